What follows belongs to an exercise in optimizing a design on an open flow for small area, a short achievable clock period and few clock cycles per item; a production flow would make more cautious choices. In this exercise RTL edits were held to simulation tests only and were not proved equivalent to the original. The runs stand in the order in which they began. Some may have run side by side, so a run need not build on the results above it, and the first need not be the original design. The series may have gaps, and a smaller design here may also do less where the tests do not look. Power figures rest on the tool's default switching activity, not on a simulated workload.

File: flow/run.sh
#!/bin/bash
# synth_recipe.tcl (not shown) runs the flow's synth.tcl, then flattens the netlist and writes it again
# the make line also repeats each setting of config.mk as NAME=value (left out here)
make -C /OpenROAD-flow-scripts/flow DESIGN_CONFIG=/design/flow/config.mk WORK_HOME=/design/flow/orfs CLKGATE_MAP_FILE= SYNTH_SCRIPT=/design/flow/synth_recipe.tcl finish
File: flow/config.mk
export PLATFORM = sky130hd
export DESIGN_NAME = minimal_standard_lcg_sampler
export DESIGN_NICKNAME = minimal_standard_lcg_sampler
export VERILOG_FILES = /design/flow/design.v
export SDC_FILE = /design/flow/constraint.sdc
export NUM_CORES = 4
export LEC_CHECK = 0
export CAP_MARGIN = 20
export CORE_MARGIN = 2
export CORE_UTILIZATION = 40
export SLEW_MARGIN = 20
File: flow/constraint.sdc
create_clock -name core_clock -period 8.0 [get_ports {aclk}]
set_input_delay 1.6000 -clock core_clock [delete_from_list [all_inputs] [get_ports {aclk}]]
set_output_delay 1.6000 -clock core_clock [all_outputs]
set_load 0.01 [all_outputs]
File: flow/design.v
package mlcg_pkg;
    localparam int unsigned VAL_W = 31;
    localparam int unsigned MUL_W = 15;
    localparam int unsigned PROD_W = VAL_W + MUL_W;
    localparam int unsigned SUM_W = 35;
    localparam int unsigned CNT_W = 4;
    localparam int unsigned MAX_CATEGORIES = 8;
    localparam int unsigned AW = (MAX_CATEGORIES > 1) ? $clog2(MAX_CATEGORIES) : 1;
    localparam logic [MUL_W-1:0] MULTIPLIER = 15'd16807;
    localparam logic [VAL_W-1:0] MODULUS = 31'h7FFF_FFFF;
    localparam logic [SUM_W-1:0] NEG_MODULUS = ~{4'b0000, MODULUS} + 35'd1;
    localparam logic [1:0] FUNC_UNIFORM = 2'd0;
    localparam logic [1:0] FUNC_CATEG = 2'd1;
    localparam logic [1:0] FUNC_BERN = 2'd2;
    localparam logic [1:0] FUNC_LOAD = 2'd3;
    localparam logic [1:0] REG_SEED = 2'd0;
    localparam logic [1:0] REG_THRESH = 2'd1;
    localparam logic [1:0] REG_COUNT = 2'd2;
    typedef enum logic [2:0] {
        OP_NONE   = 3'd0,
        OP_MUL    = 3'd1,
        OP_FOLD   = 3'd2,
        OP_REDUCE = 3'd3,
        OP_ACCUM  = 3'd4,
        OP_BERN   = 3'd5
    } op_t;
    typedef struct packed {
        op_t  op;
        logic clear_acc;
    } dp_cmd_t;
endpackage
module mlcg_wram #(
    parameter int unsigned DEPTH = 8
) (
    input  logic                                          aclk,
    input  logic                                          we,
    input  logic [((DEPTH > 1) ? $clog2(DEPTH) : 1)-1:0] waddr,
    input  logic [mlcg_pkg::VAL_W-1:0]                    wdata,
    input  logic [((DEPTH > 1) ? $clog2(DEPTH) : 1)-1:0] raddr,
    output logic [mlcg_pkg::VAL_W-1:0]                    rdata
);
    logic [mlcg_pkg::VAL_W-1:0] mem [DEPTH];
    logic [mlcg_pkg::VAL_W-1:0] rdata_reg;
    always_ff @(posedge aclk) begin
        if (we) begin
            mem[waddr] <= wdata;
        end
        rdata_reg <= mem[raddr];
    end
    assign rdata = rdata_reg;
endmodule
module mlcg_datapath (
    input  logic                        aclk,
    input  logic                        aresetn,
    input  mlcg_pkg::dp_cmd_t           cmd,
    input  logic [mlcg_pkg::VAL_W-1:0]  weight,
    input  logic [mlcg_pkg::VAL_W-1:0]  threshold,
    input  logic                        seed_we,
    input  logic [mlcg_pkg::VAL_W-1:0]  seed,
    output logic [mlcg_pkg::VAL_W-1:0]  value,
    output logic                        le
);
    logic [mlcg_pkg::VAL_W-1:0]  x_reg, x_next;
    logic [mlcg_pkg::PROD_W-1:0] prod_reg, prod_next;
    logic [mlcg_pkg::SUM_W-1:0]  acc_reg, acc_next;
    logic [mlcg_pkg::SUM_W-1:0]  add_a, add_b, add_sum, cmp_b;
    always_comb begin
        add_a = acc_reg;
        add_b = '0;
        unique case (cmd.op)
            mlcg_pkg::OP_FOLD: begin
                add_a = mlcg_pkg::SUM_W'(prod_reg[mlcg_pkg::VAL_W-1:0]);
                add_b = mlcg_pkg::SUM_W'(prod_reg[mlcg_pkg::PROD_W-1:mlcg_pkg::VAL_W]);
            end
            mlcg_pkg::OP_REDUCE: add_b = mlcg_pkg::NEG_MODULUS;
            mlcg_pkg::OP_ACCUM:  add_b = mlcg_pkg::SUM_W'(weight);
            default:             add_b = '0;
        endcase
    end
    assign add_sum = add_a + add_b;
    assign cmp_b   = (cmd.op == mlcg_pkg::OP_ACCUM) ? add_sum
                                                    : mlcg_pkg::SUM_W'(threshold);
    assign le      = mlcg_pkg::SUM_W'(x_reg) <= cmp_b;
    always_comb begin
        x_next    = x_reg;
        prod_next = prod_reg;
        acc_next  = acc_reg;
        if (cmd.op == mlcg_pkg::OP_MUL) begin
            prod_next = x_reg * mlcg_pkg::MULTIPLIER;
        end
        if (cmd.op == mlcg_pkg::OP_REDUCE) begin
            x_next = add_sum[mlcg_pkg::SUM_W-1] ? acc_reg[mlcg_pkg::VAL_W-1:0]
                                                : add_sum[mlcg_pkg::VAL_W-1:0];
        end
        if (cmd.op == mlcg_pkg::OP_FOLD || cmd.op == mlcg_pkg::OP_ACCUM) begin
            acc_next = add_sum;
        end else if (cmd.clear_acc) begin
            acc_next = '0;
        end
        if (seed_we) begin
            x_next = seed;
        end
    end
    always_ff @(posedge aclk) begin
        if (!aresetn) begin
            x_reg <= mlcg_pkg::VAL_W'(1);
        end else begin
            x_reg <= x_next;
        end
        prod_reg <= prod_next;
        acc_reg  <= acc_next;
    end
    assign value = x_reg;
endmodule
module mlcg_ctrl (
    input  logic                        aclk,
    input  logic                        aresetn,
    input  logic                        s_valid,
    output logic                        s_ready,
    input  logic [1:0]                  s_func,
    input  logic [2:0]                  s_entry_index,
    input  logic [mlcg_pkg::VAL_W-1:0]  s_weight_value,
    output logic                        m_valid,
    input  logic                        m_ready,
    output logic [mlcg_pkg::VAL_W-1:0]  m_random_value,
    output logic [3:0]                  m_category,
    output logic                        m_flag,
    input  logic [mlcg_pkg::CNT_W-1:0]  category_count,
    input  logic [mlcg_pkg::VAL_W-1:0]  value,
    input  logic                        le,
    output mlcg_pkg::dp_cmd_t           cmd,
    output logic                        ram_we,
    output logic [mlcg_pkg::AW-1:0]     ram_waddr,
    output logic [mlcg_pkg::VAL_W-1:0]  ram_wdata,
    output logic [mlcg_pkg::AW-1:0]     ram_raddr
);
    typedef enum logic [5:0] {
        ST_IDLE   = 6'b000001,
        ST_MUL    = 6'b000010,
        ST_FOLD   = 6'b000100,
        ST_REDUCE = 6'b001000,
        ST_WALK   = 6'b010000,
        ST_FIN    = 6'b100000
    } state_t;
    state_t                      state_reg, state_next;
    logic [1:0]                  func_reg, func_next;
    logic [mlcg_pkg::CNT_W-1:0]  cnt_reg, cnt_next, cnt_inc;
    logic [3:0]                  cat_reg, cat_next;
    logic [mlcg_pkg::CNT_W-1:0]  n_used;
    logic                        m_valid_reg, m_valid_next;
    logic [mlcg_pkg::VAL_W-1:0]  m_value_reg, m_value_next;
    logic [3:0]                  m_cat_reg, m_cat_next;
    logic                        m_flag_reg, m_flag_next;
    logic [mlcg_pkg::AW+2:0]     waddr_wide;
    logic [mlcg_pkg::AW+mlcg_pkg::CNT_W-1:0] raddr_wide;
    logic                        idx_ok;
    assign n_used = (32'(category_count) > mlcg_pkg::MAX_CATEGORIES)
                    ? mlcg_pkg::CNT_W'(mlcg_pkg::MAX_CATEGORIES) : category_count;
    assign cnt_inc = cnt_reg + mlcg_pkg::CNT_W'(1);
    assign waddr_wide = {{mlcg_pkg::AW{1'b0}}, s_entry_index};
    assign raddr_wide = {{mlcg_pkg::AW{1'b0}}, cnt_next};
    assign ram_waddr  = waddr_wide[mlcg_pkg::AW-1:0];
    assign ram_raddr  = raddr_wide[mlcg_pkg::AW-1:0];
    assign ram_wdata  = s_weight_value;
    assign idx_ok     = 32'(s_entry_index) < mlcg_pkg::MAX_CATEGORIES;
    assign s_ready = (state_reg == ST_IDLE);
    always_comb begin
        state_next    = state_reg;
        func_next     = func_reg;
        cnt_next      = cnt_reg;
        cat_next      = cat_reg;
        cmd.op        = mlcg_pkg::OP_NONE;
        cmd.clear_acc = 1'b0;
        ram_we        = 1'b0;
        m_valid_next  = m_valid_reg && !m_ready;
        m_value_next  = m_value_reg;
        m_cat_next    = m_cat_reg;
        m_flag_next   = m_flag_reg;
        unique case (state_reg)
            ST_IDLE: begin
                if (s_valid) begin
                    func_next = s_func;
                    if (s_func == mlcg_pkg::FUNC_LOAD) begin
                        ram_we     = idx_ok;
                        cat_next   = 4'd0;
                        state_next = ST_FIN;
                    end else begin
                        state_next = ST_MUL;
                    end
                end
            end
            ST_MUL: begin
                cmd.op     = mlcg_pkg::OP_MUL;
                state_next = ST_FOLD;
            end
            ST_FOLD: begin
                cmd.op     = mlcg_pkg::OP_FOLD;
                state_next = ST_REDUCE;
            end
            ST_REDUCE: begin
                cmd.op        = mlcg_pkg::OP_REDUCE;
                cmd.clear_acc = 1'b1;
                cnt_next      = '0;
                cat_next      = (func_reg == mlcg_pkg::FUNC_CATEG) ? 4'd1 : 4'd0;
                if (func_reg == mlcg_pkg::FUNC_CATEG && n_used != '0) begin
                    state_next = ST_WALK;
                end else begin
                    state_next = ST_FIN;
                end
            end
            ST_WALK: begin
                cmd.op = mlcg_pkg::OP_ACCUM;
                if (le) begin
                    cat_next   = 4'(cnt_inc);
                    state_next = ST_FIN;
                end else if (cnt_inc == n_used) begin
                    cat_next   = 4'(n_used + mlcg_pkg::CNT_W'(1));
                    state_next = ST_FIN;
                end else begin
                    cnt_next = cnt_inc;
                end
            end
            ST_FIN: begin
                cmd.op = (func_reg == mlcg_pkg::FUNC_BERN) ? mlcg_pkg::OP_BERN
                                                           : mlcg_pkg::OP_NONE;
                if (!m_valid_reg || m_ready) begin
                    m_valid_next = 1'b1;
                    m_value_next = value;
                    m_cat_next   = cat_reg;
                    m_flag_next  = (func_reg == mlcg_pkg::FUNC_BERN) && le;
                    state_next   = ST_IDLE;
                end
            end
            default: state_next = ST_IDLE;
        endcase
    end
    always_ff @(posedge aclk) begin
        if (!aresetn) begin
            state_reg   <= ST_IDLE;
            m_valid_reg <= 1'b0;
        end else begin
            state_reg   <= state_next;
            m_valid_reg <= m_valid_next;
        end
        func_reg    <= func_next;
        cnt_reg     <= cnt_next;
        cat_reg     <= cat_next;
        m_value_reg <= m_value_next;
        m_cat_reg   <= m_cat_next;
        m_flag_reg  <= m_flag_next;
    end
    assign m_valid        = m_valid_reg;
    assign m_random_value = m_value_reg;
    assign m_category     = m_cat_reg;
    assign m_flag         = m_flag_reg;
endmodule
module minimal_standard_lcg_sampler (
    input  logic                        aclk,
    input  logic                        aresetn,
    input  logic                        psel,
    input  logic                        penable,
    input  logic                        pwrite,
    input  logic [3:0]                  paddr,
    input  logic [31:0]                 pwdata,
    output logic [31:0]                 prdata,
    output logic                        pready,
    input  logic                        s_valid,
    output logic                        s_ready,
    input  logic [1:0]                  s_func,
    input  logic [2:0]                  s_entry_index,
    input  logic [mlcg_pkg::VAL_W-1:0]  s_weight_value,
    output logic                        m_valid,
    input  logic                        m_ready,
    output logic [mlcg_pkg::VAL_W-1:0]  m_random_value,
    output logic [3:0]                  m_category,
    output logic                        m_flag
);
    logic [mlcg_pkg::VAL_W-1:0] seed_reg, seed_next;
    logic [mlcg_pkg::VAL_W-1:0] thresh_reg, thresh_next;
    logic [mlcg_pkg::CNT_W-1:0] count_reg, count_next;
    logic                       cfg_we, seed_we;
    logic [1:0]                 reg_idx;
    mlcg_pkg::dp_cmd_t          cmd;
    logic [mlcg_pkg::VAL_W-1:0] value;
    logic                       le;
    logic                       ram_we;
    logic [mlcg_pkg::AW-1:0]    ram_waddr, ram_raddr;
    logic [mlcg_pkg::VAL_W-1:0] ram_wdata, ram_rdata;
    assign pready  = 1'b1;
    assign reg_idx = paddr[3:2];
    assign cfg_we  = psel && penable && pwrite;
    assign seed_we = cfg_we && (reg_idx == mlcg_pkg::REG_SEED);
    always_comb begin
        seed_next   = seed_reg;
        thresh_next = thresh_reg;
        count_next  = count_reg;
        if (cfg_we) begin
            unique case (reg_idx)
                mlcg_pkg::REG_SEED:   seed_next   = pwdata[mlcg_pkg::VAL_W-1:0];
                mlcg_pkg::REG_THRESH: thresh_next = pwdata[mlcg_pkg::VAL_W-1:0];
                mlcg_pkg::REG_COUNT:  count_next  = pwdata[mlcg_pkg::CNT_W-1:0];
                default: ;
            endcase
        end
    end
    always_comb begin
        unique case (reg_idx)
            mlcg_pkg::REG_SEED:   prdata = 32'(seed_reg);
            mlcg_pkg::REG_THRESH: prdata = 32'(thresh_reg);
            mlcg_pkg::REG_COUNT:  prdata = 32'(count_reg);
            default:              prdata = '0;
        endcase
    end
    always_ff @(posedge aclk) begin
        if (!aresetn) begin
            seed_reg   <= mlcg_pkg::VAL_W'(1);
            thresh_reg <= '0;
            count_reg  <= '0;
        end else begin
            seed_reg   <= seed_next;
            thresh_reg <= thresh_next;
            count_reg  <= count_next;
        end
    end
    mlcg_wram #(
        .DEPTH (mlcg_pkg::MAX_CATEGORIES)
    ) u_wram (
        .aclk  (aclk),
        .we    (ram_we),
        .waddr (ram_waddr),
        .wdata (ram_wdata),
        .raddr (ram_raddr),
        .rdata (ram_rdata)
    );
    mlcg_datapath u_datapath (
        .aclk      (aclk),
        .aresetn   (aresetn),
        .cmd       (cmd),
        .weight    (ram_rdata),
        .threshold (thresh_reg),
        .seed_we   (seed_we),
        .seed      (pwdata[mlcg_pkg::VAL_W-1:0]),
        .value     (value),
        .le        (le)
    );
    mlcg_ctrl u_ctrl (
        .aclk           (aclk),
        .aresetn        (aresetn),
        .s_valid        (s_valid),
        .s_ready        (s_ready),
        .s_func         (s_func),
        .s_entry_index  (s_entry_index),
        .s_weight_value (s_weight_value),
        .m_valid        (m_valid),
        .m_ready        (m_ready),
        .m_random_value (m_random_value),
        .m_category     (m_category),
        .m_flag         (m_flag),
        .category_count (count_reg),
        .value          (value),
        .le             (le),
        .cmd            (cmd),
        .ram_we         (ram_we),
        .ram_waddr      (ram_waddr),
        .ram_wdata      (ram_wdata),
        .ram_raddr      (ram_raddr)
    );
endmodule
==> flow_summary_export.csv, run 1 <==
group,metric,value,unit
placed_design,hpwl,62000,µm
floorplan,core_area,75700,µm²
cells_and_area,drive_gt1_frac,0.0683,
logic_synthesis,synth_edf_count,372,
routing,drtIter0Drc,1569,
setup_path,timing.rr.end,"u_wram.rdata_reg[23]$_DFF_P_",
hold_path,hold_path.class,"register to register",
setup_path,reg2reg_slack,0.56,ns
timing,min_period,7.44,ns
floorplan,die_width,280,µm
routing,routedWlPerCell,22.4,µm
status,status,"complete, no violations",
clock_network,cts_htree_levels,2,
setup_path,path_buf_inv,2,
logic_synthesis,ys_seq_elements,510,
pwr,power_density,162,nW/µm²
timing,hold_violations,0,
global_routing,grt_start_max_net_pins,129,
cells_and_area,largest_reg_flops,248,
floorplan,rows,101,
timing,setup-violations-final,0,
clock_network,clkTransAtPathRegs,0.06,ns
timing,drv_slew,0,
logic_synthesis,yosys_warnings,4,
logic_synthesis,dominantRegCellSynth,"edfxtp_1",
cells_and_area,fin_util,0.463,
placed_design,dp_cells,3793,
timing,grt_setup_unrepaired,"false",
global_routing,grt_pass1_vias,21822,
pwr,ir_drop,0.178,mV
logic_synthesis,synthCells,2731,
timing,fin_worst_skew,0.0350,ns
cells_and_area,nets,3337,
setup_path,cpLargestDelayFamily,"simple AND/OR/NAND/NOR gates",
logic_synthesis,ys_seq_area_frac,0.458,
floorplan,die_y,280,µm
cells_and_area,n_antenna_cell,0,
cells_and_area,fin_cells,3890,
flow_run,maxCapViolCount,0,
timing,tightest_slew,1.05,ns
clock_network,cts_tree,"done",
global_routing,grtUsageTotal,0.223,
timing,period_share,0.930,
logic_synthesis,synth_cell_types,74,
pwr,leakage,0.0151,µW
floorplan,num_io_pins,150,
setup_path,timing.rr.start,"u_ctrl.state_reg[0]$_SDFFE_PN1P_",
cells_and_area,areaGrowthSynthToFinish,15.1,%
clock_network,cts_root_buf,"clkbuf_16",
setup_path,ff2ff_path_depth,25,
routing,routed_wl,87000,µm
setup_path,critPathLaunch,"u_ctrl.state_reg[0]$_SDFFE_PN1P_",
routing,detail_route.first_pass.iterations,5,
logic_synthesis,synthArstFlopShare,0,
setup_path,cp_num_cells,25,
placed_design,gp_congestion,0.937,
routing,via_per_inst,5.56,
setup_path,cp.required,8.50,ns
routing,drc,0,
floorplan,start_util,0.402,
clock_network,cts_setup_buffers,0,
logic_synthesis,synthesis.nets,3199,
floorplan,die-area,78300,µm²
routing,ant_nets,0,
clock_network,clockBufferDepth,3,
placed_design,post_dp_cell_area,33300,µm²
timing,tns,0,ns
logic_synthesis,syn_avg_cell_area,11.1,µm²
cells_and_area,design_area,35000,µm²
setup_path,cp-endpoint,"u_wram.rdata_reg[23]$_DFF_P_",
clock_network,clock_latency,0.63,ns
logic_synthesis,synth_area,30400,µm²
clock_network,cts_sinks,510,
global_routing,grt_overflow,0,
timing,fmax,134,MHz
setup_path,start_kind,"register",
setup_path,criticalPathCategory,"register to register",
setup_path,cp_max_fo,19,
routing,vias,21646,
hold_path,hold_path_depth,0,
setup_path,cpMaxStageDelayCell,"mux2_2",
global_routing,antenna_found_initial,4,
setup_path,crit_arrival,7.94,ns
pwr,power,5690,µW
timing,slew_headroom,0.300,
clock_network,cts_made_buffers,52,
setup_path,slowest_delay,0.61,ns
placed_design,port_buffers,144,
global_routing,grt_pass1_wl,132000,µm
setup_path,endpoint_kind,"register",
what timing repair did:
action                                  CTS  global route
endpoints found under the hold margin     0             0
hold buffers                              0             0
endpoints found under the setup margin    0            15
gates resized for setup                   0             2
worst reg2reg max path, stage by stage (launching register included):
cell       delay [ns]
dfxtp_1          0.34
nor4_2           0.35
and3b_1          0.34
a221o_1          0.22
ha_1             0.31
inv_1            0.11
fa_1             0.47
nor2b_1          0.21
o2111ai_2        0.16
and3b_1          0.25
o31ai_1          0.28
a21boi_0         0.21
o21bai_1         0.20
xor2_1           0.44
mux2i_1          0.15
ha_1             0.31
nand4_1          0.11
or3_1            0.40
nor2_1           0.19
a211o_1          0.26
nand2_1          0.15
nor4b_4          0.46
mux2_2           0.61
buf_4            0.31
o211a_1          0.14
nor4_1           0.33
cell families (layout without fill, tap and decap cells):
group                      after synthesis  count (layout)  share of synthesized area
xor gates and xnor gates                73              73                     0.0210
DFF                                    510             510                      0.458
other                                    2               2                   0.000247
adders and majority gates              389             389                      0.193
muxes                                   78              78                     0.0259
buffers and inverters                  347             528                     0.0452
and+or+nand+nor                        765             765                      0.124
AOI/OAI and AO/OA                      567             567                      0.133
routing by layer:
layer / vias to the layer above / wire length (µm) / GRT usage
met1: 10748 / 37000 / 0.289
met4: 6 / 3560 / 0.0873
met2: 633 / 42000 / 0.378
met3: 156 / 4330 / 0.0276
li1: 10103 / - / -
met5: - / 42 / 0
where the power goes:
group          switching (µW)  internal, µW  total, µW
sequential               15.2          2860       2870
combinational             208           151        359
clock                    1080          1380       2460
total                    1300          4390       5690
cells in the mapped netlist (28+ instances only):
| cell | count | area (µm²) |
|---|---|---|
| a211oi_1 | 102 | 766 |
| a21boi_0 | 95 | 713 |
| a21o_1 | 53 | 398 |
| a21oi_1 | 86 | 430 |
| and2_1 | 28 | 175 |
| and3_1 | 113 | 707 |
| clkbuf_1 | 93 | 349 |
| dfxtp_1 | 138 | 2760 |
| edfxtp_1 | 372 | 11200 |
| fa_1 | 134 | 2680 |
| ha_1 | 255 | 3190 |
| inv_1 | 214 | 803 |
| mux2i_1 | 72 | 721 |
| nand2_1 | 301 | 1130 |
| nand3_1 | 58 | 290 |
| nor2_1 | 105 | 394 |
| nor2b_1 | 44 | 275 |
| nor4_1 | 32 | 200 |
| o211a_1 | 32 | 320 |
| o211ai_1 | 41 | 308 |
| o21ai_0 | 55 | 275 |
| xnor2_1 | 50 | 438 |
layout by cell type, fill, tap and decap left out, types with 63 or more instances in the layout:
| cell | Yosys | routed |
|---|---|---|
| edfxtp_1 | 372 | 372 |
| nand2_1 | 301 | 301 |
| ha_1 | 255 | 255 |
| inv_1 | 214 | 212 |
| clkdlybuf4s50_1 | 0 | 142 |
| dfxtp_1 | 138 | 138 |
| fa_1 | 134 | 134 |
| and3_1 | 113 | 113 |
| a211oi_1 | 102 | 102 |
| nor2_1 | 105 | 98 |
| a21boi_0 | 95 | 95 |
| a21oi_1 | 86 | 85 |
| mux2i_1 | 72 | 71 |
| buf_4 | 3 | 63 |
per-stage QoR:
step | hold slack (ns) | setup slack, ns
final | 0.420 | 0.561
after global routing | 0.425 | 0.101
after CTS | 0.421 | 0.560
after detailed placement | 0.406 | 0.613
after global placement | 0.406 | 0.635
after floorplan | 0.400 | 1.55
layout make-up:
cell class / instances / area [µm²]
inverters: 215 / 812
flip-flops and latches: 510 / 13900
well taps: 978 / 1220
clock buffers: 73 / 1490
multi-input cells: 1874 / 15200
repair buffers: 216 / 2080
fillers: 6833 / 40700
clock inverters: 24 / 259
worst min-delay path by stage:
stage,from,to,slack [ns]
after floorplan,u_ctrl.cat_reg[0]$_DFFE_PP_,u_ctrl.m_cat_reg[0]$_DFFE_PP_,0.40
after global placement,u_ctrl.cat_reg[0]$_DFFE_PP_,u_ctrl.m_cat_reg[0]$_DFFE_PP_,0.41
after detailed placement,u_ctrl.cat_reg[0]$_DFFE_PP_,u_ctrl.m_cat_reg[0]$_DFFE_PP_,0.41
after CTS,u_ctrl.cat_reg[0]$_DFFE_PP_,u_ctrl.m_cat_reg[0]$_DFFE_PP_,0.42
after global routing,u_ctrl.cat_reg[1]$_DFFE_PP_,u_ctrl.m_cat_reg[1]$_DFFE_PP_,0.42
final,u_ctrl.cat_reg[1]$_DFFE_PP_,u_ctrl.m_cat_reg[1]$_DFFE_PP_,0.42
Testbench counts, summed over its fixed seeds: cycles 86,760, items 16,000.
==> run 2, diff against run 1 <==
==> flow/design.v (replaced) <==
package mlcg_pkg;
    localparam int unsigned VAL_W = 31;
    localparam int unsigned CNT_W = 4;
    localparam int unsigned MAX_CATEGORIES = 8;
    localparam logic [1:0] FUNC_UNIFORM = 2'd0;
    localparam logic [1:0] FUNC_CATEG = 2'd1;
    localparam logic [1:0] FUNC_BERN = 2'd2;
    localparam logic [1:0] FUNC_LOAD = 2'd3;
    localparam logic [1:0] REG_SEED = 2'd0;
    localparam logic [1:0] REG_THRESH = 2'd1;
    localparam logic [1:0] REG_COUNT = 2'd2;
    localparam logic [VAL_W-1:0] NEXT_OF_ONE = 31'd16807;
endpackage
module mlcg_wram (
    input  logic              aclk,
    input  logic              we,
    input  logic [2:0]        waddr,
    input  logic [30:0]       wdata,
    output logic [8*31-1:0]   w_flat
);
    for (genvar k = 0; k < 8; k++) begin : g_word
        logic [30:0] word;
        always_ff @(posedge aclk) begin
            if (we && waddr == 3'(k)) begin
                word <= wdata;
            end
        end
        assign w_flat[31*k +: 31] = word;
    end
endmodule
module mlcg_step (
    input  logic [30:0] x,
    output logic [30:0] y
);
    logic [30:0] t0, t1, t2, t3, t4, t5;
    logic [30:0] s1, c1, s2, c2, s3, c3, s4, c4;
    logic [30:0] m1, m2, m3, m4;
    logic [31:0] inc;
    logic        eac;
    assign t0 = {x[16:0], x[30:17]};
    assign t1 = {x[21:0], x[30:22]};
    assign t2 = ~{x[23:0], x[30:24]};
    assign t3 = {x[25:0], x[30:26]};
    assign t4 = {x[27:0], x[30:28]};
    assign t5 = ~x;
    assign s1 = t0 ^ t1 ^ t2;
    assign m1 = (t0 & t1) | (t0 & t2) | (t1 & t2);
    assign c1 = {m1[29:0], m1[30]};
    assign s2 = t3 ^ t4 ^ t5;
    assign m2 = (t3 & t4) | (t3 & t5) | (t4 & t5);
    assign c2 = {m2[29:0], m2[30]};
    assign s3 = s1 ^ c1 ^ s2;
    assign m3 = (s1 & c1) | (s1 & s2) | (c1 & s2);
    assign c3 = {m3[29:0], m3[30]};
    assign s4 = s3 ^ c3 ^ c2;
    assign m4 = (s3 & c3) | (s3 & c2) | (c3 & c2);
    assign c4 = {m4[29:0], m4[30]};
    assign inc = {1'b0, s4} + {1'b0, c4} + 32'd1;
    assign eac = inc[31];
    assign y   = s4 + c4 + {30'd0, eac};
endmodule
module mlcg_catsel (
    input  logic [30:0]      x,
    input  logic [8*31-1:0]  w_flat,
    input  logic [3:0]       count,
    output logic [3:0]       cat
);
    logic [31:0] ps [8];
    logic [31:0] pc [8];
    logic [31:0] nw [8];
    logic [31:0] mj [8];
    logic [31:0] dsum [8];
    logic [7:0]  ge, lt;
    logic [3:0]  n;
    assign n = (count > 4'd8) ? 4'd8 : count;
    always_comb begin
        for (int k = 0; k < 8; k++) begin
            nw[k] = ~{1'b0, w_flat[31*k +: 31]};
        end
        ps[0] = {1'b0, x};
        pc[0] = nw[0];
        mj[0] = '0;
        for (int k = 1; k < 8; k++) begin
            ps[k] = ps[k-1] ^ pc[k-1] ^ nw[k];
            mj[k] = (ps[k-1] & pc[k-1]) | (ps[k-1] & nw[k]) | (pc[k-1] & nw[k]);
            pc[k] = {mj[k][30:0], 1'b1};
        end
        for (int k = 0; k < 8; k++) begin
            dsum[k] = ps[k] + pc[k];
            ge[k]   = ~dsum[k][31];
        end
        lt[0] = ge[0] && (n > 4'd0);
        for (int k = 1; k < 8; k++) begin
            lt[k] = lt[k-1] && ge[k] && (n > 4'(k));
        end
        cat = 4'd1;
        for (int k = 0; k < 8; k++) begin
            if (lt[k]) cat = 4'(k + 2);
        end
    end
endmodule
module minimal_standard_lcg_sampler (
    input  logic                        aclk,
    input  logic                        aresetn,
    input  logic                        psel,
    input  logic                        penable,
    input  logic                        pwrite,
    input  logic [3:0]                  paddr,
    input  logic [31:0]                 pwdata,
    output logic [31:0]                 prdata,
    output logic                        pready,
    input  logic                        s_valid,
    output logic                        s_ready,
    input  logic [1:0]                  s_func,
    input  logic [2:0]                  s_entry_index,
    input  logic [mlcg_pkg::VAL_W-1:0]  s_weight_value,
    output logic                        m_valid,
    input  logic                        m_ready,
    output logic [mlcg_pkg::VAL_W-1:0]  m_random_value,
    output logic [3:0]                  m_category,
    output logic                        m_flag
);
    logic [30:0]     seed_reg, thresh_reg;
    logic [3:0]      count_reg;
    logic            cfg_we, seed_we;
    logic [1:0]      reg_idx;
    logic [30:0]     x_reg, nx_reg, nx_step;
    logic            nx_stale;
    logic            m_valid_reg, m_flag_reg;
    logic [3:0]      m_cat_reg, cat;
    logic            accept, step, load;
    logic [8*31-1:0] w_flat;
    assign pready  = 1'b1;
    assign reg_idx = paddr[3:2];
    assign cfg_we  = psel && penable && pwrite;
    assign seed_we = cfg_we && (reg_idx == mlcg_pkg::REG_SEED);
    always_ff @(posedge aclk) begin
        if (!aresetn) begin
            seed_reg   <= 31'd1;
            thresh_reg <= '0;
            count_reg  <= '0;
        end else if (cfg_we) begin
            case (reg_idx)
                mlcg_pkg::REG_SEED:   seed_reg   <= pwdata[30:0];
                mlcg_pkg::REG_THRESH: thresh_reg <= pwdata[30:0];
                mlcg_pkg::REG_COUNT:  count_reg  <= pwdata[3:0];
                default: ;
            endcase
        end
    end
    always_comb begin
        case (reg_idx)
            mlcg_pkg::REG_SEED:   prdata = {1'b0, seed_reg};
            mlcg_pkg::REG_THRESH: prdata = {1'b0, thresh_reg};
            mlcg_pkg::REG_COUNT:  prdata = {28'd0, count_reg};
            default:              prdata = '0;
        endcase
    end
    assign s_ready = (!m_valid_reg || m_ready) && !nx_stale;
    assign accept  = s_valid && s_ready;
    assign step    = accept && (s_func != mlcg_pkg::FUNC_LOAD);
    assign load    = accept && (s_func == mlcg_pkg::FUNC_LOAD);
    mlcg_step u_step (
        .x (nx_reg),
        .y (nx_step)
    );
    always_ff @(posedge aclk) begin
        if (!aresetn) begin
            x_reg    <= 31'd1;
            nx_reg   <= mlcg_pkg::NEXT_OF_ONE;
            nx_stale <= 1'b0;
        end else if (seed_we) begin
            x_reg    <= pwdata[30:0];
            nx_reg   <= pwdata[30:0];
            nx_stale <= 1'b1;
        end else if (nx_stale) begin
            nx_reg   <= nx_step;
            nx_stale <= 1'b0;
        end else if (step) begin
            x_reg    <= nx_reg;
            nx_reg   <= nx_step;
        end
    end
    mlcg_wram u_wram (
        .aclk   (aclk),
        .we     (load),
        .waddr  (s_entry_index),
        .wdata  (s_weight_value),
        .w_flat (w_flat)
    );
    mlcg_catsel u_cat (
        .x      (nx_reg),
        .w_flat (w_flat),
        .count  (count_reg),
        .cat    (cat)
    );
    always_ff @(posedge aclk) begin
        if (!aresetn) begin
            m_valid_reg <= 1'b0;
        end else begin
            m_valid_reg <= accept || (m_valid_reg && !m_ready);
        end
        if (accept) begin
            m_cat_reg  <= (s_func == mlcg_pkg::FUNC_CATEG) ? cat : 4'd0;
            m_flag_reg <= (s_func == mlcg_pkg::FUNC_BERN) && (nx_reg <= thresh_reg);
        end
    end
    assign m_valid        = m_valid_reg;
    assign m_random_value = x_reg;
    assign m_category     = m_cat_reg;
    assign m_flag         = m_flag_reg;
endmodule
==> flow_summary_export.csv, run 2 <==
group,metric,value,unit
cells_and_area,largest_reg_flops,248,
cells_and_area,areaGrowthSynthToFinish,14.9,%
routing,via_per_inst,5.10,
routing,drc,0,
cells_and_area,nets,3773,
routing,vias,20687,
logic_synthesis,synthTopCellsByArea,"edfxtp_1, fa_1, ha_1",
global_routing,grt_start_max_net_pins,102,
logic_synthesis,synthCells,2847,
logic_synthesis,syn_avg_cell_area,10.5,µm²
global_routing,grt_pass1_wl,125000,µm
timing,period_share,0.945,
setup_path,criticalPathCategory,"register to register",
timing,fin_worst_skew,0.0192,ns
logic_synthesis,dominantRegCellSynth,"edfxtp_1",
global_routing,antenna_found_initial,2,
logic_synthesis,synth_area,30000,µm²
setup_path,endpoint_kind,"register",
status,status,"complete, no violations",
timing,min_period,7.56,ns
global_routing,grt_pass1_vias,22144,
logic_synthesis,yosysTopAreaCell,"edfxtp_1",
cells_and_area,nFillCells,6953,
clock_network,cts_root_buf,"clkbuf_16",
logic_synthesis,synth_edf_count,253,
logic_synthesis,yosysMostFrequentCell,"inv_1",
clock_network,cts_sinks,383,
cells_and_area,final_cell_mix,"inv_1, fa_1, ha_1",
cells_and_area,n_antenna_cell,0,
routing,routedWlPerCell,19.4,µm
floorplan,num_io_pins,150,
setup_path,ff2ff_path_depth,23,
floorplan,die_width,278,µm
clock_network,cts_htree_levels,2,
setup_path,start_kind,"register",
global_routing,grtUsageTotal,0.208,
global_routing,grt_overflow,0,
floorplan,start_util,0.403,
timing,fmax,132,MHz
timing,slew_headroom,0.296,
setup_path,cp_max_fo,10,
setup_path,cp.required,8.49,ns
timing,hold_violations,0,
setup_path,crit_arrival,8.05,ns
routing,detail_route.first_pass.iterations,6,
logic_synthesis,yosys-top-cells-count,"inv_1, fa_1, ha_1",
clock_network,cts_made_buffers,47,
floorplan,die-area,77100,µm²
routing,ant_nets,0,
clock_network,clockBufferDepth,3,
hold_path,hold_path_depth,2,
floorplan,core_area,74300,µm²
cells_and_area,layout_commonest_cell,"inv_1",
logic_synthesis,synthArstFlopShare,0,
clock_network,clkTransAtPathRegs,0.06,ns
routing,drtIter0Drc,1396,
routing,routed_wl,78500,µm
placed_design,port_buffers,144,
clock_network,cts_tree,"done",
floorplan,die_y,278,µm
cells_and_area,regMostFlops,"u_wram.g_word.word",
placed_design,hpwl,63700,µm
logic_synthesis,synth_top_area_share,0.254,
timing,grt_setup_unrepaired,"false",
logic_synthesis,ys_seq_elements,383,
clock_network,holdBufCountCts,0,
logic_synthesis,synth_cell_types,67,
flow_run,maxCapViolCount,0,
hold_path,hold_path.class,"register to register",
timing,tightest_slew,1.06,ns
cells_and_area,drive_gt1_frac,0.0519,
timing,drv_slew,0,
logic_synthesis,yosys_warnings,8,
logic_synthesis,synthesis.nets,3572,
timing,setup-violations-final,0,
setup_path,reg2reg_slack,0.44,ns
timing,tns,0,ns
logic_synthesis,ys_seq_area_frac,0.340,
placed_design,gp_congestion,0.887,
floorplan,rows,100,
clock_network,clock_latency,0.59,ns
## run 2: cell families after synthesis
logic type | synth area share
mux | 0.0198
xor+xnor | 0.0112
simple gates | 0.0759
fa+ha+maj | 0.354
compound gates | 0.107
other cells | 0.000251
buf+inv | 0.0914
flops | 0.340
## run 2: routing by layer
layer  global-route usage  wire, µm  up-vias
met4               0.0437      1370        2
met1                0.283     35000    10357
met3               0.0309      4210       88
met2                0.354     37900      472
met5                    0        16        -
li1                     -         -     9768
## run 2: layout make-up
type / instances / area, µm² / share of cell area
well taps: 969 / 1210 / 0.0352
flip-flops and latches: 383 / 10200 / 0.296
clock buffers: 60 / 1310 / 0.0380
multi-input cells: 1736 / 17100 / 0.496
clock inverters: 25 / 189 / 0.00549
repair buffers: 208 / 1910 / 0.0556
inverters: 672 / 2520 / 0.0733
## run 2: worst paths after layout
check	startpoint	to
min	seed_reg[17]$_SDFFE_PN0P_	seed_reg[17]$_SDFFE_PN0P_
max reg2reg	nx_reg[19]$_SDFFE_PN0P_	nx_reg[22]$_SDFFE_PN0P_
max	nx_reg[19]$_SDFFE_PN0P_	nx_reg[22]$_SDFFE_PN0P_
min reg2reg	seed_reg[17]$_SDFFE_PN0P_	seed_reg[17]$_SDFFE_PN0P_
## run 2: repair_timing
item / 4_1_cts / 5_1_grt
setup buffers: 0 / 0
resized for setup: 0 / 1
endpoints found under the setup margin: 0 / 2
## run 2: worst max-delay path, cell delays in order, from the launching register on
cell and delay, ns:
dfxtp_1 0.81, fa_1 0.53, inv_1 0.08, fa_1 0.45
fa_1 0.49, ha_1 0.38, nor2b_1 0.18, o21bai_1 0.20
o41ai_1 0.45, o21ai_0 0.30, a21oi_1 0.22, o21ai_0 0.20
fa_1 0.50, fa_1 0.43, a211oi_1 0.39, o211ai_1 0.23
nand4_1 0.21, buf_4 0.14, a21oi_1 0.07, o21ai_1 0.35
o21ai_0 0.23, a31oi_1 0.25, xor2_1 0.12, a221oi_1 0.27
## run 2: stage by stage
step | hold WS (ns) | cells | utilization | setup WS, ns | area [µm²]
final | 0.464 | 4053 | 0.463 | 0.438 | 34400
after global routing | 0.484 | 4053 | 0.463 | 0.0637 | 34400
after CTS | 0.463 | 4053 | 0.463 | 0.381 | 34400
after detailed placement | 0.456 | 3968 | 0.443 | 0.421 | 32900
after global placement | 0.449 | 3968 | 0.443 | 0.520 | 32900
after floorplan | 0.440 | 2847 | - | 1.63 | 30000
Testbench counts for the RTL of run 2, summed over its fixed seeds: cycles 16,032, items 16,000.
Power of run 2 is left out: the tool's default activity adds up to more than one toggle a clock period on the data nets, which glitch-free logic cannot reach.
==> run 3, diff against run 2 <==
--- a/flow/design.v
+++ b/flow/design.v
@@ -13,19 +13,49 @@
 endpackage
 module mlcg_wram (
     input  logic              aclk,
+    input  logic              aresetn,
     input  logic              we,
     input  logic [2:0]        waddr,
     input  logic [30:0]       wdata,
-    output logic [8*31-1:0]   w_flat
-);
-    for (genvar k = 0; k < 8; k++) begin : g_word
-        logic [30:0] word;
+    output logic [4*31-1:0]   we_flat,
+    output logic [4*32-1:0]   u_flat,
+    output logic              ld_pend
+);
+    logic [30:0] w_even [4];
+    logic [31:0] u_pair [4];
+    logic [1:0]  j;
+    logic        odd;
+    logic [31:0] opa, opb, cs_s, cs_m, cs_c, u_new;
+    logic [2:0]  ld_idx;
+    logic [30:0] ld_val;
+    always_ff @(posedge aclk) begin
+        if (!aresetn) begin
+            ld_pend <= 1'b0;
+        end else begin
+            ld_pend <= we;
+        end
+        ld_idx <= waddr;
+        ld_val <= wdata;
+    end
+    assign j   = ld_idx[2:1];
+    assign odd = ld_idx[0];
+    assign opa   = odd ? {1'b0, w_even[j]} : u_pair[j];
+    assign opb   = odd ? 32'd0 : ~{1'b0, w_even[j]};
+    assign cs_s  = {1'b0, ld_val} ^ opa ^ opb;
+    assign cs_m  = ({1'b0, ld_val} & opa) | ({1'b0, ld_val} & opb) | (opa & opb);
+    assign cs_c  = {cs_m[30:0], !odd};
+    assign u_new = cs_s + cs_c;
+    for (genvar k = 0; k < 4; k++) begin : g_pair
         always_ff @(posedge aclk) begin
-            if (we && waddr == 3'(k)) begin
-                word <= wdata;
+            if (ld_pend && j == 2'(k)) begin
+                u_pair[k] <= u_new;
+                if (!odd) begin
+                    w_even[k] <= ld_val;
+                end
             end
         end
-        assign w_flat[31*k +: 31] = word;
+        assign we_flat[31*k +: 31] = w_even[k];
+        assign u_flat[32*k +: 32]  = u_pair[k];
     end
 endmodule
 module mlcg_step (
@@ -35,8 +65,6 @@
     logic [30:0] t0, t1, t2, t3, t4, t5;
     logic [30:0] s1, c1, s2, c2, s3, c3, s4, c4;
     logic [30:0] m1, m2, m3, m4;
-    logic [31:0] inc;
-    logic        eac;
     assign t0 = {x[16:0], x[30:17]};
     assign t1 = {x[21:0], x[30:22]};
     assign t2 = ~{x[23:0], x[30:24]};
@@ -55,47 +83,81 @@
     assign s4 = s3 ^ c3 ^ c2;
     assign m4 = (s3 & c3) | (s3 & c2) | (c3 & c2);
     assign c4 = {m4[29:0], m4[30]};
-    assign inc = {1'b0, s4} + {1'b0, c4} + 32'd1;
-    assign eac = inc[31];
-    assign y   = s4 + c4 + {30'd0, eac};
+    logic [30:0] gp [6];
+    logic [30:0] pp [6];
+    logic [30:0] cy;
+    logic        eac;
+    always_comb begin
+        gp[0] = s4 & c4;
+        pp[0] = s4 ^ c4;
+        for (int l = 0; l < 5; l++) begin
+            for (int i = 0; i < 31; i++) begin
+                if (i >= (1 << l)) begin
+                    gp[l+1][i] = gp[l][i] | (pp[l][i] & gp[l][i - (1 << l)]);
+                    pp[l+1][i] = pp[l][i] & pp[l][i - (1 << l)];
+                end else begin
+                    gp[l+1][i] = gp[l][i];
+                    pp[l+1][i] = pp[l][i];
+                end
+            end
+        end
+        eac   = gp[5][30] | pp[5][30];
+        cy[0] = eac;
+        for (int i = 1; i < 31; i++) begin
+            cy[i] = gp[5][i-1] | (pp[5][i-1] & eac);
+        end
+    end
+    assign y = pp[0] ^ cy;
 endmodule
 module mlcg_catsel (
     input  logic [30:0]      x,
-    input  logic [8*31-1:0]  w_flat,
+    input  logic [4*31-1:0]  we_flat,
+    input  logic [4*32-1:0]  u_flat,
     input  logic [3:0]       count,
     output logic [3:0]       cat
 );
-    logic [31:0] ps [8];
-    logic [31:0] pc [8];
-    logic [31:0] nw [8];
-    logic [31:0] mj [8];
-    logic [31:0] dsum [8];
-    logic [7:0]  ge, lt;
+    logic [32:0] nx;
+    logic [32:0] wz [4];
+    logic [32:0] uz [4];
+    logic [32:0] es [3:8];
+    logic [32:0] ec [3:8];
+    logic [32:0] em [3:8];
+    logic [32:0] esum [3:8];
+    logic [8:1]  neg, lt;
     logic [3:0]  n;
-    assign n = (count > 4'd8) ? 4'd8 : count;
+    assign n  = (count > 4'd8) ? 4'd8 : count;
+    assign nx = ~{2'b00, x};
     always_comb begin
-        for (int k = 0; k < 8; k++) begin
-            nw[k] = ~{1'b0, w_flat[31*k +: 31]};
-        end
-        ps[0] = {1'b0, x};
-        pc[0] = nw[0];
-        mj[0] = '0;
-        for (int k = 1; k < 8; k++) begin
-            ps[k] = ps[k-1] ^ pc[k-1] ^ nw[k];
-            mj[k] = (ps[k-1] & pc[k-1]) | (ps[k-1] & nw[k]) | (pc[k-1] & nw[k]);
-            pc[k] = {mj[k][30:0], 1'b1};
-        end
-        for (int k = 0; k < 8; k++) begin
-            dsum[k] = ps[k] + pc[k];
-            ge[k]   = ~dsum[k][31];
-        end
-        lt[0] = ge[0] && (n > 4'd0);
-        for (int k = 1; k < 8; k++) begin
-            lt[k] = lt[k-1] && ge[k] && (n > 4'(k));
+        for (int k = 0; k < 4; k++) begin
+            wz[k] = {2'b00, we_flat[31*k +: 31]};
+            uz[k] = {1'b0, u_flat[32*k +: 32]};
+        end
+        es[3] = uz[0] ^ nx ^ wz[1];
+        em[3] = (uz[0] & nx) | (uz[0] & wz[1]) | (nx & wz[1]);
+        ec[3] = {em[3][31:0], 1'b1};
+        es[4] = uz[0] ^ nx ^ uz[1];
+        em[4] = (uz[0] & nx) | (uz[0] & uz[1]) | (nx & uz[1]);
+        ec[4] = {em[4][31:0], 1'b1};
+        for (int k = 5; k <= 8; k++) begin
+            es[k] = es[2*((k-1)/2)] ^ ec[2*((k-1)/2)] ^ ((k % 2) ? wz[(k-1)/2] : uz[(k-1)/2]);
+            em[k] = (es[2*((k-1)/2)] & ec[2*((k-1)/2)])
+                  | (es[2*((k-1)/2)] & ((k % 2) ? wz[(k-1)/2] : uz[(k-1)/2]))
+                  | (ec[2*((k-1)/2)] & ((k % 2) ? wz[(k-1)/2] : uz[(k-1)/2]));
+            ec[k] = {em[k][31:0], 1'b0};
+        end
+        neg[1] = we_flat[30:0] < x;
+        neg[2] = u_flat[31:0] < {1'b0, x};
+        for (int k = 3; k <= 8; k++) begin
+            esum[k] = es[k] + ec[k];
+            neg[k]  = esum[k][32];
+        end
+        lt[1] = neg[1] && (n > 4'd0);
+        for (int k = 2; k <= 8; k++) begin
+            lt[k] = lt[k-1] && neg[k] && (n >= 4'(k));
         end
         cat = 4'd1;
-        for (int k = 0; k < 8; k++) begin
-            if (lt[k]) cat = 4'(k + 2);
+        for (int k = 1; k <= 8; k++) begin
+            if (lt[k]) cat = 4'(k + 1);
         end
     end
 endmodule
@@ -126,10 +188,12 @@
     logic [1:0]      reg_idx;
     logic [30:0]     x_reg, nx_reg, nx_step;
     logic            nx_stale;
+    logic            ld_pend;
     logic            m_valid_reg, m_flag_reg;
     logic [3:0]      m_cat_reg, cat;
     logic            accept, step, load;
-    logic [8*31-1:0] w_flat;
+    logic [4*31-1:0] we_flat;
+    logic [4*32-1:0] u_flat;
     assign pready  = 1'b1;
     assign reg_idx = paddr[3:2];
     assign cfg_we  = psel && penable && pwrite;
@@ -156,7 +220,8 @@
             default:              prdata = '0;
         endcase
     end
-    assign s_ready = (!m_valid_reg || m_ready) && !nx_stale;
+    assign s_ready = (!m_valid_reg || m_ready) && !nx_stale
+                     && !(ld_pend && s_func == mlcg_pkg::FUNC_CATEG);
     assign accept  = s_valid && s_ready;
     assign step    = accept && (s_func != mlcg_pkg::FUNC_LOAD);
     assign load    = accept && (s_func == mlcg_pkg::FUNC_LOAD);
@@ -183,14 +248,18 @@
     end
     mlcg_wram u_wram (
         .aclk   (aclk),
+        .aresetn(aresetn),
         .we     (load),
         .waddr  (s_entry_index),
         .wdata  (s_weight_value),
-        .w_flat (w_flat)
+        .we_flat(we_flat),
+        .u_flat (u_flat),
+        .ld_pend(ld_pend)
     );
     mlcg_catsel u_cat (
         .x      (nx_reg),
-        .w_flat (w_flat),
+        .we_flat(we_flat),
+        .u_flat (u_flat),
         .count  (count_reg),
         .cat    (cat)
     );
==> flow_summary_export.csv, run 3 <==
group,metric,value,unit
status,status,"complete, no violations",
setup_path,criticalPathCategory,"register to register",
logic_synthesis,yosys-top-cells-count,"inv_1, fa_1, ha_1",
logic_synthesis,synth_area,33900,µm²
logic_synthesis,dominantRegCellSynth,"edfxtp_1",
cells_and_area,largest_reg_flops,128,
floorplan,die-area,87100,µm²
global_routing,grtUsageTotal,0.232,
global_routing,antenna_found_initial,0,
setup_path,endpoint_kind,"register",
routing,detail_route.first_pass.iterations,5,
timing,tns,0,ns
logic_synthesis,syn_avg_cell_area,10.9,µm²
timing,fin_ws,1.99,ns
cells_and_area,areaGrowthSynthToFinish,13.3,%
timing,setup-violations-final,0,
setup_path,cp_max_fo,36,
cells_and_area,drive_gt1_frac,0.0773,
setup_path,crit_arrival,6.38,ns
timing,drv_slew,0,
placed_design,dp_slack,2.02,ns
floorplan,rows,106,
logic_synthesis,synthesis.nets,3862,
floorplan,die_y,295,µm
clock_network,holdBufCountCts,0,
clock_network,cts_root_buf,"clkbuf_16",
global_routing,grt_overflow,0,
global_routing,grt_pass1_wl,151000,µm
hold_path,hold_path.class,"register to register",
cells_and_area,nets,3993,
timing,period_share,0.751,
cells_and_area,final_cell_mix,"inv_1, fa_1, ha_1",
floorplan,die_width,295,µm
clock_network,cts_htree_levels,2,
routing,vias,23611,
logic_synthesis,ys_seq_elements,422,
cells_and_area,regMostFlops,"u_wram.u_pair",
timing,grt_setup_unrepaired,"false",
setup_path,cp.required,8.37,ns
floorplan,start_util,0.404,
placed_design,port_buffers,144,
logic_synthesis,yosys_warnings,14,
logic_synthesis,synthTopCellsByArea,"edfxtp_1, fa_1, ha_1",
routing,drtIter0Drc,1575,
clock_network,cts_tree,"done",
global_routing,grt_start_max_net_pins,69,
floorplan,num_io_pins,150,
flow_run,maxCapViolCount,0,
logic_synthesis,synthCells,3103,
timing,fmax,166,MHz
clock_network,cts_made_buffers,48,
logic_synthesis,ys_seq_area_frac,0.325,
cells_and_area,layout_commonest_cell,"inv_1",
routing,drc,0,
timing,hold_violations,0,
logic_synthesis,synth_edf_count,257,
clock_network,cts_sinks,422,
routing,ant_nets,0,
cells_and_area,n_antenna_cell,0,
global_routing,grt_pass1_vias,24288,
logic_synthesis,synthArstFlopShare,0,
clock_network,clockBufferDepth,3,
timing,timing.hold.ws,0.456,ns
logic_synthesis,synth_cell_types,87,
logic_synthesis,yosysTopAreaCell,"edfxtp_1",
clock_network,clock_latency,0.61,ns
timing,slew_headroom,0.357,
cells_and_area,fin_util,0.458,
routing,routed_wl,99100,µm
timing,fin_worst_skew,0.0236,ns
clock_network,cts_setup_buffers,0,
timing,min_period,6.01,ns
floorplan,core_area,83800,µm²
clock_network,clkTransAtPathRegs,0.06,ns
setup_path,start_kind,"register",
logic_synthesis,yosysMostFrequentCell,"inv_1",
clock_network,cts.repair.resized,0,
routing,via_per_inst,5.36,
placed_design,gp_congestion,0.936,
logic_synthesis,synth_top_area_share,0.228,
placed_design,hpwl,77800,µm
routing,routedWlPerCell,22.5,µm
timing,tightest_slew,0.940,ns
## run 3: through the flow
| step | instances | cell area (µm²) |
|---|---|---|
| 6_report | 4407 | 38400 |
| 5_1_grt | 4407 | 38400 |
| 4_1_cts | 4407 | 38400 |
| 3_5_place_dp | 4318 | 36700 |
| 3_3_place_gp | 4318 | 36700 |
| 2_1_floorplan | 3103 | 33900 |
## run 3: cell families after synthesis
group	synth area share
AOI/OAI and AO/OA	0.116
xor gates and xnor gates	0.0165
adders and majority gates	0.326
buffers and inverters	0.0659
DFF	0.325
muxes	0.0616
other	0.000222
and+or+nand+nor	0.0878
## run 3: per-layer routing
layer	vias to the layer above	track usage	share of wire
met3	95	0.0314	0.055
met5	-	0	0
met2	637	0.380	0.46
met1	11868	0.326	0.46
li1	11011	-	-
met4	0	0.0593	0.026
## run 3: path summary, 6_finish.rpt
kind / startpoint / end / slack [ns] / depth (start not counted)
worst max-delay path: u_wram.ld_idx[1]$_DFF_P_ / u_wram.u_pair[1][31]$_DFFE_PP_ / 1.99 / 16
worst min-delay path: seed_reg[0]$_SDFFE_PN1P_ / seed_reg[0]$_SDFFE_PN1P_ / 0.46 / 1
worst max register to register: u_wram.ld_idx[1]$_DFF_P_ / u_wram.u_pair[1][31]$_DFFE_PP_ / 1.99 / 16
worst min register to register: seed_reg[0]$_SDFFE_PN1P_ / seed_reg[0]$_SDFFE_PN1P_ / 0.46 / 1
## run 3: final cells by class
cell class,count,area (µm²)
fillers,7801,45400
clock buffers,60,1350
multi-input cells,2091,20700
repair buffers,175,1660
flip-flops and latches,422,11000
inverters,496,1860
clock inverters,29,390
well taps,1134,1420
## run 3: critical path, cell delays in order, from the launching register on
cell and delay (ns):
dfxtp_4 0.84, buf_4 0.69, mux4_2 0.64, mux2i_1 0.21, fa_1 0.43, inv_1 0.06
ha_1 0.28, a21o_1 0.19, a21oi_1 0.32, a21oi_1 0.16, or2b_1 0.28, o2111ai_2 0.12
a21oi_1 0.26, or4_1 0.49, a31o_1 0.25, a21oi_1 0.22, xnor2_1 0.25
Testbench counts for the RTL of run 3, summed over its fixed seeds: cycles 16,534, items 16,000.
Power of run 3 is left out for the same reason.
==> run 4, diff against run 3 <==
--- a/flow/config.mk
+++ b/flow/config.mk
@@ -5,7 +5,9 @@
 export SDC_FILE = /design/flow/constraint.sdc
 export NUM_CORES = 4
 export LEC_CHECK = 0
+export ABC_CLOCK_PERIOD_IN_PS = 4000
 export CAP_MARGIN = 20
 export CORE_MARGIN = 2
-export CORE_UTILIZATION = 40
+export CORE_UTILIZATION = 55
+export SETUP_SLACK_MARGIN = 3.5
 export SLEW_MARGIN = 20
==> flow_summary_export.csv, run 4 <==
group,metric,value,unit
logic_synthesis,syn_avg_cell_area,10.9,µm²
routing,wl_met1,46200,µm
cells_and_area,fin_cells,4302,
clock_network,cts_htree_levels,2,
timing,tns,0,ns
timing,setup-violations-final,0,
timing,fin_worst_skew,0.0193,ns
cells_and_area,layout_commonest_cell,"inv_1",
timing,period_share,0.602,
setup_path,ff2ff_path_depth,19,
placed_design,port_buffers,144,
floorplan,core_area,61400,µm²
cells_and_area,regArea,11100,µm²
logic_synthesis,yosys_warnings,14,
routing,ant_nets,0,
routing,dr.max_layer_used,"met4",
cells_and_area,areaGrowthSynthToFinish,25.2,%
setup_path,start_kind,"register",
logic_synthesis,yosysMostFrequentCell,"inv_1",
routing,routedWlPerCell,25.8,µm
logic_synthesis,ys_seq_elements,422,
logic_synthesis,synthTopCellsByArea,"edfxtp_1, fa_1, ha_1",
floorplan,rows,91,
routing,routed_wl,111000,µm
setup_path,cp.required,8.33,ns
timing,drv_slew,0,
hold_path,hold_path.class,"register to register",
flow_run,maxCapViolCount,0,
logic_synthesis,synthesis.nets,3862,
logic_synthesis,synthArstFlopShare,0,
setup_path,endpoint_kind,"register",
cells_and_area,nFillCells,4574,
logic_synthesis,synthCells,3103,
routing,detail_route.first_pass.iterations,6,
floorplan,num_io_pins,150,
clock_network,cts_made_buffers,48,
clock_network,clock_latency,0.60,ns
logic_synthesis,yosys-top-cells-count,"inv_1, fa_1, ha_1",
logic_synthesis,synth_area,33900,µm²
cells_and_area,fin_util,0.691,
placed_design,post_dp_cell_area,36400,µm²
global_routing,grt_start_max_net_pins,96,
floorplan,die-area,63600,µm²
clock_network,clockBufferDepth,3,
routing,wl_met3,9850,µm
logic_synthesis,yosysTopAreaCell,"edfxtp_1",
routing,via_per_inst,6.04,
logic_synthesis,ys_seq_area_frac,0.325,
setup_path,criticalPathCategory,"register to register",
floorplan,die_y,252,µm
cells_and_area,multiInputGateArea,22800,µm²
setup_path,crit_arrival,5.14,ns
clock_network,cts_sinks,422,
cells_and_area,largest_reg_flops,128,
setup_path,cp_max_fo,4,
cells_and_area,drive_gt1_frac,0.235,
timing,slew_headroom,0.291,
global_routing,grtUsageTotal,0.353,
clock_network,cts_tree,"done",
clock_network,cts_root_buf,"clkbuf_16",
timing,fmax,208,MHz
cells_and_area,nets,4233,
logic_synthesis,synth_edf_count,257,
global_routing,antenna_found_initial,1,
placed_design,hpwl,80200,µm
timing,grt_setup_unrepaired,"true",
timing,tightest_slew,1.06,ns
global_routing,grt_pass1_vias,26393,
routing,vias,25985,
logic_synthesis,synth_cell_types,87,
floorplan,die_width,252,µm
routing,drtIter0Drc,2477,
timing,hold_violations,0,
routing,drc,0,
logic_synthesis,dominantRegCellSynth,"edfxtp_1",
cells_and_area,n_antenna_cell,0,
placed_design,gp_congestion,0.962,
cells_and_area,final_cell_mix,"inv_1, fa_1, ha_1",
hold_path,hold_path_depth,2,
logic_synthesis,synth_top_area_share,0.228,
placed_design,dp_cells,3987,
cells_and_area,regMostFlops,"u_wram.u_pair",
global_routing,grt_overflow,0,
status,status,"complete, no violations",
cells_and_area,design_area,42400,µm²
routing,wl_met2,50500,µm
clock_network,clkTransAtPathRegs,0.06,ns
timing,min_period,4.81,ns
global_routing,grt_pass1_wl,165000,µm
floorplan,start_util,0.552,
## run 4: cell counts after synthesis
Identical to the previous run, type by type.
## run 4: cells by family after synthesis
| logic type | count (synthesis) | synth area share |
|---|---|---|
| buf+inv | 590 | 0.0659 |
| mux | 130 | 0.0616 |
| xor+xnor | 64 | 0.0165 |
| other cells | 2 | 0.000222 |
| fa+ha+maj | 680 | 0.326 |
| compound gates | 581 | 0.116 |
| flops | 422 | 0.325 |
| simple gates | 634 | 0.0878 |
## run 4: through the flow
step	setup WS (ns)	hold slack (ns)
after floorplan	3.50	0.425
after global placement	2.15	0.437
after detailed placement	2.07	0.444
after CTS	3.19	0.458
after global routing	3.05	0.489
final	3.19	0.462
## run 4: cell type report
| type | count | area share |
|---|---|---|
| Multi-Input combinational cell | 2091 | 0.537 |
| Tap cell | 790 | 0.0233 |
| Clock inverter | 21 | 0.00416 |
| Timing Repair Buffer | 415 | 0.0955 |
| Sequential cell | 422 | 0.262 |
| Clock buffer | 67 | 0.0315 |
| Inverter | 496 | 0.0464 |
## run 4: path summary, 6_finish.rpt
| check | startpoint | to | slack [ns] |
|---|---|---|---|
| hold reg to reg | seed_reg[30]$_SDFFE_PN0P_ | seed_reg[30]$_SDFFE_PN0P_ | 0.46 |
| setup / recovery | u_wram.ld_idx[1]$_DFF_P_ | u_wram.u_pair[2][30]$_DFFE_PP_ | 3.19 |
| hold / removal | seed_reg[30]$_SDFFE_PN0P_ | seed_reg[30]$_SDFFE_PN0P_ | 0.46 |
| setup reg to reg | u_wram.ld_idx[1]$_DFF_P_ | u_wram.u_pair[2][30]$_DFFE_PP_ | 3.19 |
## run 4: critical path, stage by stage (launching register included)
cell and delay, ns:
dfxtp_4 0.41, buf_12 0.14, buf_12 0.10, mux4_2 0.53, or2_4 0.27, fa_2 0.50
buf_6 0.14, fa_2 0.40, nor2b_4 0.14, o21ai_4 0.09, a211o_4 0.38, a21oi_4 0.25
o31ai_2 0.09, buf_4 0.16, a21oi_4 0.16, a22oi_2 0.10, buf_6 0.15, o2111ai_4 0.23
a21oi_4 0.12, xnor2_4 0.16
## run 4: layer usage
layer | track usage | vias to the layer above
li1 | - | 11490
met1 | 0.503 | 13173
met2 | 0.550 | 1128
met3 | 0.0561 | 194
met4 | 0.126 | 0
met5 | 0 | -
## run 4: what timing repair did
item                                    in CTS  in global routing
hold buffers                                 0                  0
setup buffers                              164                 57
pin swaps                                  169                140
resized for setup                          418                151
cloned                                       6                  0
endpoints found under the setup margin     147                 84
Power of run 4 is left out for the same reason.
==> run 5, diff against run 4 <==
--- a/flow/design.v
+++ b/flow/design.v
@@ -9,7 +9,6 @@
     localparam logic [1:0] REG_SEED = 2'd0;
     localparam logic [1:0] REG_THRESH = 2'd1;
     localparam logic [1:0] REG_COUNT = 2'd2;
-    localparam logic [VAL_W-1:0] NEXT_OF_ONE = 31'd16807;
 endpackage
 module mlcg_wram (
     input  logic              aclk,
@@ -18,14 +17,14 @@
     input  logic [2:0]        waddr,
     input  logic [30:0]       wdata,
     output logic [4*31-1:0]   we_flat,
-    output logic [4*32-1:0]   u_flat,
-    output logic              ld_pend
+    output logic [4*32-1:0]   u_flat
 );
     logic [30:0] w_even [4];
     logic [31:0] u_pair [4];
     logic [1:0]  j;
     logic        odd;
     logic [31:0] opa, opb, cs_s, cs_m, cs_c, u_new;
+    logic        ld_pend;
     logic [2:0]  ld_idx;
     logic [30:0] ld_val;
     always_ff @(posedge aclk) begin
@@ -186,12 +185,12 @@
     logic [3:0]      count_reg;
     logic            cfg_we, seed_we;
     logic [1:0]      reg_idx;
-    logic [30:0]     x_reg, nx_reg, nx_step;
-    logic            nx_stale;
-    logic            ld_pend;
+    logic [30:0]     x_reg, x_step, m_value_reg;
+    logic            b_valid;
+    logic [1:0]      b_func;
     logic            m_valid_reg, m_flag_reg;
     logic [3:0]      m_cat_reg, cat;
-    logic            accept, step, load;
+    logic            adv, accept, step, load;
     logic [4*31-1:0] we_flat;
     logic [4*32-1:0] u_flat;
     assign pready  = 1'b1;
@@ -220,30 +219,22 @@
             default:              prdata = '0;
         endcase
     end
-    assign s_ready = (!m_valid_reg || m_ready) && !nx_stale
-                     && !(ld_pend && s_func == mlcg_pkg::FUNC_CATEG);
+    assign adv     = !m_valid_reg || m_ready;
+    assign s_ready = !b_valid || adv;
     assign accept  = s_valid && s_ready;
     assign step    = accept && (s_func != mlcg_pkg::FUNC_LOAD);
     assign load    = accept && (s_func == mlcg_pkg::FUNC_LOAD);
     mlcg_step u_step (
-        .x (nx_reg),
-        .y (nx_step)
+        .x (x_reg),
+        .y (x_step)
     );
     always_ff @(posedge aclk) begin
         if (!aresetn) begin
-            x_reg    <= 31'd1;
-            nx_reg   <= mlcg_pkg::NEXT_OF_ONE;
-            nx_stale <= 1'b0;
+            x_reg <= 31'd1;
         end else if (seed_we) begin
-            x_reg    <= pwdata[30:0];
-            nx_reg   <= pwdata[30:0];
-            nx_stale <= 1'b1;
-        end else if (nx_stale) begin
-            nx_reg   <= nx_step;
-            nx_stale <= 1'b0;
+            x_reg <= pwdata[30:0];
         end else if (step) begin
-            x_reg    <= nx_reg;
-            nx_reg   <= nx_step;
+            x_reg <= x_step;
         end
     end
     mlcg_wram u_wram (
@@ -253,11 +244,10 @@
         .waddr  (s_entry_index),
         .wdata  (s_weight_value),
         .we_flat(we_flat),
-        .u_flat (u_flat),
-        .ld_pend(ld_pend)
+        .u_flat (u_flat)
     );
     mlcg_catsel u_cat (
-        .x      (nx_reg),
+        .x      (x_reg),
         .we_flat(we_flat),
         .u_flat (u_flat),
         .count  (count_reg),
@@ -265,17 +255,27 @@
     );
     always_ff @(posedge aclk) begin
         if (!aresetn) begin
+            b_valid     <= 1'b0;
             m_valid_reg <= 1'b0;
         end else begin
-            m_valid_reg <= accept || (m_valid_reg && !m_ready);
-        end
-        if (accept) begin
-            m_cat_reg  <= (s_func == mlcg_pkg::FUNC_CATEG) ? cat : 4'd0;
-            m_flag_reg <= (s_func == mlcg_pkg::FUNC_BERN) && (nx_reg <= thresh_reg);
+            if (s_ready) begin
+                b_valid <= s_valid;
+            end
+            if (adv) begin
+                m_valid_reg <= b_valid;
+            end
+        end
+        if (s_ready) begin
+            b_func <= s_func;
+        end
+        if (adv && b_valid) begin
+            m_value_reg <= x_reg;
+            m_cat_reg   <= (b_func == mlcg_pkg::FUNC_CATEG) ? cat : 4'd0;
+            m_flag_reg  <= (b_func == mlcg_pkg::FUNC_BERN) && (x_reg <= thresh_reg);
         end
     end
     assign m_valid        = m_valid_reg;
-    assign m_random_value = x_reg;
+    assign m_random_value = m_value_reg;
     assign m_category     = m_cat_reg;
     assign m_flag         = m_flag_reg;
 endmodule
--- a/flow/config.mk
+++ b/flow/config.mk
@@ -5,7 +5,6 @@
 export SDC_FILE = /design/flow/constraint.sdc
 export NUM_CORES = 4
 export LEC_CHECK = 0
-export ABC_CLOCK_PERIOD_IN_PS = 4000
 export CAP_MARGIN = 20
 export CORE_MARGIN = 2
 export CORE_UTILIZATION = 55
==> flow_summary_export.csv, run 5 <==
group,metric,value,unit
setup_path,start_kind,"register",
logic_synthesis,yosysMostFrequentCell,"inv_1",
status,status,"complete, no violations",
floorplan,die-area,63000,µm²
setup_path,reg2reg_slack,3.09,ns
floorplan,die_width,251,µm
setup_path,cpMaxStageDelayCell,"fa_2",
timing,fin_worst_skew,0.0229,ns
cells_and_area,multiInputGateArea,21900,µm²
global_routing,use_met1,0.494,
placed_design,gp_congestion,0.935,
cells_and_area,nets,4145,
setup_path,cp_num_cells,17,
global_routing,use_met3,0.0624,
clock_network,cts_root_buf,"clkbuf_16",
floorplan,num_io_pins,150,
logic_synthesis,synth_top_area_share,0.260,
clock_network,cts_htree_levels,2,
floorplan,die_y,251,µm
logic_synthesis,yosys_warnings,14,
global_routing,use_met2,0.549,
floorplan,rows,90,
timing,period_share,0.614,
cells_and_area,nFillCells,4493,
routing,routed_wl,109000,µm
cells_and_area,layout_commonest_cell,"inv_1",
logic_synthesis,ys_seq_elements,424,
logic_synthesis,synth_area,33600,µm²
placed_design,hpwl,78700,µm
setup_path,ff2ff_path_depth,17,
timing,setup-violations-final,0,
cells_and_area,regMostFlops,"u_wram.u_pair",
timing,slew_headroom,0.339,
setup_path,critPathLaunch,"u_wram.ld_idx[2]$_DFF_P_",
setup_path,cp_max_fo,6,
global_routing,grt_pass1_wl,162000,µm
setup_path,endpoint_kind,"register",
logic_synthesis,synthesis.nets,3784,
floorplan,start_util,0.556,
cells_and_area,regArea,11500,µm²
timing,min_period,4.91,ns
logic_synthesis,synthArstFlopShare,0,
clock_network,clock_latency,0.62,ns
global_routing,grtUsageTotal,0.349,
global_routing,antenna_found_initial,0,
routing,via_per_inst,6.02,
logic_synthesis,syn_avg_cell_area,11.1,µm²
clock_network,holdBufCountCts,0,
logic_synthesis,yosys-top-cells-count,"inv_1, fa_1, ha_1",
routing,routedWlPerCell,25.9,µm
setup_path,cpLargestDelayFamily,"compound AO/OA/AOI/OAI gates",
cells_and_area,largest_reg_flops,128,
logic_synthesis,ys_seq_area_frac,0.340,
cells_and_area,drive_gt1_frac,0.221,
logic_synthesis,dominantRegCellSynth,"edfxtp_1",
timing,hold_violations,0,
routing,detail_route.first_pass.iterations,6,
setup_path,cp.required,8.34,ns
global_routing,grt_pass1_vias,25857,
flow_run,maxCapViolCount,0,
logic_synthesis,yosysTopAreaCell,"edfxtp_1",
timing,fmax,203,MHz
logic_synthesis,synth_cell_types,69,
setup_path,timing.rr.start,"u_wram.ld_idx[2]$_DFF_P_",
timing,grt_setup_unrepaired,"true",
setup_path,crit_chain,"buf_12, mux4_2, or2_4, fa_2, inv_2, ha_4, a21o_1, a21o_4, a2111oi_4, or4_4, a21o_4, a21oi_4, a2111oi_4, buf_6, nand4b_1, a31oi_4, xnor2_4",
routing,vias,25351,
setup_path,timing.rr.end,"u_wram.u_pair[3][31]$_DFFE_PP_",
setup_path,criticalPathCategory,"register to register",
setup_path,cp-endpoint,"u_wram.u_pair[3][31]$_DFFE_PP_",
global_routing,grt_start_max_net_pins,63,
global_routing,grt_overflow,0,
clock_network,cts_tree,"done",
timing,tightest_slew,0.979,ns
placed_design,port_buffers,144,
clock_network,cts_sinks,424,
cells_and_area,final_cell_mix,"inv_1, fa_1, ha_1",
timing,drv_slew,0,
clock_network,cts_made_buffers,49,
routing,drc,0,
timing,tns,0,ns
cells_and_area,areaGrowthSynthToFinish,24.3,%
logic_synthesis,synthTopCellsByArea,"edfxtp_1, fa_1, ha_1",
hold_path,hold_path.class,"register to register",
clock_network,clkTransAtPathRegs,0.06,ns
global_routing,grt.busiest_layer,"met2",
logic_synthesis,synth_edf_count,290,
setup_path,slowest_delay,0.56,ns
setup_path,crit_arrival,5.25,ns
cells_and_area,n_antenna_cell,0,
routing,ant_nets,0,
floorplan,core_area,60400,µm²
logic_synthesis,synthCells,3025,
clock_network,clockBufferDepth,3,
setup_path,path_buf_inv,3,
routing,drtIter0Drc,2110,
run 5: changes by cell type in the layout (fill, tap and decap cells not counted), moves of 19 or more:
cell | previous run | this run
edfxtp_1 | 257 | 290
a31oi_1 | 31 | 11
a21boi_0 | 59 | 3
dfxtp_1 | 136 | 101
o21ai_1 | 10 | 29
buf_4 | 207 | 187
nand2_1 | 273 | 220
a21oi_1 | 89 | 166
run 5: through the flow:
step	setup WS, ns	instance area (µm²)	util	cells	hold slack [ns]
5_1_grt	3.03	41700	0.691	4209	0.468
2_1_floorplan	3.46	33900	-	3025	0.436
6_report	3.09	41700	0.691	4209	0.454
3_3_place_gp	1.95	36300	0.601	3904	0.440
4_1_cts	3.11	40600	0.673	4167	0.454
3_5_place_dp	1.87	36300	0.601	3904	0.446
run 5: worst min path at each step:
stage,startpoint,endpoint,depth (start not counted)
after floorplan,seed_reg[10]$_SDFFE_PN0P_,seed_reg[10]$_SDFFE_PN0P_,2
after global placement,seed_reg[7]$_SDFFE_PN0P_,seed_reg[7]$_SDFFE_PN0P_,2
after detailed placement,seed_reg[23]$_SDFFE_PN0P_,seed_reg[23]$_SDFFE_PN0P_,2
after CTS,seed_reg[7]$_SDFFE_PN0P_,seed_reg[7]$_SDFFE_PN0P_,2
after global routing,seed_reg[21]$_SDFFE_PN0P_,seed_reg[21]$_SDFFE_PN0P_,2
final,seed_reg[7]$_SDFFE_PN0P_,seed_reg[7]$_SDFFE_PN0P_,2
run 5: worst min-delay path, cell delays in order, from the launching register on:
cell and delay (ns):
dfxtp_1 0.30, nand2_1 0.05, a21oi_1 0.05
run 5: cell families (layout without fill, tap and decap cells):
kind of cell	Yosys count	count (layout)	share of synthesized area
buf+inv	575	977	0.0646
compound gates	565	565	0.106
other cells	2	2	0.000224
mux	132	132	0.0629
fa+ha+maj	680	680	0.330
simple gates	594	594	0.0834
xor+xnor	53	53	0.0138
flops	424	424	0.340
run 5: per-layer routing:
layer  routed length, µm  part of all wire
met5                   0                 0
met3                9900             0.091
met2               49500              0.45
met1               45200              0.42
met4                4270             0.039
run 5: layout make-up:
class | count | share of cell area
sequential | 424 | 0.276
clock buffer | 68 | 0.0340
clock inverter | 24 | 0.00579
inverter | 501 | 0.0480
multi-input combinational | 2026 | 0.525
tap | 782 | 0.0235
timing repair buffer | 384 | 0.0878
run 5: timing repair:
action	4_1_cts	5_1_grt
resized for setup	282	164
gates cloned	2	0
endpoints found under the setup margin	147	93
setup buffers	169	42
pin swaps	108	135
Testbench counts for the RTL of run 5, summed over its fixed seeds: cycles 16,064, items 16,000.
Power of run 5 is left out for the same reason.
==> run 6, diff against run 5 <==
--- a/flow/config.mk
+++ b/flow/config.mk
@@ -7,6 +7,6 @@
 export LEC_CHECK = 0
 export CAP_MARGIN = 20
 export CORE_MARGIN = 2
-export CORE_UTILIZATION = 55
-export SETUP_SLACK_MARGIN = 3.5
+export CORE_UTILIZATION = 60
+export SETUP_SLACK_MARGIN = 4.5
 export SLEW_MARGIN = 20
==> flow_summary_export.csv, run 6 <==
group,metric,value,unit
clock_network,cts_made_buffers,47,
logic_synthesis,dominantRegCellSynth,"edfxtp_1",
logic_synthesis,yosysMostFrequentCell,"inv_1",
logic_synthesis,synthesis.nets,3784,
floorplan,die_width,240,µm
global_routing,antenna_found_initial,0,
routing,drtIter0Drc,2534,
logic_synthesis,synth_top_area_share,0.260,
setup_path,endpoint_kind,"register",
timing,setup-violations-final,0,
timing,drv_slew,0,
placed_design,port_buffers,144,
placed_design,hpwl,77400,µm
cells_and_area,final_cell_mix,"inv_1, fa_1, ha_1",
logic_synthesis,yosys_warnings,14,
cells_and_area,multiInputGateArea,22100,µm²
cells_and_area,layout_commonest_cell,"inv_1",
cells_and_area,n_antenna_cell,0,
floorplan,die-area,57800,µm²
cells_and_area,regMostFlops,"u_wram.u_pair",
routing,routedWlPerCell,26.4,µm
clock_network,clkTransAtPathRegs,0.07,ns
clock_network,cts_tree,"done",
routing,vias,25924,
setup_path,cp.required,8.33,ns
cells_and_area,nets,4180,
cells_and_area,nFillCells,3653,
global_routing,grtUsageTotal,0.385,
timing,tns,0,ns
clock_network,cts_htree_levels,2,
flow_run,maxCapViolCount,0,
timing,fmax,201,MHz
timing,fin_worst_skew,0.0297,ns
routing,routed_wl,111000,µm
logic_synthesis,ys_seq_area_frac,0.340,
logic_synthesis,synth_cell_types,69,
timing,grt_setup_unrepaired,"true",
timing,period_share,0.623,
routing,ant_nets,0,
floorplan,rows,86,
global_routing,grt_start_max_net_pins,75,
clock_network,holdBufCountCts,0,
setup_path,criticalPathCategory,"register to register",
floorplan,start_util,0.608,
setup_path,crit_arrival,5.31,ns
logic_synthesis,synth_area,33600,µm²
global_routing,grt_pass1_wl,161000,µm
timing,slew_headroom,0.213,
global_routing,grt_overflow,0,
clock_network,cts_sinks,424,
timing,tightest_slew,1.15,ns
clock_network,cts_root_buf,"clkbuf_16",
logic_synthesis,syn_avg_cell_area,11.1,µm²
logic_synthesis,synth_edf_count,290,
timing,hold_violations,0,
cells_and_area,areaGrowthSynthToFinish,26.0,%
floorplan,core_area,55200,µm²
logic_synthesis,synthArstFlopShare,0,
floorplan,num_io_pins,150,
setup_path,start_kind,"register",
status,status,"complete, no violations",
clock_network,clockBufferDepth,3,
clock_network,clock_latency,0.61,ns
cells_and_area,largest_reg_flops,128,
placed_design,gp_congestion,0.968,
floorplan,die_y,240,µm
logic_synthesis,synthCells,3025,
cells_and_area,drive_gt1_frac,0.250,
logic_synthesis,ys_seq_elements,424,
global_routing,grt_pass1_vias,26423,
routing,drc,0,
cells_and_area,regArea,11500,µm²
hold_path,hold_path.class,"register to register",
logic_synthesis,yosysTopAreaCell,"edfxtp_1",
routing,via_per_inst,6.16,
cells_and_area,fin_util,0.766,
setup_path,cp_max_fo,7,
routing,detail_route.first_pass.iterations,6,
logic_synthesis,yosys-top-cells-count,"inv_1, fa_1, ha_1",
logic_synthesis,synthTopCellsByArea,"edfxtp_1, fa_1, ha_1",
timing,min_period,4.98,ns
## run 6: cell counts after synthesis
Identical to the previous run, type by type.
## run 6: logic make-up (layout without fill, tap and decap cells)
logic type,Yosys count,after routing,synth area share
buffers and inverters,575,1010,0.0646
XOR/XNOR,53,53,0.0138
other,2,2,0.000224
flip-flops,424,424,0.340
AND/OR/NAND/NOR,594,594,0.0834
AO/OA/AOI/OAI,565,565,0.106
multiplexers,132,132,0.0629
adder cells (fa/ha/maj),680,680,0.330
## run 6: cell type report
type,count,area share
repair buffers,421,0.0969
clock buffers,63,0.0302
inverters,501,0.0475
well taps,748,0.0221
multi-input cells,2026,0.524
clock inverters,25,0.00734
flip-flops and latches,424,0.272
## run 6: path summary, 6_finish.rpt
check	from	to	slack, ns	cells after the start
min reg2reg	seed_reg[8]$_SDFFE_PN0P_	seed_reg[8]$_SDFFE_PN0P_	0.46	2
max reg2reg	u_wram.ld_idx[2]$_DFF_P_	u_wram.u_pair[1][29]$_DFFE_PP_	3.02	19
min	seed_reg[8]$_SDFFE_PN0P_	seed_reg[8]$_SDFFE_PN0P_	0.46	2
max	u_wram.ld_idx[2]$_DFF_P_	u_wram.u_pair[1][29]$_DFFE_PP_	3.02	19
## run 6: routing by layer
metal	routed length, µm	GRT usage	vias up
met5	0	0	-
met4	5580	0.184	0
met3	11700	0.106	275
met2	51500	0.601	1310
met1	42200	0.499	13061
li1	-	-	11278
## run 6: worst max-delay path, stage by stage (launching register included)
cell	delay [ns]
dfxtp_4	0.44
buf_12	0.16
mux4_2	0.51
or2_4	0.25
fa_1	0.55
inv_1	0.06
ha_1	0.26
a21o_1	0.14
a21o_1	0.19
a2111oi_4	0.08
buf_4	0.17
or4_4	0.55
a21o_4	0.26
a21oi_4	0.20
a2111oi_4	0.05
buf_6	0.16
buf_6	0.13
nor2_4	0.14
mux2i_4	0.28
nor2_4	0.08
## run 6: per-stage QoR
stage / std cells / setup WS [ns] / hold slack (ns) / instance area, µm²
after global routing: 4208 / 2.94 / 0.481 / 42300
after global placement: 3871 / 2.27 / 0.440 / 36500
final: 4208 / 3.02 / 0.458 / 42300
after floorplan: 3025 / 3.48 / 0.436 / 34300
after detailed placement: 3871 / 2.22 / 0.447 / 36500
after CTS: 4149 / 3.07 / 0.455 / 41000
## run 6: what timing repair did
| action | in CTS | in global routing |
|---|---|---|
| setup buffers | 182 | 59 |
| setup endpoints to repair | 179 | 179 |
| cloned | 8 | 0 |
| pin swaps | 152 | 125 |
| hold endpoints to repair | 0 | 0 |
| gates resized for setup | 436 | 186 |
Power of run 6 is left out for the same reason.
==> run 7, diff against run 6 <==
--- a/flow/config.mk
+++ b/flow/config.mk
@@ -7,6 +7,6 @@
 export LEC_CHECK = 0
 export CAP_MARGIN = 20
 export CORE_MARGIN = 2
-export CORE_UTILIZATION = 60
-export SETUP_SLACK_MARGIN = 4.5
+export CORE_UTILIZATION = 65
+export SETUP_SLACK_MARGIN = 3.5
 export SLEW_MARGIN = 20
==> flow_summary_export.csv, run 7 <==
group,metric,value,unit
clock_network,cts_root_buf,"clkbuf_16",
hold_path,hold_path.class,"register to register",
floorplan,die_y,231,µm
floorplan,core_area,51200,µm²
global_routing,grt_overflow,0,
timing,fin_worst_skew,0.0228,ns
routing,vias,26600,
placed_design,hpwl,76000,µm
cells_and_area,largest_reg_flops,128,
floorplan,die-area,53500,µm²
logic_synthesis,synth_area,33600,µm²
setup_path,timing.rr.start,"u_wram.ld_idx[2]$_DFF_P_",
logic_synthesis,synthArstFlopShare,0,
cells_and_area,layout_commonest_cell,"inv_1",
routing,ant_nets,0,
setup_path,cpMaxStageDelayCell,"fa_1",
timing,drv_slew,0,
logic_synthesis,yosysMostFrequentCell,"inv_1",
logic_synthesis,ys_seq_area_frac,0.340,
global_routing,antenna_found_initial,1,
status,status,"complete, no violations",
cells_and_area,n_antenna_cell,0,
setup_path,criticalPathCategory,"register to register",
logic_synthesis,syn_avg_cell_area,11.1,µm²
floorplan,num_io_pins,150,
setup_path,slowest_delay,0.57,ns
placed_design,port_buffers,144,
routing,via_per_inst,6.44,
timing,slew_headroom,0.274,
setup_path,cp.required,8.32,ns
cells_and_area,drive_gt1_frac,0.223,
setup_path,crit_chain,"buf_12, buf_6, mux4_2, or2_4, fa_1, inv_1, ha_1, a21o_1, a21o_1, a2111oi_4, buf_4, or4_4, a21o_4, a21oi_4, a2111oi_4, buf_6, nand4b_1, a31oi_4, xnor2_4",
logic_synthesis,dominantRegCellSynth,"edfxtp_1",
routing,routed_wl,111000,µm
logic_synthesis,synthCells,3025,
clock_network,holdBufCountCts,0,
routing,drtIter0Drc,2866,
timing,tightest_slew,1.08,ns
floorplan,start_util,0.655,
clock_network,clockBufferDepth,3,
clock_network,cts_sinks,424,
logic_synthesis,ys_seq_elements,424,
setup_path,ff2ff_path_depth,19,
setup_path,timing.rr.end,"u_wram.u_pair[1][31]$_DFFE_PP_",
routing,drc,0,
clock_network,cts_tree,"done",
cells_and_area,nets,4175,
logic_synthesis,synth_cell_types,69,
cells_and_area,areaGrowthSynthToFinish,24.3,%
cells_and_area,final_cell_mix,"inv_1, fa_1, ha_1",
global_routing,grt_pass1_vias,27472,
global_routing,grtUsageTotal,0.421,
timing,fmax,200,MHz
logic_synthesis,yosysTopAreaCell,"edfxtp_1",
global_routing,grt_pass1_wl,165000,µm
timing,hold_violations,0,
logic_synthesis,synthesis.nets,3784,
setup_path,critPathLaunch,"u_wram.ld_idx[2]$_DFF_P_",
global_routing,grt_start_max_net_pins,69,
floorplan,die_width,231,µm
setup_path,cp-endpoint,"u_wram.u_pair[1][31]$_DFFE_PP_",
timing,tns,0,ns
timing,grt_setup_unrepaired,"true",
flow_run,maxCapViolCount,0,
placed_design,gp_congestion,0.976,
logic_synthesis,yosys-top-cells-count,"inv_1, fa_1, ha_1",
routing,detail_route.first_pass.iterations,8,
routing,routedWlPerCell,26.9,µm
cells_and_area,regMostFlops,"u_wram.u_pair",
setup_path,reg2reg_slack,3.00,ns
floorplan,rows,83,
logic_synthesis,synthTopCellsByArea,"edfxtp_1, fa_1, ha_1",
clock_network,cts_made_buffers,45,
clock_network,clkTransAtPathRegs,0.07,ns
logic_synthesis,synth_edf_count,290,
logic_synthesis,yosys_warnings,14,
timing,period_share,0.625,
clock_network,clock_latency,0.60,ns
timing,setup-violations-final,0,
setup_path,endpoint_kind,"register",
logic_synthesis,synth_top_area_share,0.260,
setup_path,crit_arrival,5.32,ns
setup_path,cp_max_fo,5,
timing,min_period,5.00,ns
setup_path,start_kind,"register",
clock_network,cts_htree_levels,2,
==> run 7: cell counts after synthesis <==
Identical to the previous run, type by type.
==> run 7: cells by family after synthesis <==
group | Yosys count | share of synthesized area
buffers and inverters | 575 | 0.0646
flip-flops | 424 | 0.340
adder cells (fa/ha/maj) | 680 | 0.330
multiplexers | 132 | 0.0629
XOR/XNOR | 53 | 0.0138
AND/OR/NAND/NOR | 594 | 0.0834
AO/OA/AOI/OAI | 565 | 0.106
other | 2 | 0.000224
==> run 7: worst min-delay path by stage <==
stage,start,to,slack [ns],cells after the start
floorplan,seed_reg[10]$_SDFFE_PN0P_,seed_reg[10]$_SDFFE_PN0P_,0.44,2
global placement,seed_reg[13]$_SDFFE_PN0P_,seed_reg[13]$_SDFFE_PN0P_,0.44,2
detailed placement,seed_reg[4]$_SDFFE_PN0P_,seed_reg[4]$_SDFFE_PN0P_,0.45,2
CTS,seed_reg[19]$_SDFFE_PN0P_,seed_reg[19]$_SDFFE_PN0P_,0.46,2
global route,seed_reg[28]$_SDFFE_PN0P_,seed_reg[28]$_SDFFE_PN0P_,0.48,2
finish,seed_reg[7]$_SDFFE_PN0P_,seed_reg[7]$_SDFFE_PN0P_,0.46,2
==> run 7: per-layer routing <==
layer | share of wire | up-vias | wire length, µm | GRT usage
met3 | 0.13 | 406 | 14100 | 0.127
li1 | - | 11259 | - | -
met4 | 0.062 | 2 | 6930 | 0.218
met2 | 0.45 | 1643 | 49500 | 0.643
met5 | 0.000090 | - | 10 | 0
met1 | 0.37 | 13290 | 40700 | 0.549
==> run 7: what timing repair did <==
item,4_1_cts,5_1_grt
cloned,2,1
endpoints found under the setup margin,159,97
pin swaps,142,85
gates resized for setup,344,116
setup buffers,215,33
==> run 7: final cells by class <==
cell class / instances / area, µm²
Multi-Input combinational cell: 2026 / 21800
Sequential cell: 424 / 11500
Fill cell: 2954 / 9500
Timing Repair Buffer: 418 / 4020
Inverter: 501 / 2010
Clock buffer: 58 / 1240
Tap cell: 680 / 851
Clock inverter: 23 / 235
==> run 7: metrics by stage <==
step / util / hold slack [ns] / cell area (µm²) / setup WS, ns / cells
after detailed placement: 0.705 / 0.449 / 36100 / 1.61 / 3798
after CTS: 0.797 / 0.458 / 40800 / 3.18 / 4096
final: 0.815 / 0.457 / 41700 / 3.00 / 4130
after global placement: 0.705 / 0.440 / 36100 / 1.71 / 3798
after global routing: 0.815 / 0.478 / 41700 / 2.96 / 4130
after floorplan: - / 0.436 / 33900 / 3.46 / 3025
==> run 7: worst max-delay path: cells and delay by family, from the launching register on <==
| kind | cells | cell delay (ns) |
|---|---|---|
| compound gates | 7 | 1.52 |
| fa+ha+maj | 2 | 0.83 |
| buf+inv | 5 | 0.73 |
| simple gates | 3 | 0.61 |
| mux | 1 | 0.50 |
| flops | 1 | 0.38 |
| xor+xnor | 1 | 0.14 |
Power of run 7 is left out for the same reason.
==> run 8, diff against run 7 <==
--- a/flow/config.mk
+++ b/flow/config.mk
@@ -7,6 +7,6 @@
 export LEC_CHECK = 0
 export CAP_MARGIN = 20
 export CORE_MARGIN = 2
-export CORE_UTILIZATION = 65
-export SETUP_SLACK_MARGIN = 3.5
+export CORE_UTILIZATION = 55
+export SETUP_SLACK_MARGIN = 2.5
 export SLEW_MARGIN = 20
==> flow_summary_export.csv, run 8 <==
group,metric,value,unit
clock_network,cts_root_buf,"clkbuf_16",
clock_network,holdBufCountCts,0,
setup_path,cp.required,8.52,ns
logic_synthesis,synth_edf_count,290,
cells_and_area,nets,4011,
setup_path,crit_arrival,5.91,ns
global_routing,grtUsageTotal,0.334,
clock_network,cts_sinks,424,
clock_network,clockBufferDepth,3,
setup_path,cp_max_fo,9,
cells_and_area,final_cell_mix,"inv_1, fa_1, ha_1",
placed_design,gp_congestion,0.958,
cells_and_area,drive_gt1_frac,0.110,
timing,slew_headroom,0.242,
timing,fin_worst_skew,0.0224,ns
global_routing,antenna_found_initial,1,
timing,period_share,0.673,
placed_design,port_buffers,144,
timing,setup-violations-final,0,
timing,drv_slew,0,
flow_run,maxCapViolCount,0,
floorplan,start_util,0.556,
clock_network,cts_tree,"done",
logic_synthesis,yosys-top-cells-count,"inv_1, fa_1, ha_1",
logic_synthesis,syn_avg_cell_area,11.1,µm²
logic_synthesis,synthArstFlopShare,0,
timing,tns,0,ns
cells_and_area,layout_commonest_cell,"inv_1",
status,status,"complete, no violations",
floorplan,die_width,251,µm
clock_network,cts_htree_levels,2,
logic_synthesis,synth_area,33600,µm²
hold_path,hold_path.class,"register to register",
global_routing,grt_overflow,0,
logic_synthesis,synthTopCellsByArea,"edfxtp_1, fa_1, ha_1",
routing,ant_nets,0,
cells_and_area,multiInputGateArea,20300,µm²
timing,min_period,5.38,ns
global_routing,grt_start_max_net_pins,62,
setup_path,start_kind,"register",
timing,grt_setup_unrepaired,"true",
floorplan,die_y,251,µm
global_routing,grt_pass1_wl,155000,µm
logic_synthesis,synth_top_area_share,0.260,
logic_synthesis,dominantRegCellSynth,"edfxtp_1",
routing,detail_route.first_pass.iterations,5,
logic_synthesis,synthCells,3025,
placed_design,hpwl,79800,µm
hold_path,hold_path_depth,2,
timing,tightest_slew,1.14,ns
logic_synthesis,yosysTopAreaCell,"edfxtp_1",
routing,drtIter0Drc,1975,
clock_network,clkTransAtPathRegs,0.07,ns
routing,routedWlPerCell,25.3,µm
cells_and_area,areaGrowthSynthToFinish,15.2,%
logic_synthesis,yosysMostFrequentCell,"inv_1",
clock_network,cts_made_buffers,47,
setup_path,criticalPathCategory,"register to register",
cells_and_area,regArea,11400,µm²
routing,vias,24387,
routing,via_per_inst,5.99,
setup_path,endpoint_kind,"register",
cells_and_area,regMostFlops,"u_wram.u_pair",
timing,fmax,186,MHz
cells_and_area,n_antenna_cell,0,
routing,routed_wl,103000,µm
timing,hold_violations,0,
cells_and_area,largest_reg_flops,128,
global_routing,grt_pass1_vias,24880,
routing,drc,0,
logic_synthesis,yosys_warnings,14,
logic_synthesis,synth_cell_types,69,
cells_and_area,nFillCells,4809,
floorplan,die-area,63000,µm²
logic_synthesis,synthesis.nets,3784,
floorplan,core_area,60400,µm²
clock_network,clock_latency,0.62,ns
floorplan,rows,90,
logic_synthesis,ys_seq_elements,424,
floorplan,num_io_pins,150,
logic_synthesis,ys_seq_area_frac,0.340,
setup_path,ff2ff_path_depth,18,
==> run 8: cell counts after synthesis <==
Identical to the previous run, type by type.
==> run 8: layout make-up <==
| type | instances | area share |
|---|---|---|
| multi-input combinational | 2026 | 0.526 |
| sequential | 424 | 0.296 |
| timing repair buffer | 252 | 0.0607 |
| inverter | 501 | 0.0500 |
| clock buffer | 59 | 0.0326 |
| tap | 782 | 0.0253 |
| clock inverter | 29 | 0.0101 |
==> run 8: routing by layer <==
layer	up-vias	track usage	wire, µm
li1	10917	-	-
met3	143	0.0574	8230
met2	892	0.525	47100
met5	-	0	0
met1	12435	0.480	44500
met4	0	0.0934	3010
==> run 8: worst paths after layout <==
path	start	to	slack, ns
worst min-delay path	seed_reg[29]$_SDFFE_PN0P_	seed_reg[29]$_SDFFE_PN0P_	0.45
worst max-delay path	x_reg[18]$_SDFFE_PN0P_	x_reg[13]$_SDFFE_PN0P_	2.62
worst max register to register	x_reg[18]$_SDFFE_PN0P_	x_reg[13]$_SDFFE_PN0P_	2.62
worst min register to register	seed_reg[29]$_SDFFE_PN0P_	seed_reg[29]$_SDFFE_PN0P_	0.45
==> run 8: cell families (layout without fill, tap and decap cells) <==
logic type / Yosys count / count (layout) / share of synthesized area
flip-flops: 424 / 424 / 0.340
multiplexers: 132 / 132 / 0.0629
AND/OR/NAND/NOR: 594 / 594 / 0.0834
buffers and inverters: 575 / 841 / 0.0646
XOR/XNOR: 53 / 53 / 0.0138
other: 2 / 2 / 0.000224
AO/OA/AOI/OAI: 565 / 565 / 0.106
adder cells (fa/ha/maj): 680 / 680 / 0.330
==> run 8: timing repair <==
action / 4_1_cts / 5_1_grt
gates cloned: 0 / 0
setup buffers: 33 / 21
resized for setup: 38 / 47
hold endpoints to repair: 0 / 0
endpoints found under the setup margin: 75 / 51
pin swaps: 2 / 7
==> run 8: critical path, stage by stage (launching register included) <==
cell	delay, ns
dfxtp_1	0.31
buf_4	0.28
inv_1	0.23
fa_1	0.57
fa_1	0.44
fa_1	0.54
inv_1	0.04
ha_1	0.43
nand2_2	0.19
or3_1	0.37
o21ai_1	0.08
a21o_2	0.19
o22ai_4	0.14
nor4_4	0.36
o32a_1	0.36
buf_4	0.16
xor2_1	0.29
nor2_1	0.08
o32ai_1	0.21
==> run 8: per-stage QoR <==
step / worst slack, ns / cells / area [µm²] / util / hold slack [ns]
after floorplan: 2.58 / 3025 / 33600 / - / 0.436
after global placement: 1.61 / 3931 / 36200 / 0.599 / 0.440
after detailed placement: 1.59 / 3931 / 36200 / 0.599 / 0.446
after CTS: 2.50 / 4052 / 38300 / 0.634 / 0.454
after global routing: 2.48 / 4073 / 38600 / 0.640 / 0.471
final: 2.62 / 4073 / 38600 / 0.640 / 0.453
Power of run 8 is not shown: the default activity estimate is doubtful for this run.
==> run 9, diff against run 8 <==
--- a/flow/design.v
+++ b/flow/design.v
@@ -91,9 +91,9 @@
         pp[0] = s4 ^ c4;
         for (int l = 0; l < 5; l++) begin
             for (int i = 0; i < 31; i++) begin
-                if (i >= (1 << l)) begin
-                    gp[l+1][i] = gp[l][i] | (pp[l][i] & gp[l][i - (1 << l)]);
-                    pp[l+1][i] = pp[l][i] & pp[l][i - (1 << l)];
+                if (((i >> l) & 1) == 1) begin
+                    gp[l+1][i] = gp[l][i] | (pp[l][i] & gp[l][((i >> l) << l) - 1]);
+                    pp[l+1][i] = pp[l][i] & pp[l][((i >> l) << l) - 1];
                 end else begin
                     gp[l+1][i] = gp[l][i];
                     pp[l+1][i] = pp[l][i];
--- a/flow/config.mk
+++ b/flow/config.mk
@@ -5,8 +5,9 @@
 export SDC_FILE = /design/flow/constraint.sdc
 export NUM_CORES = 4
 export LEC_CHECK = 0
+export ABC_AREA = 1
 export CAP_MARGIN = 20
 export CORE_MARGIN = 2
 export CORE_UTILIZATION = 55
-export SETUP_SLACK_MARGIN = 2.5
+export SETUP_SLACK_MARGIN = 3.5
 export SLEW_MARGIN = 20
==> flow_summary_export.csv, run 9 <==
group,metric,value,unit
cells_and_area,regMostFlops,"u_wram.u_pair",
routing,drc,0,
timing,tightest_slew,0.835,ns
logic_synthesis,ys_seq_elements,424,
logic_synthesis,yosys_warnings,14,
clock_network,cts_htree_levels,2,
logic_synthesis,yosys-top-cells-count,"inv_1, nand2_1, fa_1",
setup_path,start_kind,"register",
clock_network,cts_made_buffers,50,
clock_network,clkTransAtPathRegs,0.06,ns
floorplan,rows,90,
cells_and_area,drive_gt1_frac,0.192,
global_routing,grt_pass1_wl,170000,µm
setup_path,slowest_delay,0.56,ns
global_routing,grt_overflow,0,
setup_path,cp.required,8.48,ns
logic_synthesis,dominantRegCellSynth,"edfxtp_1",
setup_path,crit_arrival,4.99,ns
logic_synthesis,synth_area,33500,µm²
timing,drv_slew,0,
timing,min_period,4.51,ns
logic_synthesis,synthCells,3565,
setup_path,criticalPathCategory,"register to register",
routing,drtIter0Drc,2718,
logic_synthesis,synth_edf_count,290,
floorplan,die_y,251,µm
timing,fmax,222,MHz
logic_synthesis,synthTopCellsByArea,"edfxtp_1, fa_1, ha_1",
logic_synthesis,ys_seq_area_frac,0.340,
logic_synthesis,synthArstFlopShare,0,
setup_path,reg2reg_slack,3.49,ns
timing,hold_violations,0,
logic_synthesis,synth_top_area_share,0.260,
timing,slew_headroom,0.443,
routing,vias,28006,
floorplan,die-area,62900,µm²
floorplan,start_util,0.556,
global_routing,grt_start_max_net_pins,61,
floorplan,core_area,60200,µm²
clock_network,clockBufferDepth,3,
routing,routed_wl,119000,µm
routing,routedWlPerCell,24.8,µm
clock_network,cts_tree,"done",
cells_and_area,nets,4725,
routing,ant_nets,0,
timing,grt_setup_unrepaired,"true",
floorplan,die_width,251,µm
setup_path,cp_max_fo,5,
flow_run,maxCapViolCount,0,
setup_path,endpoint_kind,"register",
clock_network,cts_sinks,424,
cells_and_area,regArea,11500,µm²
floorplan,num_io_pins,150,
cells_and_area,largest_reg_flops,128,
cells_and_area,multiInputGateArea,21000,µm²
routing,via_per_inst,5.85,
placed_design,hpwl,81900,µm
cells_and_area,final_cell_mix,"inv_1, nand2_1, fa_1",
global_routing,antenna_found_initial,1,
timing,period_share,0.564,
cells_and_area,fin_cells,4791,
routing,detail_route.first_pass.iterations,5,
placed_design,dp_cells,4460,
setup_path,cpMaxStageDelayCell,"fa_1",
placed_design,gp_congestion,0.971,
timing,tns,0,ns
cells_and_area,layout_commonest_cell,"inv_1",
cells_and_area,nFillCells,4558,
logic_synthesis,synth_cell_types,51,
logic_synthesis,synthesis.nets,4324,
timing,fin_worst_skew,0.0169,ns
logic_synthesis,yosysMostFrequentCell,"inv_1",
timing,setup-violations-final,0,
cells_and_area,areaGrowthSynthToFinish,25.6,%
clock_network,clock_latency,0.61,ns
global_routing,grt_pass1_vias,27571,
hold_path,hold_path.class,"register to register",
global_routing,grtUsageTotal,0.367,
status,status,"complete, no violations",
placed_design,port_buffers,144,
setup_path,crit_chain,"clkinvlp_4, buf_4, buf_4, fa_1, fa_1, fa_1, inv_1, ha_2, nand2_2, nor2_4, nand2_4, nor2_4, nand2_4, nand2_8, nand2_4, nand3_4, buf_12, fa_2, nand2_1, o211ai_1",
logic_synthesis,yosysTopAreaCell,"edfxtp_1",
clock_network,cts_root_buf,"clkbuf_16",
logic_synthesis,syn_avg_cell_area,9.40,µm²
run 9: cell count changes in the layout (fill, tap and decap cells not counted), moves of 63 or more:
cell	before	now
inv_1	485	602
a21o_1	97	10
nand2_1	229	535
mux2i_1	69	0
buf_4	97	217
mux4_2	63	0
o21ai_0	73	167
a21oi_1	196	272
nand3_1	28	92
run 9: cell type report:
class,instances,area share
sequential,424,0.273
inverter,664,0.0631
clock buffer,72,0.0344
clock inverter,21,0.00669
timing repair inverter,2,0.000446
antenna,2,0.000119
tap,782,0.0232
multi-input combinational,2397,0.499
timing repair buffer,427,0.100
run 9: metal layers:
metal | vias up | share of wire | GRT usage
met1 | 13738 | 0.40 | 0.506
li1 | 12543 | - | -
met2 | 1419 | 0.45 | 0.574
met4 | 0 | 0.053 | 0.161
met5 | - | 0 | 0
met3 | 306 | 0.096 | 0.0641
run 9: worst max-delay path: cells and delay by family (launching register included):
kind	cells	cell delay [ns]
compound gates	1	0.08
fa+ha+maj	5	2.33
buf+inv	5	0.70
flops	1	0.35
simple gates	9	0.91
run 9: path summary, 6_finish.rpt:
path | startpoint | endpoint | cells past startpoint
worst min register to register | seed_reg[29]$_SDFFE_PN0P_ | seed_reg[29]$_SDFFE_PN0P_ | 2
worst max register to register | x_reg[7]$_SDFFE_PN0P_ | x_reg[0]$_SDFFE_PN1P_ | 20
worst max-delay path | x_reg[7]$_SDFFE_PN0P_ | x_reg[0]$_SDFFE_PN1P_ | 20
worst min-delay path | seed_reg[29]$_SDFFE_PN0P_ | seed_reg[29]$_SDFFE_PN0P_ | 2
run 9: logic make-up (layout without fill, tap and decap cells):
family                   Yosys count  count (layout)  synth area share
XOR/XNOR                          34              34           0.00889
adder cells (fa/ha/maj)          680             680             0.330
buffers and inverters            744            1186            0.0844
AO/OA/AOI/OAI                    680             680             0.113
other                              2               4          0.000224
AND/OR/NAND/NOR                 1001            1001             0.124
flip-flops                       424             424             0.340
run 9: per-stage QoR:
stage	utilization	cell area, µm²	setup slack, ns	hold WS, ns
3_3_place_gp	0.598	36000	2.17	0.449
2_1_floorplan	-	33500	3.52	0.441
5_1_grt	0.698	42100	3.31	0.479
3_5_place_dp	0.599	36100	2.08	0.453
6_report	0.699	42100	3.49	0.461
4_1_cts	0.667	40200	3.42	0.461
run 9: repair_timing:
| item | 4_1_cts | 5_1_grt |
|---|---|---|
| setup buffers | 146 | 81 |
| gates resized for setup | 333 | 297 |
| pin swaps | 35 | 122 |
| hold buffers | 0 | 0 |
| endpoints found under the setup margin | 167 | 131 |
| cloned | 5 | 4 |
Testbench counts for the RTL of run 9, summed over its fixed seeds: cycles 16,064, items 16,000.
Power of run 9 is not shown: the default activity estimate is doubtful for this run.
==> run 10, diff against run 9 <==
--- a/flow/config.mk
+++ b/flow/config.mk
@@ -9,5 +9,6 @@
 export CAP_MARGIN = 20
 export CORE_MARGIN = 2
 export CORE_UTILIZATION = 55
+export CTS_BUF_LIST = sky130_fd_sc_hd__clkbuf_4 sky130_fd_sc_hd__clkbuf_8
 export SETUP_SLACK_MARGIN = 3.5
 export SLEW_MARGIN = 20
==> flow_summary_export.csv, run 10 <==
group,metric,value,unit
status,status,"complete, no violations",
setup_path,slowest_delay,0.56,ns
global_routing,antenna_found_initial,2,
logic_synthesis,yosysMostFrequentCell,"inv_1",
setup_path,cp.required,8.59,ns
routing,drtIter0Drc,2705,
logic_synthesis,synth_edf_count,290,
cells_and_area,nets,4771,
logic_synthesis,yosysTopAreaCell,"edfxtp_1",
logic_synthesis,synthCells,3565,
setup_path,cpMaxStageDelayCell,"fa_1",
clock_network,clockBufferDepth,3,
timing,slew_headroom,0.419,
global_routing,grtUsageTotal,0.368,
setup_path,timing.rr.start,"x_reg[0]$_SDFFE_PN1P_",
placed_design,hpwl,81900,µm
flow_run,maxCapViolCount,0,
clock_network,cts_root_buf,"clkbuf_8",
timing,tightest_slew,0.872,ns
hold_path,holdPathEnd,"seed_reg[29]$_SDFFE_PN0P_",
logic_synthesis,synthArstFlopShare,0,
setup_path,start_kind,"register",
logic_synthesis,ys_seq_elements,424,
logic_synthesis,synthTopCellsByArea,"edfxtp_1, fa_1, ha_1",
floorplan,num_io_pins,150,
clock_network,cts_htree_levels,3,
cells_and_area,largest_reg_flops,128,
logic_synthesis,synth_area,33500,µm²
cells_and_area,regMostFlops,"u_wram.u_pair",
setup_path,reg2reg_slack,3.40,ns
setup_path,endpoint_kind,"register",
cells_and_area,layout_commonest_cell,"inv_1",
timing,fmax,217,MHz
floorplan,die_width,251,µm
routing,routedWlPerCell,24.5,µm
routing,via_per_inst,5.82,
logic_synthesis,synth_top_area_share,0.260,
setup_path,crit_chain,"clkinvlp_4, buf_4, fa_1, fa_1, fa_1, inv_1, ha_4, a21o_1, nand2_1, nand2_1, nand2_1, nand2_1, a21oi_4, nand2_8, nand2_4, nand3_4, buf_12, buf_12, nand2_2, nand2_1, nand2_1, nand3_2, a21oi_1",
clock_network,cts_sinks,424,
floorplan,rows,90,
logic_synthesis,dominantRegCellSynth,"edfxtp_1",
clock_network,clkTransAtPathRegs,0.07,ns
setup_path,crit_arrival,5.20,ns
cells_and_area,areaGrowthSynthToFinish,25.9,%
cells_and_area,final_cell_mix,"inv_1, nand2_1, fa_1",
global_routing,grt_overflow,0,
routing,detail_route.first_pass.iterations,6,
timing,period_share,0.576,
floorplan,die-area,62900,µm²
routing,drc,0,
hold_path,hold_path.class,"register to register",
cells_and_area,drive_gt1_frac,0.206,
placed_design,dp_slack,2.08,ns
clock_network,clock_latency,0.69,ns
clock_network,cts_tree,"done",
setup_path,path_buf_inv,5,
logic_synthesis,ys_seq_area_frac,0.340,
global_routing,grt_pass1_wl,170000,µm
setup_path,cp_max_fo,8,
timing,tns,0,ns
placed_design,gp_congestion,0.971,
setup_path,timing.rr.end,"x_reg[11]$_SDFFE_PN0P_",
floorplan,core_area,60200,µm²
routing,ant_nets,0,
setup_path,ff2ff_path_depth,23,
global_routing,grt_pass1_vias,27867,
logic_synthesis,synth_cell_types,51,
timing,setup-violations-final,0,
global_routing,grt_start_max_net_pins,61,
timing,hold_violations,0,
floorplan,die_y,251,µm
timing,drv_slew,0,
logic_synthesis,yosys_warnings,14,
clock_network,holdBufCountCts,0,
timing,fin_worst_skew,0.0338,ns
timing,min_period,4.60,ns
placed_design,port_buffers,144,
hold_path,min-delay-start,"seed_reg[29]$_SDFFE_PN0P_",
logic_synthesis,syn_avg_cell_area,9.40,µm²
hold_path,hold_path_depth,2,
logic_synthesis,yosys-top-cells-count,"inv_1, nand2_1, fa_1",
setup_path,criticalPathCategory,"register to register",
setup_path,cpLargestDelayFamily,"adder cells",
clock_network,cts_made_buffers,79,
timing,grt_setup_unrepaired,"true",
logic_synthesis,synthesis.nets,4324,
setup_path,critPathMostFrequentCell,"nand2_1",
floorplan,start_util,0.556,
routing,routed_wl,119000,µm
routing,vias,28285,
timing,fin_ws,3.40,ns
run 10: worst max path at each step:
stage	slack [ns]	end	from	cells past startpoint
after floorplan	3.52	x_reg[1]$_SDFFE_PN0P_	x_reg[0]$_SDFFE_PN1P_	21
after global placement	2.17	x_reg[21]$_SDFFE_PN0P_	x_reg[2]$_SDFFE_PN0P_	22
after detailed placement	2.08	x_reg[21]$_SDFFE_PN0P_	x_reg[2]$_SDFFE_PN0P_	22
after CTS	3.45	u_wram.w_even[1][15]$_DFFE_PP_	u_wram.ld_idx[1]$_DFF_P_	28
after global routing	3.26	x_reg[11]$_SDFFE_PN0P_	x_reg[0]$_SDFFE_PN1P_	23
final	3.40	x_reg[11]$_SDFFE_PN0P_	x_reg[0]$_SDFFE_PN1P_	23
run 10: kinds of logic after synthesis:
| logic type | after synthesis | synth area share |
|---|---|---|
| buffers and inverters | 744 | 0.0844 |
| and+or+nand+nor | 1001 | 0.124 |
| AOI/OAI and AO/OA | 680 | 0.113 |
| DFF | 424 | 0.340 |
| adders and majority gates | 680 | 0.330 |
| other | 2 | 0.000224 |
| xor gates and xnor gates | 34 | 0.00889 |
run 10: area by class of cell:
| cell class | count | area, µm² |
|---|---|---|
| clock inverter | 31 | 355 |
| fill | 4594 | 18000 |
| timing repair inverter | 2 | 16.3 |
| sequential | 424 | 11500 |
| tap | 782 | 978 |
| multi-input combinational | 2397 | 20900 |
| inverter | 664 | 2660 |
| antenna | 1 | 2.50 |
| timing repair buffer | 444 | 4370 |
| clock buffer | 114 | 1410 |
run 10: timing repair:
item                                    in CTS  in global routing
gates resized for setup                    319                306
pin swaps                                   41                135
setup buffers                              161                 83
cloned                                       5                  4
endpoints found under the setup margin     167                193
run 10: per-layer routing:
metal / GRT usage / routed length [µm] / vias to the layer above
met4: 0.162 / 6480 / 2
met2: 0.574 / 53200 / 1447
met3: 0.0826 / 13000 / 323
met1: 0.497 / 46400 / 13873
li1: - / - / 12640
met5: 0 / 13 / -
run 10: worst min-delay path, cell delays in order, from the launching register on:
cell	delay, ns
dfxtp_1	0.31
nand2_1	0.06
a21oi_1	0.05
run 10: through the flow:
stage	instance area [µm²]	instances	hold slack (ns)	util
3_5_place_dp	36100	4460	0.453	0.599
3_3_place_gp	36000	4459	0.449	0.598
2_1_floorplan	33500	3565	0.441	-
5_1_grt	42200	4859	0.480	0.700
4_1_cts	40300	4771	0.461	0.668
6_report	42200	4859	0.461	0.700
Power of run 10 is not shown: the default activity estimate is doubtful for this run.
==> run 11, diff against run 10 <==
--- a/flow/config.mk
+++ b/flow/config.mk
@@ -9,6 +9,5 @@
 export CAP_MARGIN = 20
 export CORE_MARGIN = 2
 export CORE_UTILIZATION = 55
-export CTS_BUF_LIST = sky130_fd_sc_hd__clkbuf_4 sky130_fd_sc_hd__clkbuf_8
-export SETUP_SLACK_MARGIN = 3.5
+export SETUP_SLACK_MARGIN = 4.0
 export SLEW_MARGIN = 20
==> flow_summary_export.csv, run 11 <==
group,metric,value,unit
status,status,"complete, no violations",
global_routing,grtUsageTotal,0.380,
clock_network,clockBufferDepth,3,
floorplan,die_y,251,µm
cells_and_area,largest_reg_flops,128,
logic_synthesis,synthesis.nets,4324,
logic_synthesis,synth_xor_xnor_area_share,0.00889,
timing,tns,0,ns
logic_synthesis,syn_avg_cell_area,9.40,µm²
cells_and_area,areaGrowthSynthToFinish,31.0,%
routing,vias,28557,
floorplan,die-area,62900,µm²
timing,timing.hold.ws,0.463,ns
logic_synthesis,synthCells,3565,
setup_path,start_kind,"register",
timing,fmax,221,MHz
logic_synthesis,synth-simple-area-share,0.124,
global_routing,grt_pass1_wl,176000,µm
floorplan,core_area,60200,µm²
setup_path,cp.required,8.34,ns
logic_synthesis,ys_seq_area_frac,0.340,
timing,min_period,4.52,ns
logic_synthesis,synth.area.mux_share,0,
global_routing,grt_overflow,0,
flow_run,maxCapViolCount,0,
clock_network,cts_made_buffers,50,
cells_and_area,final_cell_mix,"inv_1, nand2_1, fa_1",
routing,drc,0,
logic_synthesis,synth_top_area_share,0.260,
timing,setup-violations-final,0,
routing,ant_nets,0,
floorplan,num_io_pins,150,
floorplan,die_width,251,µm
logic_synthesis,synth_comb_area_leader,"adder cells",
timing,grt_setup_unrepaired,"true",
clock_network,cts_sinks,424,
logic_synthesis,synth_edf_count,290,
logic_synthesis,dominantRegCellSynth,"edfxtp_1",
floorplan,rows,90,
logic_synthesis,yosysTopAreaCell,"edfxtp_1",
cells_and_area,nets,4757,
routing,drtIter0Drc,2804,
global_routing,antenna_found_initial,2,
logic_synthesis,ys_seq_elements,424,
timing,slew_headroom,0.316,
timing,hold_violations,0,
clock_network,holdBufCountCts,0,
logic_synthesis,yosys-top-cells-count,"inv_1, nand2_1, fa_1",
clock_network,clkTransAtPathRegs,0.06,ns
global_routing,grt_pass1_vias,28616,
floorplan,start_util,0.556,
setup_path,crit_arrival,4.86,ns
cells_and_area,drive_gt1_frac,0.261,
placed_design,hpwl,82200,µm
logic_synthesis,yosys_warnings,14,
logic_synthesis,yosysMostFrequentCell,"inv_1",
cells_and_area,n_antenna_cell,0,
timing,tightest_slew,1.02,ns
routing,via_per_inst,5.92,
logic_synthesis,synth-compound-area-share,0.113,
cells_and_area,layout_commonest_cell,"inv_1",
clock_network,clock_latency,0.62,ns
timing,fin_worst_skew,0.0293,ns
clock_network,cts_tree,"done",
routing,detail_route.first_pass.iterations,6,
routing,routed_wl,122000,µm
logic_synthesis,synth-adder-area-share,0.330,
logic_synthesis,synth_area,33500,µm²
setup_path,cp_max_fo,5,
cells_and_area,regMostFlops,"u_wram.u_pair",
cells_and_area,nFillCells,4237,
hold_path,hold_path.class,"register to register",
clock_network,cts_root_buf,"clkbuf_16",
logic_synthesis,synth_cell_types,51,
setup_path,criticalPathCategory,"register to register",
logic_synthesis,synthArstFlopShare,0,
timing,period_share,0.565,
clock_network,cts_htree_levels,2,
global_routing,grt_start_max_net_pins,63,
hold_path,hold_path_depth,2,
placed_design,gp_congestion,0.997,
routing,routedWlPerCell,25.3,µm
placed_design,port_buffers,144,
logic_synthesis,synthTopCellsByArea,"edfxtp_1, fa_1, ha_1",
timing,drv_slew,0,
setup_path,endpoint_kind,"register",
setup_path,ff2ff_path_depth,25,
run 11: cell counts after synthesis:
No cell type changed its count.
run 11: worst paths after layout:
kind / startpoint / end / slack, ns
setup / recovery: u_wram.ld_idx[1]$_DFF_P_ / u_wram.u_pair[1][18]$_DFFE_PP_ / 3.48
hold / removal: seed_reg[25]$_SDFFE_PN0P_ / seed_reg[25]$_SDFFE_PN0P_ / 0.46
setup reg to reg: u_wram.ld_idx[1]$_DFF_P_ / u_wram.u_pair[1][18]$_DFFE_PP_ / 3.48
hold reg to reg: seed_reg[25]$_SDFFE_PN0P_ / seed_reg[25]$_SDFFE_PN0P_ / 0.46
run 11: final cells by class:
type	count	area, µm²	share of cell area
Clock buffer	69	1460	0.0331
Tap cell	782	978	0.0223
Timing Repair inverter	2	16.3	0.000370
Multi-Input combinational cell	2398	22400	0.510
Timing Repair Buffer	458	4560	0.104
Inverter	664	2710	0.0617
Clock inverter	24	269	0.00613
Sequential cell	424	11500	0.262
run 11: through the flow:
| step | area [µm²] | worst slack [ns] | utilization | std cells |
|---|---|---|---|---|
| 3_3_place_gp | 36200 | 2.40 | 0.601 | 4443 |
| 5_1_grt | 43900 | 3.42 | 0.729 | 4821 |
| 2_1_floorplan | 33800 | 3.96 | - | 3565 |
| 4_1_cts | 42200 | 3.70 | 0.700 | 4763 |
| 3_5_place_dp | 36200 | 2.32 | 0.602 | 4443 |
| 6_report | 43900 | 3.48 | 0.729 | 4821 |
run 11: what timing repair did:
item / in CTS / in global routing
setup endpoints to repair: 183 / 166
gates resized for setup: 716 / 307
cloned: 13 / 4
setup buffers: 214 / 54
pin swaps: 192 / 141
run 11: kinds of logic (layout without fill, tap and decap cells):
family	Yosys count	in the layout
simple gates	1001	1002
fa+ha+maj	680	680
flops	424	424
compound gates	680	680
other cells	2	2
buf+inv	744	1217
xor+xnor	34	34
run 11: routing by layer:
layer,track usage,share of wire,vias to the layer above
met1,0.505,0.39,14030
met4,0.191,0.058,2
li1,-,-,12639
met3,0.0663,0.097,377
met5,0,0.000098,-
met2,0.605,0.46,1509
run 11: worst max-delay path, stage by stage (launching register included):
cell,delay (ns)
dfxtp_2,0.34
buf_12,0.14
clkinvlp_4,0.12
buf_12,0.14
nor2_4,0.14
clkinvlp_4,0.14
buf_6,0.15
buf_6,0.13
nor2_4,0.09
a221oi_2,0.05
o21ai_1,0.12
o21ai_2,0.10
fa_1,0.54
buf_4,0.17
fa_2,0.37
o21ai_4,0.17
a21oi_2,0.09
buf_6,0.13
o21ai_4,0.22
buf_4,0.17
a21oi_2,0.07
o21ai_2,0.19
nand2_2,0.09
nand2_4,0.10
a21oi_4,0.07
xor2_4,0.19
Power of run 11 is not shown: default switching activity piles up to over one toggle a cycle in this logic, so the estimate is an artifact.
==> run 12, diff against run 11 <==
--- a/flow/config.mk
+++ b/flow/config.mk
@@ -9,5 +9,6 @@
 export CAP_MARGIN = 20
 export CORE_MARGIN = 2
 export CORE_UTILIZATION = 55
-export SETUP_SLACK_MARGIN = 4.0
+export SETUP_SLACK_MARGIN = 3.5
 export SLEW_MARGIN = 20
+export TNS_END_PERCENT = 10
==> flow_summary_export.csv, run 12 <==
group,metric,value,unit
logic_synthesis,syn_avg_cell_area,9.40,µm²
flow_run,maxCapViolCount,0,
timing,hold_violations,0,
global_routing,grt_pass1_vias,27445,
logic_synthesis,synthArstFlopShare,0,
logic_synthesis,yosys-top-cells-count,"inv_1, nand2_1, fa_1",
clock_network,clockBufferDepth,3,
logic_synthesis,ys_seq_elements,424,
hold_path,hold_path.class,"register to register",
cells_and_area,regMostFlops,"u_wram.u_pair",
cells_and_area,layout_commonest_cell,"inv_1",
routing,via_per_inst,5.83,
setup_path,endpoint_kind,"register",
clock_network,clkTransAtPathRegs,0.06,ns
logic_synthesis,ys_seq_area_frac,0.340,
logic_synthesis,synth_top_area_share,0.260,
routing,ant_nets,0,
logic_synthesis,synthesis.nets,4324,
timing,fmax,220,MHz
logic_synthesis,yosys_warnings,14,
timing,min_period,4.54,ns
setup_path,start_kind,"register",
floorplan,num_io_pins,150,
routing,drtIter0Drc,2737,
setup_path,criticalPathCategory,"register to register",
timing,fin_worst_skew,0.0171,ns
setup_path,cp_max_fo,12,
clock_network,holdBufCountCts,0,
setup_path,crit_arrival,4.87,ns
setup_path,slowest_delay,0.57,ns
timing,period_share,0.567,
status,status,"complete, no violations",
clock_network,cts_sinks,424,
routing,vias,27812,
setup_path,cp.required,8.33,ns
clock_network,clock_latency,0.61,ns
setup_path,cp_num_cells,21,
routing,routed_wl,117000,µm
clock_network,cts_htree_levels,2,
placed_design,hpwl,81900,µm
clock_network,cts_root_buf,"clkbuf_16",
floorplan,die_width,251,µm
timing,setup-violations-final,0,
logic_synthesis,synthTopCellsByArea,"edfxtp_1, fa_1, ha_1",
routing,routedWlPerCell,24.5,µm
global_routing,grtUsageTotal,0.363,
placed_design,gp_congestion,0.971,
setup_path,cpMaxStageDelayCell,"fa_1",
logic_synthesis,synthCells,3565,
logic_synthesis,synth_edf_count,290,
placed_design,port_buffers,144,
floorplan,die_y,251,µm
floorplan,core_area,60200,µm²
logic_synthesis,synth_area,33500,µm²
routing,drc,0,
setup_path,path_buf_inv,6,
cells_and_area,largest_reg_flops,128,
timing,drv_slew,0,
cells_and_area,areaGrowthSynthToFinish,23.9,%
global_routing,grt_pass1_wl,168000,µm
cells_and_area,nFillCells,4661,
cells_and_area,nets,4705,
timing,tightest_slew,0.841,ns
cells_and_area,drive_gt1_frac,0.174,
logic_synthesis,synth_cell_types,51,
logic_synthesis,dominantRegCellSynth,"edfxtp_1",
global_routing,antenna_found_initial,1,
floorplan,rows,90,
logic_synthesis,yosysTopAreaCell,"edfxtp_1",
global_routing,grt_overflow,0,
cells_and_area,fin_util,0.689,
floorplan,start_util,0.556,
routing,detail_route.first_pass.iterations,8,
hold_path,hold_path_depth,2,
clock_network,cts_tree,"done",
logic_synthesis,yosysMostFrequentCell,"inv_1",
setup_path,cpLargestDelayFamily,"simple AND/OR/NAND/NOR gates",
timing,slew_headroom,0.439,
clock_network,cts_made_buffers,50,
global_routing,grt_start_max_net_pins,61,
setup_path,ff2ff_path_depth,21,
setup_path,crit_chain,"buf_12, clkinvlp_4, nor2_4, clkinvlp_4, buf_12, clkbuf_16, nor2_1, a221oi_1, o211ai_1, o21ai_1, fa_1, inv_1, ha_4, nand2_2, nor4_4, nand2_1, nand3_4, nand2_2, o211ai_1, a21oi_2, xor2_2",
timing,tns,0,ns
cells_and_area,final_cell_mix,"inv_1, nand2_1, fa_1",
floorplan,die-area,62900,µm²
timing,grt_setup_unrepaired,"true",
[run 12: cell families after synthesis]
logic type / share of synthesized area
AO/OA/AOI/OAI: 0.113
XOR/XNOR: 0.00889
adder cells (fa/ha/maj): 0.330
buffers and inverters: 0.0844
flip-flops: 0.340
other: 0.000224
AND/OR/NAND/NOR: 0.124
[run 12: metrics by stage]
step	hold slack (ns)	instances	setup WS (ns)	area, µm²
final	0.460	4771	3.46	41500
after floorplan	0.441	3565	3.52	33500
after detailed placement	0.453	4460	2.08	36100
after CTS	0.461	4695	3.36	39900
after global routing	0.479	4769	3.32	41500
after global placement	0.449	4459	2.17	36000
[run 12: tightest hold or removal path, delay by kind of cell (launching register included)]
family / cells / cell delay [ns]
DFF: 1 / 0.31
AOI/OAI and AO/OA: 1 / 0.05
and+or+nand+nor: 1 / 0.06
[run 12: routing by layer]
metal / vias up / track usage / share of wire
met5: - / 0 / 0
met4: 0 / 0.144 / 0.050
met3: 289 / 0.0704 / 0.094
met2: 1378 / 0.573 / 0.45
met1: 13659 / 0.497 / 0.41
li1: 12486 / - / -
[run 12: final timing paths]
path	from	end	slack [ns]
min	seed_reg[29]$_SDFFE_PN0P_	seed_reg[29]$_SDFFE_PN0P_	0.46
max reg2reg	u_wram.ld_idx[1]$_DFF_P_	u_wram.u_pair[0][31]$_DFFE_PP_	3.46
max	u_wram.ld_idx[1]$_DFF_P_	u_wram.u_pair[0][31]$_DFFE_PP_	3.46
min reg2reg	seed_reg[29]$_SDFFE_PN0P_	seed_reg[29]$_SDFFE_PN0P_	0.46
[run 12: cell type report]
cell class,count,area [µm²],area share
clock inverter,21,282,0.00678
clock buffer,72,1450,0.0349
tap,782,978,0.0236
sequential,424,11500,0.276
multi-input combinational,2397,20700,0.498
antenna,2,5.00,0.000121
inverter,664,2670,0.0644
timing repair inverter,3,30.0,0.000723
timing repair buffer,406,3940,0.0950
[run 12: what timing repair did]
item                       4_1_cts  5_1_grt
setup buffers                  139       67
pin swaps                       28      104
resized for setup              289      237
setup endpoints to repair      167      137
gates cloned                     3        7
Power of run 12 is not shown: the default activity estimate is doubtful for this run.
==> run 13, diff against run 12 <==
--- a/flow/design.v
+++ b/flow/design.v
@@ -85,25 +85,17 @@
     logic [30:0] gp [6];
     logic [30:0] pp [6];
     logic [30:0] cy;
-    logic        eac;
     always_comb begin
         gp[0] = s4 & c4;
         pp[0] = s4 ^ c4;
         for (int l = 0; l < 5; l++) begin
             for (int i = 0; i < 31; i++) begin
-                if (((i >> l) & 1) == 1) begin
-                    gp[l+1][i] = gp[l][i] | (pp[l][i] & gp[l][((i >> l) << l) - 1]);
-                    pp[l+1][i] = pp[l][i] & pp[l][((i >> l) << l) - 1];
-                end else begin
-                    gp[l+1][i] = gp[l][i];
-                    pp[l+1][i] = pp[l][i];
-                end
-            end
-        end
-        eac   = gp[5][30] | pp[5][30];
-        cy[0] = eac;
-        for (int i = 1; i < 31; i++) begin
-            cy[i] = gp[5][i-1] | (pp[5][i-1] & eac);
+                gp[l+1][i] = gp[l][i] | (pp[l][i] & gp[l][(i + 31 - (1 << l)) % 31]);
+                pp[l+1][i] = pp[l][i] & pp[l][(i + 31 - (1 << l)) % 31];
+            end
+        end
+        for (int i = 0; i < 31; i++) begin
+            cy[i] = gp[5][(i + 30) % 31] | pp[5][(i + 30) % 31];
         end
     end
     assign y = pp[0] ^ cy;
--- a/flow/config.mk
+++ b/flow/config.mk
@@ -11,4 +11,3 @@
 export CORE_UTILIZATION = 55
 export SETUP_SLACK_MARGIN = 3.5
 export SLEW_MARGIN = 20
-export TNS_END_PERCENT = 10
==> flow_summary_export.csv, run 13 <==
group,metric,value,unit
status,status,"complete, no violations",
routing,wl_met1,48000,µm
routing,wl_met3,10700,µm
routing,dr.max_layer_used,"met5",
placed_design,hpwl,90500,µm
logic_synthesis,synthTopCellsByArea,"edfxtp_1, fa_1, ha_1",
setup_path,endpoint_kind,"primary output",
global_routing,grt_pass1_vias,28401,
clock_network,cts_made_buffers,49,
flow_run,maxCapViolCount,0,
timing,tightest_slew,0.967,ns
timing,tns,0,ns
routing,ant_nets,0,
routing,via_per_inst,5.90,
setup_path,start_kind,"input pin",
hold_path,hold_path.class,"register to register",
clock_network,cts_sinks,424,
setup_path,cp.required,6.40,ns
cells_and_area,regMostFlops,"u_wram.u_pair",
logic_synthesis,syn_avg_cell_area,9.28,µm²
clock_network,cts_tree,"done",
cells_and_area,fin_util,0.665,
cells_and_area,fin_cells,4787,
timing,hold_violations,0,
routing,routed_wl,119000,µm
floorplan,die_y,253,µm
cells_and_area,layout_commonest_cell,"inv_1",
timing,slew_headroom,0.354,
routing,drc,0,
logic_synthesis,synth_cell_types,55,
timing,setup-violations-final,0,
logic_synthesis,yosys_warnings,14,
logic_synthesis,dominantRegCellSynth,"edfxtp_1",
logic_synthesis,synth_top_area_share,0.256,
placed_design,dp_cells,4578,
cells_and_area,largest_reg_flops,128,
floorplan,start_util,0.554,
floorplan,die_width,253,µm
logic_synthesis,ys_seq_area_frac,0.335,
floorplan,die-area,63800,µm²
global_routing,grt_pass1_wl,173000,µm
routing,routedWlPerCell,24.8,µm
logic_synthesis,synthArstFlopShare,0,
cells_and_area,final_cell_mix,"inv_1, nand2_1, fa_1",
placed_design,gp_congestion,1.04,
timing,timing.hold.ws,0.463,ns
floorplan,core_area,61400,µm²
timing,drv_slew,0,
placed_design,port_buffers,144,
clock_network,cts_htree_levels,2,
logic_synthesis,yosysTopAreaCell,"edfxtp_1",
routing,vias,28222,
clock_network,clock_latency,0.62,ns
logic_synthesis,synth_area,34000,µm²
global_routing,grtUsageTotal,0.370,
global_routing,grt_start_max_net_pins,52,
setup_path,crit_arrival,2.88,ns
timing,min_period,4.48,ns
cells_and_area,areaGrowthSynthToFinish,20.1,%
clock_network,clockBufferDepth,3,
timing,grt_setup_unrepaired,"true",
cells_and_area,nets,4711,
global_routing,antenna_found_initial,2,
logic_synthesis,yosysMostFrequentCell,"inv_1",
logic_synthesis,yosys-top-cells-count,"inv_1, nand2_1, fa_1",
floorplan,rows,91,
cells_and_area,drive_gt1_frac,0.145,
logic_synthesis,ys_seq_elements,424,
floorplan,num_io_pins,150,
logic_synthesis,synth_edf_count,290,
logic_synthesis,synthCells,3662,
routing,wl_met2,54300,µm
timing,fmax,223,MHz
global_routing,grt_overflow,0,
routing,detail_route.first_pass.iterations,6,
setup_path,cp_max_fo,15,
timing,period_share,0.560,
setup_path,criticalPathCategory,"input pin to primary output",
clock_network,clkTransAtPathRegs,0.06,ns
logic_synthesis,synthesis.nets,4420,
clock_network,cts_root_buf,"clkbuf_16",
routing,drtIter0Drc,2775,
timing,fin_worst_skew,0.0452,ns
-- run 13: cell count changes after synthesis, moves of 15 or more --
cell and delta:
nor2_1 +50, a31oi_1 +27, o21ai_0 +23, nand3_1 -69, nand2_1 +38, inv_1 +15
-- run 13: cell families after synthesis --
| kind of cell | Yosys count | synth area share |
|---|---|---|
| AOI/OAI and AO/OA | 761 | 0.127 |
| adders and majority gates | 679 | 0.325 |
| buffers and inverters | 751 | 0.0835 |
| other | 2 | 0.000221 |
| DFF | 424 | 0.335 |
| xor gates and xnor gates | 42 | 0.0108 |
| and+or+nand+nor | 1003 | 0.118 |
-- run 13: worst paths after layout --
check                                        end                      from  slack (ns)  depth (start not counted)
hold reg to reg         seed_reg[5]$_SDFFE_PN0P_  seed_reg[5]$_SDFFE_PN0P_        0.46                          2
setup reg to reg  u_wram.u_pair[1][31]$_DFFE_PP_  u_wram.ld_idx[1]$_DFF_P_        3.54                         21
hold / removal          seed_reg[5]$_SDFFE_PN0P_  seed_reg[5]$_SDFFE_PN0P_        0.46                          2
setup / recovery                       prdata[2]                  paddr[3]        3.52                          6
-- run 13: what timing repair did --
action	4_1_cts	5_1_grt
pin swaps	11	49
setup endpoints to repair	166	130
resized for setup	274	248
cloned	3	3
setup buffers	54	54
hold buffers	0	0
-- run 13: area by class of cell --
class	instances	area, µm²
multi-input combinational	2487	20900
tap	790	988
fill	4886	20600
timing repair buffer	311	3110
inverter	677	2680
timing repair inverter	3	25.0
clock inverter	33	309
antenna	3	7.51
clock buffer	59	1350
sequential	424	11400
-- run 13: critical path, stage by stage --
cell and delay (ns):
dlygate4sd2_1 0.32, nor2_4 0.21, bufbuf_16 0.32, nand2_1 0.10, o221ai_4 0.07, clkdlybuf4s15_2 0.25
-- run 13: metal layers --
layer / vias up / GRT usage
met5: - / 0
met4: 2 / 0.160
met3: 296 / 0.0660
met2: 1375 / 0.589
met1: 13895 / 0.499
li1: 12654 / -
-- run 13: stage by stage --
stage	setup WS, ns	area [µm²]
floorplan	4.12	34000
global placement	2.34	36600
detailed placement	2.32	36600
CTS	3.46	39500
global route	3.40	40800
finish	3.52	40800
Testbench counts for the RTL of run 13, summed over its fixed seeds: cycles 16,064, items 16,000.
Power of run 13 is left out: the tool's default activity adds up to more than one toggle a clock period on the data nets, which glitch-free logic cannot reach.
==> run 14, diff against run 13 <==
--- a/flow/design.v
+++ b/flow/design.v
@@ -182,7 +182,13 @@
     logic [1:0]      b_func;
     logic            m_valid_reg, m_flag_reg;
     logic [3:0]      m_cat_reg, cat;
-    logic            adv, accept, step, load;
+    logic            k_valid, k_flag;
+    logic [3:0]      k_cat;
+    logic [30:0]     k_value;
+    logic            b_adv, pop, b_flag;
+    logic [3:0]      b_cat;
+    logic            accept, step, load;
+    logic [31:0]     prdata_next;
     logic [4*31-1:0] we_flat;
     logic [4*32-1:0] u_flat;
     assign pready  = 1'b1;
@@ -205,14 +211,18 @@
     end
     always_comb begin
         case (reg_idx)
-            mlcg_pkg::REG_SEED:   prdata = {1'b0, seed_reg};
-            mlcg_pkg::REG_THRESH: prdata = {1'b0, thresh_reg};
-            mlcg_pkg::REG_COUNT:  prdata = {28'd0, count_reg};
-            default:              prdata = '0;
+            mlcg_pkg::REG_SEED:   prdata_next = {1'b0, seed_reg};
+            mlcg_pkg::REG_THRESH: prdata_next = {1'b0, thresh_reg};
+            mlcg_pkg::REG_COUNT:  prdata_next = {28'd0, count_reg};
+            default:              prdata_next = '0;
         endcase
     end
-    assign adv     = !m_valid_reg || m_ready;
-    assign s_ready = !b_valid || adv;
+    always_ff @(posedge aclk) begin
+        prdata <= prdata_next;
+    end
+    assign pop     = m_valid_reg && m_ready;
+    assign b_adv   = b_valid && !k_valid;
+    assign s_ready = !b_valid || !k_valid;
     assign accept  = s_valid && s_ready;
     assign step    = accept && (s_func != mlcg_pkg::FUNC_LOAD);
     assign load    = accept && (s_func == mlcg_pkg::FUNC_LOAD);
@@ -245,25 +255,32 @@
         .count  (count_reg),
         .cat    (cat)
     );
+    assign b_cat  = (b_func == mlcg_pkg::FUNC_CATEG) ? cat : 4'd0;
+    assign b_flag = (b_func == mlcg_pkg::FUNC_BERN) && (x_reg <= thresh_reg);
     always_ff @(posedge aclk) begin
         if (!aresetn) begin
             b_valid     <= 1'b0;
             m_valid_reg <= 1'b0;
+            k_valid     <= 1'b0;
         end else begin
             if (s_ready) begin
                 b_valid <= s_valid;
             end
-            if (adv) begin
-                m_valid_reg <= b_valid;
-            end
+            m_valid_reg <= b_adv || k_valid || (m_valid_reg && !pop);
+            k_valid     <= (b_adv && m_valid_reg && !pop) || (k_valid && !pop);
         end
         if (s_ready) begin
             b_func <= s_func;
         end
-        if (adv && b_valid) begin
-            m_value_reg <= x_reg;
-            m_cat_reg   <= (b_func == mlcg_pkg::FUNC_CATEG) ? cat : 4'd0;
-            m_flag_reg  <= (b_func == mlcg_pkg::FUNC_BERN) && (x_reg <= thresh_reg);
+        if (k_valid ? pop : (b_adv && (!m_valid_reg || pop))) begin
+            m_value_reg <= k_valid ? k_value : x_reg;
+            m_cat_reg   <= k_valid ? k_cat   : b_cat;
+            m_flag_reg  <= k_valid ? k_flag  : b_flag;
+        end
+        if (b_adv && m_valid_reg && !pop) begin
+            k_value <= x_reg;
+            k_cat   <= b_cat;
+            k_flag  <= b_flag;
         end
     end
     assign m_valid        = m_valid_reg;
==> flow_summary_export.csv, run 14 <==
group,metric,value,unit
cells_and_area,fin_cells,5075,
routing,routedWlPerCell,25.1,µm
global_routing,grtUsageTotal,0.374,
floorplan,start_util,0.557,
cells_and_area,n_antenna_cell,0,
cells_and_area,nets,4932,
timing,min_period,4.51,ns
cells_and_area,fin_util,0.699,
logic_synthesis,yosys_warnings,14,
cells_and_area,regMostFlops,"u_wram.u_pair",
global_routing,grt_pass1_wl,186000,µm
timing,period_share,0.564,
setup_path,crit_chain,"buf_8, clkinvlp_4, nor2_4, inv_4, o211ai_1, o21ai_1, nand2_1, o21ai_2, fa_1, inv_1, ha_2, inv_1, fa_2, o21ai_4, a21oi_4, o21ai_4, nand2_2, nand2_2, nand2_2, nand2_4, a21boi_4, xnor2_1",
logic_synthesis,synthTopCellsByArea,"edfxtp_1, fa_1, ha_1",
setup_path,criticalPathCategory,"register to register",
clock_network,cts_made_buffers,54,
placed_design,hpwl,93600,µm
logic_synthesis,ys_seq_elements,492,
global_routing,grt_overflow,0,
floorplan,die-area,67500,µm²
logic_synthesis,dominantRegCellSynth,"edfxtp_1",
clock_network,cts_htree_levels,2,
logic_synthesis,synth_area,36000,µm²
timing,grt_setup_unrepaired,"true",
global_routing,grt_start_max_net_pins,71,
timing,fmax,222,MHz
logic_synthesis,yosysMostFrequentCell,"inv_1",
floorplan,die_width,260,µm
setup_path,cp.required,8.34,ns
clock_network,clockBufferDepth,3,
clock_network,cts_root_buf,"clkbuf_16",
cells_and_area,drive_gt1_frac,0.198,
clock_network,holdBufCountCts,0,
global_routing,antenna_found_initial,6,
setup_path,start_kind,"register",
setup_path,critPathMostFrequentCell,"nand2_2",
global_routing,grt_pass1_vias,30738,
cells_and_area,multiInputGateArea,22200,µm²
clock_network,clock_latency,0.64,ns
setup_path,cp_max_fo,5,
setup_path,cpMaxStageDelayCell,"xnor2_1",
timing,drv_slew,0,
placed_design,gp_congestion,0.999,
floorplan,die_y,260,µm
clock_network,cts_sinks,492,
global_routing,use_met3,0.0781,
placed_design,dp_cells,4751,
flow_run,maxCapViolCount,0,
global_routing,use_met2,0.623,
cells_and_area,nFillCells,4823,
routing,vias,30089,
logic_synthesis,syn_avg_cell_area,9.52,µm²
logic_synthesis,yosysTopAreaCell,"edfxtp_1",
logic_synthesis,synth_cell_types,52,
setup_path,crit_arrival,4.86,ns
logic_synthesis,synthesis.nets,4536,
floorplan,num_io_pins,150,
logic_synthesis,yosys-top-cells-count,"inv_1, nand2_1, a21oi_1",
cells_and_area,largest_reg_flops,128,
logic_synthesis,synthArstFlopShare,0,
setup_path,cpLargestDelayFamily,"adder cells",
setup_path,path_buf_inv,5,
routing,drtIter0Drc,2907,
cells_and_area,layout_commonest_cell,"inv_1",
routing,drc,0,
setup_path,slowest_delay,0.58,ns
placed_design,port_buffers,144,
setup_path,endpoint_kind,"register",
status,status,"complete, no violations",
timing,hold_violations,0,
logic_synthesis,ys_seq_area_frac,0.364,
timing,slew_headroom,0.301,
floorplan,core_area,64600,µm²
routing,routed_wl,127000,µm
routing,ant_nets,0,
floorplan,rows,93,
logic_synthesis,synthCells,3778,
cells_and_area,final_cell_mix,"inv_1, nand2_1, fa_1",
clock_network,clkTransAtPathRegs,0.06,ns
global_routing,use_met1,0.468,
routing,detail_route.first_pass.iterations,7,
hold_path,hold_path.class,"register to register",
clock_network,cts_tree,"done",
timing,tightest_slew,1.05,ns
timing,fin_worst_skew,0.0328,ns
logic_synthesis,synth_top_area_share,0.272,
logic_synthesis,synth_edf_count,326,
routing,via_per_inst,5.93,
cells_and_area,regArea,13100,µm²
global_routing,grt.busiest_layer,"met2",
cells_and_area,areaGrowthSynthToFinish,25.5,%
timing,setup-violations-final,0,
timing,tns,0,ns
run 14: cell types whose count changed after synthesis, moves of 10 or more:
| cell | before | now |
|---|---|---|
| nor2_1 | 251 | 213 |
| o21ai_1 | 15 | 5 |
| o21ai_0 | 244 | 298 |
| dfxtp_1 | 134 | 166 |
| clkbuf_1 | 60 | 72 |
| a21oi_1 | 320 | 345 |
| edfxtp_1 | 290 | 326 |
run 14: layout make-up:
type	count	share of cell area
tap	855	0.0237
clock buffer	78	0.0362
timing repair inverter	1	0.000111
inverter	673	0.0592
multi-input combinational	2532	0.492
timing repair buffer	420	0.0889
sequential	492	0.291
clock inverter	24	0.00820
run 14: metal layers:
metal | vias up | share of wire | wire length, µm
met5 | - | 0.00037 | 47
met4 | 8 | 0.059 | 7470
met3 | 371 | 0.088 | 11200
met2 | 1513 | 0.47 | 60100
met1 | 14855 | 0.38 | 48600
li1 | 13342 | - | -
run 14: cells by family after synthesis:
logic type	synth area share
AND/OR/NAND/NOR	0.109
AO/OA/AOI/OAI	0.131
buffers and inverters	0.0790
adder cells (fa/ha/maj)	0.307
flip-flops	0.364
XOR/XNOR	0.00998
other	0.000209
run 14: repair_timing:
item                       4_1_cts  5_1_grt
pin swaps                       22      102
resized for setup              383      320
setup endpoints to repair      129      110
setup buffers                  109      109
cloned                           0        2
run 14: final timing paths:
| path | from | endpoint | slack, ns | cells after the start |
|---|---|---|---|---|
| worst max-delay path | u_wram.ld_idx[1]$_DFF_P_ | u_wram.u_pair[0][16]$_DFFE_PP_ | 3.49 | 22 |
| worst min-delay path | seed_reg[29]$_SDFFE_PN0P_ | prdata[29]$_DFF_P_ | 0.46 | 2 |
| worst max register to register | u_wram.ld_idx[1]$_DFF_P_ | u_wram.u_pair[0][16]$_DFFE_PP_ | 3.49 | 22 |
| worst min register to register | seed_reg[29]$_SDFFE_PN0P_ | prdata[29]$_DFF_P_ | 0.46 | 2 |
run 14: stage by stage:
| step | hold slack (ns) | instance area, µm² | setup WS, ns |
|---|---|---|---|
| after floorplan | 0.429 | 36000 | 4.01 |
| after global placement | 0.437 | 38700 | 2.32 |
| after detailed placement | 0.444 | 38700 | 2.34 |
| after CTS | 0.458 | 42900 | 3.44 |
| after global routing | 0.477 | 45100 | 3.38 |
| final | 0.459 | 45100 | 3.49 |
run 14: worst register-to-register path: stages, from the launching register on:
cell and delay (ns):
dfxtp_2 0.33, buf_8 0.16, clkinvlp_4 0.18, nor2_4 0.22, inv_4 0.08, o211ai_1 0.20, o21ai_1 0.12, nand2_1 0.12
o21ai_2 0.09, fa_1 0.47, inv_1 0.08, ha_2 0.19, inv_1 0.06, fa_2 0.39, o21ai_4 0.23, a21oi_4 0.10
o21ai_4 0.20, nand2_2 0.09, nand2_2 0.08, nand2_2 0.08, nand2_4 0.12, a21boi_4 0.09, xnor2_1 0.58
Testbench counts for the RTL of run 14, summed over its fixed seeds: cycles 16,064, items 16,000.
Power of run 14 is left out for the same reason.
==> run 15, diff against run 14 <==
==> flow/design.v: back to that of run 13 <==
--- a/flow/config.mk
+++ b/flow/config.mk
@@ -9,5 +9,5 @@
 export CAP_MARGIN = 20
 export CORE_MARGIN = 2
 export CORE_UTILIZATION = 55
-export SETUP_SLACK_MARGIN = 3.5
+export SETUP_SLACK_MARGIN = 4.0
 export SLEW_MARGIN = 20
==> flow_summary_export.csv, run 15 <==
group,metric,value,unit
timing,grt_setup_unrepaired,"true",
logic_synthesis,syn_avg_cell_area,9.28,µm²
routing,vias,30069,
global_routing,grt_pass1_vias,29959,
timing,min_period,4.30,ns
global_routing,antenna_found_initial,1,
cells_and_area,final_cell_mix,"inv_1, nand2_1, fa_1",
logic_synthesis,ys_seq_elements,424,
cells_and_area,fin_cells,4999,
hold_path,hold_path.class,"register to register",
floorplan,rows,91,
clock_network,holdBufCountCts,0,
cells_and_area,nFillCells,4157,
routing,via_per_inst,6.02,
floorplan,start_util,0.554,
setup_path,cp.required,8.48,ns
routing,ant_nets,0,
floorplan,die_y,253,µm
clock_network,clock_latency,0.62,ns
logic_synthesis,yosys_warnings,14,
logic_synthesis,yosysTopAreaCell,"edfxtp_1",
placed_design,port_buffers,144,
placed_design,gp_congestion,1.04,
setup_path,criticalPathCategory,"register to register",
status,status,"complete, no violations",
logic_synthesis,synth_cell_types,55,
placed_design,dp_cells,4578,
floorplan,die-area,63800,µm²
timing,drv_slew,0,
timing,tightest_slew,1.10,ns
clock_network,cts_sinks,424,
flow_run,maxCapViolCount,0,
timing,fin_worst_skew,0.0425,ns
logic_synthesis,synthCells,3662,
cells_and_area,layout_commonest_cell,"inv_1",
global_routing,grt_overflow,0,
cells_and_area,largest_reg_flops,128,
setup_path,crit_arrival,4.78,ns
setup_path,start_kind,"register",
placed_design,hpwl,90500,µm
routing,detail_route.first_pass.iterations,6,
clock_network,cts_tree,"done",
logic_synthesis,synth_area,34000,µm²
global_routing,grt_pass1_wl,185000,µm
logic_synthesis,synthesis.nets,4420,
global_routing,grtUsageTotal,0.397,
clock_network,cts_made_buffers,49,
logic_synthesis,dominantRegCellSynth,"edfxtp_1",
logic_synthesis,yosysMostFrequentCell,"inv_1",
cells_and_area,multiInputGateArea,23900,µm²
timing,fmax,233,MHz
cells_and_area,regMostFlops,"u_wram.u_pair",
routing,drtIter0Drc,2974,
routing,routed_wl,131000,µm
clock_network,clockBufferDepth,3,
logic_synthesis,ys_seq_area_frac,0.335,
cells_and_area,regArea,11400,µm²
logic_synthesis,synthArstFlopShare,0,
global_routing,grt_start_max_net_pins,52,
cells_and_area,areaGrowthSynthToFinish,35.4,%
setup_path,endpoint_kind,"register",
routing,routedWlPerCell,26.2,µm
floorplan,num_io_pins,150,
cells_and_area,nets,4924,
logic_synthesis,synth_top_area_share,0.256,
routing,drc,0,
timing,hold_violations,0,
setup_path,reg2reg_slack,3.70,ns
logic_synthesis,yosys-top-cells-count,"inv_1, nand2_1, fa_1",
timing,setup-violations-final,0,
setup_path,cp_max_fo,5,
logic_synthesis,synth_edf_count,290,
timing,tns,0,ns
clock_network,cts_htree_levels,2,
timing,period_share,0.537,
clock_network,clkTransAtPathRegs,0.06,ns
logic_synthesis,synthTopCellsByArea,"edfxtp_1, fa_1, ha_1",
timing,slew_headroom,0.267,
clock_network,cts_root_buf,"clkbuf_16",
floorplan,die_width,253,µm
cells_and_area,drive_gt1_frac,0.308,
floorplan,core_area,61400,µm²
run 15: cell types whose count changed after synthesis, moves of 7 or more:
cell / previous run / this run
o21ai_0: 298 / 244
o21ai_1: 5 / 15
clkbuf_1: 72 / 60
nor3_1: 20 / 28
edfxtp_1: 326 / 290
nor2_1: 213 / 251
dfxtp_1: 166 / 134
a31oi_1: 52 / 43
inv_1: 664 / 671
a21oi_1: 345 / 320
run 15: per-stage QoR:
step / cell area (µm²) / utilization / hold slack [ns] / setup slack [ns]
finish: 46000 / 0.750 / 0.466 / 3.70
detailed placement: 36600 / 0.597 / 0.452 / 2.32
global placement: 36600 / 0.597 / 0.448 / 2.34
global route: 46000 / 0.750 / 0.483 / 3.56
floorplan: 34000 / - / 0.441 / 4.12
CTS: 43100 / 0.702 / 0.461 / 3.77
run 15: critical path: stages, from the launching register on:
cell and delay, ns:
dfxtp_2 0.35, buf_12 0.13, clkinvlp_4 0.20, buf_4 0.20
fa_1 0.52, fa_1 0.44, fa_1 0.50, inv_1 0.07
ha_4 0.33, nand2_4 0.09, nor2_4 0.18, inv_2 0.09
nor2_2 0.12, inv_1 0.08, nor3_2 0.19, nor2_4 0.09
a31oi_4 0.16, a21oi_1 0.09, o21ai_1 0.21, a31oi_1 0.11
run 15: path summary, 6_finish.rpt:
check                             from                   endpoint  cells after the start
min          seed_reg[12]$_SDFFE_PN0P_  seed_reg[12]$_SDFFE_PN0P_                      2
min reg2reg  seed_reg[12]$_SDFFE_PN0P_  seed_reg[12]$_SDFFE_PN0P_                      2
max reg2reg      x_reg[3]$_SDFFE_PN0P_     x_reg[16]$_SDFFE_PN0P_                     19
max              x_reg[3]$_SDFFE_PN0P_     x_reg[16]$_SDFFE_PN0P_                     19
run 15: per-layer routing:
layer	track usage	up-vias	routed length (µm)
met5	0	-	0
met1	0.525	14731	49400
met3	0.0793	458	13500
li1	-	13103	-
met4	0.205	0	8810
met2	0.622	1777	59000
run 15: what timing repair did:
item,in CTS,in global routing
cloned,9,6
setup buffers,218,94
pin swaps,222,246
gates resized for setup,946,523
setup endpoints to repair,187,151
run 15: area by class of cell:
cell class              instances  area share
diodes                          2    0.000109
inverters                     677      0.0594
repair inverters                5    0.000979
flip-flops and latches        424       0.249
well taps                     790      0.0215
repair buffers                522       0.113
clock inverters                33     0.00672
clock buffers                  59      0.0293
multi-input cells            2487       0.520
run 15: cell families after synthesis:
kind of cell | count (synthesis) | synth area share
flip-flops | 424 | 0.335
buffers and inverters | 751 | 0.0835
XOR/XNOR | 42 | 0.0108
adder cells (fa/ha/maj) | 679 | 0.325
other | 2 | 0.000221
AO/OA/AOI/OAI | 761 | 0.127
AND/OR/NAND/NOR | 1003 | 0.118
Testbench counts for the RTL of run 15, summed over its fixed seeds: cycles 16,064, items 16,000.
Power of run 15 is left out for the same reason.
==> run 16, diff against run 15 <==
--- a/flow/config.mk
+++ b/flow/config.mk
@@ -9,5 +9,7 @@
 export CAP_MARGIN = 20
 export CORE_MARGIN = 2
 export CORE_UTILIZATION = 55
-export SETUP_SLACK_MARGIN = 4.0
+export CTS_CLUSTER_DIAMETER = 120
+export CTS_CLUSTER_SIZE = 30
+export SETUP_SLACK_MARGIN = 3.5
 export SLEW_MARGIN = 20
==> flow_summary_export.csv, run 16 <==
group,metric,value,unit
routing,via_per_inst,5.86,
global_routing,grt_pass1_wl,170000,µm
global_routing,grt_start_max_net_pins,52,
logic_synthesis,synth_cell_types,55,
logic_synthesis,synth_top_area_share,0.256,
setup_path,crit_chain,"clkinvlp_4, buf_4, fa_1, fa_1, fa_1, inv_1, ha_4, nand2_1, nand2_1, inv_1, nor2_1, nor2_2, o21ai_2, o21bai_1, nor2_2, o21ai_2, a21oi_1, o21ai_1, a31oi_1",
cells_and_area,final_cell_mix,"inv_1, nand2_1, fa_1",
logic_synthesis,dominantRegCellSynth,"edfxtp_1",
setup_path,critPathMostFrequentCell,"fa_1",
clock_network,cts_root_buf,"clkbuf_16",
logic_synthesis,syn_avg_cell_area,9.28,µm²
clock_network,cts_htree_levels,1,
floorplan,core_area,61400,µm²
logic_synthesis,yosysMostFrequentCell,"inv_1",
logic_synthesis,synthArstFlopShare,0,
cells_and_area,n_antenna_cell,0,
flow_run,maxCapViolCount,0,
logic_synthesis,synth_xor_xnor_area_share,0.0108,
timing,tns,0,ns
global_routing,antenna_found_initial,0,
floorplan,rows,91,
logic_synthesis,yosysTopAreaCell,"edfxtp_1",
timing,drv_slew,0,
timing,fin_worst_skew,0.0270,ns
cells_and_area,largest_reg_flops,128,
timing,tightest_slew,1.02,ns
cells_and_area,layout_commonest_cell,"inv_1",
cells_and_area,drive_gt1_frac,0.133,
routing,routedWlPerCell,24.6,µm
clock_network,clock_latency,0.59,ns
clock_network,cts_sinks,424,
logic_synthesis,synthesis.nets,4420,
placed_design,dp_slack,2.32,ns
status,status,"complete, no violations",
global_routing,grt_overflow,0,
setup_path,slowest_delay,0.57,ns
setup_path,timing.rr.start,"x_reg[10]$_SDFFE_PN0P_",
placed_design,gp_congestion,1.04,
logic_synthesis,synth_area,34000,µm²
logic_synthesis,synth_comb_area_leader,"adder cells",
clock_network,clkTransAtPathRegs,0.12,ns
logic_synthesis,synth.area.mux_share,0,
global_routing,use_met2,0.576,
routing,detail_route.first_pass.iterations,7,
global_routing,grt_pass1_vias,27906,
logic_synthesis,synth-compound-area-share,0.127,
setup_path,cpMaxStageDelayCell,"fa_1",
clock_network,cts_made_buffers,18,
logic_synthesis,ys_seq_area_frac,0.335,
global_routing,grt.busiest_layer,"met2",
floorplan,die_width,253,µm
logic_synthesis,yosys-top-cells-count,"inv_1, nand2_1, fa_1",
timing,slew_headroom,0.322,
routing,drtIter0Drc,2597,
logic_synthesis,synth-simple-area-share,0.118,
hold_path,hold_path_depth,2,
logic_synthesis,synth-adder-area-share,0.325,
timing,setup-violations-final,0,
timing,fin_ws,3.49,ns
logic_synthesis,yosys_warnings,14,
global_routing,use_met1,0.500,
routing,routed_wl,116000,µm
routing,drc,0,
global_routing,grtUsageTotal,0.363,
timing,period_share,0.563,
setup_path,start_kind,"register",
cells_and_area,regMostFlops,"u_wram.u_pair",
floorplan,start_util,0.554,
timing,grt_setup_unrepaired,"true",
placed_design,port_buffers,144,
floorplan,die-area,63800,µm²
clock_network,holdBufCountCts,0,
cells_and_area,nets,4673,
clock_network,clockBufferDepth,3,
timing,min_period,4.51,ns
hold_path,holdPathEnd,"seed_reg[21]$_SDFFE_PN0P_",
setup_path,cp.required,8.46,ns
logic_synthesis,ys_seq_elements,424,
floorplan,num_io_pins,150,
floorplan,die_y,253,µm
logic_synthesis,synthCells,3662,
logic_synthesis,synth_edf_count,290,
timing,hold_violations,0,
hold_path,min-delay-start,"seed_reg[21]$_SDFFE_PN0P_",
setup_path,criticalPathCategory,"register to register",
global_routing,use_met3,0.0549,
cells_and_area,nFillCells,5012,
routing,ant_nets,0,
hold_path,hold_path.class,"register to register",
logic_synthesis,synthTopCellsByArea,"edfxtp_1, fa_1, ha_1",
clock_network,cts_tree,"done",
setup_path,reg2reg_slack,3.49,ns
cells_and_area,areaGrowthSynthToFinish,17.0,%
timing,fmax,222,MHz
routing,vias,27656,
setup_path,cp_max_fo,4,
setup_path,crit_arrival,4.97,ns
setup_path,endpoint_kind,"register",
setup_path,timing.rr.end,"x_reg[11]$_SDFFE_PN0P_",
setup_path,ff2ff_path_depth,19,
placed_design,hpwl,90500,µm
run 16: cell count changes in the layout (fill, tap and decap cells not counted), moves of 37 or more:
cell / before / now
inv_1: 553 / 633
buf_4: 265 / 127
nor2_1: 146 / 192
nor2_4: 73 / 21
o21ai_2: 67 / 30
inv_2: 76 / 10
buf_6: 48 / 6
o21ai_0: 104 / 172
nand2_1: 519 / 613
a21oi_1: 222 / 275
nand2_2: 81 / 17
run 16: per-layer routing:
layer / share of wire / routed length [µm] / vias to the layer above
li1: - / - / 12528
met1: 0.42 / 48500 / 13634
met2: 0.46 / 53100 / 1252
met3: 0.078 / 9070 / 242
met4: 0.048 / 5610 / 0
met5: 0 / 0 / -
run 16: cells by family (layout without fill, tap and decap cells):
kind of cell | count (synthesis) | count (layout)
xor+xnor | 42 | 42
flops | 424 | 424
fa+ha+maj | 679 | 679
simple gates | 1003 | 1003
buf+inv | 751 | 1016
compound gates | 761 | 761
other cells | 2 | 2
run 16: worst max-delay path by stage:
stage | start | end | slack [ns] | depth (start not counted)
2_1_floorplan | u_wram.ld_idx[1]$_DFF_P_ | u_wram.u_pair[0][30]$_DFFE_PP_ | 4.12 | 25
3_3_place_gp | x_reg[0]$_SDFFE_PN1P_ | x_reg[18]$_SDFFE_PN0P_ | 2.34 | 17
3_5_place_dp | u_wram.ld_idx[1]$_DFF_P_ | u_wram.u_pair[2][31]$_DFFE_PP_ | 2.32 | 19
4_1_cts | x_reg[1]$_SDFFE_PN0P_ | x_reg[21]$_SDFFE_PN0P_ | 3.43 | 17
5_1_grt | x_reg[3]$_SDFFE_PN0P_ | x_reg[3]$_SDFFE_PN0P_ | 3.35 | 18
6_report | x_reg[10]$_SDFFE_PN0P_ | x_reg[11]$_SDFFE_PN0P_ | 3.49 | 19
run 16: repair_timing:
| action | CTS | global route |
|---|---|---|
| setup endpoints to repair | 166 | 133 |
| pin swaps | 12 | 55 |
| setup buffers | 56 | 48 |
| resized for setup | 280 | 251 |
| gates cloned | 2 | 1 |
run 16: layout make-up:
type	count	area, µm²	area share
tap	790	988	0.0249
sequential	424	11400	0.288
inverter	677	2690	0.0677
timing repair inverter	1	7.51	0.000189
timing repair buffer	306	3010	0.0758
clock inverter	5	110	0.00277
clock buffer	27	505	0.0127
multi-input combinational	2487	21000	0.528
run 16: critical path, delay by kind of cell, from the launching register on:
family | cells | cell delay [ns]
adder cells (fa/ha/maj) | 4 | 1.90
AND/OR/NAND/NOR | 5 | 0.56
buffers and inverters | 4 | 0.52
AO/OA/AOI/OAI | 6 | 1.01
flip-flops | 1 | 0.37
run 16: through the flow:
step	instance area (µm²)	std cells	utilization	hold slack [ns]
detailed placement	36600	4578	0.597	0.452
floorplan	34000	3662	-	0.441
finish	39700	4717	0.648	0.472
global route	39700	4717	0.648	0.485
CTS	38500	4668	0.627	0.470
global placement	36600	4577	0.597	0.448
Power of run 16 is left out for the same reason.
==> run 17, diff against run 16 <==
--- a/flow/config.mk
+++ b/flow/config.mk
@@ -9,7 +9,5 @@
 export CAP_MARGIN = 20
 export CORE_MARGIN = 2
 export CORE_UTILIZATION = 55
-export CTS_CLUSTER_DIAMETER = 120
-export CTS_CLUSTER_SIZE = 30
-export SETUP_SLACK_MARGIN = 3.5
+export SETUP_SLACK_MARGIN = 3.0
 export SLEW_MARGIN = 20
==> flow_summary_export.csv, run 17 <==
group,metric,value,unit
status,status,"complete, no violations",
floorplan,core_area,61400,µm²
routing,routedWlPerCell,24.4,µm
clock_network,clockBufferDepth,3,
logic_synthesis,synthesis.nets,4420,
hold_path,hold_path_depth,2,
cells_and_area,design_area,38800,µm²
logic_synthesis,yosysTopAreaCell,"edfxtp_1",
logic_synthesis,ys_seq_area_frac,0.335,
placed_design,dp_cells,4578,
global_routing,grt_overflow,0,
setup_path,timing.rr.end,"x_reg[21]$_SDFFE_PN0P_",
cells_and_area,drive_gt1_frac,0.0678,
cells_and_area,final_cell_mix,"inv_1, nand2_1, fa_1",
logic_synthesis,synth_edf_count,290,
logic_synthesis,synth_area,34000,µm²
routing,via_per_inst,5.85,
global_routing,grtUsageTotal,0.365,
clock_network,cts_sinks,424,
clock_network,holdBufCountCts,0,
setup_path,ff2ff_path_depth,15,
routing,vias,27485,
timing,fmax,202,MHz
flow_run,maxCapViolCount,0,
timing,tns,0,ns
floorplan,die_y,253,µm
setup_path,start_kind,"register",
global_routing,grt_pass1_wl,171000,µm
floorplan,die-area,63800,µm²
cells_and_area,fin_cells,4699,
floorplan,die_width,253,µm
floorplan,rows,91,
setup_path,timing.rr.start,"x_reg[15]$_SDFFE_PN0P_",
clock_network,cts_htree_levels,2,
timing,min_period,4.95,ns
setup_path,endpoint_kind,"register",
timing,timing.hold.ws,0.462,ns
clock_network,clock_latency,0.62,ns
timing,setup-violations-final,0,
logic_synthesis,yosys-top-cells-count,"inv_1, nand2_1, fa_1",
cells_and_area,layout_commonest_cell,"inv_1",
timing,drv_slew,0,
setup_path,crit_arrival,5.41,ns
timing,grt_setup_unrepaired,"false",
logic_synthesis,yosysMostFrequentCell,"inv_1",
logic_synthesis,synth_cell_types,55,
clock_network,clkTransAtPathRegs,0.06,ns
logic_synthesis,syn_avg_cell_area,9.28,µm²
clock_network,cts_tree,"done",
clock_network,cts_made_buffers,49,
global_routing,grt_start_max_net_pins,52,
logic_synthesis,dominantRegCellSynth,"edfxtp_1",
floorplan,num_io_pins,150,
global_routing,antenna_found_initial,0,
setup_path,cp_max_fo,7,
logic_synthesis,synthArstFlopShare,0,
timing,period_share,0.619,
routing,detail_route.first_pass.iterations,6,
global_routing,grt_pass1_vias,27932,
cells_and_area,regMostFlops,"u_wram.u_pair",
logic_synthesis,synth_top_area_share,0.256,
placed_design,port_buffers,144,
timing,tightest_slew,0.984,ns
cells_and_area,largest_reg_flops,128,
clock_network,cts_root_buf,"clkbuf_16",
logic_synthesis,yosys_warnings,14,
logic_synthesis,synthCells,3662,
routing,ant_nets,0,
routing,drtIter0Drc,2685,
routing,routed_wl,115000,µm
floorplan,start_util,0.554,
logic_synthesis,synthTopCellsByArea,"edfxtp_1, fa_1, ha_1",
logic_synthesis,ys_seq_elements,424,
hold_path,holdPathEnd,"seed_reg[5]$_SDFFE_PN0P_",
routing,drc,0,
setup_path,reg2reg_slack,3.05,ns
hold_path,min-delay-start,"seed_reg[5]$_SDFFE_PN0P_",
placed_design,post_dp_cell_area,36600,µm²
cells_and_area,nets,4625,
setup_path,cp.required,8.46,ns
cells_and_area,areaGrowthSynthToFinish,14.1,%
placed_design,gp_congestion,1.04,
timing,slew_headroom,0.344,
setup_path,criticalPathCategory,"register to register",
hold_path,hold_path.class,"register to register",
timing,fin_worst_skew,0.0464,ns
placed_design,hpwl,90500,µm
timing,hold_violations,0,
[run 17: cells by family (layout without fill, tap and decap cells)]
logic type / Yosys count / after routing / synth area share
other: 2 / 3 / 0.000221
XOR/XNOR: 42 / 42 / 0.0108
buffers and inverters: 751 / 997 / 0.0835
adder cells (fa/ha/maj): 679 / 679 / 0.325
flip-flops: 424 / 424 / 0.335
AND/OR/NAND/NOR: 1003 / 1003 / 0.118
AO/OA/AOI/OAI: 761 / 761 / 0.127
[run 17: how the worst max path moves through the flow]
stage                              from                              to  slack (ns)
2_1_floorplan  u_wram.ld_idx[1]$_DFF_P_  u_wram.u_pair[0][30]$_DFFE_PP_        4.12
3_3_place_gp      x_reg[0]$_SDFFE_PN1P_          x_reg[18]$_SDFFE_PN0P_        2.34
3_5_place_dp   u_wram.ld_idx[1]$_DFF_P_  u_wram.u_pair[2][31]$_DFFE_PP_        2.32
4_1_cts                        paddr[2]                      prdata[26]        2.97
5_1_grt                        paddr[2]                      prdata[11]        3.01
6_report         x_reg[15]$_SDFFE_PN0P_          x_reg[21]$_SDFFE_PN0P_        3.05
[run 17: cell type report]
class	instances	area, µm²
timing repair buffer	227	2160
clock buffer	59	1350
clock inverter	33	309
inverter	677	2590
fill	5095	22600
timing repair inverter	1	7.51
sequential	424	11400
multi-input combinational	2487	20000
antenna	1	2.50
tap	790	988
[run 17: timing repair]
action | in CTS | in global routing
gates cloned | 1 | 0
setup buffers | 14 | 13
endpoints found under the setup margin | 134 | 77
pin swaps | 0 | 1
resized for setup | 40 | 81
[run 17: per-layer routing]
| metal | track usage | wire [µm] | vias to the layer above |
|---|---|---|---|
| met5 | 0 | 0 | - |
| met4 | 0.149 | 5190 | 0 |
| met3 | 0.0620 | 9800 | 268 |
| met2 | 0.584 | 52600 | 1265 |
| met1 | 0.494 | 47200 | 13494 |
| li1 | - | - | 12458 |
[run 17: through the flow]
step / util / setup slack [ns]
floorplan: - / 4.12
global placement: 0.597 / 2.34
detailed placement: 0.597 / 2.32
CTS: 0.627 / 2.97
global route: 0.632 / 3.01
finish: 0.632 / 3.05
[run 17: worst max-delay path: stages (launching register included)]
cell	delay [ns]
dfxtp_1	0.33
buf_4	0.26
inv_1	0.24
fa_1	0.60
fa_1	0.44
fa_1	0.54
inv_1	0.04
ha_1	0.41
a21oi_1	0.33
o21ai_0	0.19
a21oi_1	0.36
o21ai_0	0.22
nor2_1	0.22
nor2_1	0.09
o21ai_1	0.37
a31oi_1	0.14
Power of run 17 is left out for the same reason.
==> run 18, diff against run 17 <==
--- a/flow/config.mk
+++ b/flow/config.mk
@@ -9,5 +9,7 @@
 export CAP_MARGIN = 20
 export CORE_MARGIN = 2
 export CORE_UTILIZATION = 55
-export SETUP_SLACK_MARGIN = 3.0
+export CTS_CLUSTER_DIAMETER = 100
+export CTS_CLUSTER_SIZE = 22
+export SETUP_SLACK_MARGIN = 3.5
 export SLEW_MARGIN = 20
==> flow_summary_export.csv, run 18 <==
group,metric,value,unit
status,status,"complete, no violations",
global_routing,grt_start_max_net_pins,52,
flow_run,maxCapViolCount,0,
routing,drc,0,
floorplan,die-area,63800,µm²
logic_synthesis,yosys_warnings,14,
clock_network,cts_made_buffers,26,
logic_synthesis,yosys-top-cells-count,"inv_1, nand2_1, fa_1",
cells_and_area,areaGrowthSynthToFinish,17.7,%
timing,tightest_slew,1.00,ns
routing,via_per_inst,5.88,
global_routing,grt_pass1_vias,28086,
placed_design,dp_slack,2.32,ns
logic_synthesis,syn_avg_cell_area,9.28,µm²
routing,detail_route.first_pass.iterations,6,
logic_synthesis,yosysMostFrequentCell,"inv_1",
cells_and_area,drive_gt1_frac,0.139,
placed_design,hpwl,90500,µm
setup_path,criticalPathCategory,"register to register",
clock_network,clkTransAtPathRegs,0.10,ns
clock_network,cts_tree,"done",
timing,min_period,4.43,ns
setup_path,start_kind,"register",
logic_synthesis,synth_cell_types,55,
global_routing,antenna_found_initial,0,
global_routing,use_met3,0.0633,
floorplan,die_width,253,µm
routing,vias,27871,
clock_network,clockBufferDepth,3,
logic_synthesis,dominantRegCellSynth,"edfxtp_1",
global_routing,grtUsageTotal,0.365,
cells_and_area,layout_commonest_cell,"inv_1",
logic_synthesis,synth_edf_count,290,
logic_synthesis,ys_seq_elements,424,
timing,slew_headroom,0.331,
logic_synthesis,synth_area,34000,µm²
timing,period_share,0.553,
cells_and_area,largest_reg_flops,128,
hold_path,hold_path_depth,2,
global_routing,grt_overflow,0,
logic_synthesis,synth_top_area_share,0.256,
global_routing,use_met2,0.580,
timing,drv_slew,0,
floorplan,core_area,61400,µm²
logic_synthesis,synth_comb_area_leader,"adder cells",
cells_and_area,regMostFlops,"u_wram.u_pair",
timing,fmax,226,MHz
timing,tns,0,ns
cells_and_area,final_cell_mix,"inv_1, nand2_1, fa_1",
setup_path,timing.rr.end,"x_reg[11]$_SDFFE_PN0P_",
cells_and_area,design_area,40000,µm²
logic_synthesis,yosysTopAreaCell,"edfxtp_1",
logic_synthesis,synthTopCellsByArea,"edfxtp_1, fa_1, ha_1",
cells_and_area,nets,4688,
floorplan,die_y,253,µm
floorplan,start_util,0.554,
logic_synthesis,synthArstFlopShare,0,
hold_path,hold_path.class,"register to register",
logic_synthesis,synthesis.nets,4420,
placed_design,gp_congestion,1.04,
timing,grt_setup_unrepaired,"true",
timing,fin_worst_skew,0.0289,ns
clock_network,clock_latency,0.62,ns
placed_design,port_buffers,144,
logic_synthesis,synth.area.mux_share,0,
routing,routed_wl,117000,µm
routing,drtIter0Drc,2671,
cells_and_area,n_antenna_cell,0,
logic_synthesis,synth_xor_xnor_area_share,0.0108,
logic_synthesis,synth-compound-area-share,0.127,
timing,hold_violations,0,
hold_path,holdPathEnd,"seed_reg[5]$_SDFFE_PN0P_",
clock_network,cts_root_buf,"clkbuf_16",
setup_path,cp.required,8.52,ns
routing,routedWlPerCell,24.8,µm
setup_path,endpoint_kind,"register",
setup_path,timing.rr.start,"x_reg[12]$_SDFFE_PN0P_",
setup_path,ff2ff_path_depth,18,
timing,setup-violations-final,0,
clock_network,cts_sinks,424,
logic_synthesis,synth-simple-area-share,0.118,
setup_path,crit_arrival,4.94,ns
placed_design,post_dp_cell_area,36600,µm²
clock_network,cts_htree_levels,1,
setup_path,reg2reg_slack,3.57,ns
routing,ant_nets,0,
floorplan,num_io_pins,150,
timing,fin_ws,3.57,ns
logic_synthesis,ys_seq_area_frac,0.335,
global_routing,grt.busiest_layer,"met2",
setup_path,cp_max_fo,7,
global_routing,use_met1,0.495,
global_routing,grt_pass1_wl,171000,µm
hold_path,min-delay-start,"seed_reg[5]$_SDFFE_PN0P_",
logic_synthesis,synth-adder-area-share,0.325,
logic_synthesis,synthCells,3662,
floorplan,rows,91,
[run 18: changes by cell type in the layout (fill, tap and decap cells not counted), moves of 21 or more]
cell	previous run	this run
o21ai_1	28	52
nor2_1	237	193
ha_1	330	308
a21oi_2	12	40
a21oi_1	310	274
buf_4	72	135
o21ai_2	7	30
o21ai_0	227	177
inv_1	661	634
ha_4	0	23
clkbuf_16	51	30
nor2_2	13	42
[run 18: through the flow]
stage	instances	util	hold slack (ns)
floorplan	3662	-	0.441
global route	4739	0.652	0.483
detailed placement	4578	0.597	0.452
CTS	4689	0.632	0.467
global placement	4577	0.597	0.448
finish	4739	0.652	0.467
[run 18: cells by family after synthesis]
kind of cell,count (synthesis)
DFF,424
and+or+nand+nor,1003
adders and majority gates,679
xor gates and xnor gates,42
AOI/OAI and AO/OA,761
buffers and inverters,751
other,2
[run 18: repair_timing]
action                                 4_1_cts  5_1_grt
setup endpoints to repair                  166      134
resized for setup                          299      231
endpoints found under the hold margin        0        0
setup buffers                               62       47
gates cloned                                 2        3
pin swaps                                    9       41
hold buffers                                 0        0
[run 18: cell type report]
type                    instances  area [µm²]
clock buffers                  38         748
clock inverters                 9         115
fillers                      5014       21400
inverters                     677        2680
multi-input cells            2487       21000
flip-flops and latches        424       11400
well taps                     790         988
repair buffers                312        3060
repair inverters                2        16.3
[run 18: worst max-delay path by stage]
stage	start	to	slack, ns	depth (start not counted)
floorplan	u_wram.ld_idx[1]$_DFF_P_	u_wram.u_pair[0][30]$_DFFE_PP_	4.12	25
global placement	x_reg[0]$_SDFFE_PN1P_	x_reg[18]$_SDFFE_PN0P_	2.34	17
detailed placement	u_wram.ld_idx[1]$_DFF_P_	u_wram.u_pair[2][31]$_DFFE_PP_	2.32	19
CTS	x_reg[1]$_SDFFE_PN0P_	x_reg[18]$_SDFFE_PN0P_	3.47	19
global route	u_wram.ld_idx[2]$_DFF_P_	u_wram.u_pair[2][30]$_DFFE_PP_	3.38	23
finish	x_reg[12]$_SDFFE_PN0P_	x_reg[11]$_SDFFE_PN0P_	3.57	18
[run 18: worst max-delay path, cell delays in order, from the launching register on]
cell and delay, ns:
dfxtp_1 0.43, buf_4 0.32, fa_1 0.50, fa_1 0.53
fa_1 0.57, inv_1 0.07, ha_4 0.29, nand2_1 0.07
nand2_1 0.12, inv_1 0.08, nor2_1 0.04, nor2_2 0.18
o21ai_2 0.12, o21bai_2 0.24, nor2_4 0.19, o21ai_4 0.10
a21oi_1 0.13, o21ai_0 0.13, a31oi_1 0.21
[run 18: metal layers]
metal / vias to the layer above / share of wire
li1: 12588 / -
met1: 13775 / 0.41
met2: 1266 / 0.45
met3: 242 / 0.083
met4: 0 / 0.049
met5: - / 0
Power of run 18 is left out for the same reason.
==> run 19, diff against run 18 <==
--- a/flow/config.mk
+++ b/flow/config.mk
@@ -11,5 +11,5 @@
 export CORE_UTILIZATION = 55
 export CTS_CLUSTER_DIAMETER = 100
 export CTS_CLUSTER_SIZE = 22
-export SETUP_SLACK_MARGIN = 3.5
+export SETUP_SLACK_MARGIN = 3.75
 export SLEW_MARGIN = 20
==> flow_summary_export.csv, run 19 <==
group,metric,value,unit
setup_path,critPathMostFrequentCell,"fa_1",
placed_design,hpwl,90500,µm
clock_network,holdBufCountCts,0,
cells_and_area,regMostFlops,"u_wram.u_pair",
timing,tns,0,ns
logic_synthesis,yosys-top-cells-count,"inv_1, nand2_1, fa_1",
timing,grt_setup_unrepaired,"true",
routing,via_per_inst,5.93,
setup_path,cpMaxStageDelayCell,"fa_1",
clock_network,cts_htree_levels,1,
logic_synthesis,synth_top_area_share,0.256,
setup_path,criticalPathCategory,"register to register",
logic_synthesis,synthesis.nets,4420,
cells_and_area,nets,4806,
cells_and_area,drive_gt1_frac,0.223,
timing,slew_headroom,0.347,
setup_path,crit_arrival,4.88,ns
logic_synthesis,yosysTopAreaCell,"edfxtp_1",
logic_synthesis,synth_edf_count,290,
cells_and_area,largest_reg_flops,128,
timing,drv_slew,0,
setup_path,path_buf_inv,4,
logic_synthesis,synthTopCellsByArea,"edfxtp_1, fa_1, ha_1",
floorplan,die_width,253,µm
logic_synthesis,yosys_warnings,14,
logic_synthesis,ys_seq_elements,424,
floorplan,die-area,63800,µm²
logic_synthesis,ys_seq_area_frac,0.335,
logic_synthesis,synth_cell_types,55,
flow_run,maxCapViolCount,0,
global_routing,grt_start_max_net_pins,52,
timing,period_share,0.544,
clock_network,cts_made_buffers,26,
routing,drc,0,
floorplan,start_util,0.554,
status,status,"complete, no violations",
clock_network,cts_root_buf,"clkbuf_16",
logic_synthesis,syn_avg_cell_area,9.28,µm²
clock_network,clkTransAtPathRegs,0.10,ns
timing,tightest_slew,0.979,ns
setup_path,cp_max_fo,4,
routing,vias,28789,
global_routing,grt_pass1_vias,28926,
routing,routedWlPerCell,25.2,µm
hold_path,hold_path.class,"register to register",
clock_network,clock_latency,0.62,ns
routing,drtIter0Drc,2910,
global_routing,grtUsageTotal,0.379,
timing,fin_worst_skew,0.0302,ns
global_routing,antenna_found_initial,0,
routing,detail_route.first_pass.iterations,7,
cells_and_area,areaGrowthSynthToFinish,24.9,%
logic_synthesis,synthArstFlopShare,0,
cells_and_area,layout_commonest_cell,"inv_1",
setup_path,start_kind,"register",
placed_design,gp_congestion,1.04,
setup_path,cp.required,8.53,ns
floorplan,num_io_pins,150,
clock_network,cts_sinks,424,
timing,hold_violations,0,
floorplan,rows,91,
timing,min_period,4.35,ns
routing,ant_nets,0,
logic_synthesis,synth_area,34000,µm²
floorplan,core_area,61400,µm²
timing,fmax,230,MHz
global_routing,grt_overflow,0,
logic_synthesis,dominantRegCellSynth,"edfxtp_1",
cells_and_area,final_cell_mix,"inv_1, nand2_1, fa_1",
setup_path,cpLargestDelayFamily,"adder cells",
clock_network,clockBufferDepth,3,
clock_network,cts_tree,"done",
setup_path,crit_chain,"buf_12, clkinvlp_4, buf_4, fa_1, fa_1, fa_1, inv_1, ha_4, nand2_1, nand2_1, a21oi_2, a21boi_4, o21bai_4, nor2_4, o21ai_4, a21oi_1, o21ai_1, a31oi_1",
routing,routed_wl,123000,µm
timing,setup-violations-final,0,
global_routing,grt_pass1_wl,177000,µm
setup_path,endpoint_kind,"register",
floorplan,die_y,253,µm
placed_design,port_buffers,144,
logic_synthesis,yosysMostFrequentCell,"inv_1",
setup_path,slowest_delay,0.55,ns
logic_synthesis,synthCells,3662,
cells_and_area,nFillCells,4665,
## run 19: layout make-up
cell class / instances / area, µm² / share of cell area
inverter: 677 / 2690 / 0.0634
sequential: 424 / 11400 / 0.270
multi-input combinational: 2487 / 22300 / 0.525
clock buffer: 38 / 748 / 0.0176
timing repair inverter: 2 / 18.8 / 0.000442
tap: 790 / 988 / 0.0233
timing repair buffer: 430 / 4170 / 0.0982
antenna: 1 / 2.50 / 0.0000590
clock inverter: 9 / 115 / 0.00271
## run 19: routing by layer
metal / vias to the layer above / GRT usage / wire (µm)
met5: - / 0 / 0
met4: 0 / 0.170 / 6890
met3: 329 / 0.0791 / 11600
met2: 1456 / 0.601 / 55700
met1: 14184 / 0.504 / 48400
li1: 12820 / - / -
## run 19: worst paths after layout
kind,startpoint,end,slack (ns),cells after the start
worst max-delay path,x_reg[1]$_SDFFE_PN0P_,x_reg[11]$_SDFFE_PN0P_,3.65,18
worst max register to register,x_reg[1]$_SDFFE_PN0P_,x_reg[11]$_SDFFE_PN0P_,3.65,18
worst min-delay path,seed_reg[5]$_SDFFE_PN0P_,seed_reg[5]$_SDFFE_PN0P_,0.47,2
worst min register to register,seed_reg[5]$_SDFFE_PN0P_,seed_reg[5]$_SDFFE_PN0P_,0.47,2
## run 19: per-stage QoR
step	setup slack (ns)	hold WS, ns	cell area [µm²]	util	instances
floorplan	4.12	0.441	34000	-	3662
global placement	2.34	0.448	36600	0.597	4577
detailed placement	2.32	0.452	36600	0.597	4578
finish	3.65	0.466	42400	0.692	4858
global route	3.53	0.483	42400	0.692	4857
CTS	3.69	0.467	40400	0.658	4768
## run 19: cell families (layout without fill, tap and decap cells)
logic type                 after synthesis  count (layout)  synth area share
and+or+nand+nor                       1003            1003             0.118
AOI/OAI and AO/OA                      761             761             0.127
buffers and inverters                  751            1156            0.0835
adders and majority gates              679             679             0.325
DFF                                    424             424             0.335
xor gates and xnor gates                42              42            0.0108
other                                    2               3          0.000221
## run 19: worst reg2reg max path, stage by stage (launching register included)
cell and delay [ns]:
dfxtp_2 0.36, buf_12 0.13, clkinvlp_4 0.14, buf_4 0.16, fa_1 0.50, fa_1 0.53
fa_1 0.55, inv_1 0.07, ha_4 0.28, nand2_1 0.07, nand2_1 0.12, a21oi_2 0.21
a21boi_4 0.24, o21bai_4 0.11, nor2_4 0.23, o21ai_4 0.12, a21oi_1 0.14, o21ai_1 0.11
a31oi_1 0.21
## run 19: what timing repair did
action	CTS	global route
setup buffers	137	87
gates cloned	6	2
endpoints found under the setup margin	179	143
pin swaps	67	159
gates resized for setup	591	396
Power of run 19 is left out for the same reason.
==> run 20, diff against run 19 <==
--- a/flow/config.mk
+++ b/flow/config.mk
@@ -11,5 +11,6 @@
 export CORE_UTILIZATION = 55
 export CTS_CLUSTER_DIAMETER = 100
 export CTS_CLUSTER_SIZE = 22
-export SETUP_SLACK_MARGIN = 3.75
+export SETUP_SLACK_MARGIN = 3.5
 export SLEW_MARGIN = 20
+export TNS_END_PERCENT = 10
==> flow_summary_export.csv, run 20 <==
group,metric,value,unit
setup_path,endpoint_kind,"primary output",
setup_path,criticalPathCategory,"input pin to primary output",
timing,timing.hold.ws,0.468,ns
setup_path,timing.rr.start,"x_reg[2]$_SDFFE_PN0P_",
cells_and_area,regArea,11400,µm²
logic_synthesis,syn_avg_cell_area,9.28,µm²
timing,hold_violations,0,
floorplan,rows,91,
clock_network,holdBufCountCts,0,
routing,wl_met3,10100,µm
timing,setup-violations-final,0,
routing,dr.max_layer_used,"met4",
timing,grt_setup_unrepaired,"true",
global_routing,grt_overflow,0,
placed_design,port_buffers,144,
routing,wl_met2,53200,µm
cells_and_area,nets,4691,
cells_and_area,largest_reg_flops,128,
timing,slew_headroom,0.333,
routing,vias,27814,
placed_design,hpwl,90500,µm
logic_synthesis,synth_area,34000,µm²
timing,tightest_slew,0.999,ns
logic_synthesis,yosys-top-cells-count,"inv_1, nand2_1, fa_1",
floorplan,core_area,61400,µm²
routing,routedWlPerCell,24.6,µm
setup_path,crit_arrival,2.89,ns
routing,ant_nets,0,
floorplan,num_io_pins,150,
logic_synthesis,yosysTopAreaCell,"edfxtp_1",
logic_synthesis,synthesis.nets,4420,
timing,tns,0,ns
cells_and_area,nFillCells,5021,
placed_design,gp_congestion,1.04,
hold_path,hold_path_depth,2,
logic_synthesis,synth_cell_types,55,
clock_network,cts_htree_levels,1,
clock_network,clockBufferDepth,3,
timing,fin_ws,3.51,ns
logic_synthesis,ys_seq_area_frac,0.335,
clock_network,cts_made_buffers,26,
global_routing,grt_start_max_net_pins,52,
logic_synthesis,synth_top_area_share,0.256,
routing,drtIter0Drc,2712,
logic_synthesis,yosysMostFrequentCell,"inv_1",
cells_and_area,n_antenna_cell,0,
global_routing,antenna_found_initial,0,
floorplan,die_y,253,µm
hold_path,holdPathEnd,"seed_reg[21]$_SDFFE_PN0P_",
cells_and_area,multiInputGateArea,20900,µm²
timing,min_period,4.49,ns
routing,routed_wl,117000,µm
logic_synthesis,dominantRegCellSynth,"edfxtp_1",
timing,fmax,223,MHz
cells_and_area,fin_cells,4742,
clock_network,cts_root_buf,"clkbuf_16",
placed_design,dp_slack,2.32,ns
clock_network,cts_tree,"done",
global_routing,grt_pass1_vias,27750,
hold_path,hold_path.class,"register to register",
hold_path,min-delay-start,"seed_reg[21]$_SDFFE_PN0P_",
setup_path,start_kind,"input pin",
setup_path,ff2ff_path_depth,19,
floorplan,die_width,253,µm
floorplan,die-area,63800,µm²
setup_path,timing.rr.end,"x_reg[14]$_SDFFE_PN0P_",
cells_and_area,areaGrowthSynthToFinish,17.7,%
logic_synthesis,synth_edf_count,290,
timing,period_share,0.561,
clock_network,clock_latency,0.62,ns
cells_and_area,regMostFlops,"u_wram.u_pair",
cells_and_area,drive_gt1_frac,0.138,
floorplan,start_util,0.554,
setup_path,reg2reg_slack,3.53,ns
timing,fin_worst_skew,0.0304,ns
routing,detail_route.first_pass.iterations,5,
timing,drv_slew,0,
global_routing,grt_pass1_wl,170000,µm
clock_network,cts_sinks,424,
flow_run,maxCapViolCount,0,
logic_synthesis,ys_seq_elements,424,
routing,via_per_inst,5.87,
routing,wl_met1,47800,µm
cells_and_area,final_cell_mix,"inv_1, nand2_1, fa_1",
setup_path,cp_max_fo,16,
placed_design,dp_cells,4578,
routing,drc,0,
logic_synthesis,synthTopCellsByArea,"edfxtp_1, fa_1, ha_1",
status,status,"complete, no violations",
global_routing,grtUsageTotal,0.363,
clock_network,clkTransAtPathRegs,0.09,ns
logic_synthesis,synthCells,3662,
setup_path,cp.required,6.40,ns
cells_and_area,layout_commonest_cell,"inv_1",
logic_synthesis,synthArstFlopShare,0,
logic_synthesis,yosys_warnings,14,
run 20: cell types whose count changed in the layout (fill, tap and decap cells not counted), sizes merged:
cell,change
clkinvlp,-2
clkdlybuf4s50,+1
buf,-141
clkdlybuf4s15,+15
clkbuf,-2
bufbuf,-2
dlygate4sd2,+14
diode,-1
inv,+2
run 20: repair_timing:
item                                    4_1_cts  5_1_grt
hold endpoints to repair                      0        0
cloned                                        2        3
gates resized for setup                     173      345
endpoints found under the setup margin      166      134
pin swaps                                     3       50
setup buffers                                24       88
run 20: layout make-up:
type / count / area share
Clock buffer: 38 / 0.0187
Clock inverter: 9 / 0.00288
Inverter: 677 / 0.0669
Multi-Input combinational cell: 2487 / 0.524
Sequential cell: 424 / 0.286
Tap cell: 790 / 0.0247
Timing Repair Buffer: 315 / 0.0771
Timing Repair inverter: 2 / 0.000407
run 20: cell families after synthesis:
logic type / count (synthesis) / share of synthesized area
other: 2 / 0.000221
adders and majority gates: 679 / 0.325
xor gates and xnor gates: 42 / 0.0108
DFF: 424 / 0.335
AOI/OAI and AO/OA: 761 / 0.127
and+or+nand+nor: 1003 / 0.118
buffers and inverters: 751 / 0.0835
run 20: how the worst max path moves through the flow:
stage	start	cells after the start	slack, ns	endpoint
floorplan	u_wram.ld_idx[1]$_DFF_P_	25	4.12	u_wram.u_pair[0][30]$_DFFE_PP_
global placement	x_reg[0]$_SDFFE_PN1P_	17	2.34	x_reg[18]$_SDFFE_PN0P_
detailed placement	u_wram.ld_idx[1]$_DFF_P_	19	2.32	u_wram.u_pair[2][31]$_DFFE_PP_
CTS	x_reg[23]$_SDFFE_PN0P_	18	3.30	x_reg[18]$_SDFFE_PN0P_
global route	u_wram.ld_idx[1]$_DFF_P_	23	3.41	u_wram.u_pair[2][30]$_DFFE_PP_
finish	paddr[3]	6	3.51	prdata[0]
run 20: stage by stage:
stage          area (µm²)   util
6_report            40000  0.652
5_1_grt             40000  0.652
4_1_cts             38000  0.619
3_5_place_dp        36600  0.597
3_3_place_gp        36600  0.597
2_1_floorplan       34000      -
run 20: worst max-delay path: stages:
cell and delay, ns:
dlygate4sd2_1 0.31, nor2_4 0.18, buf_12 0.19, inv_1 0.07, o221ai_1 0.22, dlygate4sd2_1 0.31
run 20: layer usage:
layer	track usage	vias up
met4	0.146	0
met2	0.581	1299
li1	-	12588
met3	0.0665	237
met5	0	-
met1	0.489	13690
Power of run 20 is left out for the same reason.
==> run 21, diff against run 20 <==
--- a/flow/config.mk
+++ b/flow/config.mk
@@ -8,9 +8,8 @@
 export ABC_AREA = 1
 export CAP_MARGIN = 20
 export CORE_MARGIN = 2
-export CORE_UTILIZATION = 55
+export CORE_UTILIZATION = 62
 export CTS_CLUSTER_DIAMETER = 100
 export CTS_CLUSTER_SIZE = 22
 export SETUP_SLACK_MARGIN = 3.5
 export SLEW_MARGIN = 20
-export TNS_END_PERCENT = 10
==> flow_summary_export.csv, run 21 <==
group,metric,value,unit
status,status,"complete, no violations",
timing,hold_violations,0,
timing,min_period,4.91,ns
logic_synthesis,synthTopCellsByArea,"edfxtp_1, fa_1, ha_1",
logic_synthesis,synth_edf_count,290,
logic_synthesis,yosys_warnings,14,
setup_path,timing.rr.start,"u_wram.ld_idx[2]$_DFF_P_",
setup_path,reg2reg_slack,3.09,ns
logic_synthesis,yosys-top-cells-count,"inv_1, nand2_1, fa_1",
cells_and_area,layout_commonest_cell,"inv_1",
setup_path,start_kind,"register",
logic_synthesis,synthesis.nets,4420,
logic_synthesis,dominantRegCellSynth,"edfxtp_1",
flow_run,maxCapViolCount,0,
logic_synthesis,synth_cell_types,55,
logic_synthesis,yosysMostFrequentCell,"inv_1",
routing,ant_nets,0,
timing,fin_worst_skew,0.0372,ns
logic_synthesis,synthCells,3662,
setup_path,crit_arrival,5.35,ns
global_routing,grtUsageTotal,0.403,
clock_network,clkTransAtPathRegs,0.09,ns
floorplan,die_width,238,µm
routing,detail_route.first_pass.iterations,8,
clock_network,cts_root_buf,"clkbuf_16",
global_routing,antenna_found_initial,1,
clock_network,clock_latency,0.63,ns
logic_synthesis,synth_area,34000,µm²
floorplan,die_y,238,µm
setup_path,cp_max_fo,21,
logic_synthesis,synth_top_area_share,0.256,
cells_and_area,largest_reg_flops,128,
setup_path,timing.rr.end,"u_wram.u_pair[1][31]$_DFFE_PP_",
routing,wl_met3,12000,µm
placed_design,gp_congestion,1.07,
hold_path,min-delay-start,"seed_reg[1]$_SDFFE_PN0P_",
routing,routed_wl,118000,µm
logic_synthesis,syn_avg_cell_area,9.28,µm²
timing,period_share,0.614,
logic_synthesis,yosysTopAreaCell,"edfxtp_1",
timing,setup-violations-final,0,
routing,via_per_inst,6.20,
hold_path,holdPathEnd,"seed_reg[1]$_SDFFE_PN0P_",
logic_synthesis,ys_seq_area_frac,0.335,
routing,wl_met1,43900,µm
setup_path,cp.required,8.44,ns
clock_network,cts_sinks,424,
logic_synthesis,ys_seq_elements,424,
global_routing,grt_start_max_net_pins,63,
global_routing,grt_pass1_vias,28702,
setup_path,endpoint_kind,"register",
cells_and_area,drive_gt1_frac,0.164,
timing,fmax,204,MHz
setup_path,ff2ff_path_depth,21,
global_routing,grt_overflow,0,
timing,grt_setup_unrepaired,"true",
timing,slew_headroom,0.347,
floorplan,num_io_pins,150,
routing,vias,29081,
timing,tns,0,ns
cells_and_area,nets,4735,
placed_design,port_buffers,144,
global_routing,grt_pass1_wl,170000,µm
routing,drc,0,
placed_design,hpwl,86000,µm
timing,tightest_slew,0.978,ns
clock_network,cts_made_buffers,25,
clock_network,cts_htree_levels,1,
floorplan,rows,85,
floorplan,core_area,54000,µm²
routing,dr.max_layer_used,"met5",
floorplan,start_util,0.629,
routing,drtIter0Drc,3245,
routing,wl_met2,53400,µm
cells_and_area,n_antenna_cell,0,
cells_and_area,final_cell_mix,"inv_1, nand2_1, fa_1",
clock_network,clockBufferDepth,3,
timing,drv_slew,0,
cells_and_area,regMostFlops,"u_wram.u_pair",
routing,routedWlPerCell,25.1,µm
floorplan,die-area,56700,µm²
logic_synthesis,synthArstFlopShare,0,
hold_path,hold_path.class,"register to register",
hold_path,hold_path_depth,2,
clock_network,cts_tree,"done",
cells_and_area,areaGrowthSynthToFinish,19.1,%
setup_path,criticalPathCategory,"register to register",
## run 21: cell counts after synthesis
Identical to the previous run, type by type.
## run 21: layer usage
layer / global-route usage / up-vias
met2: 0.646 / 1924
met1: 0.539 / 14021
met5: 0 / -
met3: 0.0539 / 462
met4: 0.209 / 2
li1: - / 12672
## run 21: cell families after synthesis
family / synth area share
AOI/OAI and AO/OA: 0.127
xor gates and xnor gates: 0.0108
adders and majority gates: 0.325
buffers and inverters: 0.0835
DFF: 0.335
other: 0.000221
and+or+nand+nor: 0.118
## run 21: cell type report
type | instances | area (µm²)
clock inverter | 9 | 153
multi-input combinational | 2487 | 21200
inverter | 677 | 2680
timing repair buffer | 361 | 3440
fill | 3659 | 13500
sequential | 424 | 11500
tap | 696 | 871
timing repair inverter | 1 | 7.51
clock buffer | 36 | 688
## run 21: worst max path at each step
stage / start / to / depth (start not counted)
detailed placement: u_wram.ld_idx[2]$_DFF_P_ / u_wram.u_pair[3][31]$_DFFE_PP_ / 19
CTS: x_reg[3]$_SDFFE_PN0P_ / x_reg[10]$_SDFFE_PN0P_ / 19
finish: u_wram.ld_idx[2]$_DFF_P_ / u_wram.u_pair[1][31]$_DFFE_PP_ / 21
global placement: u_wram.ld_idx[2]$_DFF_P_ / u_wram.u_pair[3][31]$_DFFE_PP_ / 19
floorplan: u_wram.ld_idx[1]$_DFF_P_ / u_wram.u_pair[0][30]$_DFFE_PP_ / 25
global route: u_wram.ld_idx[2]$_DFF_P_ / u_wram.u_pair[1][31]$_DFFE_PP_ / 21
## run 21: critical path: stages, from the launching register on
cell,delay (ns)
dfxtp_4,0.44
buf_4,0.20
nor2_4,0.06
inv_4,0.12
clkbuf_16,0.25
nor2_1,0.11
a221oi_1,0.71
o211ai_1,0.23
nand2_1,0.15
fa_1,0.40
inv_1,0.09
ha_1,0.33
a21oi_1,0.25
nor2_1,0.06
nor2_1,0.13
o21ai_1,0.12
nand2_1,0.11
nand3_2,0.15
nand2_1,0.12
o211ai_2,0.15
a21oi_4,0.25
xor2_2,0.25
## run 21: through the flow
step | instance area (µm²) | setup slack, ns | util | instances | hold slack (ns)
2_1_floorplan | 34000 | 4.12 | - | 3662 | 0.441
4_1_cts | 38700 | 3.44 | 0.717 | 4601 | 0.469
3_3_place_gp | 36400 | 2.48 | 0.674 | 4476 | 0.448
5_1_grt | 40500 | 2.95 | 0.749 | 4691 | 0.485
6_report | 40500 | 3.09 | 0.749 | 4691 | 0.467
3_5_place_dp | 36400 | 2.40 | 0.674 | 4476 | 0.455
## run 21: repair_timing
action,4_1_cts,5_1_grt
endpoints found under the setup margin,166,112
hold buffers,0,0
resized for setup,380,275
setup buffers,77,87
pin swaps,16,67
gates cloned,3,3
Power of run 21 is left out for the same reason.
==> run 22, diff against run 21 <==
--- a/flow/config.mk
+++ b/flow/config.mk
@@ -8,8 +8,8 @@
 export ABC_AREA = 1
 export CAP_MARGIN = 20
 export CORE_MARGIN = 2
-export CORE_UTILIZATION = 62
-export CTS_CLUSTER_DIAMETER = 100
-export CTS_CLUSTER_SIZE = 22
+export CORE_UTILIZATION = 55
+export CTS_CLUSTER_DIAMETER = 110
+export CTS_CLUSTER_SIZE = 26
 export SETUP_SLACK_MARGIN = 3.5
 export SLEW_MARGIN = 20
==> flow_summary_export.csv, run 22 <==
group,metric,value,unit
setup_path,cp_max_fo,7,
setup_path,endpoint_kind,"register",
setup_path,start_kind,"register",
clock_network,cts_sinks,424,
setup_path,path_buf_inv,3,
logic_synthesis,yosys_warnings,14,
clock_network,clkTransAtPathRegs,0.11,ns
hold_path,min-delay-start,"seed_reg[15]$_SDFFE_PN0P_",
global_routing,grt_pass1_wl,171000,µm
cells_and_area,drive_gt1_frac,0.136,
logic_synthesis,yosysMostFrequentCell,"inv_1",
floorplan,rows,91,
routing,vias,27778,
cells_and_area,nets,4678,
cells_and_area,fin_cells,4726,
timing,hold_violations,0,
setup_path,cpMaxStageDelayCell,"fa_1",
global_routing,use_met3,0.0540,
timing,fmax,224,MHz
floorplan,start_util,0.554,
timing,fin_worst_skew,0.0379,ns
status,status,"complete, no violations",
global_routing,grtUsageTotal,0.365,
logic_synthesis,syn_avg_cell_area,9.28,µm²
setup_path,critPathMostFrequentCell,"fa_1",
setup_path,crit_chain,"buf_4, fa_1, fa_1, fa_1, inv_1, ha_4, nand2_1, nand2_1, inv_1, nor2_1, nor2_2, o21ai_2, o21bai_4, nor2_4, o21ai_4, a21oi_1, o21ai_1, a31oi_1",
floorplan,num_io_pins,150,
cells_and_area,areaGrowthSynthToFinish,17.4,%
placed_design,gp_congestion,1.04,
floorplan,die_width,253,µm
global_routing,grt_overflow,0,
cells_and_area,nFillCells,5035,
global_routing,use_met1,0.500,
logic_synthesis,synthTopCellsByArea,"edfxtp_1, fa_1, ha_1",
setup_path,reg2reg_slack,3.53,ns
logic_synthesis,yosysTopAreaCell,"edfxtp_1",
logic_synthesis,synth_edf_count,290,
placed_design,hpwl,90500,µm
routing,drc,0,
logic_synthesis,dominantRegCellSynth,"edfxtp_1",
floorplan,core_area,61400,µm²
setup_path,criticalPathCategory,"register to register",
routing,routed_wl,117000,µm
clock_network,clockBufferDepth,3,
logic_synthesis,ys_seq_area_frac,0.335,
floorplan,die-area,63800,µm²
clock_network,cts_htree_levels,1,
clock_network,cts_tree,"done",
setup_path,cp-endpoint,"x_reg[11]$_SDFFE_PN0P_",
setup_path,critPathLaunch,"x_reg[12]$_SDFFE_PN0P_",
setup_path,slowest_delay,0.56,ns
timing,tightest_slew,0.971,ns
clock_network,clock_latency,0.61,ns
clock_network,cts_root_buf,"clkbuf_16",
cells_and_area,regMostFlops,"u_wram.u_pair",
cells_and_area,layout_commonest_cell,"inv_1",
cells_and_area,final_cell_mix,"inv_1, nand2_1, fa_1",
logic_synthesis,synthesis.nets,4420,
timing,setup-violations-final,0,
logic_synthesis,synthArstFlopShare,0,
timing,drv_slew,0,
routing,routedWlPerCell,24.7,µm
logic_synthesis,synth_cell_types,55,
setup_path,cp_num_cells,18,
routing,ant_nets,0,
setup_path,timing.rr.start,"x_reg[12]$_SDFFE_PN0P_",
floorplan,die_y,253,µm
hold_path,hold_path.class,"register to register",
setup_path,ff2ff_path_depth,18,
timing,tns,0,ns
global_routing,grt.busiest_layer,"met2",
logic_synthesis,ys_seq_elements,424,
global_routing,antenna_found_initial,1,
setup_path,timing.rr.end,"x_reg[11]$_SDFFE_PN0P_",
clock_network,cts_made_buffers,23,
logic_synthesis,yosys-top-cells-count,"inv_1, nand2_1, fa_1",
cells_and_area,fin_util,0.650,
logic_synthesis,synth_top_area_share,0.256,
routing,detail_route.first_pass.iterations,6,
cells_and_area,n_antenna_cell,0,
setup_path,crit_arrival,4.92,ns
placed_design,dp_cells,4578,
timing,slew_headroom,0.352,
setup_path,cp.required,8.45,ns
global_routing,grt_start_max_net_pins,52,
global_routing,use_met2,0.582,
routing,via_per_inst,5.88,
timing,grt_setup_unrepaired,"true",
routing,drtIter0Drc,2524,
cells_and_area,largest_reg_flops,128,
logic_synthesis,synth_area,34000,µm²
global_routing,grt_pass1_vias,27993,
timing,period_share,0.558,
flow_run,maxCapViolCount,0,
timing,min_period,4.47,ns
logic_synthesis,synthCells,3662,
placed_design,port_buffers,144,
setup_path,cpLargestDelayFamily,"adder cells",
run 22: cell count changes in the layout (fill, tap and decap cells not counted), sizes merged, moves of 3 or more:
cell / delta
buf: -59
inv: +3
clkdlybuf4s15: -8
clkinvlp: -3
dlygate4sd2: +11
run 22: worst register-to-register path, delay by kind of cell (launching register included):
family          cells  cell delay, ns
buf+inv             3            0.45
flops               1            0.43
fa+ha+maj           4            1.93
compound gates      6            0.98
simple gates        5            0.51
run 22: layout make-up:
| class | instances | area (µm²) | share of cell area |
|---|---|---|---|
| Clock inverter | 8 | 143 | 0.00358 |
| Tap cell | 790 | 988 | 0.0248 |
| Clock buffer | 33 | 634 | 0.0159 |
| Timing Repair inverter | 1 | 7.51 | 0.000188 |
| Sequential cell | 424 | 11400 | 0.286 |
| Multi-Input combinational cell | 2487 | 21000 | 0.527 |
| Timing Repair Buffer | 306 | 2970 | 0.0744 |
| Inverter | 677 | 2690 | 0.0674 |
run 22: metrics by stage:
stage / hold WS [ns] / setup slack [ns] / instance area (µm²)
floorplan: 0.441 / 4.12 / 34000
global placement: 0.448 / 2.34 / 36600
detailed placement: 0.452 / 2.32 / 36600
CTS: 0.468 / 3.46 / 38600
global route: 0.484 / 3.38 / 39900
finish: 0.469 / 3.53 / 39900
run 22: cell families after synthesis:
| logic type | after synthesis | share of synthesized area |
|---|---|---|
| fa+ha+maj | 679 | 0.325 |
| other cells | 2 | 0.000221 |
| simple gates | 1003 | 0.118 |
| compound gates | 761 | 0.127 |
| xor+xnor | 42 | 0.0108 |
| flops | 424 | 0.335 |
| buf+inv | 751 | 0.0835 |
run 22: repair_timing:
item                                   CTS  global route
gates resized for setup                291           243
setup buffers                           57            47
endpoints found under the hold margin    0             0
hold buffers                             0             0
setup endpoints to repair              166           134
gates cloned                             2             1
pin swaps                               11            46
run 22: routing by layer:
metal	vias up	part of all wire
li1	12531	-
met1	13633	0.41
met2	1364	0.46
met3	250	0.083
met4	0	0.050
met5	-	0
run 22: how the worst min path moves through the flow:
stage | endpoint | slack, ns | depth (start not counted)
after floorplan | seed_reg[10]$_SDFFE_PN0P_ | 0.44 | 2
after global placement | seed_reg[5]$_SDFFE_PN0P_ | 0.45 | 2
after detailed placement | seed_reg[21]$_SDFFE_PN0P_ | 0.45 | 2
after CTS | seed_reg[21]$_SDFFE_PN0P_ | 0.47 | 2
after global routing | seed_reg[11]$_SDFFE_PN0P_ | 0.48 | 2
final | seed_reg[15]$_SDFFE_PN0P_ | 0.47 | 2
Power of run 22 is left out for the same reason.
==> run 23, diff against run 22 <==
--- a/flow/config.mk
+++ b/flow/config.mk
@@ -8,8 +8,8 @@
 export ABC_AREA = 1
 export CAP_MARGIN = 20
 export CORE_MARGIN = 2
-export CORE_UTILIZATION = 55
-export CTS_CLUSTER_DIAMETER = 110
-export CTS_CLUSTER_SIZE = 26
+export CORE_UTILIZATION = 48
+export CTS_CLUSTER_DIAMETER = 100
+export CTS_CLUSTER_SIZE = 22
 export SETUP_SLACK_MARGIN = 3.5
 export SLEW_MARGIN = 20
==> flow_summary_export.csv, run 23 <==
group,metric,value,unit
status,status,"complete, no violations",
setup_path,timing.rr.end,"x_reg[29]$_SDFFE_PN0P_",
floorplan,num_io_pins,150,
clock_network,cts_made_buffers,26,
setup_path,cp_max_fo,6,
cells_and_area,drive_gt1_frac,0.157,
cells_and_area,fin_util,0.579,
timing,min_period,4.46,ns
logic_synthesis,yosysTopAreaCell,"edfxtp_1",
logic_synthesis,synthCells,3662,
cells_and_area,nFillCells,6286,
setup_path,criticalPathCategory,"register to register",
logic_synthesis,syn_avg_cell_area,9.28,µm²
global_routing,grt_overflow,0,
routing,drc,0,
floorplan,start_util,0.485,
routing,ant_nets,0,
logic_synthesis,synth_top_area_share,0.256,
global_routing,grt_start_max_net_pins,55,
timing,fin_worst_skew,0.0272,ns
placed_design,gp_congestion,1.01,
hold_path,min-delay-start,"seed_reg[18]$_SDFFE_PN0P_",
logic_synthesis,ys_seq_area_frac,0.335,
timing,fmax,224,MHz
routing,dr.max_layer_used,"met4",
global_routing,grt_pass1_wl,168000,µm
timing,slew_headroom,0.350,
floorplan,rows,97,
cells_and_area,layout_commonest_cell,"inv_1",
cells_and_area,regMostFlops,"u_wram.u_pair",
routing,routed_wl,115000,µm
timing,period_share,0.558,
placed_design,port_buffers,144,
global_routing,grtUsageTotal,0.309,
cells_and_area,areaGrowthSynthToFinish,19.4,%
global_routing,grt_pass1_vias,26587,
placed_design,dp_cells,4721,
logic_synthesis,synth_edf_count,290,
global_routing,antenna_found_initial,1,
floorplan,die_width,270,µm
hold_path,hold_path.class,"register to register",
cells_and_area,fin_cells,4902,
setup_path,cpMaxStageDelayCell,"fa_1",
setup_path,crit_chain,"clkinvlp_4, buf_4, fa_1, fa_1, inv_1, fa_1, ha_4, nand2_1, nor2_2, inv_1, nor2_1, inv_1, nor2_2, nor3_2, a21oi_4, a21oi_1, o21ai_1, a31oi_1",
setup_path,ff2ff_path_depth,18,
clock_network,cts_tree,"done",
hold_path,holdPathEnd,"seed_reg[18]$_SDFFE_PN0P_",
flow_run,maxCapViolCount,0,
timing,hold_violations,0,
timing,drv_slew,0,
setup_path,crit_arrival,4.94,ns
floorplan,die_y,270,µm
logic_synthesis,synth_cell_types,55,
logic_synthesis,synthesis.nets,4420,
routing,routedWlPerCell,23.4,µm
clock_network,cts_root_buf,"clkbuf_16",
cells_and_area,n_antenna_cell,0,
clock_network,clkTransAtPathRegs,0.09,ns
routing,wl_met2,53600,µm
clock_network,clock_latency,0.62,ns
logic_synthesis,ys_seq_elements,424,
hold_path,hold_path_depth,2,
clock_network,cts_htree_levels,1,
cells_and_area,final_cell_mix,"inv_1, nand2_1, fa_1",
logic_synthesis,synth_area,34000,µm²
logic_synthesis,yosysMostFrequentCell,"inv_1",
setup_path,slowest_delay,0.56,ns
placed_design,post_dp_cell_area,36800,µm²
timing,tns,0,ns
setup_path,endpoint_kind,"register",
cells_and_area,design_area,40600,µm²
timing,grt_setup_unrepaired,"true",
clock_network,clockBufferDepth,3,
logic_synthesis,yosys_warnings,14,
routing,wl_met3,7490,µm
cells_and_area,largest_reg_flops,128,
routing,drtIter0Drc,2007,
routing,wl_met1,49000,µm
routing,detail_route.first_pass.iterations,8,
logic_synthesis,yosys-top-cells-count,"inv_1, nand2_1, fa_1",
clock_network,holdBufCountCts,0,
setup_path,reg2reg_slack,3.54,ns
routing,vias,26964,
logic_synthesis,dominantRegCellSynth,"edfxtp_1",
setup_path,timing.rr.start,"x_reg[11]$_SDFFE_PN0P_",
logic_synthesis,synthTopCellsByArea,"edfxtp_1, fa_1, ha_1",
cells_and_area,nets,4700,
setup_path,start_kind,"register",
placed_design,hpwl,88100,µm
floorplan,core_area,70000,µm²
clock_network,cts_sinks,424,
logic_synthesis,synthArstFlopShare,0,
timing,tightest_slew,0.974,ns
timing,setup-violations-final,0,
routing,via_per_inst,5.50,
setup_path,cp.required,8.48,ns
floorplan,die-area,72900,µm²
## run 23: logic make-up after synthesis
logic type                 after synthesis  share of synthesized area
and+or+nand+nor                       1003                      0.118
AOI/OAI and AO/OA                      761                      0.127
buffers and inverters                  751                     0.0835
adders and majority gates              679                      0.325
DFF                                    424                      0.335
xor gates and xnor gates                42                     0.0108
other                                    2                   0.000221
## run 23: worst max-delay path by stage
stage | start | to | cells past startpoint
floorplan | u_wram.ld_idx[1]$_DFF_P_ | u_wram.u_pair[0][30]$_DFFE_PP_ | 25
global placement | u_wram.ld_idx[1]$_DFF_P_ | u_wram.u_pair[1][31]$_DFFE_PP_ | 19
detailed placement | u_wram.ld_idx[1]$_DFF_P_ | u_wram.u_pair[2][31]$_DFFE_PP_ | 19
CTS | x_reg[3]$_SDFFE_PN0P_ | x_reg[4]$_SDFFE_PN0P_ | 18
global route | x_reg[11]$_SDFFE_PN0P_ | x_reg[20]$_SDFFE_PN0P_ | 17
finish | x_reg[11]$_SDFFE_PN0P_ | x_reg[29]$_SDFFE_PN0P_ | 18
## run 23: critical path, delay by kind of cell, from the launching register on
family	cells	cell delay [ns]
adders and majority gates	4	1.95
and+or+nand+nor	5	0.68
buffers and inverters	5	0.64
AOI/OAI and AO/OA	4	0.60
DFF	1	0.44
## run 23: area by class of cell
class                           instances  area, µm²  area share
Multi-Input combinational cell       2487      21300       0.525
Sequential cell                       424      11400       0.282
Timing Repair Buffer                  324       3110      0.0768
Inverter                              677       2680      0.0661
Tap cell                              940       1180      0.0290
Clock buffer                           38        748      0.0184
Clock inverter                         10       95.1     0.00234
Timing Repair inverter                  2       18.8    0.000463
## run 23: repair_timing
action / CTS / global route
resized for setup: 336 / 317
cloned: 2 / 4
setup buffers: 60 / 67
setup endpoints to repair: 166 / 123
pin swaps: 12 / 55
## run 23: layer usage
metal	vias to the layer above	global-route usage
met5	-	0
met4	0	0.105
met3	203	0.0355
met2	922	0.510
met1	13238	0.425
li1	12601	-
## run 23: metrics by stage
stage	worst slack [ns]	hold WS, ns
floorplan	4.12	0.441
global placement	2.35	0.439
detailed placement	2.31	0.436
CTS	3.47	0.467
global route	3.40	0.478
finish	3.54	0.467
Power of run 23 is left out for the same reason.
==> run 24, diff against run 23 <==
--- a/flow/config.mk
+++ b/flow/config.mk
@@ -8,8 +8,9 @@
 export ABC_AREA = 1
 export CAP_MARGIN = 20
 export CORE_MARGIN = 2
-export CORE_UTILIZATION = 48
+export CORE_UTILIZATION = 55
 export CTS_CLUSTER_DIAMETER = 100
 export CTS_CLUSTER_SIZE = 22
+export GPL_ROUTABILITY_DRIVEN = 0
 export SETUP_SLACK_MARGIN = 3.5
 export SLEW_MARGIN = 20
==> flow_summary_export.csv, run 24 <==
group,metric,value,unit
logic_synthesis,yosysMostFrequentCell,"inv_1",
setup_path,cp.required,6.40,ns
cells_and_area,areaGrowthSynthToFinish,16.4,%
cells_and_area,regArea,11500,µm²
global_routing,antenna_found_initial,0,
setup_path,timing.rr.end,"x_reg[22]$_SDFFE_PN0P_",
cells_and_area,nets,4691,
logic_synthesis,yosys-top-cells-count,"inv_1, nand2_1, fa_1",
global_routing,grt_overflow,0,
setup_path,crit_arrival,2.85,ns
flow_run,maxCapViolCount,0,
cells_and_area,nFillCells,5113,
logic_synthesis,dominantRegCellSynth,"edfxtp_1",
floorplan,rows,91,
setup_path,cp-endpoint,"prdata[1]",
global_routing,grt_start_max_net_pins,63,
hold_path,hold_path.class,"register to register",
timing,fmax,225,MHz
floorplan,die-area,63800,µm²
cells_and_area,largest_reg_flops,128,
routing,routedWlPerCell,23.2,µm
cells_and_area,multiInputGateArea,20700,µm²
clock_network,cts_tree,"done",
clock_network,cts_htree_levels,1,
floorplan,num_io_pins,150,
placed_design,hpwl,84700,µm
timing,period_share,0.556,
setup_path,start_kind,"input pin",
cells_and_area,fin_util,0.645,
timing,slew_headroom,0.377,
routing,via_per_inst,5.83,
timing,fin_worst_skew,0.0289,ns
timing,tightest_slew,0.926,ns
routing,drc,0,
floorplan,die_y,253,µm
clock_network,cts_sinks,424,
routing,drtIter0Drc,2655,
routing,routed_wl,110000,µm
setup_path,endpoint_kind,"primary output",
logic_synthesis,ys_seq_area_frac,0.335,
global_routing,grt_pass1_wl,164000,µm
cells_and_area,regMostFlops,"u_wram.u_pair",
hold_path,hold_path_depth,2,
timing,grt_setup_unrepaired,"true",
floorplan,die_width,253,µm
cells_and_area,layout_commonest_cell,"inv_1",
global_routing,grt_pass1_vias,27496,
cells_and_area,n_antenna_cell,0,
routing,ant_nets,0,
cells_and_area,final_cell_mix,"inv_1, nand2_1, fa_1",
logic_synthesis,synthArstFlopShare,0,
setup_path,timing.rr.start,"x_reg[1]$_SDFFE_PN0P_",
setup_path,criticalPathCategory,"input pin to primary output",
floorplan,start_util,0.554,
logic_synthesis,synthCells,3662,
timing,hold_violations,0,
placed_design,port_buffers,144,
routing,detail_route.first_pass.iterations,6,
setup_path,reg2reg_slack,3.55,ns
timing,min_period,4.45,ns
clock_network,clockBufferDepth,3,
clock_network,clock_latency,0.61,ns
clock_network,cts_made_buffers,26,
logic_synthesis,synthesis.nets,4420,
logic_synthesis,ys_seq_elements,424,
logic_synthesis,yosys_warnings,14,
clock_network,cts_root_buf,"clkbuf_16",
setup_path,critPathLaunch,"paddr[3]",
cells_and_area,drive_gt1_frac,0.128,
setup_path,cp_max_fo,9,
timing,drv_slew,0,
logic_synthesis,synth_edf_count,290,
logic_synthesis,synth_top_area_share,0.256,
logic_synthesis,syn_avg_cell_area,9.28,µm²
floorplan,core_area,61400,µm²
routing,vias,27657,
logic_synthesis,synthTopCellsByArea,"edfxtp_1, fa_1, ha_1",
setup_path,ff2ff_path_depth,17,
logic_synthesis,synth_cell_types,55,
global_routing,grtUsageTotal,0.344,
logic_synthesis,synth_area,34000,µm²
status,status,"complete, no violations",
timing,setup-violations-final,0,
logic_synthesis,yosysTopAreaCell,"edfxtp_1",
clock_network,clkTransAtPathRegs,0.09,ns
timing,tns,0,ns
==> run 24: cell counts after synthesis <==
No cell type changed its count.
==> run 24: final cells by class <==
type                            instances  area share
Multi-Input combinational cell       2487       0.523
Sequential cell                       424       0.290
Timing Repair Buffer                  315      0.0739
Inverter                              677      0.0673
Tap cell                              790      0.0250
Clock buffer                           42      0.0188
Clock inverter                          6     0.00256
Timing Repair inverter                  2    0.000411
==> run 24: kinds of logic (layout without fill, tap and decap cells) <==
kind of cell	after synthesis	in the layout	synth area share
compound gates	761	761	0.127
buf+inv	751	1042	0.0835
fa+ha+maj	679	679	0.325
flops	424	424	0.335
other cells	2	2	0.000221
xor+xnor	42	42	0.0108
simple gates	1003	1003	0.118
==> run 24: timing repair <==
item / in CTS / in global routing
hold buffers: 0 / 0
setup buffers: 50 / 70
pin swaps: 3 / 32
gates cloned: 2 / 1
gates resized for setup: 207 / 254
setup endpoints to repair: 170 / 125
==> run 24: how the worst min path moves through the flow <==
stage | from | endpoint | slack (ns)
after floorplan | seed_reg[10]$_SDFFE_PN0P_ | seed_reg[10]$_SDFFE_PN0P_ | 0.44
after global routing | seed_reg[28]$_SDFFE_PN0P_ | seed_reg[28]$_SDFFE_PN0P_ | 0.49
after global placement | seed_reg[12]$_SDFFE_PN0P_ | seed_reg[12]$_SDFFE_PN0P_ | 0.45
after CTS | seed_reg[5]$_SDFFE_PN0P_ | seed_reg[5]$_SDFFE_PN0P_ | 0.47
after detailed placement | seed_reg[10]$_SDFFE_PN0P_ | seed_reg[10]$_SDFFE_PN0P_ | 0.45
final | seed_reg[5]$_SDFFE_PN0P_ | seed_reg[5]$_SDFFE_PN0P_ | 0.47
==> run 24: metal layers <==
layer	share of wire	GRT usage
met5	0	0
met4	0.048	0.133
met3	0.087	0.0513
met2	0.45	0.551
met1	0.41	0.476
==> run 24: worst max-delay path, cell delays in order <==
cell	delay, ns
dlygate4sd2_1	0.30
nor2_4	0.12
buf_4	0.13
clkinvlp_4	0.07
buf_4	0.19
o221ai_2	0.17
clkdlybuf4s15_2	0.26
==> run 24: per-stage QoR <==
step,cell area (µm²),setup slack (ns),hold slack (ns),cells
after floorplan,34000,4.12,0.441,3662
after global placement,36600,2.39,0.448,4572
after detailed placement,36600,2.34,0.453,4572
after CTS,38200,3.43,0.468,4672
after global routing,39600,3.37,0.489,4743
final,39600,3.55,0.468,4743
Power of run 24 is left out for the same reason.

==> port drivers added, routing unchanged <==
How much do the figures lean on ideal ports? The routed layouts below were timed once more, with nothing changed but the port constraints.
Step 1 sets driving cells, clkbuf_16 on the clock port and buf_2 on the other inputs (assumed; they add their load-dependent delay and slew).
Step 2, shift: input delay + t, output delay - t, t = (earliest + latest rising clock arrival at the registers) / 2. This alone moves slack from input paths to output paths.
Slacks: no drivers / after step 1 / after step 2; pairs: no drivers / after step 1.
run | shift t [ns] | setup slack, ns | worst setup path at the end | worst slew at a driven data input, ns
run 1 | 0.676 | 0.561 / 0.561 / 0.561 | register to register | 0.08
run 2 | 0.645 | 0.438 / 0.438 / 0.438 | register to register | 0.07
run 3 | 0.661 | 1.993 / 1.993 / 1.993 | register to register | 0.08
run 4 | 0.655 | 3.186 / 3.186 / 3.099 | input to register | 0.05
run 5 | 0.669 | 3.085 / 3.085 / 3.085 | register to register | 0.06
run 6 | 0.655 | 3.018 / 3.018 / 3.018 | register to register | 0.09
run 7 | 0.655 | 2.998 / 2.998 / 2.998 | register to register | 0.08
run 8 | 0.673 | 2.618 / 2.618 / 2.618 | register to register | 0.06
run 9 | 0.669 | 3.487 / 3.479 / 3.479 | input to output | 0.07
run 10 | 0.737 | 3.396 / 3.396 / 3.396 | register to register | 0.06
run 11 | 0.669 | 3.477 / 3.477 / 3.477 | register to register | 0.06
run 12 | 0.669 | 3.461 / 3.457 / 3.457 | input to output | 0.06
run 13 | 0.660 | 3.524 / 3.500 / 3.500 | input to output | 0.07
run 14 | 0.690 | 3.486 / 3.486 / 3.486 | register to register | 0.07
run 15 | 0.663 | 3.702 / 3.702 / 3.702 | register to register | 0.06
run 16 | 0.647 | 3.495 / 3.495 / 3.495 | register to register | 0.07
run 17 | 0.663 | 3.051 / 3.030 / 3.030 | input to output | 0.07
run 18 | 0.673 | 3.572 / 3.559 / 3.559 | input to output | 0.08
run 19 | 0.678 | 3.648 / 3.648 / 3.648 | register to register | 0.07
run 20 | 0.676 | 3.512 / 3.490 / 3.490 | input to output | 0.08
run 21 | 0.665 | 3.089 / 3.089 / 3.089 | register to register | 0.05
run 22 | 0.665 | 3.534 / 3.534 / 3.534 | register to register | 0.07
run 23 | 0.677 | 3.537 / 3.496 / 3.496 | input to output | 0.07
run 24 | 0.661 | 3.555 / 3.536 / 3.460 | input to register | 0.04
After both steps every run listed still meets setup and hold. The setup slack of run 24, which loses most, moves by -0.019 ns with the drivers and by -0.095 ns with both steps.
